Context: an optimization exercise on an open-source flow, tuned for small area and a short achievable clock period. The choices shown serve that exercise and are no tape-out recipe. Where RTL was checked, it was by simulation tests only, not by an equivalence proof against the original. Runs are listed by start time; runs that overlapped did not see each other's results, and the first one shown may already differ from the original design. The series may have gaps, and a smaller design here may also do less where the tests do not look. Only the layout flow was run in runs 2 to 7 and 9 to 12; the RTL was not checked for function there. Power is estimated from default activity; no workload was simulated.

<file path="design/flow/run.sh">
#!/bin/bash
# synth_recipe.tcl (not shown) runs the flow's synth.tcl, then flattens the netlist and writes it again
# the make line also repeats each setting of config.mk as NAME=value (left out here)
make -C /OpenROAD-flow-scripts/flow DESIGN_CONFIG=/design/flow/config.mk WORK_HOME=/design/flow/orfs CLKGATE_MAP_FILE= SYNTH_SCRIPT=/design/flow/synth_recipe.tcl finish
</file>
<file path="design/flow/config.mk">
export PLATFORM = sky130hd
export DESIGN_NAME = program_mem
export DESIGN_NICKNAME = program_mem
export VERILOG_FILES = /design/flow/design.v
export SDC_FILE = /design/flow/constraint.sdc
export NUM_CORES = 4
export LEC_CHECK = 0
export CAP_MARGIN = 20
export CORE_MARGIN = 2
export CORE_UTILIZATION = 40
export SETUP_SLACK_MARGIN = 0.6
export SLEW_MARGIN = 20
</file>
<file path="design/flow/constraint.sdc">
create_clock -name core_clock -period 3.0 [get_ports {clk}]
set_input_delay 0.6000 -clock core_clock [delete_from_list [all_inputs] [get_ports {clk}]]
set_output_delay 0.6000 -clock core_clock [all_outputs]
set_load 0.01 [all_outputs]
</file>
<file path="design/flow/design.v">
module program_mem #(
  parameter int ADDR_W = 16,
  parameter int DATA_W = 8,
  parameter int DEPTH  = 256,
  parameter int CNT_W  = $clog2(DEPTH) + 1
) (
  input  logic              clk,
  input  logic              rst_n,
  input  logic              load_start,
  input  logic              load_valid,
  input  logic [DATA_W-1:0] load_data,
  input  logic              load_last,
  output logic              load_ready,
  output logic              load_done,
  output logic              load_ovf,
  output logic [CNT_W-1:0]  load_count,
  input  logic              fetch_req,
  input  logic [ADDR_W-1:0] fetch_addr,
  output logic              fetch_ready,
  output logic              fetch_valid,
  output logic [DATA_W-1:0] fetch_data,
  output logic              fetch_err
);
  localparam int IDX_W = $clog2(DEPTH);
  typedef enum logic [1:0] {
    IDLE = 2'd0,
    LOAD = 2'd1,
    RUN  = 2'd2
  } state_t;
  state_t            state_q;
  state_t            state_d;
  logic [IDX_W-1:0]  wr_ptr;
  logic [DATA_W-1:0] mem [DEPTH];
  logic              xfer;
  logic              ptr_at_end;
  logic              load_end;
  logic              start_load;
  logic              fetch_acc_p0;
  logic              in_range_p0;
  logic [IDX_W-1:0]  rd_idx_p0;
  logic              fetch_vld_p1;
  logic [DATA_W-1:0] fetch_data_p1;
  logic              fetch_err_p1;
  assign xfer         = load_valid && (state_q == LOAD);
  assign ptr_at_end   = (wr_ptr == IDX_W'(DEPTH - 1));
  assign load_end     = xfer && (load_last || ptr_at_end);
  assign start_load   = load_start && (state_q != LOAD);
  assign fetch_acc_p0 = fetch_req && (state_q == RUN);
  assign in_range_p0  = ((fetch_addr >> IDX_W) == '0);
  assign rd_idx_p0    = fetch_addr[IDX_W-1:0];
  always_comb begin
    state_d     = state_q;
    load_ready  = 1'b0;
    fetch_ready = 1'b0;
    case (state_q)
      IDLE: begin
        if (load_start) state_d = LOAD;
      end
      LOAD: begin
        load_ready = 1'b1;
        if (load_end) state_d = RUN;
      end
      RUN: begin
        fetch_ready = 1'b1;
        if (load_start) state_d = LOAD;
      end
      default: state_d = IDLE;
    endcase
  end
  always_ff @(posedge clk or negedge rst_n) begin
    if (!rst_n) begin
      state_q    <= IDLE;
      wr_ptr     <= '0;
      load_count <= '0;
      load_ovf   <= 1'b0;
      load_done  <= 1'b0;
    end else begin
      state_q   <= state_d;
      load_done <= load_end;
      if (start_load) begin
        wr_ptr     <= '0;
        load_count <= '0;
        load_ovf   <= 1'b0;
      end else if (xfer) begin
        wr_ptr <= wr_ptr + 1'b1;
        if (load_count != CNT_W'(DEPTH)) load_count <= load_count + 1'b1;
        if (!load_last && ptr_at_end) load_ovf <= 1'b1;
      end
    end
  end
  always_ff @(posedge clk) begin
    if (xfer) mem[wr_ptr] <= load_data;
  end
  always_ff @(posedge clk or negedge rst_n) begin
    if (!rst_n) begin
      fetch_vld_p1  <= 1'b0;
      fetch_data_p1 <= '0;
      fetch_err_p1  <= 1'b0;
    end else begin
      fetch_vld_p1 <= fetch_acc_p0;
      if (fetch_acc_p0) begin
        fetch_data_p1 <= in_range_p0 ? mem[rd_idx_p0] : '0;
        fetch_err_p1  <= !in_range_p0;
      end
    end
  end
  assign fetch_valid = fetch_vld_p1;
  assign fetch_data  = fetch_data_p1;
  assign fetch_err   = fetch_err_p1;
endmodule
</file>
==> results of run 1 <==
[cells in the final DEF (no fill, tap or decap), types with 25 or more instances in the layout]
cell / n
mux4_2: 386
clkinv_2: 40
buf_4: 627
nor2_1: 279
nand3_1: 32
clkbuf_16: 209
edfxtp_1: 2048
a21oi_1: 72
o221ai_1: 108
nand2_1: 100
mux2i_1: 301
nor2_2: 28
o21ai_0: 43
a22oi_1: 25
clkinv_1: 36
clkbuf_1: 49
o22ai_1: 65
buf_12: 110
[state kept, by name (all words and copies together), names as in the netlist]
signal,flops
wr_ptr,8
state_q,2
fetch_err_p1,1
load_done,1
load_count,9
mem,2048
fetch_vld_p1,1
load_ovf,1
fetch_data_p1,8
[worst paths after layout]
path                          startpoint               end  depth (start not counted)
setup / recovery           fetch_addr[1]  fetch_data_p1[4]                         10
hold / removal              load_data[5]       mem[239][5]                          1
setup reg to reg              mem[99][4]  fetch_data_p1[4]                          8
hold reg to reg               state_q[0]        state_q[0]                          1
max in group asynchronous          rst_n  fetch_data_p1[1]                          2
min in group asynchronous          rst_n     load_count[7]                          2
[layout make-up]
type	instances	area (um^2)	share of cell area
tap	2672	3340	0.0340
multi-input combinational	1747	18300	0.186
timing repair buffer	806	7750	0.0789
antenna	4	10.0	0.000102
inverter	13	50.0	0.000510
sequential	2079	62300	0.634
clock inverter	112	1110	0.0113
clock buffer	259	5420	0.0551
[critical path, delay by kind of cell]
| family | cells | cell delay (ns) |
|---|---|---|
| AND/OR/NAND/NOR | 2 | 1.19 |
| AO/OA/AOI/OAI | 5 | 0.98 |
| buffers and inverters | 3 | 0.52 |
[cells by family (layout without fill, tap and decap cells)]
family,count (synthesis),in the layout,synth area share
multiplexers,699,699,0.146
flip-flops,2079,2079,0.766
buffers and inverters,265,1190,0.0172
AND/OR/NAND/NOR,600,600,0.0322
XOR/XNOR,12,12,0.00129
AO/OA/AOI/OAI,430,430,0.0371
other,0,4,0
adder cells (fa/ha/maj),6,6,0.000923
[layer usage]
metal | GRT usage | part of all wire | routed length, um | vias to the layer above
li1 | - | - | - | 18500
met1 | 0.291 | 0.41 | 89900 | 23100
met2 | 0.349 | 0.49 | 108000 | 1699
met3 | 0.0337 | 0.068 | 15000 | 348
met4 | 0.0735 | 0.035 | 7610 | 0
met5 | 0 | 0 | 0 | -
[what timing repair did]
| item | in CTS | in global routing |
|---|---|---|
| hold endpoints to repair | 31 | 0 |
| setup buffers | 7 | 4 |
| cloned | 3 | 1 |
| pin swaps | 13 | 17 |
| hold buffers | 1 | 0 |
| endpoints found under the setup margin | 155 | 225 |
| gates resized for setup | 84 | 51 |
[cells in the mapped netlist (8+ instances only)]
| library cell | count |
|---|---|
| a22oi_1 | 25 |
| buf_2 | 45 |
| nand3_1 | 46 |
| nor2_1 | 319 |
| and3_1 | 10 |
| nand4_1 | 13 |
| a22o_1 | 8 |
| or2_2 | 8 |
| nor4_1 | 16 |
| buf_4 | 38 |
| edfxtp_1 | 2048 |
| o221ai_1 | 114 |
| clkbuf_1 | 118 |
| mux2_2 | 10 |
| nand2b_1 | 8 |
| a221oi_1 | 10 |
| a31oi_1 | 16 |
| and2_1 | 9 |
| o21ai_0 | 47 |
| dfrtp_1 | 31 |
| inv_1 | 10 |
| o22ai_1 | 66 |
| buf_6 | 22 |
| buf_1 | 23 |
| nor2b_1 | 20 |
| xor2_1 | 11 |
| mux2i_1 | 303 |
| mux4_2 | 386 |
| nand2_1 | 108 |
| a21oi_1 | 79 |
| nor3_1 | 25 |
[per-stage QoR]
step / std cells / power [mW] / setup TNS [ns] / hold WS [ns]
finish: 7692 / 61.5 / 0 / 0.182
CTS: 7683 / 61.9 / 0 / 0.158
global route: 7689 / 63.2 / 0 / 0.173
detailed placement: 7301 / 36.8 / -4.13 / 0.489
floorplan: 4091 / 34.6 / 0 / 0.304
global placement: 7301 / 36.8 / -4.19 / 0.468
[where the power goes]
| part | leakage [nW] | switching [mW] | internal [mW] |
|---|---|---|---|
| Clock | 3.19 | 10.9 | 14.3 |
| Combinational | 10.6 | 2.59 | 1.66 |
| Sequential | 18.8 | 0.0902 | 32.0 |
| Total | 32.6 | 13.5 | 48.0 |
==> run summary, run 1 <==
- The worst path in the final design needs a cycle of 2.59 ns, including I/O delays and setup.
* Cell taking the most area after synthesis: edfxtp_1
* Worst Setup Slack post-DPL: -0.725 ns
- Yosys reg bits: 2079
- H-tree levels: 4
* CTS Root Cell: clkbuf_16
* Global routing usage summed across all routing layers: 0.213
- Dominant register cell in the synthesized netlist: edfxtp_1
* Arrival time at the worst endpoint: 3.37 ns
- After synthesis, the share of flip-flops with an asynchronous set or reset is 0.0149.
- Pwr/cell area: 626 mW/mm^2
- Synthesized Nets: 4127
- Max IR drop VDD: 672 uV
- Derived from the worst setup path, the maximum achievable clock frequency is 387 MHz.
- Outcome: timing/DRC/antenna clean
- # port buffers: 52
- The tool flagged a number of max-cap violations equal to 0.
- Setup slack closes at 0.414 ns.
- Final worst clock skew: 0.0290 ns
* Detailed-route DRC error count: 0
- Die Span X: between 400 and 500 um
- Drt wl/cell: 28.6 um
* Clock tree from TritonCTS: done
- Layout fillers: ~16000
- The critical path goes through buf_8, or2_4, buf_12, o221ai_1, o22ai_1, nor4_1, a2111oi_4, o21ai_2, buf_4, a32o_1.
* Classification of the worst-slack hold path: primary input to flip-flop
- STA classifies the critical path startpoint as a primary input.
* Cell variety after synth: 67
- I/O pin count: 53
- Via count: 43700
* Floorplan core area: slightly above 0.2 mm^2
- For this run, the detailed router's first-pass iteration total came to 5.
- Routability Congestion: between 0.8 and 0.9
* Reg-to-reg setup timing slack: 0.45 ns
- For this run, the register share of the synthesized area comes to 0.766.
* Worst path required time: 3.78 ns
* Kind of capture point of the worst setup path: flip-flop
* Relative max-transition margin: 0.333
* Pin count of the biggest net entering global routing: 102
* Number of buffers on the longest clock path: 3
- Largest incremental delay on the critical path: 0.79 ns
- The initial utilization of the core area, before any placement, comes to 0.402.
- Proportion of layout cells with a drive suffix above 1: 0.318
- For the pin with the worst max-slew slack, the measured transition is 1.00 ns.
* Final design utilization: 0.486
- Antenna Violating Nets Remaining: 0
- The number of global-route vias before repair is 44200.
- In the finished design, the share of the clock period the worst path needs comes to 0.862.
- Number of cell rows: between 150 and 200
- Die area: 0.207 mm^2
* Post-detailed-route via-to-cell ratio: 5.68
- Post-route standard cell area excluding fillers: a little under 0.1 mm^2
* Area post-placement: 0.0910 mm^2
- After clock tree synthesis, the clock-pin slew on the worst setup and hold paths is about 0.070 ns.
* Endpoints failing setup: 0
* Static leakage: 32.6 nW
* Slew Viols, Final: 0
* Mapped Avg Cell Area: approximately 20 um^2
- Post-Syn Area: 0.0813 mm^2
* EDFF count, synth: 2048
- Total CTS buffers: around 210
* Aggregate global routing overflow: 0
* Count of endpoints failing hold in the final timing report: 0
* Iteration-0 DRC Markers: between 4000 and 5000
- NumNets Final: 4888
- The clock reaches the later pin of the worst-skew pair after 0.85 ns.
- From synthesis to final layout, the design area changed by 20.8%.
* CP Class: primary input to flip-flop
- Worst Path Max Fanout: 40
* Synth Instances: roughly 4100
- The initial antenna violation count was 4.
- The share of synthesized area in the top cell type comes to 0.756.
* First-pass GRT wire length: 318 mm
- For this run, the number of Yosys warnings is 1.
- Unrepaired setup endpoints after global routing: true
- Post-detailed-placement half-perimeter wirelength: 142 mm
* Chip height: 455 um
* Sink count of the clock tree: 2079
- Wire length reported by the detailed router: 220 mm
* Cell with the largest stage delay on the worst path: nor4_1
- Most area-consuming cells after synthesis: edfxtp_1 76%, mux4_2 11%, mux2i_1 3.7%
==> run 2, diff against run 1 <==
==> design/flow/design.v (replaced) <==
module program_mem #(
  parameter int ADDR_W = 16,
  parameter int DATA_W = 8,
  parameter int DEPTH  = 256,
  parameter int CNT_W  = $clog2(DEPTH) + 1
) (
  input  logic              clk,
  input  logic              rst_n,
  input  logic              load_start,
  input  logic              load_valid,
  input  logic [DATA_W-1:0] load_data,
  input  logic              load_last,
  output logic              load_ready,
  output logic              load_done,
  output logic              load_ovf,
  output logic [CNT_W-1:0]  load_count,
  input  logic              fetch_req,
  input  logic [ADDR_W-1:0] fetch_addr,
  output logic              fetch_ready,
  output logic              fetch_valid,
  output logic [DATA_W-1:0] fetch_data,
  output logic              fetch_err
);
  logic              st_load;
  logic              st_run;
  logic [7:0]        wr_ptr;
  logic [7:0]        mem [256];
  logic              xfer;
  logic              ptr_at_end;
  logic              load_end;
  logic              start_load;
  logic              fetch_acc;
  logic              in_range;
  logic [15:0]       dec_lo;
  logic [15:0]       dec_hi;
  logic [7:0]        rd_data;
  assign xfer       = load_valid && st_load;
  assign ptr_at_end = &wr_ptr;
  assign load_end   = xfer && (load_last || ptr_at_end);
  assign start_load = load_start && !st_load;
  assign fetch_acc  = fetch_req && st_run;
  assign in_range   = ~|fetch_addr[15:8];
  assign load_ready  = st_load;
  assign fetch_ready = st_run;
  always_ff @(posedge clk or negedge rst_n) begin
    if (!rst_n) begin
      st_load    <= 1'b0;
      st_run     <= 1'b0;
      wr_ptr     <= '0;
      load_count <= '0;
      load_ovf   <= 1'b0;
      load_done  <= 1'b0;
    end else begin
      load_done <= load_end;
      if (st_load) begin
        st_load <= !load_end;
        st_run  <= load_end;
      end else if (load_start) begin
        st_load <= 1'b1;
        st_run  <= 1'b0;
      end
      if (start_load) begin
        wr_ptr     <= '0;
        load_count <= '0;
        load_ovf   <= 1'b0;
      end else if (xfer) begin
        wr_ptr <= wr_ptr + 1'b1;
        if (!load_count[8]) load_count <= load_count + 1'b1;
        if (!load_last && ptr_at_end) load_ovf <= 1'b1;
      end
    end
  end
  always_ff @(posedge clk) begin
    if (xfer) mem[wr_ptr] <= load_data;
  end
  always_comb begin
    for (int i = 0; i < 16; i++) begin
      dec_lo[i] = (fetch_addr[3:0] == 4'(i));
      dec_hi[i] = (fetch_addr[7:4] == 4'(i)) && in_range;
    end
  end
  always_comb begin
    rd_data = '0;
    for (int h = 0; h < 16; h++) begin
      for (int l = 0; l < 16; l++) begin
        rd_data = rd_data | (mem[16*h+l] & {8{dec_hi[h] & dec_lo[l]}});
      end
    end
  end
  always_ff @(posedge clk or negedge rst_n) begin
    if (!rst_n) begin
      fetch_valid <= 1'b0;
      fetch_data  <= '0;
      fetch_err   <= 1'b0;
    end else begin
      fetch_valid <= fetch_acc;
      if (fetch_acc) begin
        fetch_data <= rd_data;
        fetch_err  <= !in_range;
      end
    end
  end
endmodule
--- a/design/flow/config.mk
+++ b/design/flow/config.mk
@@ -7,6 +7,6 @@
 export LEC_CHECK = 0
 export CAP_MARGIN = 20
 export CORE_MARGIN = 2
-export CORE_UTILIZATION = 40
-export SETUP_SLACK_MARGIN = 0.6
+export CORE_UTILIZATION = 60
+export SETUP_SLACK_MARGIN = 0.9
 export SLEW_MARGIN = 20
==> run 2 against run 1 <==
The flow now stops in global routing. Synthesized area is 0.88% lower. Synthesized cell count grew 22%.
==> run summary, run 2 <==
* Area post-placement: 0.101 mm^2 (+10%)
* Terminating stage of the flow: global routing
* Yosys reg bits: 2079 (unchanged)
- Outcome: aborted with a tool error
- The count of standard-cell rows came to 134 (-19%).
- The effective utilization at floorplan was 0.604 (+0.202).
* Worst Setup Slack post-DPL: -1.58 ns (-0.854 ns)
* Error message: [ERROR GRT-0116] Global routing finished with congestion. Check the congestion regions in the DRC Viewer.
* Most area-consuming cells after synthesis: edfxtp_1 76%, a22oi_1 4.5%, nor2_1 1.9%
* Post-Syn Area: 0.0806 mm^2 (-0.88%)
* Synth Instances: 4982 (+22%)
* Routability Congestion: 1.43 (+67%)
- Global routing usage summed across all routing layers: 0.897
- Entering global routing, the biggest net connects slightly below 80 pins.
* I/O pin count: 53 (unchanged)
* Most common library cells after synthesis: 2048 x edfxtp_1, 485 x a22oi_1, 413 x nor2_1
* Total CTS buffers: 203 (-0.98%)
- Post-detailed-placement half-perimeter wirelength: 397 mm (+180%)
- Dominant register cell in the synthesized netlist: edfxtp_1
- The tree is rooted in a clkbuf_16.
- Cell with the most instances after synthesis: edfxtp_1
* Register area share after synthesis: 0.772 (+0.00680)
- # port buffers: 52 (unchanged)
- The per-instance average area after synthesis was 16.2 um^2 (-19%).
- EDFF count, synth: 2048 (unchanged)
- The number of levels the H-tree was split into came to 4 (unchanged).
* First-pass GRT wire length: 822 mm
* Synthesized Nets: 5017 (+22%)
- The number of global-route vias before repair came to 83300.
* Area share of the largest cell type after synthesis: 0.763 (+0.00671)
- YS warnings: 1 (unchanged)
- After global routing the overflow that remains totals roughly 1400.
- Chip height: 371 um (-19%)
- The distinct cell type count of the synthesized netlist was 83 (+24%).
- Sink count of the clock tree: 2079 (unchanged)
- The die boundary width is 371 um (-19%).
* Ys async rst share: 0.0149 (unchanged)
- Summed over all instances, the cell type with the most area after synthesis is edfxtp_1.
- The maximum root-to-sink buffer count was 3 (unchanged).
## run 2: stage by stage
step,hold WS [ns],TNS [ns],cells
after floorplan,0.304,0,4982
after global placement,0.491,-11.33,8141
after detailed placement,0.494,-11.27,8141
after CTS,0.177,-0.0559,8662
## run 2: cells by family after synthesis
family | after synthesis | synth area share
AO/OA/AOI/OAI | 1217 | 0.115
buffers and inverters | 378 | 0.0231
XOR/XNOR | 5 | 0.000543
multiplexers | 13 | 0.00171
adder cells (fa/ha/maj) | 5 | 0.000776
flip-flops | 2079 | 0.772
AND/OR/NAND/NOR | 1285 | 0.0863
## run 2: worst max-delay path by stage
stage,endpoint,depth (start not counted),slack (ns),startpoint
CTS,fetch_data[6],7,-0.06,mem[228][6]
floorplan,fetch_data[4],12,0.25,fetch_addr[0]
global placement,fetch_data[3],11,-1.62,fetch_addr[12]
detailed placement,fetch_data[7],12,-1.58,fetch_addr[8]
## run 2: routing by layer
layer	track usage	overflow
met5	0.724	18
met1	0.908	152
met2	0.966	668
met4	0.844	424
met3	0.847	171
## run 2: power by group through the flow
| stage | Sequential [mW] | Combinational (mW) | Clock, mW |
|---|---|---|---|
| floorplan | 32.8 | 0.886 | 0 |
| global placement | 32.9 | 3.11 | 0 |
| detailed placement | 32.9 | 3.17 | 0 |
| CTS | 32.3 | 3.50 | 26.0 |
## run 2: repair_timing
action / CTS
hold buffers: 1
hold endpoints to repair: 31
setup endpoints to repair: 1334
gates resized for setup: 540
pin swaps: 126
cloned: 9
setup buffers: 137
==> run 3, diff against run 2 <==
--- a/design/flow/config.mk
+++ b/design/flow/config.mk
@@ -8,5 +8,5 @@
 export CAP_MARGIN = 20
 export CORE_MARGIN = 2
 export CORE_UTILIZATION = 60
-export SETUP_SLACK_MARGIN = 0.9
+export SETUP_SLACK_MARGIN = 1.2
 export SLEW_MARGIN = 20
==> run 3 against run 2 <==
The run again fails in global routing. Synthesized cell count did not move. Synthesized area unchanged.
==> run summary, run 3 <==
* Outcome: aborted with a tool error
- Terminating stage of the flow: global routing
* Error message: [ERROR GRT-0116] Global routing finished with congestion. Check the congestion regions in the DRC Viewer.
- The effective utilization at floorplan came to 0.604 (unchanged).
- Post-detailed-placement half-perimeter wirelength: 398 mm (+0.22%)
- The flip-flop and latch count after synthesis came to 2079 (unchanged).
* # port buffers: 52 (unchanged)
- For this run the aggregate overflow at the end of global routing stands at approximately 1600.
- In the global route stage, overall resource usage came out at 0.899.
* Die Span X: 371 um (unchanged)
* Cell with the most instances after synthesis: edfxtp_1
- The maximum root-to-sink buffer count was 3 (unchanged).
* Number of global-route vias before repair: 82200
- Total CTS buffers: 201 (-0.99%)
* Most area-consuming cells after synthesis: edfxtp_1 76%, a22oi_1 4.5%, nor2_1 1.9%
* Sink count of the clock tree: 2079 (unchanged)
- The boundary pin count was 53 (unchanged).
* CTS Root Cell: clkbuf_16
* EDFF count, synth: 2048 (unchanged)
- The count of standard-cell rows is 134 (unchanged).
- H-tree levels: 4 (unchanged)
* Area share of the largest cell type after synthesis: 0.763 (unchanged)
- Synthesized Nets: 5017 (unchanged)
- Dpl cells: 7992 (-1.8%)
- The fraction of registers with async set or reset after synthesis is 0.0149 (unchanged).
* Mapped Avg Cell Area: 16.2 um^2 (unchanged)
- Entering global routing, the biggest net connects 101 pins.
* YS warnings: 1 (unchanged)
* First-pass GRT wire length: 823 mm
- Cell variety after synth: 83 (unchanged)
- Among all flip-flop cells after synthesis, the most frequent one is edfxtp_1.
- The synthesized cell area was 0.0806 mm^2 (unchanged).
- The height of the die is 371 um (unchanged).
* Synth Instances: 4982 (unchanged)
- Routability Congestion: 1.46 (+1.8%)
- Register area share after synthesis: 0.772 (unchanged)
- The largest total area in the synthesized netlist belongs to edfxtp_1.
- Most common library cells after synthesis: 2048 x edfxtp_1, 485 x a22oi_1, 413 x nor2_1
run 3: routing by layer:
metal	GRT overflow	GRT usage
met2	684	0.974
met5	37	0.696
met3	195	0.848
met1	164	0.909
met4	470	0.841
run 3: kinds of logic after synthesis:
kind of cell             after synthesis  share of synthesized area
flip-flops                          2079                      0.772
AND/OR/NAND/NOR                     1285                     0.0863
AO/OA/AOI/OAI                       1217                      0.115
buffers and inverters                378                     0.0231
multiplexers                          13                    0.00171
XOR/XNOR                               5                   0.000543
adder cells (fa/ha/maj)                5                   0.000776
run 3: what timing repair did:
item	4_1_cts
hold buffers	1
gates cloned	7
pin swaps	142
endpoints found under the hold margin	31
gates resized for setup	475
endpoints found under the setup margin	2083
setup buffers	143
run 3: power groups by stage:
stage          logic (mW)  registers (mW)  clock network, mW
4_1_cts              3.41            32.3               26.1
3_3_place_gp         3.21            32.9                  0
3_5_place_dp         3.27            32.9                  0
2_1_floorplan        1.03            32.8                  0
run 3: worst min path at each step:
stage / start / end / cells after the start
3_3_place_gp: load_ovf / load_ovf / 2
2_1_floorplan: rst_n / fetch_data[0] / 0
3_5_place_dp: fetch_err / fetch_err / 2
4_1_cts: load_data[4] / mem[78][4] / 1
run 3: stage by stage:
| stage | utilization | worst slack (ns) | cell area (um^2) |
|---|---|---|---|
| after floorplan | - | 0.248 | 84000 |
| after global placement | 0.752 | -1.84 | 100000 |
| after detailed placement | 0.752 | -1.81 | 100000 |
| after CTS | 0.829 | 0.0853 | 111000 |
==> run 4, diff against run 3 <==
--- a/design/flow/design.v
+++ b/design/flow/design.v
@@ -31,8 +31,6 @@
   logic              start_load;
   logic              fetch_acc;
   logic              in_range;
-  logic [15:0]       dec_lo;
-  logic [15:0]       dec_hi;
   logic [7:0]        rd_data;
   assign xfer       = load_valid && st_load;
   assign ptr_at_end = &wr_ptr;
@@ -73,20 +71,7 @@
   always_ff @(posedge clk) begin
     if (xfer) mem[wr_ptr] <= load_data;
   end
-  always_comb begin
-    for (int i = 0; i < 16; i++) begin
-      dec_lo[i] = (fetch_addr[3:0] == 4'(i));
-      dec_hi[i] = (fetch_addr[7:4] == 4'(i)) && in_range;
-    end
-  end
-  always_comb begin
-    rd_data = '0;
-    for (int h = 0; h < 16; h++) begin
-      for (int l = 0; l < 16; l++) begin
-        rd_data = rd_data | (mem[16*h+l] & {8{dec_hi[h] & dec_lo[l]}});
-      end
-    end
-  end
+  assign rd_data = in_range ? mem[fetch_addr[7:0]] : '0;
   always_ff @(posedge clk or negedge rst_n) begin
     if (!rst_n) begin
       fetch_valid <= 1'b0;
==> design/flow/config.mk (replaced) <==
export PLATFORM = sky130hd
export DESIGN_NAME = program_mem
export DESIGN_NICKNAME = program_mem
export VERILOG_FILES = /design/flow/design.v
export SDC_FILE = /design/flow/constraint.sdc
export NUM_CORES = 4
export LEC_CHECK = 0
export ABC_CLOCK_PERIOD_IN_PS = 1500
export CAP_MARGIN = 20
export CORE_MARGIN = 2
export CORE_UTILIZATION = 50
export SETUP_SLACK_MARGIN = 0.9
export SLEW_MARGIN = 20
==> run 4 against run 3 <==
Now clean on timing, DRC and antenna. Synthesized cell count decreased by 17%. Synthesized area increased by 1.7%.
==> run summary, run 4 <==
- Of the total power, the share spent switching nets is 0.228.
- TritonCTS built the clock tree.
- The worst setup path is captured at a flip-flop.
* Drt first pass iters: 6
- The largest registers in the layout are mem (2048), load_count (9).
- The synthesized cell area was 0.0820 mm^2 (+1.7%).
* Worst path required time: 3.76 ns
- Total CTS buffers: 206 (+2.5%)
* Post-detailed-placement half-perimeter wirelength: 152 mm (-62%)
- Critical Path Source Type: primary input
- Number of buffer and inverter stages on the critical path: 3
* Commonest non-fill, non-tap cell in the layout: edfxtp_1
* Reg-to-reg setup timing slack: 0.60 ns
- Drt wl/cell: 31.6 um
* Endpoint of the worst-slack reg-to-reg timing path: fetch_data[3]
- The number of global-route vias before repair came to 44800.
- Once layout is done, the placed cells without fillers occupy 0.100 mm^2.
- The tree is rooted in a clkbuf_16.
- Cell with the most instances after synthesis: edfxtp_1
- Of the total power, registers draw 0.515.
- The number of hold-slack violations in the final timing report came to 0.
* Final Critical Period: 2.40 ns
- The initial antenna violation count came to 5.
* Arrival time at the worst endpoint: 3.16 ns
- Top library cells by usage in the layout, fill and taps aside: 2048 x edfxtp_1, 658 x buf_4, 378 x mux4_2
- Across all hold checks on the routed design, the worst slack comes to 0.152 ns.
- Most area-consuming cells after synthesis: edfxtp_1 75%, mux4_2 10%, mux2i_1 3.2%
* EDFF count, synth: 2048 (unchanged)
- For this run the aggregate overflow at the end of global routing stands at 0.
- Outcome: timing/DRC/antenna clean
- Slew at the pin with the worst max-slew slack: between 0.9 and 1 ns
- The per-instance average area after synthesis was 19.8 um^2 (+23%).
- Worst reg2reg startpoint: mem[79][3]
* Wire length reported by the detailed router: 231 mm
- In this run the standard cell core region covers 0.163 mm^2.
- The first global-routing pass estimated 328 mm of wire.
- The count of pins over their slew limit was 0.
- Setup violations remaining at the end of the flow were counted as 0.
* Cell with the largest stage delay on the worst path: o41a_1
- Proportion of layout cells with a drive suffix above 1: 0.369
* Fraction of the cycle the final worst path needs: 0.800
- Max IR drop VDD: 632 uV
* Most flop-heavy register: mem
- The cell count after synthesis came to 4132 (-17%).
- The first routing iteration left 5460 violations.
- Global routing usage summed across all routing layers: 0.277
* Top Family by Delay on Critical Path: compound AO/OA/AOI/OAI gates
* Antenna Violating Nets Remaining: 0
- The analysis attributes to cell leakage a power of 33.1 nW.
* NumNets Final: 4993
* Cell depth of the worst hold path: 1
- Classification of the worst-slack hold path: primary input to flip-flop
- Of the total power, combinational logic draws 0.077.
- Routability Congestion: 0.976 (-33%)
- Register area share after synthesis: 0.760 (-0.0128)
* Fmax: roughly 420 MHz
* Pwr/cell area: 621 mW/mm^2
- # port buffers: 52 (unchanged)
- The fraction of registers with async set or reset after synthesis was 0.0149 (unchanged).
- Relative max-transition margin: 0.351
- The distinct cell type count of the synthesized netlist came to 75 (-9.6%).
- Of all nets on the critical path, the largest fanout is 36.
* Die area: 0.167 mm^2
* Area share of the largest cell type after synthesis: 0.750 (-0.0127)
* Post-detailed-route via-to-cell ratio: approximately 6.1
* CP Depth: 10
- The critical path goes through buf_16, nand2b_4, buf_12, buf_4, o22ai_1, nor3_1, a21oi_1, o22ai_1, o41a_1, o31ai_1.
- Across the run, the number of max-cap violations was 0.
- Clock latency on the worst-skew pair, taken at its later pin, is 0.87 ns.
* Power dissipated by switching net loads: 14.2 mW
- Largest incremental delay on the critical path: roughly 0.52 ns
- Die Span X: 409 um (+10%)
* Final worst clock skew: 0.0515 ns
- Number of cell rows: 148 (+10%)
- Summing over every cut layer, the via total after detailed routing is 45000.
- I/O pin count: 53 (unchanged)
- Sink count of the clock tree: 2079 (unchanged)
* Dominant cell type by count on the critical path: o22ai_1
- Setup repair after global routing could not meet its margin everywhere.
- Flip-flop count of the largest register, all copies and words added: 2048
- Dominant register cell in the synthesized netlist: edfxtp_1
- The height of the die came to 409 um (+10%).
- Number of buffers on the longest clock path: 3 (unchanged)
- Detailed-route DRC error count: 0
- Clock-pin slew was measured on the worst setup and hold paths at 0.06 ns.
* Synthesized Nets: 4167 (-17%)
- Pin count of the biggest net entering global routing: 117
- H-tree levels: 4 (unchanged)
- CP Class: primary input to flip-flop
- The number of antenna diodes in the final layout is 0.
* Area post-placement: 0.0912 mm^2 (-9.1%)
- YS warnings: 1 (unchanged)
* Most common library cells after synthesis: 2048 x edfxtp_1, 371 x mux4_2, 342 x nor2_1
* Starting density of the core: 0.504 (-0.100)
* Int Power: 48.1 mW
* Relative contribution of the clock network to total power: 0.408
* Startpoint of the tightest hold check path: load_data[1]
- End point of the most critical hold path: mem[10][1]
- Post-synthesis to final-layout area growth: 22.3%
- The biggest area contributor in the post-synthesis netlist is edfxtp_1.
* Yosys reg bits: 2079 (unchanged)
- The worst register-to-register path has a depth of 10.
## run 4: changes by cell type after synthesis, sizes merged, moves of 45 or more
cell / delta
clkbuf: -67
nand4: -157
nor2: -72
a221oi: -49
nor4: -80
buf: -60
mux2i: +257
a22oi: -460
a22o: -49
nand3: -173
o221ai: +45
mux4: +402
a32oi: -141
o22ai: -56
## run 4: layout make-up
cell class	count	area [um^2]
fill	11500	62500
sequential	2079	62300
multi-input combinational	1796	20100
timing repair buffer	865	8370
clock buffer	251	5390
tap	2175	2720
clock inverter	137	1300
inverter	10	45.0
## run 4: routing by layer
metal,wire length (um),track usage,vias to the layer above
li1,-,-,18800
met1,94600,0.397,23800
met2,108000,0.427,2000
met3,21200,0.0621,345
met4,7370,0.0829,6
met5,37,0,-
## run 4: worst max-delay path by stage
stage                   from       endpoint
5_1_grt          mem[102][3]  fetch_data[3]
3_3_place_gp   fetch_addr[7]  fetch_data[4]
4_1_cts        fetch_addr[0]  fetch_data[2]
2_1_floorplan  fetch_addr[0]  fetch_data[2]
3_5_place_dp   fetch_addr[7]  fetch_data[4]
6_report       fetch_addr[1]  fetch_data[6]
## run 4: power by group through the flow
stage	registers [mW]	logic, mW	clock network [mW]
after CTS	32.1	4.54	25.6
after detailed placement	32.7	4.30	0
final	32.1	4.78	25.4
after global placement	32.7	4.26	0
after global routing	32.1	4.97	26.8
after floorplan	32.7	1.93	0
## run 4: cells by family (layout without fill, tap and decap cells)
logic type,after synthesis,in the layout,share of synthesized area
XOR/XNOR,5,5,0.000534
buffers and inverters,257,1263,0.0210
multiplexers,673,673,0.145
AND/OR/NAND/NOR,699,699,0.0381
AO/OA/AOI/OAI,414,414,0.0350
adder cells (fa/ha/maj),5,5,0.000763
flip-flops,2079,2079,0.760
## run 4: timing repair
item,CTS,global route
hold endpoints to repair,31,0
setup buffers,51,41
hold buffers,1,0
resized for setup,276,116
endpoints found under the setup margin,851,828
pin swaps,30,46
cloned,3,4
## run 4: metrics by stage
| stage | util | std cells | setup TNS [ns] | worst slack [ns] | power [mW] |
|---|---|---|---|---|---|
| 2_1_floorplan | - | 4132 | 0 | 0.362 | 34.6 |
| 3_3_place_gp | 0.561 | 6825 | -4.96 | -0.766 | 37.0 |
| 3_5_place_dp | 0.561 | 6825 | -4.87 | -0.770 | 37.0 |
| 4_1_cts | 0.610 | 7268 | 0 | 0.719 | 62.3 |
| 5_1_grt | 0.616 | 7313 | 0 | 0.553 | 63.9 |
| 6_report | 0.616 | 7313 | 0 | 0.601 | 62.2 |
==> run 5, diff against run 4 <==
--- a/design/flow/design.v
+++ b/design/flow/design.v
@@ -31,7 +31,11 @@
   logic              start_load;
   logic              fetch_acc;
   logic              in_range;
-  logic [7:0]        rd_data;
+  logic [15:0]       lo_n;
+  logic [15:0]       hi_n;
+  logic [255:0]      sel;
+  logic [7:0]        rd_a;
+  logic [7:0]        rd_b;
   assign xfer       = load_valid && st_load;
   assign ptr_at_end = &wr_ptr;
   assign load_end   = xfer && (load_last || ptr_at_end);
@@ -71,7 +75,18 @@
   always_ff @(posedge clk) begin
     if (xfer) mem[wr_ptr] <= load_data;
   end
-  assign rd_data = in_range ? mem[fetch_addr[7:0]] : '0;
+  pm_predec u_lo (.a(fetch_addr[3:0]), .y_n(lo_n));
+  pm_predec u_hi (.a(fetch_addr[7:4]), .y_n(hi_n));
+  for (genvar i = 0; i < 256; i++) begin : g_sel
+    pm_nor2 u_sel (.a(lo_n[i % 16]), .b(hi_n[i / 16]), .y(sel[i]));
+  end
+  for (genvar b = 0; b < 8; b++) begin : g_bit
+    logic [255:0] col;
+    for (genvar i = 0; i < 256; i++) begin : g_col
+      assign col[i] = mem[i][b];
+    end
+    pm_or256 u_or (.sel(sel), .d(col), .y_a(rd_a[b]), .y_b(rd_b[b]));
+  end
   always_ff @(posedge clk or negedge rst_n) begin
     if (!rst_n) begin
       fetch_valid <= 1'b0;
@@ -80,9 +95,62 @@
     end else begin
       fetch_valid <= fetch_acc;
       if (fetch_acc) begin
-        fetch_data <= rd_data;
+        fetch_data <= (rd_a | rd_b) & {8{in_range}};
         fetch_err  <= !in_range;
       end
     end
   end
 endmodule
+module pm_predec (
+  input  logic [3:0]  a,
+  output logic [15:0] y_n
+);
+  always_comb begin
+    for (int i = 0; i < 16; i++) y_n[i] = (a != 4'(i));
+  end
+endmodule
+module pm_or256 (
+  input  logic [255:0] sel,
+  input  logic [255:0] d,
+  output logic         y_a,
+  output logic         y_b
+);
+  logic [127:0] t1;   
+  logic [31:0]  t2;   
+  logic [7:0]   t3;   
+  for (genvar i = 0; i < 128; i++) begin : g_l1
+    pm_aoi22 u (.a0(sel[2*i]), .b0(d[2*i]), .a1(sel[2*i+1]), .b1(d[2*i+1]), .y(t1[i]));
+  end
+  for (genvar i = 0; i < 32; i++) begin : g_l2
+    pm_nand4 u (.a(t1[4*i]), .b(t1[4*i+1]), .c(t1[4*i+2]), .d(t1[4*i+3]), .y(t2[i]));
+  end
+  for (genvar i = 0; i < 8; i++) begin : g_l3
+    pm_nor4 u (.a(t2[4*i]), .b(t2[4*i+1]), .c(t2[4*i+2]), .d(t2[4*i+3]), .y(t3[i]));
+  end
+  pm_nand4 u_a (.a(t3[0]), .b(t3[1]), .c(t3[2]), .d(t3[3]), .y(y_a));
+  pm_nand4 u_b (.a(t3[4]), .b(t3[5]), .c(t3[6]), .d(t3[7]), .y(y_b));
+endmodule
+module pm_aoi22 (
+  input  logic a0, b0, a1, b1,
+  output logic y
+);
+  assign y = !((a0 && b0) || (a1 && b1));
+endmodule
+module pm_nand4 (
+  input  logic a, b, c, d,
+  output logic y
+);
+  assign y = !(a && b && c && d);
+endmodule
+module pm_nor4 (
+  input  logic a, b, c, d,
+  output logic y
+);
+  assign y = !(a || b || c || d);
+endmodule
+module pm_nor2 (
+  input  logic a, b,
+  output logic y
+);
+  assign y = !(a || b);
+endmodule
--- a/design/flow/config.mk
+++ b/design/flow/config.mk
@@ -9,5 +9,6 @@
 export CAP_MARGIN = 20
 export CORE_MARGIN = 2
 export CORE_UTILIZATION = 50
-export SETUP_SLACK_MARGIN = 0.9
+export SETUP_SLACK_MARGIN = 1.0
 export SLEW_MARGIN = 20
+export SYNTH_HIERARCHICAL = 1
==> run 5 against run 4 <==
Still clean. Clock power shrank 2%. Sequential power is essentially flat. Cell count grew 6.5%. Die area shrank 1.1%. Non-clock buffer count grew 235. Combinational power shrank 41%. Via count grew 4.8%. Clock skew shrank 0.018 ns. Synthesized area shrank 1.1%. Largest cell class unchanged.
==> run summary, run 5 <==
- The per-instance average area after synthesis came to 19.3 um^2 (-2.9%).
* CTS Root Cell: clkbuf_16
* Fmax: 372 MHz (-11%)
- Minimum hold slack: 0.0931 ns (-0.0589 ns)
* Outcome: timing/DRC/antenna clean
- Setup repair after global routing could not meet its margin everywhere.
* Share of the synthesized area in compound gates (AO/OA/AOI/OAI): 0.161 (+0.126)
* Final worst clock skew: 0.0335 ns (-0.0180 ns)
- The tightest min-delay check is of the primary input to async pin type.
- The flop-to-flop setup slack was 0.66 ns (+0.06 ns).
- EDFF count, synth: 2048 (unchanged)
- The area of combinational cells with multiple inputs came to 0.0196 mm^2 (-2.7%).
- Static leakage: 32.1 nW (-3.0%)
- The first-pass GRT wire length was 335 mm (+1.9%).
* Depth of the worst register-to-register path: 7 (-3)
* Floorplan core area: 0.161 mm^2 (-1.2%)
- The register area share after synthesis came to 0.768 (+0.00857).
* Final Critical Period: 2.69 ns (+0.292 ns)
- The final cell area excluding filler cells came to 0.102 mm^2 (+1.6%).
- The worst endpoint data arrival time came to 3.39 ns (+0.23 ns).
* Detailed-route DRC error count: 0 (unchanged)
- Cell variety after synth: 44 (-41%)
- The maximum vdd drop came to 700 uV (+11%).
- I/O pin count: 53 (unchanged)
* Post-Syn Area: 0.0811 mm^2 (-1.1%)
* Pin count of the biggest net entering global routing: 103 (-12%)
- Iteration-0 DRC Markers: 5400 (-1.1%)
* Flip-flop count of the largest register, all copies and words added: 2048 (unchanged)
- The fraction of registers with async set or reset after synthesis was 0.0149 (unchanged).
- Worst path required time: 3.70 ns (-0.06 ns)
- In the synthesized netlist, the cells that appear most often are 2048 x edfxtp_1, 1024 x a22oi_2, 526 x nor2_1.
- Yosys instantiated no cell more often than edfxtp_1.
* Dominant register cell in the synthesized netlist: edfxtp_1
* Wire length reported by the detailed router: 237 mm (+2.4%)
- The post-placement cell count is 7229 (+5.9%).
* CP Class: primary input to flip-flop
- The number of hold-slack violations in the final timing report is 0 (unchanged).
- The cell count after synthesis came to 4206 (+1.8%).
* Die area: 0.165 mm^2 (-1.1%)
- Clock latency of the later-clocked register in the worst-skew pair: 0.84 ns (-0.03 ns)
- The library cell used most frequently in the layout, excluding fill and tap cells, is edfxtp_1.
- The mux contribution to synthesized area came to 0.000247 (-0.145).
- Relative max-transition margin: 0.388 (+0.0375)
* Layout fillers: 11400 (-1.0%)
- The estimated wirelength of the detail-placed design is 157 mm (+3.3%).
- The count of yosys warnings during synthesis was 8 (+7).
- Slew at the pin with the worst max-slew slack: 0.914 ns (-0.0596 ns)
- The largest total area in the synthesized netlist belongs to edfxtp_1.
- NumNets Final: 5498 (+10%)
- Drt wl/cell: 30.4 um (-3.9%)
- Fraction of the cycle the final worst path needs: 0.897 (+0.0973)
* Area post-placement: 0.0919 mm^2 (+0.74%)
- The final global-route overflow total came to 0 (unchanged).
* Starting density of the core: 0.504 (+0.000637)
* Endpoints failing setup: 0 (unchanged)
* Drt first pass iters: 5 (-1)
- Post-synthesis to final-layout area growth: 25.6%
- Xor and xnor fraction of the mapped netlist area: 0.000108 (-0.000426)
- TritonCTS built the clock tree.
- The number of levels the H-tree was split into came to 4 (unchanged).
* Proportion of layout cells with a drive suffix above 1: 0.473 (+0.104)
- The combined flip-flop and latch cell area came to 0.0623 mm^2 (about the same).
* Via count: 47100 (+4.8%)
- Die Span X: 407 um (-0.55%)
- Area share of the largest cell type after synthesis: 0.759 (+0.00846)
* Worst Path Max Fanout: 10 (-72%)
* Pwr/cell area: 586 mW/mm^2 (-5.6%)
- Post-detailed-route via-to-cell ratio: 6.05 (-1.6%)
- The CTS buffer count was 208 (+0.97%).
- The count of pins over their slew limit was 0 (unchanged).
- The worst setup path is captured at a flip-flop.
* Critical Path Source Type: primary input
- Antenna Violating Nets Remaining: 0 (unchanged)
* Registers with the most flip-flops: mem (2048), load_count (9)
* Global routing usage summed across all routing layers: 0.287 (+0.0106)
- The count of placed standard cells in the final layout, fillers left out was 7790 (+6.5%).
* Share of synthesized cell area in and, or, nand and nor gates: 0.0661 (+0.0281)
- Most flop-heavy register: mem
- Max-Cap Viols: 0 (unchanged)
* # port buffers: 52 (unchanged)
* ANT cells: 0 (unchanged)
- The arithmetic-cell share of the synthesized area counting full adders, half adders and majority gates was 0.000772 (+0.00000861).
- Routability Congestion: 0.904 (-7.4%)
- The number of sinks on the clock net was 2079 (unchanged).
* Yosys reg bits: 2079 (unchanged)
* CTS clk-pin slew, worst paths: 0.06 ns (about the same)
- Number of cell rows: 147 (-0.68%)
* Chip height: 407 um (-0.55%)
- After synthesis, the largest family of logic cells by area is compound AO/OA/AOI/OAI gates.
- The total nets after synthesis came to 4241 (+1.8%).
- The initial antenna violation count came to 11 (+6).
- The number of global-route vias before repair is 46300 (+3.4%).
* Fin Setup TNS: 0 ns (unchanged)
- Most area-consuming cells after synthesis: edfxtp_1 76%, a22oi_2 16%, nor2_1 2.4%
- In the layout the commonest cells are 2048 x edfxtp_1, 1024 x a22oi_2, 797 x buf_4.
- Number of buffers on the longest clock path: 3 (unchanged)
run 5: cell count changes in the layout (fill, tap and decap cells not counted), moves of 102 or more:
cell	delta
nor2_4	-102
nor2_1	+219
mux4_2	-378
mux2i_1	-256
nand4_1	+268
a22oi_2	+1015
buf_4	+139
run 5: kinds of logic after synthesis:
| family | Yosys count |
|---|---|
| fa+ha+maj | 5 |
| simple gates | 1001 |
| buf+inv | 60 |
| flops | 2079 |
| compound gates | 1058 |
| xor+xnor | 1 |
| mux | 2 |
run 5: modules after synthesis (local to each module, per instance), a selection:
module | cell area [um^2] | cells
program_mem | 64400 | 2550
pm_predec | 186 | 20
pm_aoi22 | 12.5 | 1
pm_nor4 | 12.5 | 1
pm_nand4 | 6.26 | 1
pm_nor2 | 3.75 | 1
run 5: metrics by stage:
stage | util | setup WS (ns) | power [mW]
floorplan | - | 0.434 | 33.3
global placement | 0.571 | -1.42 | 35.0
detailed placement | 0.572 | -1.49 | 35.0
CTS | 0.627 | 0.424 | 59.8
global route | 0.633 | 0.395 | 61.2
finish | 0.633 | 0.309 | 59.7
run 5: path summary, 6_finish.rpt:
path	start	end
max	fetch_addr[5]	fetch_data[2]
min in group core_clock	load_data[5]	mem[200][5]
max reg2reg	mem[74][7]	fetch_data[7]
max in group asynchronous	rst_n	fetch_data[3]
min	rst_n	fetch_err
min reg2reg	fetch_err	fetch_err
run 5: area by class of cell:
class,instances,share of cell area
flip-flops and latches,2079,0.612
multi-input cells,2068,0.192
repair buffers,1100,0.106
clock buffers,270,0.0547
well taps,2160,0.0265
clock inverters,107,0.00860
inverters,6,0.000221
run 5: timing repair:
item	4_1_cts	5_1_grt
hold endpoints to repair	31	0
hold buffers	1	0
setup endpoints to repair	1542	757
gates cloned	8	0
resized for setup	474	117
pin swaps	118	66
setup buffers	110	65
run 5: worst max-delay path, cell delays in order:
cell and delay (ns):
buf_6 0.07, buf_6 0.13, buf_6 0.16, nand4bb_1 0.19
buf_12 0.19, buf_4 0.17, nor2_1 0.14, buf_4 0.18
a22oi_2 0.21, nand4_1 0.22, nor4_4 0.43, nand4_1 0.37
nor2_1 0.21, o21ai_1 0.08
run 5: routing by layer:
layer / up-vias / global-route usage / part of all wire
met5: - / 0 / 0.00012
met1: 24300 / 0.412 / 0.42
li1: 20400 / - / -
met3: 382 / 0.0541 / 0.084
met4: 4 / 0.0871 / 0.032
met2: 2031 / 0.449 / 0.47
run 5: where the power goes:
part	total, mW	leakage, nW	internal, mW	switching, mW
clock network	24.8	3.16	14.0	10.8
registers	32.1	18.8	32.0	0.0894
logic	2.80	10.2	0.945	1.85
==> run 6, diff against run 5 <==
--- a/design/flow/config.mk
+++ b/design/flow/config.mk
@@ -9,6 +9,8 @@
 export CAP_MARGIN = 20
 export CORE_MARGIN = 2
 export CORE_UTILIZATION = 50
+export CTS_CLUSTER_DIAMETER = 80
+export CTS_CLUSTER_SIZE = 30
 export SETUP_SLACK_MARGIN = 1.0
 export SLEW_MARGIN = 20
 export SYNTH_HIERARCHICAL = 1
==> run 6 against run 5 <==
Clock power is about 30% lower. Worst setup slack lost 0.046 ns. Synthesized area stayed put. Maximum frequency fell by 1.7%. Via count decreased by 0.25%. Sequential cell count unchanged. Register-to-register slack improved by 0.05 ns. Routed wire length is 0.37% higher. Cell count shrank 2.5%. Critical path type unchanged.
==> run summary, run 6 <==
* Fmax: 365 MHz (-1.7%)
* EDFF count, synth: 2048 (unchanged)
* Routed met1 length: 98.8 mm (+0.43%)
- The number of nets in the layout was 5389 (-2.0%).
* Global routing usage summed across all routing layers: 0.286 (-0.00164)
- Worst Setup Slack post-DPL: -1.49 ns (unchanged)
- Floorplan core area: 0.161 mm^2 (unchanged)
- Relative max-transition margin: 0.395 (+0.00703)
* Max IR drop VDD: 536 uV (-23%)
- Area share of the largest cell type after synthesis: 0.759 (unchanged)
- The final cell area excluding filler cells was 0.0991 mm^2 (-2.6%).
- The number of levels the H-tree was split into came to 3 (-1).
* Worst path required time: 3.63 ns (-0.07 ns)
- In this run the critical register-to-register path is captured at fetch_data[7].
- The CTS buffer count is 101 (-51%).
* Ys async rst share: 0.0149 (unchanged)
- Classification of the worst-slack hold path: primary input to async pin
- The residual antenna-violating net count after detailed routing came to 0 (unchanged).
- Arrival time at the worst endpoint: 3.37 ns (-0.02 ns)
- The library cell used most frequently in the layout, excluding fill and tap cells, is edfxtp_1.
- Static leakage: 30.7 nW (-4.2%)
* Amount of wire on met2 after detailed routing: 112 mm (+1.3%)
- The estimated wirelength of the detail-placed design came to 157 mm (unchanged).
- Sink count of the clock tree: 2079 (unchanged)
- The count of pins over their slew limit is 0 (unchanged).
* Reg-to-reg setup timing slack: 0.71 ns (+0.05 ns)
* Clock tree from TritonCTS: done
- Number of cell rows: 147 (unchanged)
* Worst Path Max Fanout: 4 (-6)
- Most common library cells after synthesis: 2048 x edfxtp_1, 1024 x a22oi_2, 526 x nor2_1
- Die area: 0.165 mm^2 (unchanged)
* DR top layer: met5
- The per-cell via count in the routed design is 6.19 (+2.3%).
- CTS Root Cell: clkbuf_16
- The total power was 52.3 mW (-12%).
* Least setup slack across all paths after layout: 0.264 ns (-0.0458 ns)
- Wire length reported by the detailed router: 238 mm (+0.37%)
- The slew of the pin with the lowest slew margin came to 0.904 ns (-0.0105 ns).
* Flip-flop count of the largest register, all copies and words added: 2048 (unchanged)
* I/O pin count: 53 (unchanged)
- Worst reg2reg startpoint: mem[74][7]
* Depth of the worst register-to-register path: 7 (unchanged)
- The clock-pin slew reported for the worst setup and hold paths after clock tree synthesis was 0.10 ns (+0.04 ns).
- Share of the synthesized area in compound gates (AO/OA/AOI/OAI): 0.161 (unchanged)
- Xor and xnor fraction of the mapped netlist area: 0.000108 (unchanged)
- The effective utilization at floorplan is 0.504 (unchanged).
- Final Critical Period: 2.74 ns (+0.0458 ns)
- The total of max-cap violations was 0 (unchanged).
- Detailed-route DRC error count: 0 (unchanged)
* Routability Congestion: 0.904 (unchanged)
- Pwr/cell area: 528 mW/mm^2 (-9.9%)
- Timing startpoint of the critical path: fetch_addr[1]
- The total of buffers placed on input and output ports came to 52 (unchanged).
* Via count: 47000 (-0.25%)
* Largest incremental delay on the critical path: 0.62 ns (+0.19 ns)
* Share of cell area taken by muxes after synthesis: 0.000247 (unchanged)
- Setup repair after global routing could not meet its margin everywhere.
- Cell taking the most area after synthesis: edfxtp_1
* Register area share after synthesis: 0.768 (unchanged)
- Chip height: 407 um (unchanged)
* Antenna violations before repair: 8 (-3)
- Drt wl/cell: 31.3 um (+2.9%)
- The worst setup path is captured at a flip-flop.
- The share of synthesized cell area in and, or, nand and nor gates is 0.0661 (unchanged).
- Detailed-routed wire length on met3: 20.0 mm (+0.31%)
- Post-synthesis adder-cell area fraction: 0.000772 (unchanged)
- Area post-placement: 0.0919 mm^2 (unchanged)
* Synthesized Nets: 4241 (unchanged)
- Die Span X: 407 um (unchanged)
- The fraction of layout instances using a drive strength above 1 came to 0.472 (-0.000696).
- Cell with the largest stage delay on the worst path: nor4_4
* Cell with the most instances after synthesis: edfxtp_1
- Top Family by Delay on Critical Path: simple AND/OR/NAND/NOR gates
* Most area-consuming cells after synthesis: edfxtp_1 76%, a22oi_2 16%, nor2_1 2.4%
- Number of global-route vias before repair: 45400 (-1.9%)
* Minimum hold slack: 0.176 ns (+0.0826 ns)
* Yosys reg bits: 2079 (unchanged)
* YS warnings: 8 (unchanged)
- In the synthesized netlist the dominant register cell turns out to be edfxtp_1.
- STA classifies the critical path startpoint as a primary input.
* Registers with the most flip-flops: mem (2048), load_count (9)
- Combinational family with the most area after synthesis: compound AO/OA/AOI/OAI gates
- The distinct cell type count of the synthesized netlist was 44 (unchanged).
* Number of buffer and inverter stages on the critical path: 5 (-1)
* Mapped Avg Cell Area: 19.3 um^2 (unchanged)
- More flip-flops sit in one register than any other, and that register is mem.
* Ordered cell list for the critical path: buf_12, bufbuf_16, nand4b_1, buf_6, nor2_1, buf_4, a22oi_2, nand4_1, buf_6, nor4_4, nand4_1, nor2_1, o21ai_1
* Clock latency of the later-clocked register in the worst-skew pair: 0.77 ns (-0.07 ns)
- Fraction of the cycle the final worst path needs: 0.912 (+0.0153)
- The final setup violation count is 0 (unchanged).
- Number of buffers on the longest clock path: 3 (unchanged)
* Post-Syn Area: 0.0811 mm^2 (unchanged)
* Synth Instances: 4206 (unchanged)
- Pin count of the biggest net entering global routing: 103 (unchanged)
* First-pass GRT wire length: 334 mm (-0.31%)
* Iteration-0 DRC Markers: 5278 (-2.3%)
* Top library cells by usage in the layout, fill and taps aside: 2048 x edfxtp_1, 1024 x a22oi_2, 791 x buf_4
- CP Class: primary input to flip-flop
* Post-synthesis to final-layout area growth: 22.3%
- Outcome: timing/DRC/antenna clean
- The number of hold-slack violations in the final timing report was 0 (unchanged).
- Drt first pass iters: 5 (unchanged)
- The clock skew after layout came to 0.0445 ns (+0.0110 ns).
- Aggregate global routing overflow: 0 (unchanged)
-- run 6: worst max path at each step --
stage / endpoint / slack (ns) / cells past startpoint
floorplan: fetch_data[0] / 0.43 / 9
global placement: fetch_data[7] / -1.42 / 14
detailed placement: fetch_data[7] / -1.49 / 14
CTS: fetch_data[2] / 0.35 / 15
global route: fetch_data[7] / 0.32 / 13
finish: fetch_data[7] / 0.26 / 13
-- run 6: kinds of logic (layout without fill, tap and decap cells) --
kind of cell    count (synthesis)  count (layout)
fa+ha+maj                       5               5
simple gates                 1001            1003
other cells                     0               4
xor+xnor                        1               1
flops                        2079            2079
compound gates               1058            1058
buf+inv                        60            1285
mux                             2               2
-- run 6: per-layer routing --
layer / global-route usage / vias up
li1: - / 20100
met1: 0.414 / 24600
met2: 0.452 / 2022
met3: 0.0446 / 288
met4: 0.0772 / 4
met5: 0 / -
-- run 6: power by group --
part | switching [mW] | internal (mW) | total (mW)
Sequential | 0.0828 | 32.0 | 32.1
Clock | 10.0 | 7.30 | 17.3
Combinational | 1.93 | 0.990 | 2.92
Total | 12.1 | 40.3 | 52.3
-- run 6: area by class of cell --
class,count,area (um^2)
Multi-Input combinational cell,2069,19600
Tap cell,2160,2700
Inverter,6,25.0
Clock inverter,68,975
Clock buffer,114,2650
Fill cell,11600,61600
Timing Repair Buffer,1097,10800
Sequential cell,2079,62300
Antenna cell,4,10.0
-- run 6: metrics by stage --
step / util / instances / TNS, ns
after floorplan: - / 4206 / 0
after global placement: 0.571 / 7227 / -10.20
after detailed placement: 0.572 / 7229 / -10.16
after CTS: 0.613 / 7555 / 0
after global routing: 0.617 / 7593 / 0
final: 0.617 / 7597 / 0
-- run 6: timing repair --
| item | in CTS | in global routing |
|---|---|---|
| resized for setup | 504 | 82 |
| cloned | 16 | 2 |
| endpoints found under the setup margin | 1613 | 1106 |
| pin swaps | 145 | 56 |
| hold buffers | 1 | 0 |
| setup buffers | 127 | 36 |
| endpoints found under the hold margin | 19 | 0 |
-- run 6: Yosys stat by module, one instance, submodules excluded, a selection --
| module | area (um^2) | cells | flops+latches |
|---|---|---|---|
| pm_aoi22 | 12.5 | 1 | 0 |
| pm_nand4 | 6.26 | 1 | 0 |
| program_mem | 64400 | 2550 | 2079 |
| pm_nor2 | 3.75 | 1 | 0 |
| pm_predec | 186 | 20 | 0 |
| pm_nor4 | 12.5 | 1 | 0 |
==> run 7, diff against run 6 <==
--- a/design/flow/design.v
+++ b/design/flow/design.v
@@ -31,7 +31,6 @@
   logic              start_load;
   logic              fetch_acc;
   logic              in_range;
-  logic [15:0]       lo_n;
   logic [15:0]       hi_n;
   logic [255:0]      sel;
   logic [7:0]        rd_a;
@@ -75,10 +74,9 @@
   always_ff @(posedge clk) begin
     if (xfer) mem[wr_ptr] <= load_data;
   end
-  pm_predec u_lo (.a(fetch_addr[3:0]), .y_n(lo_n));
   pm_predec u_hi (.a(fetch_addr[7:4]), .y_n(hi_n));
-  for (genvar i = 0; i < 256; i++) begin : g_sel
-    pm_nor2 u_sel (.a(lo_n[i % 16]), .b(hi_n[i / 16]), .y(sel[i]));
+  for (genvar h = 0; h < 16; h++) begin : g_grp
+    pm_gdec u_gdec (.a(fetch_addr[3:0]), .g_n(hi_n[h]), .sel(sel[16*h +: 16]));
   end
   for (genvar b = 0; b < 8; b++) begin : g_bit
     logic [255:0] col;
@@ -101,6 +99,17 @@
     end
   end
 endmodule
+module pm_gdec (
+  input  logic [3:0]  a,
+  input  logic        g_n,
+  output logic [15:0] sel
+);
+  logic [15:0] lo_n;
+  pm_predec u_lo (.a(a), .y_n(lo_n));
+  for (genvar i = 0; i < 16; i++) begin : g_sel
+    pm_nor2 u_sel (.a(lo_n[i]), .b(g_n), .y(sel[i]));
+  end
+endmodule
 module pm_predec (
   input  logic [3:0]  a,
   output logic [15:0] y_n
@@ -117,18 +126,26 @@
 );
   logic [127:0] t1;   
   logic [31:0]  t2;   
-  logic [7:0]   t3;   
+  logic [15:0]  t3;   
+  logic [7:0]   t4;   
+  logic [3:0]   t5;   
   for (genvar i = 0; i < 128; i++) begin : g_l1
     pm_aoi22 u (.a0(sel[2*i]), .b0(d[2*i]), .a1(sel[2*i+1]), .b1(d[2*i+1]), .y(t1[i]));
   end
   for (genvar i = 0; i < 32; i++) begin : g_l2
     pm_nand4 u (.a(t1[4*i]), .b(t1[4*i+1]), .c(t1[4*i+2]), .d(t1[4*i+3]), .y(t2[i]));
   end
-  for (genvar i = 0; i < 8; i++) begin : g_l3
-    pm_nor4 u (.a(t2[4*i]), .b(t2[4*i+1]), .c(t2[4*i+2]), .d(t2[4*i+3]), .y(t3[i]));
+  for (genvar i = 0; i < 16; i++) begin : g_l3
+    pm_nor2 u (.a(t2[2*i]), .b(t2[2*i+1]), .y(t3[i]));
   end
-  pm_nand4 u_a (.a(t3[0]), .b(t3[1]), .c(t3[2]), .d(t3[3]), .y(y_a));
-  pm_nand4 u_b (.a(t3[4]), .b(t3[5]), .c(t3[6]), .d(t3[7]), .y(y_b));
+  for (genvar i = 0; i < 8; i++) begin : g_l4
+    pm_nand2 u (.a(t3[2*i]), .b(t3[2*i+1]), .y(t4[i]));
+  end
+  for (genvar i = 0; i < 4; i++) begin : g_l5
+    pm_nor2 u (.a(t4[2*i]), .b(t4[2*i+1]), .y(t5[i]));
+  end
+  pm_nand2 u_a (.a(t5[0]), .b(t5[1]), .y(y_a));
+  pm_nand2 u_b (.a(t5[2]), .b(t5[3]), .y(y_b));
 endmodule
 module pm_aoi22 (
   input  logic a0, b0, a1, b1,
@@ -142,11 +159,11 @@
 );
   assign y = !(a && b && c && d);
 endmodule
-module pm_nor4 (
-  input  logic a, b, c, d,
+module pm_nand2 (
+  input  logic a, b,
   output logic y
 );
-  assign y = !(a || b || c || d);
+  assign y = !(a && b);
 endmodule
 module pm_nor2 (
   input  logic a, b,
--- a/design/flow/config.mk
+++ b/design/flow/config.mk
@@ -5,10 +5,9 @@
 export SDC_FILE = /design/flow/constraint.sdc
 export NUM_CORES = 4
 export LEC_CHECK = 0
-export ABC_CLOCK_PERIOD_IN_PS = 1500
 export CAP_MARGIN = 20
 export CORE_MARGIN = 2
-export CORE_UTILIZATION = 50
+export CORE_UTILIZATION = 55
 export CTS_CLUSTER_DIAMETER = 80
 export CTS_CLUSTER_SIZE = 30
 export SETUP_SLACK_MARGIN = 1.0
==> run 7 against run 6 <==
Critical path depth rose by 3. Clock skew fell by 0.0030 ns. Synthesized area rose by 3.4%. First-iteration DRC count fell by 9.1%. Global-route usage is 1.3 points higher. Final area increased by 4.3%. Cell count increased by 5.2%. Worst setup slack gained 0.43 ns. Power up 1.3%. Utilization grew 6.5 points. Die area decreased by 5.9%. Sequential cell count unchanged. Largest cell class unchanged.
==> run summary, run 7 <==
- The flip-flop count of the largest register after layout is 2048 (unchanged).
* Fmax: 434 MHz (+19%)
- Arrival time at the worst endpoint: 2.94 ns (-0.43 ns)
- Endpoints failing setup: 0 (unchanged)
* Max-Cap Viols: 0 (unchanged)
* Antenna Violating Nets Remaining: 0 (unchanged)
* Most flop-heavy register: mem
- Seq pwr share: 0.605 (-0.008)
- Final worst clock skew: 0.0415 ns (-0.00298 ns)
* Total CTS buffers: 102 (+0.99%)
- H-tree levels: 3 (unchanged)
- Endpoint of the worst-slack reg-to-reg timing path: st_load
- The most common cell in the synthesized netlist is edfxtp_1.
- Outcome: timing/DRC/antenna clean
* Cell variety after synth: 43 (-2.3%)
- The number of detailed-route iterations in the first pass came to 5 (unchanged).
- The total nets after synthesis was 4701 (+11%).
- The number of hold-slack violations in the final timing report was 0 (unchanged).
- The most numerous cell type found on the critical path is buf_16.
- Worst reg2reg startpoint: wr_ptr[1]
- Number of global-route vias before repair: 48700 (+7.4%)
- By area the synthesized netlist is led by edfxtp_1 73%, a22oi_2 15%, nor2_1 3.1%.
- The routed wire length was 236 mm (-0.60%).
- Routability Congestion: 0.863 (-4.5%)
* End point of the most critical hold path: mem[49][2]
* First-pass GRT wire length: 337 mm (+1.1%)
- Slew Viols, Final: 0 (unchanged)
- The proportion of netlist area held by the largest area contributor came to 0.733 (-0.0253).
* Depth of the worst register-to-register path: 6 (-1)
- Aggregate global routing overflow: 0 (unchanged)
- The final cycle utilization of the critical path is 0.768 (-0.144).
- The power density of the placed cells is 513 mW/mm^2 (-2.9%).
* CTS Root Cell: clkbuf_16
- The boundary pin count came to 53 (unchanged).
- The leakage power figure was 32.4 nW (+5.2%).
* Floorplan core area: 0.152 mm^2 (-5.6%)
- The slew of the pin with the lowest slew margin was 0.792 ns (-0.112 ns).
- Compared with the post-synthesis result, the final layout area differs by 23.3%.
- Cell depth of the worst hold path: 1
- Max IR drop VDD: 602 uV (+12%)
- Via count: 49800 (+5.9%)
- TritonCTS built the clock tree.
- The flop-to-flop setup slack is 0.96 ns (+0.25 ns).
- The largest registers in the layout are mem (2048), load_count (9).
- Setup repair after global routing could not meet its margin everywhere.
* CTS clk-pin slew, worst paths: 0.10 ns (about the same)
* Drt wl/cell: 29.6 um (-5.5%)
- Number of buffers on the longest clock path: 3 (unchanged)
- The total of buffers placed on input and output ports is 52 (unchanged).
- Cell taking the most area after synthesis: edfxtp_1
- The flip-flop and latch count after synthesis is 2079 (unchanged).
- The per-cell via count in the routed design is 6.23 (+0.68%).
- In this run the worst hold path is classified as primary input to flip-flop.
- The fraction of layout instances using a drive strength above 1 came to 0.480 (+0.00755).
- Antenna violations before repair: 11 (+3)
- Synth Instances: 4666 (+11%)
- Most common library cells after synthesis: 2048 x edfxtp_1, 1024 x a22oi_2, 686 x nor2_1
- Relative contribution of the clock network to total power: 0.330 (-0.002)
* CP Class: primary input to flip-flop
- Ordered cell list for the critical path: buf_16, buf_16, buf_16, nand4b_1, nor2_4, buf_6, buf_4, a22oi_2, nand4_1, nor2_2, nand2_2, buf_12, nor2_2, nand2_2, nor2_1, o21ai_1
* Net switching fraction of the power: 0.233 (+0.00226)
- Final Critical Period: 2.31 ns (-0.431 ns)
- The synthesized cell area came to 0.0839 mm^2 (+3.4%).
* Ys async rst share: 0.0149 (unchanged)
- Starting density of the core: 0.553 (+0.0484)
- Minimum hold slack: 0.223 ns (+0.0474 ns)
- Clock latency of the later-clocked register in the worst-skew pair: 0.76 ns (about the same)
- The maximum number of pins on one net before global-route repair is 88 (-15%).
- The count of yosys warnings during synthesis was 8 (unchanged).
* Worst Path Max Fanout: 9 (+5)
- The total power is 53.0 mW (+1.3%).
- The area after detailed placement came to 0.0943 mm^2 (+2.6%).
- The estimated wirelength of the detail-placed design was 150 mm (-4.8%).
- The worst-case headroom to the max-slew limit came to 0.471 (+0.0759).
- Commonest non-fill, non-tap cell in the layout: edfxtp_1
- Die Span X: 394 um (-3.0%)
* Detailed-route DRC error count: 0 (unchanged)
- Top library cells by usage in the layout, fill and taps aside: 2048 x edfxtp_1, 1024 x a22oi_2, 931 x buf_4
* Mapped Avg Cell Area: 18.0 um^2 (-6.7%)
- Largest incremental delay on the critical path: 0.24 ns (-0.38 ns)
- The net switching power is 12.3 mW (+2.3%).
- The number of nets in the layout came to 5914 (+9.7%).
* EDFF count, synth: 2048 (unchanged)
- The worst hold path begins at load_data[2].
- The count of standard-cell rows was 143 (-2.7%).
- The overall track demand over capacity in global routing is 0.299 (+0.0132).
- Combinational share of power: 0.065 (+0.009)
- Dominant register cell in the synthesized netlist: edfxtp_1
* Sink count of the clock tree: 2079 (unchanged)
- Worst path required time: 3.64 ns (about the same)
* Cell with the largest stage delay on the worst path: nor2_2
* Post-route standard cell area excluding fillers: 0.103 mm^2 (+4.3%)
- Register area share after synthesis: 0.743 (-0.0256)
- Critical Path Source Type: primary input
* Iteration-0 DRC Markers: 4797 (-9.1%)
* Kind of capture point of the worst setup path: flip-flop
- The height of the die is 394 um (-3.0%).
- Die area: 0.156 mm^2 (-5.9%)
- The internal power came to 40.7 mW (+0.99%).
## run 7: cell families (layout without fill, tap and decap cells)
logic type      Yosys count  count (layout)  synth area share
other cells               0               2                 0
buf+inv                 120            1412           0.00764
fa+ha+maj                 5               5          0.000746
mux                       2               2          0.000239
xor+xnor                  1               1          0.000104
simple gates           1401            1403            0.0932
compound gates         1058            1058             0.155
flops                  2079            2079             0.743
## run 7: per-module statistics from Yosys, one instance, submodules excluded, a selection
module / area, um^2 / flops+latches / copies in the design
pm_aoi22: 12.5 / 0 / 1024
pm_predec: 186 / 0 / 17
program_mem: 64400 / 2079 / 1
pm_nand2: 3.75 / 0 / 80
pm_nand4: 6.26 / 0 / 256
pm_nor2: 3.75 / 0 / 416
## run 7: stage by stage
step	TNS, ns	std cells	setup WS (ns)	util
after floorplan	0	4666	0.412	-
after global placement	-6.89	7565	-1.15	0.621
after detailed placement	-6.79	7565	-1.10	0.621
after CTS	0	7897	0.777	0.671
after global routing	0	7991	0.719	0.682
final	0	7992	0.695	0.682
## run 7: worst max-delay path by stage
stage             startpoint            end  slack [ns]  cells after the start
5_1_grt        fetch_addr[0]  fetch_data[4]        0.72                     16
4_1_cts        fetch_addr[3]  fetch_data[0]        0.78                     16
2_1_floorplan  fetch_addr[6]  fetch_data[0]        0.41                     11
6_report       fetch_addr[0]  fetch_data[4]        0.69                     16
3_5_place_dp   fetch_addr[6]  fetch_data[3]       -1.10                     14
3_3_place_gp   fetch_addr[6]  fetch_data[3]       -1.15                     14
## run 7: cell type report
type	count	area (um^2)
tap	2030	2540
inverter	6	25.0
clock inverter	72	1030
timing repair buffer	1221	11800
antenna	2	5.00
multi-input combinational	2469	23000
clock buffer	113	2680
fill	10300	48300
sequential	2079	62300
## run 7: repair_timing
action / CTS / global route
hold buffers: 1 / 0
setup buffers: 118 / 88
pin swaps: 172 / 117
hold endpoints to repair: 31 / 0
gates cloned: 28 / 5
setup endpoints to repair: 1911 / 1666
gates resized for setup: 688 / 216
## run 7: routing by layer
layer / vias up / global-route usage / share of wire
met5: - / 0 / 0.000055
met4: 2 / 0.0788 / 0.027
met3: 266 / 0.0367 / 0.068
met2: 1727 / 0.479 / 0.48
met1: 25900 / 0.438 / 0.43
li1: 21900 / - / -
## run 7: critical path: cells and delay by family
kind                   cells  cell delay (ns)
AND/OR/NAND/NOR            8             1.06
buffers and inverters      6             0.94
AO/OA/AOI/OAI              2             0.26
## run 7: power by group through the flow
stage	sequential [mW]	combinational, mW	clock, mW
floorplan	32.7	0.807	0
global placement	32.7	2.58	0
detailed placement	32.7	2.62	0
CTS	32.1	3.15	17.8
global route	32.1	3.54	18.8
finish	32.1	3.43	17.5
==> run 8, diff against run 7 <==
--- a/design/flow/design.v
+++ b/design/flow/design.v
@@ -124,16 +124,12 @@
   output logic         y_a,
   output logic         y_b
 );
-  logic [127:0] t1;   
   logic [31:0]  t2;   
   logic [15:0]  t3;   
   logic [7:0]   t4;   
   logic [3:0]   t5;   
-  for (genvar i = 0; i < 128; i++) begin : g_l1
-    pm_aoi22 u (.a0(sel[2*i]), .b0(d[2*i]), .a1(sel[2*i+1]), .b1(d[2*i+1]), .y(t1[i]));
-  end
   for (genvar i = 0; i < 32; i++) begin : g_l2
-    pm_nand4 u (.a(t1[4*i]), .b(t1[4*i+1]), .c(t1[4*i+2]), .d(t1[4*i+3]), .y(t2[i]));
+    pm_or8 u (.sel(sel[8*i +: 8]), .d(d[8*i +: 8]), .y(t2[i]));
   end
   for (genvar i = 0; i < 16; i++) begin : g_l3
     pm_nor2 u (.a(t2[2*i]), .b(t2[2*i+1]), .y(t3[i]));
@@ -147,17 +143,16 @@
   pm_nand2 u_a (.a(t5[0]), .b(t5[1]), .y(y_a));
   pm_nand2 u_b (.a(t5[2]), .b(t5[3]), .y(y_b));
 endmodule
-module pm_aoi22 (
-  input  logic a0, b0, a1, b1,
-  output logic y
+module pm_or8 (
+  input  logic [7:0] sel,
+  input  logic [7:0] d,
+  output logic       y
 );
-  assign y = !((a0 && b0) || (a1 && b1));
-endmodule
-module pm_nand4 (
-  input  logic a, b, c, d,
-  output logic y
-);
-  assign y = !(a && b && c && d);
+  logic [3:0] t;
+  for (genvar i = 0; i < 4; i++) begin : g_t
+    assign t[i] = !((sel[2*i] && d[2*i]) || (sel[2*i+1] && d[2*i+1]));
+  end
+  assign y = !(&t);
 endmodule
 module pm_nand2 (
   input  logic a, b,
==> run 8 against run 7 <==
Still clean on timing, DRC and antenna. Sequential cell count stayed put. First-iteration DRC count is 41% higher. Final area fell by 9.6%. Via count is 2.6% lower. Utilization shrank 2.2 points. Synthesized cell count did not move. Routed wire length fell by 3.8%. Non-clock buffer count shrank 411. Critical endpoint is now fetch_data[5]. Largest power group unchanged.
==> run summary, run 8 <==
- Commonest non-fill, non-tap cell in the layout: edfxtp_1
- The count of yosys warnings during synthesis is 8 (unchanged).
- Sink count of the clock tree: 2079 (unchanged)
* First-pass GRT wire length: 323 mm (-4.1%)
* Post-detailed-route via-to-cell ratio: 6.54 (+5.0%)
* Final Critical Period: 2.29 ns (-0.0111 ns)
* Seq pwr share: 0.628 (+0.023)
- TritonCTS built the clock tree.
- Critical Path Source Type: primary input
- Post-Syn Area: 0.0787 mm^2 (-6.1%)
- Routability Congestion: 0.894 (+3.7%)
* Register area share after synthesis: 0.791 (+0.0483)
- Most area-consuming cells after synthesis: edfxtp_1 78%, a22oi_1 9.8%, nor2_1 3.3%
- Register area: 0.0623 mm^2 (about the same)
* Worst path required time: 3.64 ns (about the same)
- Registers with the most flip-flops: mem (2048), load_count (9)
* Die area: 0.146 mm^2 (-6.1%)
- The initial antenna violation count was 11 (unchanged).
- The worst hold path belongs to the class primary input to flip-flop.
* Combinational share of power: 0.060 (-0.005)
- After synthesis, the most frequently instantiated cells are 2048 x edfxtp_1, 1024 x a22oi_1, 686 x nor2_1.
- Drt wl/cell: 30.7 um (+3.7%)
- Counting flops per register, the top entry is mem.
* Relative contribution of the clock network to total power: 0.311 (-0.019)
- Ys async rst share: 0.0149 (unchanged)
- Post-detailed-placement half-perimeter wirelength: 143 mm (-4.3%)
* Number of buffers on the longest clock path: 3 (unchanged)
- Starting density of the core: 0.555 (+0.00271)
- Clock latency of the later-clocked register in the worst-skew pair: 0.76 ns (about the same)
- The clock skew after layout came to 0.0283 ns (-0.0132 ns).
* Chip height: 382 um (-3.1%)
* Max IR drop VDD: 524 uV (-13%)
- The final global-route overflow total is 0 (unchanged).
- # port buffers: 52 (unchanged)
- The worst-path maximum fanout came to 8 (-1).
- The internal power came to 39.5 mW (-2.9%).
- Top library cells by usage in the layout, fill and taps aside: 2048 x edfxtp_1, 922 x a22oi_1, 607 x buf_4
- The count of pins over their slew limit was 0 (unchanged).
- Largest incremental delay on the critical path: 0.28 ns (+0.04 ns)
- Antenna Violating Nets Remaining: 0 (unchanged)
- Yosys reg bits: 2079 (unchanged)
- The slew of the pin with the lowest slew margin came to 0.980 ns (+0.188 ns).
- The final cycle utilization of the critical path came to 0.765 (-0.00369).
* Mapped Avg Cell Area: 16.9 um^2 (-6.1%)
* Dominant cell type by count on the critical path: nor2_4
- The run finished with no timing, DRC or antenna violations.
- The signal on the critical path passes through buf_16, buf_16, buf_4, or4b_1, nor2_4, buf_4, a22oi_2, nand4_1, nor2_2, nand2_2, nor2_4, nand2_4, nor2_4, o21ai_1.
- Cell taking the most area after synthesis: edfxtp_1
- The number of enable-type register cells in the synthesized netlist was 2048 (unchanged).
* Count of endpoints failing hold in the final timing report: 0 (unchanged)
* Via count: 48500 (-2.6%)
* Drt first pass iters: 6 (+1)
* Wire length reported by the detailed router: 227 mm (-3.8%)
- The number of global-route vias before repair was 46100 (-5.4%).
- The slowest stage of the critical path is the nor2_2 cell.
- CTS Root Cell: clkbuf_16
- Proportion of layout cells with a drive suffix above 1: 0.257 (-0.223)
- For this run, the leading register cell type out of synthesis is edfxtp_1.
- Global routing usage summed across all routing layers: 0.306 (+0.00750)
* Iteration-0 DRC Markers: 6785 (+41%)
* Static leakage: 29.2 nW (-9.7%)
- The number of nets in the layout came to 5495 (-7.1%).
- Synthesized Nets: 4701 (unchanged)
- The total negative slack is 0 ns (unchanged).
- CTS clk-pin slew, worst paths: 0.10 ns (about the same)
* Max-Cap Viols: 0 (unchanged)
- The maximum number of pins on one net before global-route repair is 101 (+15%).
- Relative max-transition margin: 0.347 (-0.124)
* Area share of the largest cell type after synthesis: 0.781 (+0.0477)
- The die boundary width is 382 um (-3.1%).
* CP Class: primary input to flip-flop
* Fmax: 436 MHz (+0.48%)
- Post-synthesis to final-layout area growth: 18.8%
- Setup repair after global routing could not meet its margin everywhere.
- The final setup violation count was 0 (unchanged).
- Pwr/cell area: 546 mW/mm^2 (+6.5%)
- Multi-input logic area: 0.0177 mm^2 (-23%)
- Cell variety after synth: 43 (unchanged)
* H-tree levels: 3 (unchanged)
* Total CTS buffers: 94 (-7.8%)
- Arrival time at the worst endpoint: 2.94 ns (about the same)
- The number of fill cells came to 9939 (-3.6%).
* Power dissipated by switching net loads: 11.6 mW (-6.4%)
- The total power was 51.1 mW (-3.7%).
- Net switching fraction of the power: 0.226 (-0.00649)
- Number of cell rows: 138 (-3.5%)
* Floorplan core area: 0.142 mm^2 (-6.6%)
* Synth Instances: 4666 (unchanged)
- I/O pin count: 53 (unchanged)
- The flip-flop count of the largest register after layout came to 2048 (unchanged).
* Detailed-route DRC error count: 0 (unchanged)
- In the post-synthesis netlist, the cell with the most instances is edfxtp_1.
* Kind of capture point of the worst setup path: flip-flop
[run 8: area by class of cell]
class,count,share of cell area
Tap cell,1890,0.0253
Clock inverter,51,0.00686
Antenna cell,4,0.000107
Multi-Input combinational cell,2469,0.190
Inverter,6,0.000241
Timing Repair Buffer,810,0.0851
Clock buffer,108,0.0267
Sequential cell,2079,0.666
[run 8: repair_timing]
action / in CTS / in global routing
hold endpoints to repair: 31 / 0
setup buffers: 61 / 24
setup endpoints to repair: 1863 / 1265
hold buffers: 1 / 0
pin swaps: 82 / 105
gates cloned: 20 / 7
resized for setup: 510 / 263
[run 8: through the flow]
step | instance area (um^2) | worst slack, ns | std cells | utilization | hold WS (ns)
after floorplan | 78700 | 0.639 | 4666 | - | 0.304
after global placement | 86600 | -1.08 | 7141 | 0.611 | 0.487
final | 93500 | 0.706 | 7417 | 0.660 | 0.246
after detailed placement | 86600 | -1.04 | 7141 | 0.611 | 0.489
after CTS | 92100 | 0.775 | 7382 | 0.650 | 0.207
after global routing | 93500 | 0.717 | 7414 | 0.660 | 0.214
[run 8: path summary, 6_finish.rpt]
path | startpoint | to | slack (ns) | cells after the start
max reg2reg | wr_ptr[0] | mem[49][4] | 1.01 | 7
min reg2reg | fetch_err | fetch_err | 0.51 | 1
max | fetch_addr[1] | fetch_data[5] | 0.71 | 14
min | load_data[2] | mem[207][2] | 0.25 | 1
max in group asynchronous | rst_n | wr_ptr[3] | 1.74 | 2
min in group asynchronous | rst_n | fetch_err | 0.50 | 2
[run 8: modules after synthesis (local to each module, per instance), excerpt]
| module | copies in the design | cells | flip-flops and latches |
|---|---|---|---|
| program_mem | 1 | 2550 | 2079 |
| pm_predec | 17 | 20 | 0 |
| pm_or8 | 256 | 5 | 0 |
| pm_nand2 | 80 | 1 | 0 |
| pm_nor2 | 416 | 1 | 0 |
[run 8: cell families (layout without fill, tap and decap cells)]
family                     after synthesis  count (layout)  synth area share
and+or+nand+nor                       1401            1403            0.0993
adders and majority gates                5               5          0.000795
buffers and inverters                  120             975           0.00814
xor gates and xnor gates                 1               1          0.000111
muxes                                    2               2          0.000254
AOI/OAI and AO/OA                     1058            1058             0.100
DFF                                   2079            2079             0.791
other                                    0               4                 0
[run 8: per-layer routing]
metal / track usage / share of wire / vias to the layer above / wire (um)
li1: - / - / 21000 / -
met4: 0.0829 / 0.030 / 2 / 6850
met2: 0.476 / 0.47 / 2357 / 106000
met5: 0 / 0.000079 / - / 18
met1: 0.455 / 0.41 / 24900 / 94000
met3: 0.0484 / 0.091 / 296 / 20700
[run 8: worst max-delay path, delay by kind of cell]
kind | cells | cell delay [ns]
buffers and inverters | 4 | 0.62
AND/OR/NAND/NOR | 8 | 1.39
AO/OA/AOI/OAI | 2 | 0.28
[run 8: power groups by stage]
stage	Clock, mW	Sequential, mW	Combinational, mW
floorplan	0	32.7	0.773
global placement	0	32.8	2.41
detailed placement	0	32.8	2.43
CTS	16.1	32.1	2.86
global route	17.0	32.1	3.19
finish	15.9	32.1	3.09
==> run 9, diff against run 8 <==
--- a/design/flow/design.v
+++ b/design/flow/design.v
@@ -104,10 +104,20 @@
   input  logic        g_n,
   output logic [15:0] sel
 );
-  logic [15:0] lo_n;
-  pm_predec u_lo (.a(a), .y_n(lo_n));
+  logic [3:0] p_n;
+  logic [3:0] q_n;
+  pm_dec2n u_p (.a(a[1:0]), .y_n(p_n));
+  pm_dec2n u_q (.a(a[3:2]), .y_n(q_n));
   for (genvar i = 0; i < 16; i++) begin : g_sel
-    pm_nor2 u_sel (.a(lo_n[i]), .b(g_n), .y(sel[i]));
+    pm_nor3 u_sel (.a(p_n[i % 4]), .b(q_n[i / 4]), .c(g_n), .y(sel[i]));
+  end
+endmodule
+module pm_dec2n (
+  input  logic [1:0] a,
+  output logic [3:0] y_n
+);
+  always_comb begin
+    for (int i = 0; i < 4; i++) y_n[i] = (a != 2'(i));
   end
 endmodule
 module pm_predec (
@@ -166,3 +176,9 @@
 );
   assign y = !(a || b);
 endmodule
+module pm_nor3 (
+  input  logic a, b, c,
+  output logic y
+);
+  assign y = !(a || b || c);
+endmodule
--- a/design/flow/config.mk
+++ b/design/flow/config.mk
@@ -10,6 +10,6 @@
 export CORE_UTILIZATION = 55
 export CTS_CLUSTER_DIAMETER = 80
 export CTS_CLUSTER_SIZE = 30
-export SETUP_SLACK_MARGIN = 1.0
+export SETUP_SLACK_MARGIN = 0.9
 export SLEW_MARGIN = 20
 export SYNTH_HIERARCHICAL = 1
==> run 9 against run 8 <==
Utilization grew 0.61 points. Power shrank 0.43%. Still clean on timing, DRC and antenna. Clock power is essentially flat. Count of clock-buffer cells in the layout grew 8. Sequential share of layout area shrank 0.37 points. Register-to-register slack lost 0.06 ns. Maximum frequency shrank 4.6%. Combinational power shrank 6.8%. Routed wire length shrank 5.2%.
==> run summary, run 9 <==
- Outcome: timing/DRC/antenna clean
* Die Span X: 381 um (-0.42%)
- The largest registers in the layout are mem (2048), load_count (9).
* Post-detailed-placement half-perimeter wirelength: 140 mm (-2.1%)
- STA classifies the critical path endpoint as a flip-flop.
* Synthesized Nets: 4509 (-4.1%)
- Worst path required time: 3.63 ns (about the same)
- The proportion of netlist area held by the largest area contributor is 0.788 (+0.00661).
* Slew at the pin with the worst max-slew slack: 0.709 ns (-0.271 ns)
* Minimum hold slack: 0.234 ns (-0.0121 ns)
- Cell with the most instances after synthesis: edfxtp_1
- Register area: 0.0623 mm^2 (about the same)
- Proportion of layout cells with a drive suffix above 1: 0.293 (+0.0361)
- Most common library cells after synthesis: 2048 x edfxtp_1, 1024 x a22oi_1, 430 x nor2_1
- The maximum number of pins on one net before global-route repair came to 93 (-7.9%).
- Net switching fraction of the power: 0.225 (-0.00109)
- NumNets Final: 5497 (+0.036%)
* Final design utilization: 0.666 (+0.00614)
- Critical Path Source Type: primary input
- Register area share after synthesis: 0.798 (+0.00669)
- CP Class: primary input to flip-flop
- The total negative slack came to 0 ns (unchanged).
* Int Power: 39.4 mW (-0.29%)
* Yosys reg bits: 2079 (unchanged)
- The fraction of registers with async set or reset after synthesis came to 0.0149 (unchanged).
- Synth Instances: 4474 (-4.1%)
- Count of endpoints failing hold in the final timing report: 0 (unchanged)
- Number of global-route vias before repair: 45700 (-0.80%)
- Final worst clock skew: 0.0357 ns (+0.00745 ns)
- The logic gate share of total power came to 0.057 (-0.003).
- Seq pwr share: 0.631 (+0.003)
- The clock-pin slew reported for the worst setup and hold paths after clock tree synthesis came to 0.11 ns (about the same).
- H-tree levels: 3 (unchanged)
- The final global-route overflow total came to 0 (unchanged).
- Drt first pass iters: 6 (unchanged)
* Iteration-0 DRC Markers: 5664 (-17%)
- Static leakage: 30.6 nW (+4.7%)
- Final Critical Period: 2.41 ns (+0.111 ns)
- The routed wire length is 216 mm (-5.2%).
- The worst endpoint data arrival time was 3.04 ns (+0.10 ns).
* Unrepaired setup endpoints after global routing: true
- Clock latency of the later-clocked register in the worst-skew pair: 0.76 ns (about the same)
* Floorplan core area: 0.141 mm^2 (-0.37%)
* Cell variety after synth: 45 (+4.7%)
- Fmax: 416 MHz (-4.6%)
- The first-pass GRT wire length is 311 mm (-3.7%).
- The number of sinks on the clock net came to 2079 (unchanged).
* Via count: 46900 (-3.3%)
* Final std cells w/o fill: 7427 (+0.13%)
* Routability Congestion: 0.895 (about the same)
* Endpoints failing setup: 0 (unchanged)
* Number of buffers on the longest clock path: 3 (unchanged)
- The effective utilization at floorplan is 0.553 (-0.00264).
- Relative to the synthesized area, the layout overhead comes to 20.4%.
- The synthesized cell area came to 0.0781 mm^2 (-0.84%).
* EDFF count, synth: 2048 (unchanged)
- Max IR drop VDD: 511 uV (-2.6%)
- I/O pin count: 53 (unchanged)
* Worst Path Max Fanout: 20 (+12)
- The min-delay analysis places its worst path in the category primary input to flip-flop.
* Layout fillers: 9825 (-1.1%)
- The post-placement cell count came to 7181 (+0.56%).
- Ranked by total cell area, the synthesized netlist is headed by edfxtp_1 79%, a22oi_1 9.8%, nor3_2 3.3%.
* Flip-flop count of the largest register, all copies and words added: 2048 (unchanged)
* Most flop-heavy register: mem
* Cell taking the most area after synthesis: edfxtp_1
- Relative contribution of the clock network to total power: 0.313 (+0.002)
- Multi-input logic area: 0.0174 mm^2 (-2.0%)
* Antenna Violating Nets Remaining: 0 (unchanged)
- The total of buffers placed on input and output ports came to 52 (unchanged).
- Detailed-route DRC error count: 0 (unchanged)
- The final cycle utilization of the critical path is 0.802 (+0.0371).
* Drt wl/cell: 29.0 um (-5.3%)
* Total CTS buffers: 94 (unchanged)
- Dominant register cell in the synthesized netlist: edfxtp_1
- Slew Viols, Final: 0 (unchanged)
* Post-detailed-route via-to-cell ratio: 6.32 (-3.4%)
- Clock tree from TritonCTS: done
- The power density of the placed cells came to 541 mW/mm^2 (-0.99%).
- Top library cells by usage in the layout, fill and taps aside: 2048 x edfxtp_1, 932 x a22oi_1, 756 x buf_4
- Number of cell rows: 138 (unchanged)
* Relative max-transition margin: 0.527 (+0.180)
- The per-instance average area after synthesis was 17.5 um^2 (+3.4%).
* Global routing usage summed across all routing layers: 0.296 (-0.0108)
- The height of the die is 381 um (-0.42%).
- The net switching power was 11.4 mW (-0.91%).
* Commonest non-fill, non-tap cell in the layout: edfxtp_1
* YS warnings: 9 (+1)
- The initial antenna violation count is 14 (+3).
- Clock tree synthesis selected as its root buffer the cell clkbuf_16.
* Die area: 0.145 mm^2 (-0.83%)
- Max-Cap Viols: 0 (unchanged)
[run 9: power by group through the flow]
stage | Clock (mW) | Combinational (mW) | Sequential [mW]
after floorplan | 0 | 0.732 | 32.7
final | 15.9 | 2.88 | 32.1
after CTS | 16.1 | 2.74 | 32.0
after global placement | 0 | 2.35 | 32.7
after global routing | 17.0 | 3.02 | 32.1
after detailed placement | 0 | 2.39 | 32.7
[run 9: per-module statistics from Yosys (local to each module, per instance), a selection]
module	cells inside	times used	area, um^2	flops+latches
pm_nand2	1	80	3.75	0
pm_dec2n	4	32	22.5	0
pm_nor2	1	160	3.75	0
pm_nor3	1	256	10.0	0
pm_or8	5	256	36.3	0
program_mem	2550	1	64400	2079
[run 9: kinds of logic after synthesis]
family | after synthesis | share of synthesized area
DFF | 2079 | 0.798
AOI/OAI and AO/OA | 1058 | 0.101
adders and majority gates | 5 | 0.000801
and+or+nand+nor | 1273 | 0.0963
buffers and inverters | 56 | 0.00359
xor gates and xnor gates | 1 | 0.000112
muxes | 2 | 0.000256
[run 9: stage by stage]
step	total power, mW	worst slack (ns)	cell area (um^2)
2_1_floorplan	33.5	0.299	78100
3_3_place_gp	35.1	-1.02	87700
3_5_place_dp	35.1	-1.14	87700
4_1_cts	50.9	0.665	93300
5_1_grt	52.1	0.575	94000
6_report	50.8	0.595	94000
[run 9: worst paths after layout]
path,from,end,slack [ns],depth (start not counted)
hold reg to reg,fetch_err,fetch_err,0.50,1
min in group asynchronous,rst_n,load_count[0],0.27,2
setup / recovery,fetch_addr[1],fetch_data[1],0.59,15
max in group asynchronous,rst_n,fetch_data[3],2.17,3
hold / removal,load_data[0],mem[81][0],0.23,1
setup reg to reg,wr_ptr[0],mem[27][0],0.95,7
[run 9: layout make-up]
| cell class | count | area share |
|---|---|---|
| clock inverters | 50 | 0.00762 |
| diodes | 5 | 0.000133 |
| flip-flops and latches | 2079 | 0.662 |
| inverters | 6 | 0.000239 |
| multi-input cells | 2340 | 0.185 |
| repair buffers | 941 | 0.0934 |
| clock buffers | 116 | 0.0263 |
| well taps | 1890 | 0.0251 |
[run 9: timing repair]
item	4_1_cts	5_1_grt
setup buffers	42	11
endpoints found under the setup margin	807	908
gates cloned	18	2
endpoints found under the hold margin	0	13
gates resized for setup	448	148
hold buffers	0	1
pin swaps	120	70
[run 9: per-layer routing]
metal  GRT usage  share of wire
met5           0              0
met3      0.0415          0.080
met2       0.471           0.48
met4      0.0915          0.034
met1       0.427           0.41
[run 9: critical path, cell delays in order]
cell	delay, ns
buf_4	0.15
buf_16	0.23
buf_4	0.19
nand2b_2	0.21
nor3_2	0.08
buf_4	0.17
buf_4	0.14
a22oi_1	0.25
nand4_1	0.23
nor2_1	0.17
nand2_1	0.10
nor2_4	0.18
nand2_4	0.13
nor2_4	0.11
o21ai_1	0.06
==> run 10, diff against run 9 <==
--- a/design/flow/design.v
+++ b/design/flow/design.v
@@ -31,7 +31,6 @@
   logic              start_load;
   logic              fetch_acc;
   logic              in_range;
-  logic [15:0]       hi_n;
   logic [255:0]      sel;
   logic [7:0]        rd_a;
   logic [7:0]        rd_b;
@@ -41,8 +40,25 @@
   assign start_load = load_start && !st_load;
   assign fetch_acc  = fetch_req && st_run;
   assign in_range   = ~|fetch_addr[15:8];
-  assign load_ready  = st_load;
-  assign fetch_ready = st_run;
+  logic              rdy_load;
+  logic              rdy_run;
+  logic              rdy_load_d;
+  logic              rdy_run_d;
+  pm_fsm_next u_rdy_next (
+    .st_load(st_load), .st_run(st_run), .load_start(load_start),
+    .load_end(load_end), .st_load_d(rdy_load_d), .st_run_d(rdy_run_d)
+  );
+  always_ff @(posedge clk or negedge rst_n) begin
+    if (!rst_n) begin
+      rdy_load <= 1'b0;
+      rdy_run  <= 1'b0;
+    end else begin
+      rdy_load <= rdy_load_d;
+      rdy_run  <= rdy_run_d;
+    end
+  end
+  assign load_ready  = rdy_load;
+  assign fetch_ready = rdy_run;
   always_ff @(posedge clk or negedge rst_n) begin
     if (!rst_n) begin
       st_load    <= 1'b0;
@@ -74,9 +90,13 @@
   always_ff @(posedge clk) begin
     if (xfer) mem[wr_ptr] <= load_data;
   end
-  pm_predec u_hi (.a(fetch_addr[7:4]), .y_n(hi_n));
+  logic [3:0]        dec_r;
+  logic [3:0]        dec_s;
+  pm_dec2 u_r (.a(fetch_addr[5:4]), .y(dec_r));
+  pm_dec2 u_s (.a(fetch_addr[7:6]), .y(dec_s));
   for (genvar h = 0; h < 16; h++) begin : g_grp
-    pm_gdec u_gdec (.a(fetch_addr[3:0]), .g_n(hi_n[h]), .sel(sel[16*h +: 16]));
+    pm_gdec u_gdec (.a(fetch_addr[3:0]), .r(dec_r[h % 4]), .s(dec_s[h / 4]),
+                    .sel(sel[16*h +: 16]));
   end
   for (genvar b = 0; b < 8; b++) begin : g_bit
     logic [255:0] col;
@@ -99,33 +119,47 @@
     end
   end
 endmodule
+module pm_fsm_next (
+  input  logic st_load,
+  input  logic st_run,
+  input  logic load_start,
+  input  logic load_end,
+  output logic st_load_d,
+  output logic st_run_d
+);
+  assign st_load_d = st_load ? !load_end : load_start;
+  assign st_run_d  = st_load ? load_end : (st_run && !load_start);
+endmodule
 module pm_gdec (
   input  logic [3:0]  a,
-  input  logic        g_n,
+  input  logic        r,
+  input  logic        s,
   output logic [15:0] sel
 );
+  logic       g_n;
   logic [3:0] p_n;
   logic [3:0] q_n;
+  pm_nand2 u_g (.a(r), .b(s), .y(g_n));
   pm_dec2n u_p (.a(a[1:0]), .y_n(p_n));
   pm_dec2n u_q (.a(a[3:2]), .y_n(q_n));
   for (genvar i = 0; i < 16; i++) begin : g_sel
     pm_nor3 u_sel (.a(p_n[i % 4]), .b(q_n[i / 4]), .c(g_n), .y(sel[i]));
   end
 endmodule
+module pm_dec2 (
+  input  logic [1:0] a,
+  output logic [3:0] y
+);
+  always_comb begin
+    for (int i = 0; i < 4; i++) y[i] = (a == 2'(i));
+  end
+endmodule
 module pm_dec2n (
   input  logic [1:0] a,
   output logic [3:0] y_n
 );
   always_comb begin
     for (int i = 0; i < 4; i++) y_n[i] = (a != 2'(i));
-  end
-endmodule
-module pm_predec (
-  input  logic [3:0]  a,
-  output logic [15:0] y_n
-);
-  always_comb begin
-    for (int i = 0; i < 16; i++) y_n[i] = (a != 4'(i));
   end
 endmodule
 module pm_or256 (
==> run 10 against run 9 <==
Largest power group unchanged. Final area up 0.82%. Critical endpoint is now fetch_data[4]. Sequential cell count up 2. Routed wire length up 0.26%. Synthesized cell count up 0.34%. Cell count up 0.13%. Clock power about the same. Global-route usage up 0.17 points. Sequential power about the same.
==> run summary, run 10 <==
* Dominant register cell in the synthesized netlist: edfxtp_1
- The synthesized cell area came to 0.0781 mm^2 (about the same).
- Die area: 0.145 mm^2 (about the same)
* Sink count of the clock tree: 2081 (+0.096%)
- The power density of the placed cells is 539 mW/mm^2 (-0.36%).
* Iteration-0 DRC Markers: 5622 (-0.74%)
- Yosys reg bits: 2081 (+0.096%)
- Counting flops per register, the top entry is mem.
* Worst Setup Slack post-DPL: -1.03 ns (+0.109 ns)
- The startpoint identified for the worst register-to-register timing path is mem[123][2].
- The height of the die is 381 um (about the same).
* Slew Viols, Final: 0 (unchanged)
* Arrival time at the worst endpoint: 2.95 ns (-0.09 ns)
- The largest registers in the layout are mem (2048), load_count (9).
* Endpoints failing setup: 0 (unchanged)
- Overall power of the completed layout: 51.1 mW (+0.46%)
* Floorplan core area: 0.141 mm^2 (unchanged)
- Max IR drop VDD: 519 uV (+1.5%)
* Multi-input logic area: 0.0180 mm^2 (+3.5%)
- Top library cells by usage in the layout, fill and taps aside: 2048 x edfxtp_1, 938 x a22oi_1, 726 x buf_4
* Antenna Violating Nets Remaining: 0 (unchanged)
- Area share of the largest cell type after synthesis: 0.788 (about the same)
* H-tree levels: 3 (unchanged)
- The most common cell in the synthesized netlist is edfxtp_1.
- Fmax: 426 MHz (+2.6%)
- Pin count of the biggest net entering global routing: 87 (-6.5%)
* Unrepaired setup endpoints after global routing: true
- Clock latency of the later-clocked register in the worst-skew pair: 0.75 ns (about the same)
- The flow ran to the end and the layout has no timing, DRC or antenna violations.
- Relative to the synthesized area, the layout overhead comes to 21.4%.
- Worst Path Max Fanout: 8 (-60%)
- The clock skew after layout came to 0.0258 ns (-0.00992 ns).
- The critical path in this run is classified as primary input to flip-flop.
- Ordered cell list for the critical path: buf_8, buf_8, and2b_4, nand2_8, buf_4, nor3_2, buf_4, a22oi_1, nand4_1, nor2_4, nand2_4, nor2_2, nand2_2, nor2_4, o21ai_2
* NumNets Final: 5508 (+0.20%)
- CTS placed an instance of clkbuf_16 at the clock tree root.
* Classification of the worst-slack hold path: primary input to flip-flop
* Register area: 0.0623 mm^2 (about the same)
- The placer congestion estimate was 0.885 (-1.2%).
- The total nets after synthesis is 4524 (+0.33%).
* Timing startpoint of the critical path: fetch_addr[5]
* Mapped Avg Cell Area: 17.4 um^2 (-0.32%)
- Total CTS buffers: 95 (+1.1%)
- The count of standard-cell rows came to 138 (unchanged).
- YS warnings: 9 (unchanged)
* Detailed-route DRC error count: 0 (unchanged)
* Starting density of the core: 0.553 (about the same)
- The endpoint required time on the critical path is 3.60 ns (-0.03 ns).
- Post-detailed-route via-to-cell ratio: 6.31 (-0.17%)
- Antenna violations before repair: 6 (-8)
- Ys async rst share: 0.0159 (+0.000947)
- The fraction of layout instances using a drive strength above 1 was 0.302 (+0.00849).
- The worst setup margin was 0.655 ns (+0.0603 ns).
- Final design utilization: 0.671 (+0.00546)
- After synthesis, the cell types taking the most area are edfxtp_1 79%, a22oi_1 9.8%, nor3_2 3.3%.
* Via count: 46900 (-0.036%)
- The startpoint identified for the worst hold timing path is load_data[7].
- Global routing usage summed across all routing layers: 0.297 (+0.00165)
* # port buffers: 52 (unchanged)
- The die boundary width is 381 um (about the same).
* Commonest non-fill, non-tap cell in the layout: edfxtp_1
- Most common library cells after synthesis: 2048 x edfxtp_1, 1024 x a22oi_1, 432 x nor2_1
- Slew at the pin with the worst max-slew slack: 1.01 ns (+0.303 ns)
- EDFF count, synth: 2048 (unchanged)
- Critical Path Source Type: primary input
- Drt first pass iters: 5 (-1)
- Number of buffers on the longest clock path: 3 (unchanged)
* Cell with the largest stage delay on the worst path: nand4_1
- Layout fillers: 9763 (-0.63%)
- The shortest period the worst path allows is 2.35 ns (-0.0603 ns).
- The number of hold-slack violations in the final timing report came to 0 (unchanged).
- Kind of capture point of the worst setup path: flip-flop
* Fraction of the cycle the final worst path needs: 0.782 (-0.0201)
* Post-detailed-placement half-perimeter wirelength: 143 mm (+1.8%)
- The clock-pin slew reported for the worst setup and hold paths after clock tree synthesis is 0.11 ns (about the same).
* Aggregate global routing overflow: 0 (unchanged)
* Flip-flop count of the largest register, all copies and words added: 2048 (unchanged)
* Relative max-transition margin: 0.325 (-0.202)
- The boundary pin count was 53 (unchanged).
- The leakage power figure was 30.8 nW (+0.70%).
- The delay of the slowest critical-path stage came to 0.36 ns (+0.11 ns).
- The register area share after synthesis is 0.798 (about the same).
- The number of global-route vias before repair is 45600 (-0.29%).
* First-pass GRT wire length: 314 mm (+0.71%)
- Wire length reported by the detailed router: 216 mm (+0.26%)
- The cell count after synthesis was 4489 (+0.34%).
- Clock tree from TritonCTS: done
* Cell variety after synth: 45 (unchanged)
* Drt wl/cell: 29.1 um (+0.12%)
- Of all cell types, the one taking the most synthesized area is edfxtp_1.
* Max-Cap Viols: 0 (unchanged)
[run 10: cell count changes after synthesis, moves of 3 or more]
| cell | change |
|---|---|
| and2_1 | -3 |
| and2b_1 | -4 |
| buf_2 | -13 |
| clkbuf_1 | +12 |
| inv_1 | +3 |
| nand2_1 | +14 |
| nand4b_1 | -3 |
| nand4bb_1 | -5 |
| nor2b_1 | +5 |
| or4b_1 | -3 |
[run 10: layout make-up]
type | instances | area share
inverters | 9 | 0.000356
repair buffers | 932 | 0.0935
clock inverters | 51 | 0.00661
clock buffers | 115 | 0.0271
diodes | 5 | 0.000132
flip-flops and latches | 2081 | 0.658
multi-input cells | 2354 | 0.190
well taps | 1890 | 0.0249
[run 10: per-module statistics from Yosys (local to each module, per instance), excerpt]
module | cells | cell area [um^2]
pm_dec2 | 4 | 26.3
pm_dec2n | 4 | 22.5
pm_fsm_next | 5 | 32.5
pm_nand2 | 1 | 3.75
pm_nor2 | 1 | 3.75
pm_nor3 | 1 | 10.0
pm_or8 | 5 | 36.3
program_mem | 2556 | 64500
[run 10: metal layers]
layer,part of all wire,wire length [um],vias to the layer above,global-route usage
li1,-,-,20600,-
met1,0.42,90200,24100,0.441
met2,0.48,103000,1914,0.467
met3,0.079,17200,251,0.0386
met4,0.028,6090,2,0.0865
met5,0.000060,13,-,0
[run 10: per-stage QoR]
| stage | hold WS (ns) | TNS [ns] | instances | instance area, um^2 |
|---|---|---|---|---|
| floorplan | 0.304 | 0 | 4489 | 78800 |
| global placement | 0.474 | -7.68 | 7192 | 88800 |
| detailed placement | 0.479 | -7.58 | 7192 | 88800 |
| CTS | 0.170 | 0 | 7415 | 94200 |
| global route | 0.202 | 0 | 7433 | 94800 |
| finish | 0.219 | 0 | 7437 | 94800 |
[run 10: where the power goes]
part,switching [mW],internal (mW),total [mW],leakage (nW)
combinational,2.05,0.940,2.99,10.4
clock,9.43,6.56,16.0,1.54
sequential,0.0863,32.0,32.1,18.8
[run 10: path summary, 6_finish.rpt]
kind | endpoint | depth (start not counted) | slack (ns)
max in group asynchronous | wr_ptr[3] | 2 | 1.71
hold / removal | mem[171][7] | 1 | 0.22
min in group asynchronous | fetch_valid | 2 | 0.55
setup / recovery | fetch_data[4] | 15 | 0.65
setup reg to reg | fetch_data[2] | 8 | 0.92
hold reg to reg | fetch_err | 1 | 0.49
[run 10: what timing repair did]
action                                 4_1_cts  5_1_grt
setup buffers                               50       17
endpoints found under the hold margin       22        0
pin swaps                                  125       73
setup endpoints to repair                  789      594
hold buffers                                 1        0
gates resized for setup                    465      122
cloned                                       6        0
[run 10: kinds of logic (layout without fill, tap and decap cells)]
kind of cell	count (synthesis)	count (layout)	share of synthesized area
AO/OA/AOI/OAI	1061	1061	0.102
XOR/XNOR	1	1	0.000112
multiplexers	2	2	0.000256
buffers and inverters	57	1107	0.00335
flip-flops	2081	2081	0.798
adder cells (fa/ha/maj)	5	5	0.000801
AND/OR/NAND/NOR	1282	1285	0.0957
other	0	5	0
[run 10: critical path: cells and delay by family]
kind / cells / cell delay, ns
buffers and inverters: 4 / 0.52
AO/OA/AOI/OAI: 2 / 0.26
AND/OR/NAND/NOR: 9 / 1.54
==> run 11, diff against run 10 <==
--- a/design/flow/config.mk
+++ b/design/flow/config.mk
@@ -7,9 +7,10 @@
 export LEC_CHECK = 0
 export CAP_MARGIN = 20
 export CORE_MARGIN = 2
-export CORE_UTILIZATION = 55
+export CORE_UTILIZATION = 62
 export CTS_CLUSTER_DIAMETER = 80
 export CTS_CLUSTER_SIZE = 30
+export PLACE_DENSITY = 0.72
 export SETUP_SLACK_MARGIN = 0.9
 export SLEW_MARGIN = 20
 export SYNTH_HIERARCHICAL = 1
==> run 11 against run 10 <==
Still clean on timing, DRC and antenna. Sequential share of layout area is 1.1 points higher. Sequential power about the same. Hold slack got worse by 0.077 ns. Utilization is 7.3 points higher. First-iteration DRC count up 48%. Critical path type unchanged. Critical endpoint is now fetch_data[5].
==> run summary, run 11 <==
- The run finished with no timing, DRC or antenna violations.
- In this run the clock root is driven by a clkbuf_16.
- Die Span X: 359 um (-5.8%)
- The number of nets in the layout is 5395 (-2.1%).
- Fmax: 423 MHz (-0.83%)
- Post-detailed-placement half-perimeter wirelength: 137 mm (-4.3%)
- The area enclosed by the die boundary is 0.129 mm^2 (-11%).
- The register area share after synthesis was 0.798 (unchanged).
- The clock-pin slew reported for the worst setup and hold paths after clock tree synthesis was 0.11 ns (about the same).
* Antenna Violating Nets Remaining: 0 (unchanged)
- The total nets after synthesis came to 4524 (unchanged).
* Starting density of the core: 0.623 (+0.0706)
* Endpoints failing setup: 0 (unchanged)
- Detailed-route DRC error count: 0 (unchanged)
* Max IR drop VDD: 608 uV (+17%)
* Area share of the largest cell type after synthesis: 0.788 (unchanged)
- The cell count after synthesis came to 4489 (unchanged).
* Cell taking the most area after synthesis: edfxtp_1
- Most area-consuming cells after synthesis: edfxtp_1 79%, a22oi_1 9.8%, nor3_2 3.3%
* Critical Path Source Type: primary input
- The number of DRC markers after the initial detailed-route iteration was 8317 (+48%).
- The core area is 0.125 mm^2 (-11%).
- Arrival time at the worst endpoint: 2.96 ns (about the same)
- The total vias in the final route was 48100 (+2.5%).
- Most common library cells after synthesis: 2048 x edfxtp_1, 1024 x a22oi_1, 432 x nor2_1
- Slew at the pin with the worst max-slew slack: 0.955 ns (-0.0568 ns)
- The worst-path maximum fanout came to 9 (+1).
- The clock network latency to the later pin of the worst-skew pair came to 0.74 ns (about the same).
- Depth of the worst register-to-register path: 5 (-3)
- The number of diodes came to 0 (-5).
- Number of buffers on the longest clock path: 3 (unchanged)
* Mapped Avg Cell Area: 17.4 um^2 (unchanged)
* First-pass GRT wire length: 308 mm (-1.8%)
- The number of enable-type register cells in the synthesized netlist is 2048 (unchanged).
* Top library cells by usage in the layout, fill and taps aside: 2048 x edfxtp_1, 899 x a22oi_1, 652 x buf_4
- Cell depth of the worst hold path: 1 (unchanged)
* Pin count of the biggest net entering global routing: 97 (+11%)
- The worst hold margin is 0.142 ns (-0.0771 ns).
* Registers with the most flip-flops: mem (2048), load_count (9)
- Sink count of the clock tree: 2081 (unchanged)
- The count of yosys warnings during synthesis came to 9 (unchanged).
- The overall track demand over capacity in global routing came to 0.327 (+0.0303).
- The mean routed wirelength per cell is 30.2 um (+3.9%).
- The boundary pin count is 53 (unchanged).
- edfxtp_1 is the most common cell in the netlist.
- Worst path required time: 3.59 ns (about the same)
- Post-synthesis to final-layout area growth: 19.4%
- The final global-route overflow total is 0 (unchanged).
- Wire length reported by the detailed router: 213 mm (-1.5%)
- The total of max-cap violations came to 0 (unchanged).
* Unrepaired setup endpoints after global routing: true
- Chip height: 359 um (-5.8%)
* CP Class: primary input to flip-flop
- The count of standard-cell rows came to 130 (-5.8%).
- # port buffers: 52 (unchanged)
- The synthesized cell area is 0.0781 mm^2 (unchanged).
- The total power was 49.3 mW (-3.5%).
- Routability Congestion: 0.920 (+4.0%)
- The number of hold-slack violations in the final timing report came to 0 (unchanged).
- The number of levels the H-tree was split into came to 3 (unchanged).
- Final design utilization: 0.744 (+0.0729)
- The shortest period the worst path allows came to 2.36 ns (+0.0197 ns).
- The power density of the placed cells came to 529 mW/mm^2 (-1.8%).
- Post-route standard cell area excluding fillers: 0.0932 mm^2 (-1.7%)
- Among all flip-flop cells after synthesis, the most frequent one is edfxtp_1.
* Fraction of the cycle the final worst path needs: 0.788 (+0.00655)
- The per-cell via count in the routed design is 6.82 (+8.1%).
- The worst setup path is captured at a flip-flop.
- In this run the worst hold path is classified as primary input to flip-flop.
* Cell variety after synth: 45 (unchanged)
- Antenna violations before repair: 9 (+3)
- The leakage power figure came to 30.1 nW (-2.2%).
- Dpl cells: 6836 (-4.9%)
- Total CTS buffers: 83 (-13%)
- Yosys reg bits: 2081 (unchanged)
- More flip-flops sit in one register than any other, and that register is mem.
* Final std cells w/o fill: 7054 (-5.1%)
- TritonCTS built the clock tree.
- Final worst clock skew: 0.0375 ns (+0.0117 ns)
- The number of detailed-route iterations in the first pass is 8 (+3).
- The flip-flop count of the largest register after layout is 2048 (unchanged).
* Commonest non-fill, non-tap cell in the layout: edfxtp_1
- Relative max-transition margin: 0.363 (+0.0379)
* Ys async rst share: 0.0159 (unchanged)
* Proportion of layout cells with a drive suffix above 1: 0.287 (-0.0147)
- Slew Viols, Final: 0 (unchanged)
- The number of fill cells came to 7327 (-25%).
* Area post-placement: 0.0873 mm^2 (-1.8%)
- The number of global-route vias before repair was 46200 (+1.4%).
run 11: final cells by class:
type / instances / area [um^2] / area share
clock buffer: 114 / 2320 / 0.0249
multi-input combinational: 2353 / 18300 / 0.196
sequential: 2081 / 62300 / 0.669
tap: 1650 / 2060 / 0.0222
clock inverter: 15 / 224 / 0.00240
inverter: 9 / 33.8 / 0.000362
timing repair buffer: 832 / 7910 / 0.0848
run 11: final timing paths:
check	startpoint	to	slack (ns)
setup / recovery	fetch_addr[2]	fetch_data[5]	0.64
hold / removal	load_data[2]	mem[202][2]	0.14
setup reg to reg	wr_ptr[5]	mem[239][7]	0.92
hold reg to reg	fetch_err	fetch_err	0.50
max in group asynchronous	rst_n	fetch_data[5]	2.06
min in group asynchronous	rst_n	load_count[8]	0.41
run 11: critical path, stage by stage:
cell and delay, ns:
buf_16 0.14, bufbuf_16 0.31, nand2_1 0.19, nor3_2 0.07, buf_4 0.17, a22oi_1 0.27, nand4_1 0.18, nor2_1 0.36
nand2_1 0.16, nor2_1 0.13, buf_4 0.11, nand2_1 0.04, nor2_1 0.10, o21ai_1 0.08
run 11: stage by stage:
stage / TNS (ns) / worst slack [ns]
2_1_floorplan: 0 / 0.843
3_3_place_gp: -6.63 / -0.894
3_5_place_dp: -6.73 / -0.923
4_1_cts: 0 / 0.697
5_1_grt: 0 / 0.611
6_report: 0 / 0.635
run 11: where the power goes:
part	switching [mW]	leakage [nW]	internal, mW	total (mW)
logic	2.05	10.1	0.883	2.93
registers	0.0850	18.8	32.0	32.1
clock network	8.49	1.23	5.76	14.3
total	10.6	30.1	38.7	49.3
run 11: cell families (layout without fill, tap and decap cells):
logic type / after synthesis / in the layout / share of synthesized area
AOI/OAI and AO/OA: 1061 / 1061 / 0.102
xor gates and xnor gates: 1 / 1 / 0.000112
adders and majority gates: 5 / 5 / 0.000801
buffers and inverters: 57 / 970 / 0.00335
DFF: 2081 / 2081 / 0.798
muxes: 2 / 2 / 0.000256
and+or+nand+nor: 1282 / 1284 / 0.0957
run 11: Yosys stat by module (local to each module, per instance), a selection:
module	flops+latches	times used
pm_nor3	0	256
pm_dec2	0	2
program_mem	2081	1
pm_dec2n	0	32
pm_or8	0	256
pm_fsm_next	0	1
pm_nand2	0	96
pm_nor2	0	160
run 11: metal layers:
layer  global-route usage  share of wire  wire length [um]  vias up
met2                0.514           0.47            101000     3049
met4                0.115          0.039              8400        4
met1                0.477           0.38             79900    24300
li1                     -              -                 -    20400
met3               0.0495           0.11             23600      391
met5                    0        0.00014                29        -
run 11: what timing repair did:
item / CTS / global route
pin swaps: 205 / 66
hold buffers: 0 / 1
resized for setup: 527 / 96
endpoints found under the setup margin: 953 / 1135
setup buffers: 73 / 4
hold endpoints to repair: 0 / 33
gates cloned: 10 / 1
==> run 12, diff against run 11 <==
--- a/design/flow/design.v
+++ b/design/flow/design.v
@@ -31,7 +31,8 @@
   logic              start_load;
   logic              fetch_acc;
   logic              in_range;
-  logic [255:0]      sel;
+  logic [255:0]      sel;      
+  logic [255:0]      sel_b;    
   logic [7:0]        rd_a;
   logic [7:0]        rd_b;
   assign xfer       = load_valid && st_load;
@@ -96,14 +97,14 @@
   pm_dec2 u_s (.a(fetch_addr[7:6]), .y(dec_s));
   for (genvar h = 0; h < 16; h++) begin : g_grp
     pm_gdec u_gdec (.a(fetch_addr[3:0]), .r(dec_r[h % 4]), .s(dec_s[h / 4]),
-                    .sel(sel[16*h +: 16]));
+                    .sel_a(sel[16*h +: 16]), .sel_b(sel_b[16*h +: 16]));
   end
   for (genvar b = 0; b < 8; b++) begin : g_bit
     logic [255:0] col;
     for (genvar i = 0; i < 256; i++) begin : g_col
       assign col[i] = mem[i][b];
     end
-    pm_or256 u_or (.sel(sel), .d(col), .y_a(rd_a[b]), .y_b(rd_b[b]));
+    pm_or256 u_or (.sel(b < 4 ? sel : sel_b), .d(col), .y_a(rd_a[b]), .y_b(rd_b[b]));
   end
   always_ff @(posedge clk or negedge rst_n) begin
     if (!rst_n) begin
@@ -134,7 +135,8 @@
   input  logic [3:0]  a,
   input  logic        r,
   input  logic        s,
-  output logic [15:0] sel
+  output logic [15:0] sel_a,
+  output logic [15:0] sel_b
 );
   logic       g_n;
   logic [3:0] p_n;
@@ -143,7 +145,8 @@
   pm_dec2n u_p (.a(a[1:0]), .y_n(p_n));
   pm_dec2n u_q (.a(a[3:2]), .y_n(q_n));
   for (genvar i = 0; i < 16; i++) begin : g_sel
-    pm_nor3 u_sel (.a(p_n[i % 4]), .b(q_n[i / 4]), .c(g_n), .y(sel[i]));
+    pm_nor3 u_sel_a (.a(p_n[i % 4]), .b(q_n[i / 4]), .c(g_n), .y(sel_a[i]));
+    pm_nor3 u_sel_b (.a(p_n[i % 4]), .b(q_n[i / 4]), .c(g_n), .y(sel_b[i]));
   end
 endmodule
 module pm_dec2 (
--- a/design/flow/config.mk
+++ b/design/flow/config.mk
@@ -7,10 +7,9 @@
 export LEC_CHECK = 0
 export CAP_MARGIN = 20
 export CORE_MARGIN = 2
-export CORE_UTILIZATION = 62
+export CORE_UTILIZATION = 55
 export CTS_CLUSTER_DIAMETER = 80
 export CTS_CLUSTER_SIZE = 30
-export PLACE_DENSITY = 0.72
-export SETUP_SLACK_MARGIN = 0.9
+export SETUP_SLACK_MARGIN = 1.0
 export SLEW_MARGIN = 20
 export SYNTH_HIERARCHICAL = 1
==> run 12 against run 11 <==
Maximum frequency is 2.6% higher. Via count increased by 2.3%. Register-to-register slack better by 0.08 ns. Critical endpoint is now fetch_data[3]. Non-clock buffer count rose by 136. Hold slack better by 0.12 ns. Still clean. Critical path type unchanged. Largest power group unchanged.
==> run summary, run 12 <==
* Worst path required time: 3.66 ns (+0.07 ns)
- The height of the die is 387 um (+7.8%).
- The core area came to 0.146 mm^2 (+16%).
- Wire length reported by the detailed router: 223 mm (+4.6%)
* Die Span X: 387 um (+7.8%)
- Cell variety after synth: 45 (unchanged)
- The flip-flop count of the largest register after layout is 2048 (unchanged).
* Routed met1 length: 93.2 mm (+17%)
- Fmax: 434 MHz (+2.6%)
- The largest registers in the layout are mem (2048), load_count (9).
- Leaving out fill and tap cells, the most frequent cell in the layout is edfxtp_1.
- Via count: 49200 (+2.3%)
- The worst-path maximum fanout came to 8 (-1).
- Amount of wire on met2 after detailed routing: 108 mm (+6.6%)
* CP Class: primary input to flip-flop
- Fraction of the cycle the final worst path needs: 0.769 (-0.0196)
- Final std cells w/o fill: 7758 (+10%)
- Synthesized Nets: 4780 (+5.7%)
* Drt wl/cell: 28.7 um (-4.9%)
- Aggregate global routing overflow: 0 (unchanged)
- The flip-flop and latch count after synthesis was 2081 (unchanged).
* Synth Instances: 4745 (+5.7%)
- By count the netlist is led by 2048 x edfxtp_1, 1024 x a22oi_1, 512 x nor3_2.
- Mapped Avg Cell Area: 17.0 um^2 (-2.3%)
- The cell sitting at the root of the clock tree is a clkbuf_16.
- The CTS buffer count came to 95 (+14%).
- The effective utilization at floorplan came to 0.554 (-0.0694).
- Walking the worst path, the cells encountered are buf_6, buf_12, buf_6, or2_1, buf_12, nor3_2, buf_4, a22oi_1, nand4_1, nor2_1, nand2_1, nor2_4, nand2_4, nor2_2, o21ai_1.
- The number of fill cells is 9972 (+36%).
- H-tree levels: 3 (unchanged)
- edfxtp_1 is the most common cell in the netlist.
- The number of detailed-route iterations in the first pass came to 6 (-2).
- NumNets Final: 5807 (+7.6%)
- Minimum hold slack: 0.257 ns (+0.115 ns)
- First-pass GRT wire length: 321 mm (+4.2%)
- Pin count of the biggest net entering global routing: 83 (-14%)
* DR top layer: met4
- Dpl cells: 7501 (+9.7%)
- Largest incremental delay on the critical path: 0.23 ns (-0.13 ns)
* Static leakage: 30.5 nW (+1.2%)
- The count of pins over their slew limit came to 0 (unchanged).
- Max-Cap Viols: 0 (unchanged)
* Ys async rst share: 0.0159 (unchanged)
- Relative max-transition margin: 0.340 (-0.0230)
- Post-detailed-route via-to-cell ratio: 6.34 (-7.0%)
- Top library cells by usage in the layout, fill and taps aside: 2048 x edfxtp_1, 959 x a22oi_1, 725 x buf_4
* Number of buffers on the longest clock path: 3 (unchanged)
* Sink count of the clock tree: 2081 (unchanged)
* Antenna Violating Nets Remaining: 0 (unchanged)
* Global routing usage summed across all routing layers: 0.292 (-0.0355)
- The number of enable-type register cells in the synthesized netlist was 2048 (unchanged).
- YS warnings: 9 (unchanged)
- Cell with the largest stage delay on the worst path: a22oi_1
- STA classifies the critical path startpoint as a primary input.
* # port buffers: 52 (unchanged)
- Multi-input logic area: 0.0206 mm^2 (+12%)
* Post-detailed-placement half-perimeter wirelength: 147 mm (+7.4%)
- The slew of the pin with the lowest slew margin came to 0.990 ns (+0.0346 ns).
- The tightest min-delay check is of the primary input to flip-flop type.
- Antenna violations before repair: 6 (-3)
- Detailed-route DRC error count: 0 (unchanged)
- Setup repair after global routing could not meet its margin everywhere.
- The area enclosed by the die boundary was 0.150 mm^2 (+16%).
- TritonCTS built the clock tree.
- The shortest period the worst path allows came to 2.31 ns (-0.0589 ns).
* Number of global-route vias before repair: 48300 (+4.4%)
- Most flop-heavy register: mem
- Detailed-routed wire length on met3: 15.3 mm (-35%)
* Outcome: timing/DRC/antenna clean
* Routability Congestion: 0.872 (-5.2%)
- The maximum vdd drop came to 482 uV (-21%).
* Pwr/cell area: 527 mW/mm^2 (-0.25%)
* Final worst clock skew: 0.0423 ns (+0.00476 ns)
- Number of cell rows: 140 (+7.7%)
- Count of endpoints failing hold in the final timing report: 0 (unchanged)
- Endpoints failing setup: 0 (unchanged)
- The boundary pin count was 53 (unchanged).
* Register area share after synthesis: 0.773 (-0.0254)
* CTS clk-pin slew, worst paths: 0.11 ns (about the same)
- Kind of capture point of the worst setup path: flip-flop
- The synthesized cell area came to 0.0806 mm^2 (+3.3%).
* Area share of the largest cell type after synthesis: 0.763 (-0.0250)
* Arrival time at the worst endpoint: 2.97 ns (about the same)
- By area the synthesized netlist is led by edfxtp_1 76%, a22oi_1 9.5%, nor3_2 6.4%.
- Proportion of layout cells with a drive suffix above 1: 0.345 (+0.0579)
* Register area: 0.0623 mm^2 (about the same)
- Dominant register cell in the synthesized netlist: edfxtp_1
- The clock network latency to the later pin of the worst-skew pair came to 0.77 ns (+0.03 ns).
- Iteration-0 DRC Markers: 5524 (-34%)
- Post-synthesis to final-layout area growth: 21.7%
- Cell taking the most area after synthesis: edfxtp_1
-- run 12: cell count changes after synthesis --
cell | previous run | this run
nor3_2 | 256 | 512
-- run 12: where the power goes --
group | total (mW) | switching, mW | leakage [nW] | internal [mW]
registers | 32.1 | 0.0820 | 18.8 | 32.0
logic | 3.59 | 2.40 | 10.1 | 1.19
clock network | 16.1 | 9.47 | 1.56 | 6.61
-- run 12: what timing repair did --
action | in CTS | in global routing
endpoints found under the setup margin | 1897 | 954
setup buffers | 55 | 14
gates resized for setup | 488 | 89
pin swaps | 175 | 61
gates cloned | 17 | 4
hold buffers | 1 | 0
endpoints found under the hold margin | 33 | 0
-- run 12: layout make-up --
type,count,area share
multi-input combinational,2617,0.210
inverter,9,0.000344
sequential,2081,0.635
antenna,2,0.0000510
clock inverter,56,0.00797
tap,1917,0.0244
clock buffer,108,0.0250
timing repair buffer,968,0.0972
-- run 12: cell families after synthesis --
family / count (synthesis) / share of synthesized area
flops: 2081 / 0.773
simple gates: 1538 / 0.124
compound gates: 1061 / 0.0984
buf+inv: 57 / 0.00324
fa+ha+maj: 5 / 0.000776
mux: 2 / 0.000248
xor+xnor: 1 / 0.000109
-- run 12: final timing paths --
kind                               start            end  slack [ns]  depth (start not counted)
setup / recovery           fetch_addr[3]  fetch_data[3]        0.69                         15
hold / removal              load_data[1]      mem[2][1]        0.26                          1
setup reg to reg               wr_ptr[0]    mem[122][2]        1.00                          5
hold reg to reg            fetch_data[5]  fetch_data[5]        0.50                          2
max in group asynchronous          rst_n      wr_ptr[3]        1.75                          2
min in group asynchronous          rst_n  load_count[7]        0.52                          2
-- run 12: metrics by stage --
step	util	TNS (ns)	instance area (um^2)	setup slack, ns	power (mW)
6_report	0.674	0	98100	0.694	51.8
5_1_grt	0.674	0	98100	0.666	53.1
4_1_cts	0.670	0	97600	0.776	51.8
3_5_place_dp	0.632	-5.79	92000	-0.833	35.8
3_3_place_gp	0.632	-5.70	92000	-0.880	35.8
2_1_floorplan	-	0	81400	0.908	33.7
-- run 12: per-module statistics from Yosys, one instance, submodules excluded, a selection --
module       flops+latches  cells inside  cell area (um^2)
pm_nand2                 0             1              3.75
pm_or8                   0             5              36.3
pm_dec2n                 0             4              22.5
pm_nor3                  0             1              10.0
pm_nor2                  0             1              3.75
pm_dec2                  0             4              26.3
pm_fsm_next              0             5              32.5
program_mem           2081          2556             64500
-- run 12: critical path, delay by kind of cell --
| family | cells | cell delay [ns] |
|---|---|---|
| AND/OR/NAND/NOR | 8 | 1.22 |
| buffers and inverters | 5 | 0.80 |
| AO/OA/AOI/OAI | 2 | 0.30 |
-- run 12: metal layers --
layer  vias to the layer above  track usage
li1                      21800            -
met1                     25300        0.421
met2                      1860        0.480
met3                       232       0.0306
met4                         0       0.0786
met5                         -            0
==> run 13, diff against run 12 <==
==> design/flow/design.v: back to that of run 8 <==
--- a/design/flow/config.mk
+++ b/design/flow/config.mk
@@ -7,7 +7,7 @@
 export LEC_CHECK = 0
 export CAP_MARGIN = 20
 export CORE_MARGIN = 2
-export CORE_UTILIZATION = 55
+export CORE_UTILIZATION = 52
 export CTS_CLUSTER_DIAMETER = 80
 export CTS_CLUSTER_SIZE = 30
 export SETUP_SLACK_MARGIN = 1.0
==> run 13 against run 12 <==
Critical endpoint is now fetch_data[4]. Sequential cell count fell by 2. Worst setup slack improved by 0.030 ns. Die area rose by 3.2%. Maximum frequency rose by 1.3%. Routed wire length rose by 1.2%. Clock skew fell by 0.0072 ns. Combinational power fell by 14%. Still clean on timing, DRC and antenna. Via count fell by 1.5%. Sequential share of layout area rose by 2.5 points. Global-route usage fell by 0.23 points. Utilization fell by 4.5 points.
==> run summary, run 13 <==
- The distinct cell type count of the synthesized netlist came to 43 (-4.4%).
- Most common library cells after synthesis: 2048 x edfxtp_1, 1024 x a22oi_1, 686 x nor2_1
- The height of the die is 393 um (+1.6%).
- The count of placed standard cells in the final layout, fillers left out was 7595 (-2.1%).
- Combinational family with the most area after synthesis: compound AO/OA/AOI/OAI gates
* Kind of capture point of the worst setup path: flip-flop
- Slew at the pin with the worst max-slew slack: 0.832 ns (-0.158 ns)
- The cell count after synthesis came to 4666 (-1.7%).
* Wire length reported by the detailed router: 225 mm (+1.2%)
* Dpl cells: 7318 (-2.4%)
- Worst Path Max Fanout: 8 (unchanged)
- The area after detailed placement was 0.0873 mm^2 (-5.1%).
- The number of levels the H-tree was split into came to 3 (unchanged).
- In the post-synthesis netlist, the biggest area contributors are edfxtp_1 78%, a22oi_1 9.8%, nor2_1 3.3%.
- Ys async rst share: 0.0149 (-0.000947)
* Fmax: 439 MHz (+1.3%)
* Most flop-heavy register: mem
- Area share of the largest cell type after synthesis: 0.781 (+0.0185)
- Max-Cap Viols: 0 (unchanged)
- Cell with the largest stage delay on the worst path: a22oi_1
- The clock-pin slew reported for the worst setup and hold paths after clock tree synthesis came to 0.11 ns (about the same).
* Static leakage: 29.5 nW (-3.2%)
- Max IR drop VDD: 582 uV (+21%)
- Starting density of the core: 0.524 (-0.0296)
- Unrepaired setup endpoints after global routing: true
- Commonest non-fill, non-tap cell in the layout: edfxtp_1
- NumNets Final: 5538 (-4.6%)
* Die area: 0.155 mm^2 (+3.2%)
- Registers with the most flip-flops: mem (2048), load_count (9)
- Post-Syn Area: 0.0787 mm^2 (-2.4%)
- Outcome: timing/DRC/antenna clean
- The power density of the placed cells was 549 mW/mm^2 (+4.1%).
- The compound-cell area share of the yosys netlist came to 0.100 (+0.00207).
* Post-synthesis adder-cell area fraction: 0.000795 (+0.0000188)
- The total vias in the final route is 48500 (-1.5%).
- The worst-case headroom to the max-slew limit is 0.445 (+0.105).
- Post-route standard cell area excluding fillers: 0.0944 mm^2 (-3.8%)
- The share of the synthesized netlist area taken by xor and xnor gates was 0.000111 (+0.00000264).
* Iteration-0 DRC Markers: 5789 (+4.8%)
- Aggregate global routing overflow: 0 (unchanged)
- The estimated wirelength of the detail-placed design was 142 mm (-3.1%).
- The count of yosys warnings during synthesis is 8 (-1).
* Number of buffers on the longest clock path: 3 (unchanged)
* Pin count of the biggest net entering global routing: 89 (+7.2%)
- Cell with the most instances after synthesis: edfxtp_1
- First-pass GRT wire length: 322 mm (+0.33%)
- The shortest period the worst path allows is 2.28 ns (-0.0296 ns).
- The core area is 0.150 mm^2 (+3.1%).
* Register area share after synthesis: 0.791 (+0.0181)
- The share of synthesized cell area in and, or, nand and nor gates came to 0.0993 (-0.0251).
- Classification of the worst-slack hold path: primary input to flip-flop
- The signal on the critical path passes through buf_16, bufbuf_16, buf_4, buf_4, nand4b_1, nor2_2, a22oi_1, nand4_1, nor2_1, nand2_2, nor2_4, nand2_2, nor2_2, o21ai_1.
- The initial antenna violation count was 4 (-2).
- Mapped Avg Cell Area: 16.9 um^2 (-0.72%)
- Worst path required time: 3.63 ns (-0.03 ns)
- Sink count of the clock tree: 2079 (-0.096%)
- Global routing usage summed across all routing layers: 0.290 (-0.00225)
* Clock tree from TritonCTS: done
- The mux contribution to synthesized area is 0.000254 (+0.00000603).
* Critical Path Source Type: primary input
- Slew Viols, Final: 0 (unchanged)
- From synthesis to final layout, the design area changed by 19.9%.
- Number of buffer and inverter stages on the critical path: 4 (-1)
- The total nets after synthesis came to 4701 (-1.7%).
- Layout fillers: 10900 (+9.7%)
- The number of hold-slack violations in the final timing report was 0 (unchanged).
- The count of standard-cell rows was 142 (+1.4%).
- Fraction of the cycle the final worst path needs: 0.759 (-0.00987)
- EDFF count, synth: 2048 (unchanged)
* Flip-flop count of the largest register, all copies and words added: 2048 (unchanged)
- Arrival time at the worst endpoint: 2.91 ns (-0.06 ns)
- # port buffers: 52 (unchanged)
* Top library cells by usage in the layout, fill and taps aside: 2048 x edfxtp_1, 915 x a22oi_1, 649 x buf_4
- Detailed-route DRC error count: 0 (unchanged)
- CP Class: primary input to flip-flop
- The final setup violation count is 0 (unchanged).
* CTS Root Cell: clkbuf_16
* Minimum hold slack: 0.283 ns (+0.0265 ns)
- Largest incremental delay on the critical path: 0.33 ns (+0.10 ns)
- The number of global-route vias before repair was 46300 (-4.0%).
- The clock network latency to the later pin of the worst-skew pair came to 0.75 ns (-0.02 ns).
* Proportion of layout cells with a drive suffix above 1: 0.268 (-0.0773)
- The total negative slack is 0 ns (unchanged).
- Among cell families on the critical path, the largest total delay comes from simple AND/OR/NAND/NOR gates.
- The per-cell via count in the routed design came to 6.38 (+0.62%).
* Final worst clock skew: 0.0351 ns (-0.00723 ns)
- The die boundary width came to 393 um (+1.6%).
- Total CTS buffers: 98 (+3.2%)
- The placer congestion estimate is 0.967 (+11%).
- Cell taking the most area after synthesis: edfxtp_1
- Overall power of the completed layout: 51.8 mW (+0.11%)
* I/O pin count: 53 (unchanged)
- Yosys reg bits: 2079 (-0.096%)
- Drt first pass iters: 5 (-1)
* Drt wl/cell: 29.7 um (+3.3%)
* Dominant register cell in the synthesized netlist: edfxtp_1
- The residual antenna-violating net count after detailed routing is 0 (unchanged).
## run 13: what timing repair did
item / CTS / global route
hold endpoints to repair: 0 / 31
resized for setup: 573 / 223
pin swaps: 140 / 93
endpoints found under the setup margin: 1822 / 1239
hold buffers: 0 / 1
setup buffers: 43 / 30
gates cloned: 19 / 8
## run 13: final timing paths
check / cells past startpoint / start / slack, ns / end
setup / recovery: 14 / fetch_addr[3] / 0.72 / fetch_data[4]
hold / removal: 1 / load_data[0] / 0.28 / mem[88][0]
setup reg to reg: 6 / wr_ptr[0] / 1.03 / mem[75][5]
hold reg to reg: 1 / fetch_err / 0.51 / fetch_err
max in group asynchronous: 2 / rst_n / 2.10 / fetch_data[4]
min in group asynchronous: 2 / rst_n / 0.40 / load_count[6]
## run 13: Yosys stat by module (local to each module, per instance), excerpt
module | cells inside | copies in the design
program_mem | 2550 | 1
pm_nand2 | 1 | 80
pm_predec | 20 | 17
pm_or8 | 5 | 256
pm_nor2 | 1 | 416
## run 13: cell families (layout without fill, tap and decap cells)
logic type,count (synthesis),count (layout)
muxes,2,2
xor gates and xnor gates,1,1
DFF,2079,2079
AOI/OAI and AO/OA,1058,1058
adders and majority gates,5,5
other,0,1
and+or+nand+nor,1401,1403
buffers and inverters,120,1030
## run 13: cell type report
type / instances / area, um^2 / area share
multi-input combinational: 2469 / 17800 / 0.189
antenna: 1 / 2.50 / 0.0000265
sequential: 2079 / 62300 / 0.660
tap: 2016 / 2520 / 0.0267
clock inverter: 61 / 825 / 0.00873
inverter: 6 / 22.5 / 0.000239
timing repair buffer: 849 / 8310 / 0.0880
clock buffer: 114 / 2610 / 0.0276
## run 13: stage by stage
stage                      util  setup slack [ns]
after floorplan               -             0.639
after global placement    0.581            -0.978
after detailed placement  0.581            -0.930
after CTS                 0.621             0.813
after global routing      0.629             0.728
final                     0.629             0.724
## run 13: worst reg2reg max path: stages (launching register included)
cell and delay, ns:
dfrtp_2 0.45, ha_1 0.21, and3_1 0.26, nand2_1 0.15
buf_12 0.20, nor2_2 0.25, buf_4 0.18
## run 13: routing by layer
layer	vias to the layer above	wire length, um	global-route usage	part of all wire
met2	2238	106000	0.456	0.47
li1	21100	-	-	-
met5	-	0	0	0
met1	24800	92100	0.420	0.41
met4	0	7680	0.0926	0.034
met3	334	19300	0.0424	0.086
## run 13: power by group
group | internal [mW] | switching (mW) | leakage [nW]
clock network | 7.01 | 9.66 | 1.64
logic | 1.04 | 2.04 | 9.10
registers | 32.0 | 0.0851 | 18.8
total | 40.0 | 11.8 | 29.5
==> run 14, diff against run 13 <==
--- a/design/flow/config.mk
+++ b/design/flow/config.mk
@@ -7,7 +7,7 @@
 export LEC_CHECK = 0
 export CAP_MARGIN = 20
 export CORE_MARGIN = 2
-export CORE_UTILIZATION = 52
+export CORE_UTILIZATION = 50
 export CTS_CLUSTER_DIAMETER = 80
 export CTS_CLUSTER_SIZE = 30
 export SETUP_SLACK_MARGIN = 1.0
==> run 14 against run 13 <==
Still clean. Count of clock-buffer cells in the layout down 8. Combinational power is 5% higher. Cell count is 0.30% higher.
==> run summary, run 14 <==
* Register area share after synthesis: 0.791 (unchanged)
- The cell count after synthesis is 4666 (unchanged).
- The maximum vdd drop was 575 uV (-1.1%).
* Antenna Violating Nets Remaining: 0 (unchanged)
- Endpoints failing setup: 0 (unchanged)
- Final Critical Period: 2.41 ns (+0.138 ns)
* Number of global-route vias before repair: 46500 (+0.26%)
- The worst setup path is captured at a flip-flop.
- Iteration-0 DRC Markers: 6181 (+6.8%)
- In the synthesized netlist, the cells that appear most often are 2048 x edfxtp_1, 1024 x a22oi_1, 686 x nor2_1.
* CTS Root Cell: clkbuf_16
- The total vias in the final route came to 48400 (-0.083%).
- Post-Syn Area: 0.0787 mm^2 (unchanged)
* Post-detailed-route via-to-cell ratio: 6.36 (-0.38%)
- Yosys reg bits: 2079 (unchanged)
- Arrival time at the worst endpoint: 3.07 ns (+0.16 ns)
* Floorplan core area: 0.156 mm^2 (+4.2%)
- Area post-placement: 0.0869 mm^2 (-0.38%)
* Cell taking the most area after synthesis: edfxtp_1
- The routed wire length was 227 mm (+0.87%).
* CP Class: primary input to flip-flop
- Leaving out fill and tap cells, the most frequent cells in the layout are 2048 x edfxtp_1, 905 x a22oi_1, 596 x buf_4.
- The number of detailed-route iterations in the first pass is 12 (+7).
- Outcome: timing/DRC/antenna clean
* Clock latency of the later-clocked register in the worst-skew pair: 0.78 ns (+0.03 ns)
* Number of buffers on the longest clock path: 3 (unchanged)
- The final routed DRC violation total is 0 (unchanged).
- The post-placement cell count is 7294 (-0.33%).
- The count of pins over their slew limit came to 0 (unchanged).
* Pwr/cell area: 549 mW/mm^2 (about the same)
- CTS clk-pin slew, worst paths: 0.10 ns (about the same)
* Chip height: 401 um (+2.0%)
- Yosys instantiated no cell more often than edfxtp_1.
- Overall power of the completed layout: 52.2 mW (+0.74%)
- Commonest non-fill, non-tap cell in the layout: edfxtp_1
- Flip-flop count of the largest register, all copies and words added: 2048 (unchanged)
* Pin count of the biggest net entering global routing: 89 (unchanged)
- YS warnings: 8 (unchanged)
- The number of sinks on the clock net was 2079 (unchanged).
* Total CTS buffers: 99 (+1.0%)
* Most area-consuming cells after synthesis: edfxtp_1 78%, a22oi_1 9.8%, nor2_1 3.3%
- Antenna violations before repair: 5 (+1)
* Area share of the largest cell type after synthesis: 0.781 (unchanged)
* Max-Cap Viols: 0 (unchanged)
- Unrepaired setup endpoints after global routing: true
- The count of placed standard cells in the final layout, fillers left out is 7618 (+0.30%).
- Global routing usage summed across all routing layers: 0.273 (-0.0162)
- Counting flops per register, the top entry is mem.
* Post-synthesis to final-layout area growth: 20.7%
* NumNets Final: 5522 (-0.29%)
- The clock skew after layout was 0.0426 ns (+0.00752 ns).
* Number of cell rows: 145 (+2.1%)
- H-tree levels: 3 (unchanged)
* Mapped Avg Cell Area: 16.9 um^2 (unchanged)
- Aggregate global routing overflow: 0 (unchanged)
- Post-route standard cell area excluding fillers: 0.0950 mm^2 (+0.65%)
- Starting density of the core: 0.503 (-0.0210)
- Fraction of the cycle the final worst path needs: 0.805 (+0.0460)
- Reg-to-reg setup timing slack: 0.96 ns (-0.07 ns)
- The placer congestion estimate is 0.908 (-6.1%).
* Fmax: 414 MHz (-5.7%)
- The mean routed wirelength per cell came to 29.8 um (+0.57%).
- The first-pass GRT wire length came to 321 mm (-0.35%).
- Count of endpoints failing hold in the final timing report: 0 (unchanged)
- Die Span X: 401 um (+2.0%)
- The slew of the pin with the lowest slew margin came to 0.748 ns (-0.0837 ns).
- The worst-path maximum fanout came to 11 (+3).
* EDFF count, synth: 2048 (unchanged)
- Synthesized Nets: 4701 (unchanged)
- Post-detailed-placement half-perimeter wirelength: 143 mm (+0.34%)
- Dominant register cell in the synthesized netlist: edfxtp_1
* Proportion of layout cells with a drive suffix above 1: 0.272 (+0.00456)
- Registers with the most flip-flops: mem (2048), load_count (9)
- The total of buffers placed on input and output ports is 52 (unchanged).
* Classification of the worst-slack hold path: primary input to flip-flop
- TritonCTS built the clock tree.
- Cell variety after synth: 43 (unchanged)
- The endpoint required time on the critical path came to 3.66 ns (+0.03 ns).
- Static leakage: 29.7 nW (+0.47%)
- Ys async rst share: 0.0149 (unchanged)
* Critical Path Source Type: primary input
- Die area: 0.161 mm^2 (+4.0%)
* Relative max-transition margin: 0.501 (+0.0558)
- The boundary pin count came to 53 (unchanged).
-- run 14: cell count changes in the layout (fill, tap and decap cells not counted), moves of 9 or more --
cell / previous run / this run
nor2_4: 79 / 114
nand2_2: 34 / 25
buf_12: 72 / 84
nor2_1: 444 / 422
nor2_2: 163 / 150
a22oi_1: 915 / 905
clkbuf_2: 10 / 1
a22oi_2: 109 / 119
buf_4: 649 / 596
buf_6: 49 / 72
-- run 14: cell type report --
| cell class | instances | area, um^2 |
|---|---|---|
| antenna | 2 | 5.00 |
| clock inverter | 66 | 928 |
| tap | 2058 | 2570 |
| multi-input combinational | 2467 | 18100 |
| timing repair buffer | 834 | 8520 |
| clock buffer | 106 | 2550 |
| sequential | 2079 | 62300 |
| inverter | 6 | 22.5 |
| fill | 11500 | 61400 |
-- run 14: kinds of logic (layout without fill, tap and decap cells) --
kind of cell | after synthesis | after routing | synth area share
flops | 2079 | 2079 | 0.791
compound gates | 1058 | 1058 | 0.100
xor+xnor | 1 | 1 | 0.000111
other cells | 0 | 2 | 0
mux | 2 | 2 | 0.000254
fa+ha+maj | 5 | 5 | 0.000795
buf+inv | 120 | 1012 | 0.00814
simple gates | 1401 | 1401 | 0.0993
-- run 14: repair_timing --
| action | in CTS | in global routing |
|---|---|---|
| gates cloned | 15 | 13 |
| setup buffers | 64 | 57 |
| pin swaps | 135 | 106 |
| hold buffers | 0 | 1 |
| setup endpoints to repair | 1274 | 1902 |
| resized for setup | 622 | 278 |
| endpoints found under the hold margin | 0 | 31 |
-- run 14: report_power, final --
| part | total (mW) | switching, mW | internal, mW |
|---|---|---|---|
| logic | 3.24 | 2.14 | 1.11 |
| registers | 32.1 | 0.0885 | 32.0 |
| clock network | 16.9 | 9.71 | 7.18 |
| total | 52.2 | 11.9 | 40.3 |
-- run 14: routing by layer --
layer | vias to the layer above | part of all wire | wire [um] | track usage
li1 | 21000 | - | - | -
met5 | - | 0 | 0 | 0
met1 | 24900 | 0.41 | 93400 | 0.394
met3 | 256 | 0.085 | 19300 | 0.0382
met4 | 0 | 0.027 | 6180 | 0.0770
met2 | 2273 | 0.48 | 108000 | 0.440
-- run 14: stage by stage --
step           utilization  setup slack, ns  TNS [ns]  hold WS (ns)
6_report             0.608            0.586         0         0.173
4_1_cts              0.596            0.732         0       0.00135
3_5_place_dp         0.556            -1.16     -7.99         0.488
5_1_grt              0.608            0.548         0         0.158
3_3_place_gp         0.556            -1.17     -7.81         0.471
2_1_floorplan            -            0.639         0         0.304
-- run 14: path summary, 6_finish.rpt --
path,start,end,depth (start not counted)
min reg2reg,wr_ptr[2],wr_ptr[2],1
min in group asynchronous,rst_n,load_count[5],2
max,fetch_addr[6],fetch_data[3],16
max in group asynchronous,rst_n,fetch_data[0],2
max reg2reg,wr_ptr[0],mem[232][1],8
min,load_data[0],mem[99][0],1
-- run 14: per-module statistics from Yosys, one instance, submodules excluded, excerpt --
module       flip-flops and latches  cells inside  times used  cell area (um^2)
pm_nand2                          0             1          80              3.75
pm_predec                         0            20          17               186
program_mem                    2079          2550           1             64400
pm_or8                            0             5         256              36.3
pm_nor2                           0             1         416              3.75
-- run 14: worst max-delay path, cell delays in order --
cell and delay, ns:
clkbuf_4 0.18, buf_8 0.16, nand4b_1 0.17, buf_12 0.14
buf_12 0.13, buf_4 0.13, buf_12 0.11, nor2_4 0.06
a22oi_1 0.30, nand4_1 0.22, nor2_2 0.24, nand2_4 0.12
nor2_2 0.17, nand2_4 0.12, nor2_4 0.10, o21ai_1 0.07

[afterwards: timing with drivers on the ports]
In the flow no input, the clock included, has a driving cell. The finished layouts below were timed again as built, in two steps.
Step 1: set_driving_cell puts a clkbuf_16 on clk and a buf_2 on each other input, an assumption about the parent block.
Step 2 moves the port delays by t, midway between the first and last clock arrival at a register: inputs arrive t later, outputs are due t later. That takes back most of the time a late clock gives input paths.
Three values: ideal ports, drivers, drivers and shift; two values: the first two.
| run | t (ns) | setup WS [ns] | latest minus earliest clock arrival (ns) |
|---|---|---|---|
| run 1 | 0.914 | 0.414 / 0.379 / -0.535 | 0.038 / 0.038 |
| run 4 | 0.940 | 0.601 / 0.514 / -0.425 | 0.055 / 0.055 |
| run 5 | 0.904 | 0.309 / 0.334 / -0.570 | 0.039 / 0.038 |
| run 6 | 0.837 | 0.264 / 0.295 / -0.541 | 0.045 / 0.045 |
| run 7 | 0.836 | 0.695 / 0.443 / -0.393 | 0.050 / 0.050 |
| run 8 | 0.823 | 0.706 / 0.498 / -0.325 | 0.033 / 0.032 |
| run 9 | 0.832 | 0.595 / 0.648 / -0.184 | 0.035 / 0.036 |
| run 10 | 0.821 | 0.655 / 0.694 / -0.127 | 0.033 / 0.033 |
| run 11 | 0.796 | 0.635 / 0.643 / -0.153 | 0.046 / 0.047 |
| run 12 | 0.829 | 0.694 / 0.738 / -0.091 | 0.048 / 0.048 |
| run 13 | 0.826 | 0.724 / 0.542 / -0.284 | 0.051 / 0.050 |
| run 14 | 0.839 | 0.586 / 0.475 / -0.363 | 0.049 / 0.049 |
Met with ideal ports but missed after step 2: setup timing in every run listed. For run 7, which loses most, drivers alone change the setup slack by -0.252 ns; drivers and shift together by -1.088 ns.
